From an optimization exercise on the open Yosys and OpenROAD flow, aimed at small area; shortcuts taken in it are not production practice.
Only simulation tests tie the RTL to the original design; equivalence was not proved.
The runs stand in the order in which they began. Some may have run side by side, so a run need not build on the results above it, and the first need not be the original design.
Some runs may be left out. An edit can pass the tests and still lose a function that they never use.

## config.mk

```make
export PLATFORM = sky130hd
export DESIGN_NAME = mic_i2s_rx
export DESIGN_NICKNAME = mic_i2s_rx
export VERILOG_FILES = /design/flow/design.v
export SDC_FILE = /design/flow/constraint.sdc
export NUM_CORES = 4
export LEC_CHECK = 0
export CAP_MARGIN = 20
export CORE_MARGIN = 2
export CORE_UTILIZATION = 40
export PLACE_DENSITY = 0.6
export SLEW_MARGIN = 20
```

## constraint.sdc

```tcl
create_clock -name core_clock -period 10.0 [get_ports {clk}]
set_input_delay 2.0000 -clock core_clock [delete_from_list [all_inputs] [get_ports {clk}]]
set_output_delay 2.0000 -clock core_clock [all_outputs]
set_load 0.01 [all_outputs]
```

## design.v

```verilog
package mic_rx_pkg;
   localparam int N_LINES  = 32;
   localparam int N_CHAN   = 64;
   localparam int SAMPLE_W = 16;
   localparam int CHAN_W   = 6;
   localparam int DEF_CLK_DIV      = 16;
   localparam int DEF_SLOT_BITS    = 32;
   localparam int DEF_SAMPLE_BITS  = 16;
   localparam int DEF_SAMPLE_PHASE = 5;
   typedef logic [CHAN_W-1:0]   chan_t;
   typedef logic [SAMPLE_W-1:0] sample_t;
   function automatic sample_t pattern_word(input logic [9:0] fc, input chan_t ch);
      pattern_word = {fc, ch};
   endfunction
endpackage
module mic_clkgen
#(
   parameter int CLK_DIV      = mic_rx_pkg::DEF_CLK_DIV,
   parameter int SLOT_BITS    = mic_rx_pkg::DEF_SLOT_BITS,
   parameter int SAMPLE_BITS  = mic_rx_pkg::DEF_SAMPLE_BITS,
   parameter int SAMPLE_PHASE = mic_rx_pkg::DEF_SAMPLE_PHASE
) (
   input  logic clk,
   input  logic reset_n,
   input  logic enable,
   output logic mic_clk,
   output logic mic_ws,
   output logic sample_stb,
   output logic latch_stb,
   output logic frame_done
);
   localparam int CNT_W = $clog2(CLK_DIV);
   localparam int BIT_W = $clog2(SLOT_BITS);
   localparam logic [CNT_W-1:0] CNT_MAX   = CNT_W'(CLK_DIV - 1);
   localparam logic [CNT_W-1:0] CNT_HALF  = CNT_W'(CLK_DIV / 2);
   localparam logic [CNT_W-1:0] PHASE     = CNT_W'(SAMPLE_PHASE);
   localparam logic [BIT_W-1:0] BIT_MAX   = BIT_W'(SLOT_BITS - 1);
   localparam logic [BIT_W-1:0] BIT_SMP   = BIT_W'(SAMPLE_BITS);
   localparam logic [BIT_W-1:0] BIT_LATCH = BIT_W'(SAMPLE_BITS + 1);
   logic [CNT_W-1:0] cnt_q, cnt_d;
   logic [BIT_W-1:0] bit_q, bit_d;
   logic             ws_q, ws_d;
   logic             mic_clk_q, mic_clk_d;
   logic             phase_hit_s;
   always_comb begin
      cnt_d     = {CNT_W{1'b0}};
      bit_d     = {BIT_W{1'b0}};
      ws_d      = 1'b0;
      mic_clk_d = 1'b0;
      if (enable) begin
         if (cnt_q == CNT_MAX) begin
            cnt_d = {CNT_W{1'b0}};
            if (bit_q == BIT_MAX) begin
               bit_d = {BIT_W{1'b0}};
               ws_d  = ~ws_q;
            end else begin
               bit_d = bit_q + 1'b1;
               ws_d  = ws_q;
            end
         end else begin
            cnt_d = cnt_q + 1'b1;
            bit_d = bit_q;
            ws_d  = ws_q;
         end
         mic_clk_d = (cnt_d >= CNT_HALF);
      end else begin
         mic_clk_d = 1'b0;
      end
   end
   always_ff @(posedge clk or negedge reset_n) begin
      if (!reset_n) begin
         cnt_q     <= {CNT_W{1'b0}};
         bit_q     <= {BIT_W{1'b0}};
         ws_q      <= 1'b0;
         mic_clk_q <= 1'b0;
      end else begin
         cnt_q     <= cnt_d;
         bit_q     <= bit_d;
         ws_q      <= ws_d;
         mic_clk_q <= mic_clk_d;
      end
   end
   assign phase_hit_s = enable && (cnt_q == PHASE);
   assign sample_stb  = phase_hit_s && (bit_q != {BIT_W{1'b0}}) && (bit_q <= BIT_SMP);
   assign latch_stb   = phase_hit_s && (bit_q == BIT_LATCH);
   assign frame_done  = latch_stb && ws_q;
   assign mic_clk     = mic_clk_q;
   assign mic_ws      = ws_q;
endmodule
module mic_i2s_rx
#(
   parameter int CLK_DIV      = mic_rx_pkg::DEF_CLK_DIV,
   parameter int SLOT_BITS    = mic_rx_pkg::DEF_SLOT_BITS,
   parameter int SAMPLE_BITS  = mic_rx_pkg::DEF_SAMPLE_BITS,
   parameter int SAMPLE_PHASE = mic_rx_pkg::DEF_SAMPLE_PHASE
) (
   input  logic                clk,
   input  logic                reset_n,
   input  logic                enable,
   input  logic                clr_overrun,
   output logic                mic_clk,
   output logic                mic_ws,
   input  logic [mic_rx_pkg::N_LINES-1:0]  mic_data,
   output logic                out_valid,
   input  logic                out_ready,
   output logic [mic_rx_pkg::SAMPLE_W-1:0] out_data,
   output logic [mic_rx_pkg::CHAN_W-1:0]   out_chan,
   output logic                out_last,
   output logic [15:0]         frame_cnt,
   output logic                overrun
);
   logic    sample_stb, latch_stb, frame_done;
   logic [mic_rx_pkg::N_LINES-1:0][mic_rx_pkg::SAMPLE_W-1:0] sh_q;
   logic [mic_rx_pkg::N_LINES-1:0][mic_rx_pkg::SAMPLE_W-1:0] sh_d;
   logic [mic_rx_pkg::N_LINES-1:0][mic_rx_pkg::SAMPLE_W-1:0] odd_q;
   logic [mic_rx_pkg::N_LINES-1:0][mic_rx_pkg::SAMPLE_W-1:0] odd_d;
   logic [mic_rx_pkg::N_LINES-1:0][mic_rx_pkg::SAMPLE_W-1:0] lat_odd_s;
   logic [mic_rx_pkg::N_LINES-1:0][mic_rx_pkg::SAMPLE_W-1:0] lat_even_s;
   logic [mic_rx_pkg::N_CHAN-1:0][mic_rx_pkg::SAMPLE_W-1:0] obuf_q;
   logic [mic_rx_pkg::N_CHAN-1:0][mic_rx_pkg::SAMPLE_W-1:0] obuf_d;
   logic    busy_q, busy_d, start_q, start_d, overrun_q, overrun_d;
   logic    out_valid_q, out_valid_d, out_last_q, out_last_d;
   mic_rx_pkg::sample_t out_data_q, out_data_d;
   mic_rx_pkg::chan_t   out_chan_q, out_chan_d, nxt_chan_s;
   logic [15:0] frame_cnt_q, frame_cnt_d;
   mic_clkgen #(
      .CLK_DIV(CLK_DIV), .SLOT_BITS(SLOT_BITS),
      .SAMPLE_BITS(SAMPLE_BITS), .SAMPLE_PHASE(SAMPLE_PHASE)
   ) u_clkgen (
      .clk(clk), .reset_n(reset_n), .enable(enable),
      .mic_clk(mic_clk), .mic_ws(mic_ws),
      .sample_stb(sample_stb), .latch_stb(latch_stb), .frame_done(frame_done)
   );
   always_comb begin
      for (int j = 0; j < mic_rx_pkg::N_LINES; j++) begin
         lat_odd_s[j]  = sh_q[j];
         lat_even_s[j] = sh_q[j];
      end
   end
   always_comb begin
      for (int j = 0; j < mic_rx_pkg::N_LINES; j++) begin
         sh_d[j]  = sh_q[j];
         odd_d[j] = odd_q[j];
         if (!enable) begin
            sh_d[j]  = {mic_rx_pkg::SAMPLE_W{1'b0}};
            odd_d[j] = {mic_rx_pkg::SAMPLE_W{1'b0}};
         end else if (sample_stb) begin
            sh_d[j] = {sh_q[j][mic_rx_pkg::SAMPLE_W-2:0], mic_data[j]};
         end else if (latch_stb && !mic_ws) begin
            odd_d[j] = lat_odd_s[j];
         end else begin
            sh_d[j] = sh_q[j];
         end
      end
   end
   assign nxt_chan_s = out_chan_q + 6'd1;
   always_comb begin
      obuf_d      = obuf_q;
      busy_d      = busy_q;
      start_d     = 1'b0;
      overrun_d   = overrun_q;
      out_valid_d = out_valid_q;
      out_chan_d  = out_chan_q;
      out_data_d  = out_data_q;
      out_last_d  = out_last_q;
      frame_cnt_d = frame_cnt_q;
      if (frame_done && busy_q) begin
         overrun_d = 1'b1;
      end else if (clr_overrun) begin
         overrun_d = 1'b0;
      end else begin
         overrun_d = overrun_q;
      end
      if (frame_done && !busy_q) begin
         for (int j = 0; j < mic_rx_pkg::N_LINES; j++) begin
            obuf_d[2 * j + 1] = odd_q[j];
            obuf_d[2 * j]     = lat_even_s[j];
         end
         busy_d  = 1'b1;
         start_d = 1'b1;
      end else begin
         start_d = 1'b0;
      end
      if (start_q) begin
         out_valid_d = 1'b1;
         out_chan_d  = 6'd0;
         out_data_d  = obuf_q[0];
         out_last_d  = 1'b0;
      end else if (out_valid_q && out_ready) begin
         if (out_last_q) begin
            out_valid_d = 1'b0;
            out_chan_d  = 6'd0;
            out_data_d  = {mic_rx_pkg::SAMPLE_W{1'b0}};
            out_last_d  = 1'b0;
            busy_d      = 1'b0;
            frame_cnt_d = frame_cnt_q + 16'd1;
         end else begin
            out_chan_d = nxt_chan_s;
            out_data_d = obuf_q[nxt_chan_s];
            out_last_d = (nxt_chan_s == 6'd63);
         end
      end else begin
         out_valid_d = out_valid_q;
      end
   end
   always_ff @(posedge clk or negedge reset_n) begin
      if (!reset_n) begin
         for (int j = 0; j < mic_rx_pkg::N_LINES; j++) begin
            sh_q[j]  <= {mic_rx_pkg::SAMPLE_W{1'b0}};
            odd_q[j] <= {mic_rx_pkg::SAMPLE_W{1'b0}};
         end
         for (int c = 0; c < mic_rx_pkg::N_CHAN; c++) begin
            obuf_q[c] <= {mic_rx_pkg::SAMPLE_W{1'b0}};
         end
         busy_q      <= 1'b0;
         start_q     <= 1'b0;
         overrun_q   <= 1'b0;
         out_valid_q <= 1'b0;
         out_chan_q  <= 6'd0;
         out_data_q  <= {mic_rx_pkg::SAMPLE_W{1'b0}};
         out_last_q  <= 1'b0;
         frame_cnt_q <= 16'd0;
      end else begin
         sh_q        <= sh_d;
         odd_q       <= odd_d;
         obuf_q      <= obuf_d;
         busy_q      <= busy_d;
         start_q     <= start_d;
         overrun_q   <= overrun_d;
         out_valid_q <= out_valid_d;
         out_chan_q  <= out_chan_d;
         out_data_q  <= out_data_d;
         out_last_q  <= out_last_d;
         frame_cnt_q <= frame_cnt_d;
      end
   end
   assign out_valid = out_valid_q;
   assign out_data  = out_data_q;
   assign out_chan  = out_chan_q;
   assign out_last  = out_last_q;
   assign frame_cnt = frame_cnt_q;
   assign overrun   = overrun_q;
endmodule
```

## run.sh

```bash
#!/bin/bash
# synth_recipe.tcl (not shown) runs the flow's synth.tcl, then flattens the netlist and writes it again
# the make line also repeats each setting of config.mk as NAME=value (left out here)
make -C /OpenROAD-flow-scripts/flow DESIGN_CONFIG=/design/flow/config.mk WORK_HOME=/design/flow/orfs CLKGATE_MAP_FILE= SYNTH_SCRIPT=/design/flow/synth_recipe.tcl finish
```

==> impl_results.md, run 1 <==
* CP max FO at 145
* Setup TNS at 0 ps
* Post-synthesis cell type count at 52
* Post-synth top cells: nand2_1, dfrtp_1, mux2_2, a21boi_0, o21ai_1
* Relative slew slack at 28.6%
* Max Fclk at 195 MHz
* Post-synth top area cell: dfrtp_1
* Crit. End Element: flip-flop
* RSZ-0062 raised after global routing: false
* Largest net degree at the start of global routing at 207
* Via count at 54600
* Mux cell area share after synthesis at 20.2%
* Die Ht at 477 um
* CTS resizes at 0
* Core Area at 222000 um2
* Synthesized netlist cell count at 7370
* Initial antenna violation count at 11
* Clk slew on worst S/H paths at 60 ps
* Mapped Area at 89500 um2
* Adder-Cell Fraction of Synth Area at 0.126%
* Final hold vios at 0
* Residual overflow from global routing at 0
* Final period utilization at 51.4%
* GP Congestion at 0.780
* Row count at 173
* Fin. max-slew vios at 0
* Final WL at 210 mm
* Layout net count at 7268
* Port Buffer Count at 79
* DRC viols at 0
* Crit path kind: input port to flip-flop
* DR pass1 iterations at 5
* Crit-path cells: buf_8 -> nand3_1 -> nor3_1 -> nand2_1 -> nor2_4 -> buf_12 -> buf_4 -> mux2_2
* Maximum clock insertion buffer count at 3
* Sinks on Clock Net at 2102
* CP Data Arrival Time at 5880 ps
* Ys Warns at 2
* Crit path max-delay family: buffers and inverters
* Gr usage total at 18.6%
* Clock latency (worst-skew pair) at 870 ps
* DP HPWL at 123 mm
* Simple-gate share of the synthesized area at 9.61%
* Largest stage delay, worst path at 650 ps
* Synth top area share at 58.8%
* Worst hold path class: flip-flop to flip-flop
* Final setup fails at 0
* WL/cell at 20.3 um
* WP buf/inv at 3
* Main combinational cell family by area after synthesis: multiplexers
* Share of post-route cells with drive strength above 1 at 23.8%
* ANT nets after route at 0
* EDFF count, synth at 0
* Main flop type after synthesis: dfrtp_1
* Die footprint at 227000 um2
* Final Skew at 87.9 ps
* First-pass GRT wire length at 338 mm
* Net Count, Synth at 7416
* Final core occ at 44.9%
* Count leader, synth: nand2_1
* # hold bufs at CTS at 0
* Post-synthesis xor/xnor area fraction at 0.253%
* Status: no timing/DRC/antenna violations
* Synth top area cells: dfrtp_1, mux2_2, nand2_1
* Slowest CP cell: nor2_4
* Minimum clock period at 5140 ps
* Starting Density at 40.2%
* Syn_area_per_cell at 12.1 um2
* Compound-Gate Fraction of Synth Area at 8.07%
* Vias in the first global route at 56800
* H-tree level count at 4
* Vias/cell at 5.27
* TritonCTS clock tree: done
* Worst-Margin Slew at 1070 ps
* Synth Register Bits at 2102
* Seq/Total Area, Yosys at 58.8%
* Root Driver: clkbuf_16
* Setup bufs post-CTS at 0
* Async SR Flop Fraction at 100%
* TritonCTS Buffers at 217
* Starting DRC count in detailed routing at 3821
* Max-cap violations at 0
* IO Pins at 80
* CP required at 10740 ps
* Startpoint types: input port
* Die X-Extent at 477 um
* Area growth, synth to finish at 11.6%
## flip-flops by register name, indices dropped and copies added (netlist names)
name,cells
u_clkgen.bit_q,5
sh_q,512
u_clkgen.mic_clk_q,1
u_clkgen.ws_q,1
out_last_q,1
out_chan_q,6
out_valid_q,1
obuf_q,1024
frame_cnt_q,16
u_clkgen.cnt_q,4
overrun_q,1
start_q,1
odd_q,512
out_data_q,16
busy_q,1
## through the flow
| stage | hold WS (ps) | setup WS, ps | area (um2) | cells |
|---|---|---|---|---|
| 3_5_place_dp | 464 | 3940 | 92600 | 9977 |
| 4_1_cts | 478 | 4870 | 99800 | 10400 |
| 5_1_grt | 491 | 4560 | 99900 | 10400 |
| 2_1_floorplan | 444 | 6350 | 89500 | 7370 |
| 6_report | 472 | 4860 | 99900 | 10400 |
| 3_3_place_gp | 456 | 3880 | 92600 | 9977 |
## cells in the final DEF, fill, tap and decap left out, types with 11 or more instances in the layout
| master | n |
|---|---|
| mux2_2 | 1025 |
| a22oi_1 | 15 |
| nand3_1 | 55 |
| o211ai_1 | 14 |
| clkbuf_16 | 219 |
| dfrtp_1 | 2101 |
| o21ai_0 | 132 |
| buf_4 | 62 |
| a31oi_1 | 11 |
| o21ai_1 | 378 |
| a21boi_0 | 484 |
| clkbuf_1 | 65 |
| mux4_2 | 283 |
| nor2_1 | 16 |
| nand2_1 | 2112 |
| clkdlybuf4s50_1 | 77 |
| mux2i_1 | 16 |
| buf_12 | 33 |
| clkinv_2 | 39 |
| a22o_1 | 34 |
| clkbuf_8 | 46 |
| xnor2_1 | 11 |
## logic make-up after synthesis
| logic type | after synthesis |
|---|---|
| AOI/OAI and AO/OA | 1125 |
| xor gates and xnor gates | 25 |
| adders and majority gates | 9 |
| buffers and inverters | 548 |
| DFF | 2102 |
| muxes | 1324 |
| and+or+nand+nor | 2237 |
## cell type report
type | count | area [um2]
diodes | 1 | 2.50
clock buffers | 330 | 6360
clock inverters | 68 | 817
fillers | 20100 | 122000
inverters | 6 | 22.5
multi-input cells | 4720 | 34400
flip-flops and latches | 2102 | 52600
well taps | 2975 | 3720
repair buffers | 175 | 1970
## per-layer routing
metal / vias to the layer above / GRT usage, % / part of all wire, %
met4: 10 / 6.08 / 3.2
met1: 28500 / 26.5 / 47
met2: 823 / 29.2 / 46
met3: 315 / 3.04 / 4.1
met5: - / 0 / 0.031
li1: 25000 / - / -
## path summary, 6_finish.rpt
| kind | startpoint | to | slack (ps) | depth (start not counted) |
|---|---|---|---|---|
| max in group asynchronous | reset_n | odd_q[89] | 6680 | 3 |
| min in group asynchronous | reset_n | frame_cnt_q[15] | 1110 | 1 |
| worst max-delay path | enable | obuf_q[197] | 4860 | 8 |
| worst min-delay path | frame_cnt_q[15] | frame_cnt_q[15] | 470 | 1 |
| worst max register to register | out_chan_q[0] | out_data_q[1] | 5000 | 8 |
| worst min register to register | frame_cnt_q[15] | frame_cnt_q[15] | 470 | 1 |
## worst reg2reg max path, cell delays in order (launching register included)
cell,delay (ps)
dfrtp_4,760
buf_12,570
buf_12,570
buf_4,760
mux4_2,380
nand2_1,110
a32oi_1,730
nand4_1,700
o211ai_1,330
Power of run 1 is not shown: the default activity estimate is doubtful for this run.
==> run 2, diff against run 1 <==
==> design.v (replaced) <==
package mic_rx_pkg;
   localparam int N_LINES  = 32;
   localparam int N_CHAN   = 64;
   localparam int SAMPLE_W = 16;
   localparam int CHAN_W   = 6;
   localparam int DEF_CLK_DIV      = 16;
   localparam int DEF_SLOT_BITS    = 32;
   localparam int DEF_SAMPLE_BITS  = 16;
   localparam int DEF_SAMPLE_PHASE = 5;
   typedef logic [CHAN_W-1:0]   chan_t;
   typedef logic [SAMPLE_W-1:0] sample_t;
   function automatic sample_t pattern_word(input logic [9:0] fc, input chan_t ch);
      pattern_word = {fc, ch};
   endfunction
endpackage
module mic_clkgen (
   input  logic clk,
   input  logic reset_n,
   input  logic enable,
   output logic mic_clk,
   output logic mic_ws,
   output logic sample_stb,
   output logic frame_done
);
   logic [9:0] pos_q;
   logic       phase_hit_s;
   always_ff @(posedge clk or negedge reset_n) begin
      if (!reset_n)
         pos_q <= 10'd0;
      else if (enable)
         pos_q <= pos_q + 10'd1;
      else
         pos_q <= 10'd0;
   end
   assign phase_hit_s = enable && (pos_q[3:0] == 4'd5);
   assign sample_stb  = phase_hit_s && (pos_q[8:4] != 5'd0) && (pos_q[8:4] <= 5'd16);
   assign frame_done  = phase_hit_s && (pos_q[8:4] == 5'd17) && pos_q[9];
   assign mic_clk     = pos_q[3];
   assign mic_ws      = pos_q[9];
endmodule
module mic_i2s_rx (
   input  logic                clk,
   input  logic                reset_n,
   input  logic                enable,
   input  logic                clr_overrun,
   output logic                mic_clk,
   output logic                mic_ws,
   input  logic [mic_rx_pkg::N_LINES-1:0]  mic_data,
   output logic                out_valid,
   input  logic                out_ready,
   output logic [mic_rx_pkg::SAMPLE_W-1:0] out_data,
   output logic [mic_rx_pkg::CHAN_W-1:0]   out_chan,
   output logic                out_last,
   output logic [15:0]         frame_cnt,
   output logic                overrun
);
   localparam int NL     = mic_rx_pkg::N_LINES;
   localparam int NC     = mic_rx_pkg::N_CHAN;
   localparam int W      = mic_rx_pkg::SAMPLE_W;
   localparam int RL     = W + 1;       
   localparam int PAR_CH = 14;          
   logic sample_stb, frame_done;
   mic_clkgen u_clkgen (
      .clk(clk), .reset_n(reset_n), .enable(enable),
      .mic_clk(mic_clk), .mic_ws(mic_ws),
      .sample_stb(sample_stb), .frame_done(frame_done)
   );
   logic [NL-1:0][RL-1:0] ring_o_q;    
   logic [NL-1:0][RL-1:0] ring_e_q;    
   logic ins_o, ins_e;
   assign ins_o = sample_stb && !mic_ws;
   assign ins_e = sample_stb &&  mic_ws;
   always_ff @(posedge clk) begin
      for (int j = 0; j < NL; j++) begin
         ring_o_q[j] <= {ring_o_q[j][RL-2:0], ins_o ? mic_data[j] : ring_o_q[j][RL-1]};
         ring_e_q[j] <= {ring_e_q[j][RL-2:0], ins_e ? mic_data[j] : ring_e_q[j][RL-1]};
      end
   end
   logic [NC-1:0][W-1:0] word_s;      
   logic [NC-1:0]        tap_s;       
   always_comb begin
      for (int j = 0; j < NL; j++) begin
         for (int i = 0; i < W; i++) begin
            word_s[2 * j + 1][i] = ring_o_q[j][(RL - i) % RL];
            word_s[2 * j][i]     = ring_e_q[j][W - 1 - i];
         end
         tap_s[2 * j + 1] = ring_o_q[j][0];
         tap_s[2 * j]     = ring_e_q[j][W - 1];
      end
   end
   logic [NC-1:0][W-1:0] obuf_q;
   logic                 ld, cp_q, start_q, busy, out_valid_q, overrun_q;
   logic [3:0]           ph_q;
   logic [5:0]           chan_q;
   logic [15:0]          frame_cnt_q;
   assign busy = start_q || out_valid_q;
   assign ld   = frame_done && !busy;
   always_ff @(posedge clk) begin
      for (int c = 0; c < NC; c++) begin
         if (c < PAR_CH) begin
            if (ld) begin
               for (int i = 0; i < W; i++)
                  obuf_q[c][(W - i) % W] <= word_s[c][i];
            end else begin
               obuf_q[c] <= {obuf_q[c][W-2:0], obuf_q[c][W-1]};
            end
         end else begin
            obuf_q[c] <= {obuf_q[c][W-2:0],
                          (ld || cp_q) ? tap_s[c] : obuf_q[c][W-1]};
         end
      end
      ph_q <= ld ? 4'd0 : ph_q + 4'd1;
      cp_q <= ld || (cp_q && ph_q != 4'd14);
   end
   always_ff @(posedge clk or negedge reset_n) begin
      if (!reset_n) begin
         start_q     <= 1'b0;
         out_valid_q <= 1'b0;
         chan_q      <= 6'd0;
         frame_cnt_q <= 16'd0;
         overrun_q   <= 1'b0;
      end else begin
         start_q <= ld;
         if (start_q)
            out_valid_q <= 1'b1;
         else if (out_valid_q && out_ready && chan_q == 6'd63)
            out_valid_q <= 1'b0;
         if (out_valid_q && out_ready) begin
            chan_q <= chan_q + 6'd1;
            if (chan_q == 6'd63)
               frame_cnt_q <= frame_cnt_q + 16'd1;
         end
         if (frame_done && busy)
            overrun_q <= 1'b1;
         else if (clr_overrun)
            overrun_q <= 1'b0;
      end
   end
   logic [W-1:0] sel_s;
   assign sel_s = obuf_q[chan_q];
   always_comb begin
      for (int i = 0; i < W; i++)
         out_data[i] = sel_s[(ph_q - i) & (W - 1)];
   end
   assign out_valid = out_valid_q;
   assign out_chan  = chan_q;
   assign out_last  = &chan_q;
   assign frame_cnt = frame_cnt_q;
   assign overrun   = overrun_q;
endmodule
==> run 2 against run 1 <==
Worst setup slack got worse by 3000 ps; utilization increased by 1.9 points; first-iteration DRC count decreased by 55%; fmax decreased by 37%; critical path type is now flip-flop to primary output; critical endpoint is now out_data[13]; highest routed layer unchanged.
==> impl_results.md, run 2 <==
* Status: no timing/DRC/antenna violations
* CTS resizes at 0 (unchanged)
* DP Cell Count at 5447 (-45%)
* Setup TNS at 0 ps (unchanged)
* Max Fclk at 123 MHz (-37%)
* DRC viols at 0 (unchanged)
* Vias/cell at 4.77 (-9.4%)
* Initial antenna violation count at 4 (-7)
* GP Congestion at 0.856 (+9.7%)
* Critical R2R Capture: frame_cnt_q[15]
* Main flop type after synthesis: dfxtp_1
* Post-synthesis cell type count at 80 (+54%)
* Final core occ at 46.8% (+1.9 points)
* Synth top area share at 73.0% (+14 points)
* Die Ht at 385 um (-19%)
* Worst reg2reg path startpoint: chan_q[1]
* Final setup fails at 0 (unchanged)
* IO Pins at 80 (unchanged)
* CP Data Arrival Time at 6120 ps (+240 ps)
* Die footprint at 148000 um2 (-35%)
* Area growth, synth to finish at 16.0%
* Mapped Area at 58000 um2 (-35%)
* Core Area at 144000 um2 (-35%)
* ANT nets after route at 0 (unchanged)
* Worst hold start: ring_o_q[145]
* DP HPWL at 77.1 mm (-37%)
* # fillers at 12200 (-39%)
* DR pass1 iterations at 7 (+2)
* Setup bufs post-CTS at 0 (unchanged)
* Post-synth top area cell: dfxtp_1
* Net Count, Synth at 3629 (-51%)
* Maximum clock insertion buffer count at 3 (unchanged)
* Post-synth top cells: dfxtp_1, mux2_2, mux4_2, mux2i_1, clkbuf_1
* Via count at 27700 (-49%)
* Share of post-route cells with drive strength above 1 at 23.0% (-0.77 points)
* Root Driver: clkbuf_16
* Hold Path Sink: ring_o_q[146]
* Final period utilization at 81.2% (+30 points)
* CP required at 8000 ps (-2740 ps)
* Die X-Extent at 385 um (-19%)
* Top reg by flops: obuf_q
* Post-route insts no fill at 5809 (-44%)
* Max-cap violations at 0 (unchanged)
* CP max FO at 47 (-68%)
* Largest net degree at the start of global routing at 113 (-45%)
* Final hold vios at 0 (unchanged)
* Final WL at 118 mm (-44%)
* # hold bufs at CTS at 0 (unchanged)
* Most frequent cells in the layout: dfxtp_1, mux2_2, clkbuf_16, mux4_2, mux2i_1
* EDFF count, synth at 0 (unchanged)
* Relative slew slack at 23.5% (-5.1 points)
* H-tree level count at 4 (unchanged)
* R2r setup slk at 6470 ps (+1470 ps)
* Crit. End Element: primary output
* Port Buffer Count at 79 (unchanged)
* TritonCTS clock tree: done
* Fin. max-slew vios at 0 (unchanged)
* Top Registers: obuf_q x1024, ring_e_q x544, ring_o_q x544
* First-pass GRT wire length at 179 mm (-47%)
* Synthesized netlist cell count at 3579 (-51%)
* Crit path kind: flip-flop to primary output
* Gr usage total at 16.0% (-2.6 points)
* Vias in the first global route at 28500 (-50%)
* RSZ-0062 raised after global routing: false
* Sinks on Clock Net at 2152 (+2.4%)
* Ys Warns at 2 (unchanged)
* R2R depth at 9 (+1)
* WL/cell at 20.4 um (+0.42%)
* Worst hold path class: flip-flop to flip-flop
* Count leader, synth: dfxtp_1
* Layout net count at 3795 (-48%)
* Syn_area_per_cell at 16.2 um2 (+34%)
* Synth Register Bits at 2152 (+2.4%)
* Max FFs per register at 1024 (unchanged)
* Starting Density at 40.4% (+0.11 points)
* Commonest non-fill, non-tap cell in the layout: dfxtp_1
* TritonCTS Buffers at 199 (-8.3%)
* Worst-Margin Slew at 1140 ps (+70.1 ps)
* Startpoint types: flip-flop
* Minimum clock period at 8120 ps (+2980 ps)
* Final Skew at 66.0 ps (-22.0 ps)
* Seq/Total Area, Yosys at 74.5% (+16 points)
* Async SR Flop Fraction at 1.63% (-98 points)
* Row count at 139 (-20%)
* Hold path depth at 0 (-1)
* Clock latency (worst-skew pair) at 820 ps (-50 ps)
* Residual overflow from global routing at 0 (unchanged)
* Clk slew on worst S/H paths at 70 ps (about the same)
* Starting DRC count in detailed routing at 1701 (-55%)
* Synth top area cells: dfxtp_1, mux2_2, mux4_2
[run 2: cell types whose count changed after synthesis, moves of 35 or more]
cell      delta
o21ai_1    -374
a21oi_1     +39
mux2_2     -671
clkbuf_1   -236
nor2_1      +35
buf_2      -135
dfrtp_1   -2067
dfxtp_1   +2117
mux2i_1    +123
nand2_1   -2058
a221oi_1    +46
mux4_2     -123
a21boi_0   -483
o21ai_0     -95
[run 2: worst max-delay path by stage]
stage / end / from / slack [ps]
CTS: out_data[13] / chan_q[0] / 1910
finish: out_data[13] / chan_q[0] / 1880
detailed placement: out_data[13] / chan_q[0] / 2890
floorplan: out_data[0] / chan_q[1] / 5050
global placement: out_data[3] / chan_q[0] / 3050
global route: out_data[5] / chan_q[0] / 1660
[run 2: cells by family (layout without fill, tap and decap cells)]
group           after synthesis  in the layout  share of synthesized area (%)
fa+ha+maj                    13             13                          0.280
other cells                   0              1                              0
compound gates              290            290                           3.69
simple gates                221            221                           1.87
mux                         689            689                           17.1
buf+inv                     170            496                           1.88
xor+xnor                     44             44                          0.664
flops                      2152           2152                           74.5
[run 2: area by class of cell]
cell class                 instances  area [um2]  share of cell area [%]
multi-input combinational       1257       13700                    20.4
sequential                      2152       43300                    64.2
clock buffer                     291        5810                    8.62
clock inverter                    70         968                    1.44
timing repair buffer             116        1130                    1.67
tap                             1903        2380                    3.54
antenna                            1        2.50                 0.00372
inverter                          19        71.3                   0.106
[run 2: per-layer routing]
metal  GRT usage, %  vias up  wire length [um]
li1               -    13000                 -
met1           22.5    13800             56600
met2           24.3      710             52400
met3           3.75      179              6570
met4           5.29        2              2720
met5              0        -                10
[run 2: worst max-delay path, stage by stage, from the launching register on]
cell	delay, ps
dfrtp_4	900
buf_12	400
nand3_1	710
o221ai_1	430
a21oi_1	90
a2bb2oi_1	630
a211oi_1	170
nor4_1	870
o21ai_0	280
o32ai_1	180
clkdlybuf4s50_1	590
[run 2: stage by stage]
stage                     instance area, um2  worst slack [ps]  hold slack (ps)
final                                  67400              1880              289
after detailed placement               60600              2890              312
after CTS                              67300              1910              288
after global routing                   67300              1660              297
after global placement                 60600              3050              310
after floorplan                        58000              5050              310
Power of run 2 is not shown: the default activity estimate is doubtful for this run.
==> run 3, diff against run 2 <==
--- a/design.v
+++ b/design.v
@@ -58,7 +58,9 @@
    localparam int NC     = mic_rx_pkg::N_CHAN;
    localparam int W      = mic_rx_pkg::SAMPLE_W;
    localparam int RL     = W + 1;       
-   localparam int PAR_CH = 14;          
+   function automatic int seg_len(input int c);
+      seg_len = (c + 2 >= 16) ? 16 : (c + 2 >= 8) ? 8 : (c + 2 >= 4) ? 4 : 2;
+   endfunction
    logic sample_stb, frame_done;
    mic_clkgen u_clkgen (
       .clk(clk), .reset_n(reset_n), .enable(enable),
@@ -76,18 +78,9 @@
          ring_e_q[j] <= {ring_e_q[j][RL-2:0], ins_e ? mic_data[j] : ring_e_q[j][RL-1]};
       end
    end
-   logic [NC-1:0][W-1:0] word_s;      
-   logic [NC-1:0]        tap_s;       
-   always_comb begin
-      for (int j = 0; j < NL; j++) begin
-         for (int i = 0; i < W; i++) begin
-            word_s[2 * j + 1][i] = ring_o_q[j][(RL - i) % RL];
-            word_s[2 * j][i]     = ring_e_q[j][W - 1 - i];
-         end
-         tap_s[2 * j + 1] = ring_o_q[j][0];
-         tap_s[2 * j]     = ring_e_q[j][W - 1];
-      end
-   end
+   function automatic int tap_pos(input int c, input int b);
+      tap_pos = (c % 2) ? (RL - b) % RL : W - 1 - b;
+   endfunction
    logic [NC-1:0][W-1:0] obuf_q;
    logic                 ld, cp_q, start_q, busy, out_valid_q, overrun_q;
    logic [3:0]           ph_q;
@@ -95,20 +88,28 @@
    logic [15:0]          frame_cnt_q;
    assign busy = start_q || out_valid_q;
    assign ld   = frame_done && !busy;
-   always_ff @(posedge clk) begin
-      for (int c = 0; c < NC; c++) begin
-         if (c < PAR_CH) begin
-            if (ld) begin
-               for (int i = 0; i < W; i++)
-                  obuf_q[c][(W - i) % W] <= word_s[c][i];
-            end else begin
-               obuf_q[c] <= {obuf_q[c][W-2:0], obuf_q[c][W-1]};
-            end
-         end else begin
-            obuf_q[c] <= {obuf_q[c][W-2:0],
-                          (ld || cp_q) ? tap_s[c] : obuf_q[c][W-1]};
+   logic cp2, cp4, cp8, cp16;
+   assign cp2  = ld || (cp_q && ph_q == 4'd0);
+   assign cp4  = ld || (cp_q && ph_q <  4'd3);
+   assign cp8  = ld || (cp_q && ph_q <  4'd7);
+   assign cp16 = ld || cp_q;
+   for (genvar c = 0; c < NC; c++) begin : g_word
+      localparam int N = seg_len(c);
+      logic cp_s;
+      logic [W-1:0] d_s;
+      assign cp_s = (N == 2) ? cp2 : (N == 4) ? cp4 : (N == 8) ? cp8 : cp16;
+      always_comb begin
+         for (int p = 0; p < W; p++) begin
+            if (p % N == 0 && cp_s)
+               d_s[p] = (c % 2) ? ring_o_q[c / 2][tap_pos(c, (W - p) % W)]
+                                : ring_e_q[c / 2][tap_pos(c, (W - p) % W)];
+            else
+               d_s[p] = obuf_q[c][(p + W - 1) % W];
          end
       end
+      always_ff @(posedge clk) obuf_q[c] <= d_s;
+   end
+   always_ff @(posedge clk) begin
       ph_q <= ld ? 4'd0 : ph_q + 4'd1;
       cp_q <= ld || (cp_q && ph_q != 4'd14);
    end
@@ -137,7 +138,14 @@
       end
    end
    logic [W-1:0] sel_s;
-   assign sel_s = obuf_q[chan_q];
+   logic [15:0][W-1:0] l1_s;
+   logic [15:0] oh_s;
+   always_comb begin
+      for (int g = 0; g < 16; g++) l1_s[g] = obuf_q[4 * g + chan_q[1:0]];
+      for (int g = 0; g < 16; g++) oh_s[g] = (chan_q[5:2] == 4'(g));
+      sel_s = '0;
+      for (int g = 0; g < 16; g++) sel_s = sel_s | ({W{oh_s[g]}} & l1_s[g]);
+   end
    always_comb begin
       for (int i = 0; i < W; i++)
          out_data[i] = sel_s[(ph_q - i) & (W - 1)];
--- a/config.mk
+++ b/config.mk
@@ -8,5 +8,8 @@
 export CAP_MARGIN = 20
 export CORE_MARGIN = 2
 export CORE_UTILIZATION = 40
+export CTS_BUF_LIST = sky130_fd_sc_hd__clkbuf_16
+export CTS_CLUSTER_DIAMETER = 80
+export CTS_CLUSTER_SIZE = 30
 export PLACE_DENSITY = 0.6
 export SLEW_MARGIN = 20
==> run 3 against run 2 <==
Non-clock buffer count down 6; fmax up 3.1%; area after synthesis down 5.9%; highest routed layer unchanged.
==> impl_results.md, run 3 <==
* Status: no timing/DRC/antenna violations
* Startpoint types: flip-flop
* Relative slew slack at 30.7% (+7.2 points)
* Maximum clock insertion buffer count at 3 (unchanged)
* CP max FO at 45 (-4.3%)
* Syn_area_per_cell at 17.4 um2 (+7.5%)
* Slowest CP cell: dfrtp_4
* Crit-path cells: buf_4 -> mux4_2 -> a22oi_1 -> nand4_1 -> nor3_1 -> nor4_1 -> o22ai_1 -> nor3_1 -> clkdlybuf4s50_1
* Clk slew on worst S/H paths at 110 ps (+40 ps)
* Vias in the first global route at 24100 (-16%)
* Share of post-route cells with drive strength above 1 at 18.0% (-5.0 points)
* Post-synth top cells: dfxtp_1, mux4_2, mux2_2, a22oi_1, clkbuf_1
* ANT nets after route at 0 (unchanged)
* Largest net degree at the start of global routing at 119 (+5.3%)
* CP Data Arrival Time at 5880 ps (-240 ps)
* Most frequent cells in the layout: dfxtp_1, mux4_2, mux2_2, a22oi_1, clkbuf_16
* Top reg by flops: obuf_q
* Via count at 23400 (-16%)
* Setup TNS at 0 ps (unchanged)
* Crit path kind: flip-flop to primary output
* Final setup fails at 0 (unchanged)
* Worst hold path class: flip-flop to flip-flop
* Die X-Extent at 373 um (-3.0%)
* Setup bufs post-CTS at 0 (unchanged)
* DP Cell Count at 4908 (-9.9%)
* Final WL at 98.3 mm (-17%)
* Die Ht at 373 um (-3.0%)
* Starting Density at 40.3% (-0.046 points)
* Crit. End Element: primary output
* Largest stage delay, worst path at 1010 ps (+110 ps)
* Crit path max-delay family: simple AND/OR/NAND/NOR gates
* Starting DRC count in detailed routing at 1713 (+0.71%)
* DP HPWL at 65.5 mm (-15%)
* Ys Warns at 2 (unchanged)
* Minimum clock period at 7880 ps (-241 ps)
* Max Fclk at 127 MHz (+3.1%)
* CP required at 8000 ps (about the same)
* Async SR Flop Fraction at 1.63% (unchanged)
* Final hold vios at 0 (unchanged)
* Layout net count at 3266 (-14%)
* Post-synthesis cell type count at 42 (-48%)
* Most frequent CP cell: nor3_1
* DRC viols at 0 (unchanged)
* Core Area at 135000 um2 (-5.8%)
* Root Driver: clkbuf_16
* Synthesized netlist cell count at 3131 (-13%)
* Gr usage total at 14.1% (-2.0 points)
* Max FFs per register at 1024 (unchanged)
* Final period utilization at 78.8% (-2.4 points)
* Net Count, Synth at 3184 (-12%)
* Vias/cell at 4.66 (-2.3%)
* Initial antenna violation count at 4 (unchanged)
* Sinks on Clock Net at 2152 (unchanged)
* # hold bufs at CTS at 0 (unchanged)
* Die footprint at 139000 um2 (-5.9%)
* # fillers at 11900 (-2.7%)
* Top Registers: obuf_q x1024, ring_e_q x544, ring_o_q x544
* Clock latency (worst-skew pair) at 730 ps (-90 ps)
* RSZ-0062 raised after global routing: false
* Residual overflow from global routing at 0 (unchanged)
* Post-route insts no fill at 5019 (-14%)
* WHS at 309 ps (+19.8 ps)
* Seq/Total Area, Yosys at 79.2% (+4.7 points)
* Port Buffer Count at 79 (unchanged)
* Row count at 135 (-2.9%)
* Area growth, synth to finish at 9.70%
* Synth top area share at 77.6% (+4.6 points)
* Worst-Margin Slew at 1030 ps (-110 ps)
* Main flop type after synthesis: dfxtp_1
* TritonCTS Buffers at 84 (-58%)
* H-tree level count at 3 (-1)
* DR pass1 iterations at 5 (-2)
* Final Skew at 29.5 ps (-36.4 ps)
* TritonCTS clock tree: done
* EDFF count, synth at 0 (unchanged)
* GP Congestion at 0.860 (+0.55%)
* CTS resizes at 0 (unchanged)
* WL/cell at 19.6 um (-3.8%)
* Count leader, synth: dfxtp_1
* WP buf/inv at 2 (unchanged)
* IO Pins at 80 (unchanged)
* First-pass GRT wire length at 149 mm (-16%)
* Final core occ at 44.2% (-2.6 points)
* Synth top area cells: dfxtp_1, mux4_2, mux2_2
* Mapped Area at 54600 um2 (-5.9%)
* Post-synth top area cell: dfxtp_1
* Fin. max-slew vios at 0 (unchanged)
* Max-cap violations at 0 (unchanged)
* Synth Register Bits at 2152 (unchanged)
* Commonest non-fill, non-tap cell in the layout: dfxtp_1
run 3: worst paths after layout:
check,startpoint,end,slack (ps),cells past startpoint
max,chan_q[0],out_data[10],2120,9
min reg2reg,ring_e_q[381],ring_e_q[382],310,0
min in group asynchronous,reset_n,frame_cnt_q[3],1350,2
min,ring_e_q[381],ring_e_q[382],310,0
max reg2reg,chan_q[0],frame_cnt_q[12],6080,8
max in group asynchronous,reset_n,chan_q[1],8130,2
run 3: worst reg2reg max path: stages, from the launching register on:
cell     delay (ps)
dfrtp_4        1010
buf_4           660
ha_1            300
and2_1          220
and3_1          720
and2_0          430
nand3_1         200
nor2_1          160
xor2_1          150
run 3: per-stage QoR:
| step | setup WS, ps | instance area (um2) |
|---|---|---|
| final | 2120 | 59900 |
| after global routing | 1800 | 59900 |
| after CTS | 2030 | 59900 |
| after detailed placement | 2840 | 57500 |
| after global placement | 2890 | 57500 |
| after floorplan | 4870 | 54600 |
run 3: cell families after synthesis:
group | share of synthesized area, %
AND/OR/NAND/NOR | 2.33
buffers and inverters | 0.988
XOR/XNOR | 0.609
multiplexers | 14.6
AO/OA/AOI/OAI | 1.90
adder cells (fa/ha/maj) | 0.367
flip-flops | 79.2
run 3: routing by layer:
| metal | part of all wire, % | up-vias | routed length [um] | GRT usage (%) |
|---|---|---|---|---|
| met5 | 0.013 | - | 13 | 0 |
| met3 | 5.1 | 136 | 5040 | 3.18 |
| met4 | 2.4 | 2 | 2330 | 3.82 |
| li1 | - | 11100 | - | - |
| met2 | 45 | 413 | 44100 | 21.8 |
| met1 | 48 | 11800 | 46800 | 19.8 |
run 3: layout make-up:
type	count	area [um2]	share of cell area (%)
Tap cell	1781	2230	3.72
Sequential cell	2152	43300	72.2
Clock inverter	22	209	0.349
Antenna cell	1	2.50	0.00418
Multi-Input combinational cell	857	10900	18.2
Clock buffer	88	2200	3.68
Timing Repair Buffer	110	1070	1.78
Inverter	8	30.0	0.0501
Power of run 3 is not shown: the default activity estimate is doubtful for this run.
==> run 4, diff against run 3 <==
--- a/config.mk
+++ b/config.mk
@@ -8,8 +8,8 @@
 export CAP_MARGIN = 20
 export CORE_MARGIN = 2
 export CORE_UTILIZATION = 40
-export CTS_BUF_LIST = sky130_fd_sc_hd__clkbuf_16
-export CTS_CLUSTER_DIAMETER = 80
-export CTS_CLUSTER_SIZE = 30
+export CTS_BUF_LIST = sky130_fd_sc_hd__clkbuf_8
+export CTS_CLUSTER_DIAMETER = 60
+export CTS_CLUSTER_SIZE = 20
 export PLACE_DENSITY = 0.6
 export SLEW_MARGIN = 20
==> run 4 against run 3 <==
Still clean on timing, DRC and antenna; area after synthesis stayed put; synthesized cell count stayed put; die area stayed put; largest cell class unchanged.
==> impl_results.md, run 4 <==
* Crit path max-delay family: simple AND/OR/NAND/NOR gates
* Minimum clock period at 8030 ps (+149 ps)
* Worst hold path class: flip-flop to flip-flop
* CTS resizes at 0 (unchanged)
* Via count at 23700 (+1.3%)
* Crit-path cells: buf_4 -> mux4_2 -> a22oi_1 -> nand4_1 -> nor3_1 -> nor4_1 -> o22ai_1 -> nor3_1 -> clkdlybuf4s50_1
* Syn_area_per_cell at 17.4 um2 (unchanged)
* DP HPWL at 65.5 mm (unchanged)
* Slowest CP cell: dfrtp_4
* EDFF count, synth at 0 (unchanged)
* Vias in the first global route at 24600 (+2.2%)
* Register area at 43300 um2 (unchanged)
* Port Buffer Count at 79 (unchanged)
* Mapped Area at 54600 um2 (unchanged)
* CP max FO at 45 (unchanged)
* Count leader, synth: dfxtp_1
* Core Area at 135000 um2 (unchanged)
* Gr usage total at 14.3% (+0.23 points)
* Startpoint types: flip-flop
* Root Driver: clkbuf_8
* Async SR Flop Fraction at 1.63% (unchanged)
* Residual overflow from global routing at 0 (unchanged)
* Setup bufs post-CTS at 0 (unchanged)
* DRC viols at 0 (unchanged)
* Die Ht at 373 um (unchanged)
* DR pass1 iterations at 5 (unchanged)
* Clock latency (worst-skew pair) at 890 ps (+160 ps)
* Area growth, synth to finish at 9.47%
* Final hold vios at 0 (unchanged)
* Top Registers: obuf_q x1024, ring_e_q x544, ring_o_q x544
* CP Data Arrival Time at 6030 ps (+150 ps)
* Max FFs per register at 1024 (unchanged)
* Vias/cell at 4.65 (-0.17%)
* Die X-Extent at 373 um (unchanged)
* RSZ-0062 raised after global routing: false
* Starting Density at 40.3% (unchanged)
* Row count at 135 (unchanged)
* Max-cap violations at 0 (unchanged)
* Most frequent cells in the layout: dfxtp_1, mux4_2, mux2_2, clkbuf_8, a22oi_1
* Post-synth top area cell: dfxtp_1
* Maximum clock insertion buffer count at 3 (unchanged)
* Synth Register Bits at 2152 (unchanged)
* # fillers at 11900 (+0.40%)
* Post-synth top cells: dfxtp_1, mux4_2, mux2_2, a22oi_1, clkbuf_1
* Die footprint at 139000 um2 (unchanged)
* Setup TNS at 0 ps (unchanged)
* Synth top area share at 77.6% (unchanged)
* Final setup fails at 0 (unchanged)
* Clk slew on worst S/H paths at 120 ps (about the same)
* Net Count, Synth at 3184 (unchanged)
* First-pass GRT wire length at 151 mm (+1.1%)
* Synth top area cells: dfxtp_1, mux4_2, mux2_2
* WP buf/inv at 2 (unchanged)
* Most frequent CP cell: nor3_1
* Layout net count at 3314 (+1.5%)
* IO Pins at 80 (unchanged)
* Status: no timing/DRC/antenna violations
* Synthesized netlist cell count at 3131 (unchanged)
* TritonCTS Buffers at 132 (+57%)
* Final Skew at 48.5 ps (+18.9 ps)
* Largest net degree at the start of global routing at 119 (unchanged)
* Multi-input logic area at 10900 um2 (about the same)
* Seq/Total Area, Yosys at 79.2% (unchanged)
* Crit. End Element: primary output
* Crit path kind: flip-flop to primary output
* Post-synthesis cell type count at 42 (unchanged)
* Share of post-route cells with drive strength above 1 at 19.6% (+1.6 points)
* Area post-placement at 57500 um2 (unchanged)
* GP Congestion at 0.860 (unchanged)
* Relative slew slack at 33.1% (+2.4 points)
* H-tree level count at 4 (+1)
* Commonest non-fill, non-tap cell in the layout: dfxtp_1
* # hold bufs at CTS at 0 (unchanged)
* TritonCTS clock tree: done
* Max Fclk at 125 MHz (-1.9%)
* ANT nets after route at 0 (unchanged)
* Initial antenna violation count at 6 (+2)
* Ys Warns at 2 (unchanged)
* WL/cell at 19.5 um (-0.36%)
* Worst-Margin Slew at 996 ps (-36.0 ps)
* CP required at 8000 ps (about the same)
* Final design area excluding fillers at 59800 um2 (-0.20%)
* Top reg by flops: obuf_q
* Final WL at 99.4 mm (+1.1%)
* Largest stage delay, worst path at 1030 ps (+20 ps)
* Sinks on Clock Net at 2152 (unchanged)
* Final period utilization at 80.3% (+1.5 points)
* Main flop type after synthesis: dfxtp_1
* Fin. max-slew vios at 0 (unchanged)
* Starting DRC count in detailed routing at 1678 (-2.0%)
run 4: cell types whose count changed in the layout (fill, tap and decap cells not counted), sizes merged:
cell      previous run  this run
diode                1         6
clkbuf              88       139
inv                 23        33
clkinv               7         3
clkinvlp             0         8
bufinv               0         3
run 4: worst register-to-register path, delay by kind of cell, from the launching register on:
kind          cells  cell delay [ps]
buf+inv           1              670
simple gates      5             1770
flops             1             1030
xor+xnor          1              150
fa+ha+maj         1              290
run 4: logic make-up (layout without fill, tap and decap cells):
family                   after synthesis  after routing  synth area share, %
other                                  0              6                    0
buffers and inverters                122            296                0.988
AND/OR/NAND/NOR                      219            219                 2.33
flip-flops                          2152           2152                 79.2
adder cells (fa/ha/maj)               16             16                0.367
XOR/XNOR                              38             38                0.609
multiplexers                         444            444                 14.6
AO/OA/AOI/OAI                        140            140                 1.90
run 4: area by class of cell:
type	count	area share, %
clock buffers	139	3.20
clock inverters	39	0.615
inverters	8	0.0502
flip-flops and latches	2152	72.4
diodes	6	0.0251
well taps	1781	3.73
multi-input cells	857	18.2
repair buffers	110	1.79
run 4: per-stage QoR:
| stage | utilization [%] | instances | setup slack, ps | hold slack (ps) |
|---|---|---|---|---|
| 6_report | 44.1 | 5092 | 1970 | 310 |
| 5_1_grt | 44.1 | 5091 | 1610 | 312 |
| 4_1_cts | 44.1 | 5086 | 1820 | 315 |
| 3_5_place_dp | 42.4 | 4908 | 2840 | 312 |
| 3_3_place_gp | 42.4 | 4908 | 2890 | 310 |
| 2_1_floorplan | - | 3131 | 4870 | 310 |
run 4: final timing paths:
check / start / to / slack [ps] / depth (start not counted)
min in group asynchronous: reset_n / frame_cnt_q[14] / 1200 / 2
max in group asynchronous: reset_n / chan_q[1] / 8290 / 2
min reg2reg: ring_o_q[343] / ring_o_q[344] / 310 / 0
min: ring_o_q[343] / ring_o_q[344] / 310 / 0
max reg2reg: chan_q[0] / frame_cnt_q[12] / 6050 / 8
max: chan_q[0] / out_data[10] / 1970 / 9
run 4: per-layer routing:
layer	track usage, %	wire, um	vias up
met5	0	0	-
met4	5.05	2620	0
met3	3.50	5520	155
met2	21.8	44400	496
met1	19.9	46900	11900
li1	-	-	11200
Power of run 4 is not shown: the default activity estimate is doubtful for this run.
==> run 5, diff against run 4 <==
--- a/design.v
+++ b/design.v
@@ -13,30 +13,18 @@
       pattern_word = {fc, ch};
    endfunction
 endpackage
-module mic_clkgen (
-   input  logic clk,
-   input  logic reset_n,
-   input  logic enable,
-   output logic mic_clk,
-   output logic mic_ws,
-   output logic sample_stb,
-   output logic frame_done
+module mic_rdmux #(
+   parameter int N = 64,
+   parameter int W = 16
+) (
+   input  logic [N-1:0]        oh,
+   input  logic [N-1:0][W-1:0] d,
+   output logic [W-1:0]        q
 );
-   logic [9:0] pos_q;
-   logic       phase_hit_s;
-   always_ff @(posedge clk or negedge reset_n) begin
-      if (!reset_n)
-         pos_q <= 10'd0;
-      else if (enable)
-         pos_q <= pos_q + 10'd1;
-      else
-         pos_q <= 10'd0;
+   always_comb begin
+      q = '0;
+      for (int c = 0; c < N; c++) q = q | ({W{oh[c]}} & d[c]);
    end
-   assign phase_hit_s = enable && (pos_q[3:0] == 4'd5);
-   assign sample_stb  = phase_hit_s && (pos_q[8:4] != 5'd0) && (pos_q[8:4] <= 5'd16);
-   assign frame_done  = phase_hit_s && (pos_q[8:4] == 5'd17) && pos_q[9];
-   assign mic_clk     = pos_q[3];
-   assign mic_ws      = pos_q[9];
 endmodule
 module mic_i2s_rx (
    input  logic                clk,
@@ -61,17 +49,26 @@
    function automatic int seg_len(input int c);
       seg_len = (c + 2 >= 16) ? 16 : (c + 2 >= 8) ? 8 : (c + 2 >= 4) ? 4 : 2;
    endfunction
-   logic sample_stb, frame_done;
-   mic_clkgen u_clkgen (
-      .clk(clk), .reset_n(reset_n), .enable(enable),
-      .mic_clk(mic_clk), .mic_ws(mic_ws),
-      .sample_stb(sample_stb), .frame_done(frame_done)
-   );
+   logic [9:0] pos_q;
+   logic       phase_hit_s, sample_stb, frame_done;
+   always_ff @(posedge clk or negedge reset_n) begin
+      if (!reset_n)
+         pos_q <= 10'd0;
+      else if (enable)
+         pos_q <= pos_q + 10'd1;
+      else
+         pos_q <= 10'd0;
+   end
+   assign phase_hit_s = enable && (pos_q[3:0] == 4'd5);
+   assign sample_stb  = phase_hit_s && (pos_q[8:4] != 5'd0) && (pos_q[8:4] <= 5'd16);
+   assign frame_done  = phase_hit_s && (pos_q[8:4] == 5'd17) && pos_q[9];
+   assign mic_clk     = pos_q[3];
+   assign mic_ws      = pos_q[9];
    logic [NL-1:0][RL-1:0] ring_o_q;    
    logic [NL-1:0][RL-1:0] ring_e_q;    
    logic ins_o, ins_e;
-   assign ins_o = sample_stb && !mic_ws;
-   assign ins_e = sample_stb &&  mic_ws;
+   assign ins_o = sample_stb && !pos_q[9];
+   assign ins_e = sample_stb &&  pos_q[9];
    always_ff @(posedge clk) begin
       for (int j = 0; j < NL; j++) begin
          ring_o_q[j] <= {ring_o_q[j][RL-2:0], ins_o ? mic_data[j] : ring_o_q[j][RL-1]};
@@ -137,15 +134,12 @@
             overrun_q <= 1'b0;
       end
    end
-   logic [W-1:0] sel_s;
-   logic [15:0][W-1:0] l1_s;
-   logic [15:0] oh_s;
+   logic [W-1:0]  sel_s;
+   logic [NC-1:0] chan_oh;
    always_comb begin
-      for (int g = 0; g < 16; g++) l1_s[g] = obuf_q[4 * g + chan_q[1:0]];
-      for (int g = 0; g < 16; g++) oh_s[g] = (chan_q[5:2] == 4'(g));
-      sel_s = '0;
-      for (int g = 0; g < 16; g++) sel_s = sel_s | ({W{oh_s[g]}} & l1_s[g]);
+      for (int c = 0; c < NC; c++) chan_oh[c] = (chan_q == 6'(c));
    end
+   mic_rdmux #(.N(NC), .W(W)) u_rdmux (.oh(chan_oh), .d(obuf_q), .q(sel_s));
    always_comb begin
       for (int i = 0; i < W; i++)
          out_data[i] = sel_s[(ph_q - i) & (W - 1)];
--- a/config.mk
+++ b/config.mk
@@ -13,3 +13,4 @@
 export CTS_CLUSTER_SIZE = 20
 export PLACE_DENSITY = 0.6
 export SLEW_MARGIN = 20
+export SYNTH_HIERARCHICAL = 1
==> run 5 against run 4 <==
First-iteration DRC count grew 15%; fmax grew 4.7%; worst setup slack gained 360 ps; register-to-register slack gained 1400 ps; still clean; critical path depth grew 2; via count grew 7.4%; global-route usage grew 0.94 points; sequential share of layout area grew 2.0 points; sequential cell count is the same; utilization shrank 0.43 points; clock skew shrank 11 ps; final area shrank 2.7%; highest routed layer unchanged.
==> impl_results.md, run 5 <==
* Final period utilization at 76.7% (-3.6 points)
* Die footprint at 137000 um2 (-2.0%)
* Ys Warns at 8 (+6)
* TritonCTS clock tree: done
* R2R depth at 5 (-3)
* Most frequent cells in the layout: dfxtp_1, a22o_1, a221oi_1, mux2_2, clkbuf_8
* Sinks on Clock Net at 2152 (unchanged)
* CP Data Arrival Time at 5670 ps (-360 ps)
* Root Driver: clkbuf_8
* Initial antenna violation count at 13 (+7)
* EDFF count, synth at 0 (unchanged)
* DP HPWL at 72.3 mm (+10%)
* First-pass GRT wire length at 156 mm (+3.5%)
* Status: no timing/DRC/antenna violations
* IO Pins at 80 (unchanged)
* RSZ-0062 raised after global routing: false
* Synth Register Bits at 2152 (unchanged)
* Residual overflow from global routing at 0 (unchanged)
* Clock latency (worst-skew pair) at 850 ps (-40 ps)
* CTS resizes at 0 (unchanged)
* TritonCTS Buffers at 133 (+0.76%)
* Vias in the first global route at 24900 (+1.4%)
* # fillers at 12000 (+0.18%)
* Layout net count at 3542 (+6.9%)
* Setup crit start: chan_q[4]
* Worst hold start: ring_o_q[147]
* Die Ht at 370 um (-1.0%)
* Final Skew at 37.8 ps (-10.7 ps)
* H-tree level count at 4 (unchanged)
* Area growth, synth to finish at 8.73%
* Main combinational cell family by area after synthesis: compound AO/OA/AOI/OAI gates
* Minimum clock period at 7670 ps (-358 ps)
* Mux cell area share after synthesis at 4.89% (-9.7 points)
* Vias/cell at 4.80 (+3.2%)
* Worst hold path class: flip-flop to flip-flop
* Commonest non-fill, non-tap cell in the layout: dfxtp_1
* Mapped Area at 53500 um2 (-2.0%)
* Synth top area cells: dfxtp_1, a221oi_1, a22o_1
* WL/cell at 19.8 um (+1.6%)
* # hold bufs at CTS at 0 (unchanged)
* GP Congestion at 0.920 (+6.9%)
* Count leader, synth: dfxtp_1
* Top Registers: obuf_q x1024, ring_e_q x544, ring_o_q x544
* Final WL at 105 mm (+5.7%)
* DR pass1 iterations at 5 (unchanged)
* Max-cap violations at 0 (unchanged)
* Worst reg2reg path startpoint: ph_q[0]
* Post-synth top area cell: dfxtp_1
* Synthesized netlist cell count at 3405 (+8.8%)
* Setup TNS at 0 ps (unchanged)
* Crit. End Element: primary output
* Gr usage total at 15.2% (+0.94 points)
* ANT nets after route at 0 (unchanged)
* Port Buffer Count at 79 (unchanged)
* Share of post-route cells with drive strength above 1 at 11.7% (-8.0 points)
* Post-synthesis cell type count at 53 (+26%)
* Syn_area_per_cell at 15.7 um2 (-9.9%)
* Final hold vios at 0 (unchanged)
* Starting DRC count in detailed routing at 1927 (+15%)
* Die X-Extent at 370 um (-1.0%)
* Top reg by flops: obuf_q
* CP required at 8000 ps (about the same)
* Via count at 25400 (+7.4%)
* Row count at 134 (-0.74%)
* Post-synth top cells: dfxtp_1, a221oi_1, a22o_1, mux2_2, clkbuf_1
* Fin. max-slew vios at 0 (unchanged)
* Crit path kind: flip-flop to primary output
* Final setup fails at 0 (unchanged)
* Relative slew slack at 26.7% (-6.4 points)
* DRC viols at 0 (unchanged)
* Async SR Flop Fraction at 1.63% (unchanged)
* Setup bufs post-CTS at 0 (unchanged)
* Worst-Margin Slew at 1100 ps (+100 ps)
* CP max FO at 16 (-64%)
* Seq/Total Area, Yosys at 80.9% (+1.6 points)
* Compound-Gate Fraction of Synth Area at 8.67% (+6.8 points)
* Core Area at 133000 um2 (-1.7%)
* Maximum clock insertion buffer count at 3 (unchanged)
* Starting Density at 40.2% (-0.13 points)
* Max Fclk at 130 MHz (+4.7%)
* Synth top area share at 79.2% (+1.6 points)
* Net Count, Synth at 3461 (+8.7%)
* Startpoint types: flip-flop
* Clk slew on worst S/H paths at 120 ps (about the same)
* Largest net degree at the start of global routing at 51 (-57%)
* Hold path depth at 0 (unchanged)
* Post-synthesis xor/xnor area fraction at 0.622% (+0.013 points)
* Max FFs per register at 1024 (unchanged)
* Main flop type after synthesis: dfxtp_1
* Simple-gate share of the synthesized area at 2.60% (+0.26 points)
* Adder-Cell Fraction of Synth Area at 0.444% (+0.078 points)
[run 5: cell types whose count changed after synthesis, sizes merged, moves of 33 or more]
cell / delta
a221oi: +256
a22o: +256
a22oi: -128
buf: +33
mux2i: +41
mux4: -257
nor2: +60
nor3: -51
[run 5: worst paths after layout]
kind / to / slack (ps)
worst max-delay path: out_data[6] / 2330
max in group asynchronous: chan_q[2] / 8180
min in group asynchronous: frame_cnt_q[7] / 1270
worst max register to register: obuf_q[144] / 7400
worst min register to register: ring_o_q[148] / 310
worst min-delay path: ring_o_q[148] / 310
[run 5: cells by family after synthesis]
logic type      after synthesis
compound gates              530
xor+xnor                     38
fa+ha+maj                    19
buf+inv                     179
flops                      2152
mux                         227
simple gates                260
[run 5: critical path, cell delays in order, from the launching register on]
cell and delay (ps):
dfrtp_1 480, nand2b_1 810, nor2_1 500, a22o_1 330
a221oi_1 290, nand4_1 330, or4_1 780, mux2i_1 330
mux2i_1 140, o211ai_1 220, mux2i_1 120, clkdlybuf4s50_1 490
[run 5: layout make-up]
class                   instances  area, um2  area share (%)
flip-flops and latches       2152      43300            74.4
multi-input cells            1074       9290            16.0
well taps                    1768       2210            3.80
clock buffers                 141       1940            3.34
repair buffers                112       1030            1.78
clock inverters                35        375           0.645
inverters                      13       48.8          0.0839
diodes                          3       7.51          0.0129
[run 5: stage by stage]
stage	std cells	hold WS [ps]	instance area [um2]	util [%]	setup slack, ps
floorplan	3405	310	53500	-	4910
global placement	5119	310	55800	41.9	3320
detailed placement	5119	312	55800	41.9	3330
CTS	5295	304	58100	43.7	2340
global route	5298	301	58200	43.7	2060
finish	5298	307	58200	43.7	2330
[run 5: per-layer routing]
| layer | vias up | global-route usage (%) | part of all wire (%) |
|---|---|---|---|
| li1 | 12100 | - | - |
| met1 | 12500 | 22.1 | 49 |
| met2 | 579 | 22.8 | 43 |
| met3 | 160 | 2.96 | 4.9 |
| met4 | 0 | 4.79 | 2.5 |
| met5 | - | 0 | 0 |
Power of run 5 is not shown: the default activity estimate is doubtful for this run.
==> run 6, diff against run 5 <==
--- a/config.mk
+++ b/config.mk
@@ -7,10 +7,10 @@
 export LEC_CHECK = 0
 export CAP_MARGIN = 20
 export CORE_MARGIN = 2
-export CORE_UTILIZATION = 40
+export CORE_UTILIZATION = 60
 export CTS_BUF_LIST = sky130_fd_sc_hd__clkbuf_8
 export CTS_CLUSTER_DIAMETER = 60
 export CTS_CLUSTER_SIZE = 20
-export PLACE_DENSITY = 0.6
+export PLACE_DENSITY = 0.8
 export SLEW_MARGIN = 20
 export SYNTH_HIERARCHICAL = 1
==> run 6 against run 5 <==
Worst hold slack got worse by 27 ps; critical endpoint is now out_data[10]; non-clock buffer count is the same; utilization rose by 21 points; wire length fell by 3.2%; synthesized cell count unchanged; still clean; critical path type unchanged; clock skew up 25 ps; final cell count down 12%; register-to-register slack lost 90 ps; final area decreased by 1.9%.
==> impl_results.md, run 6 <==
* Max FFs per register at 1024 (unchanged)
* CTS resizes at 0 (unchanged)
* IO Pins at 80 (unchanged)
* Largest net degree at the start of global routing at 51 (unchanged)
* Vias in the first global route at 25400 (+1.8%)
* Vias/cell at 5.51 (+15%)
* Synth Register Bits at 2152 (unchanged)
* Status: no timing/DRC/antenna violations
* Share of post-route cells with drive strength above 1 at 11.0% (-0.64 points)
* Max Fclk at 135 MHz (+3.7%)
* Die X-Extent at 303 um (-18%)
* Layout net count at 3530 (-0.34%)
* Crit path kind: flip-flop to primary output
* Port Buffer Count at 79 (unchanged)
* Maximum clock insertion buffer count at 3 (unchanged)
* Startpoint types: flip-flop
* H-tree level count at 3 (-1)
* Relative slew slack at 25.9% (-0.82 points)
* Setup Slack @ Placement at 3550 ps (+227 ps)
* TritonCTS Buffers at 121 (-9.0%)
* TritonCTS clock tree: done
* GP Congestion at 0.938 (+2.0%)
* Count leader, synth: dfxtp_1
* EDFF count, synth at 0 (unchanged)
* ANT nets after route at 0 (unchanged)
* # hold bufs at CTS at 0 (unchanged)
* Die footprint at 91600 um2 (-33%)
* Most frequent cells in the layout: dfxtp_1, a22o_1, a221oi_1, mux2_2, clkbuf_8
* Setup bufs post-CTS at 0 (unchanged)
* Minimum clock period at 7390 ps (-276 ps)
* Via count at 25800 (+1.4%)
* Async SR Flop Fraction at 1.63% (unchanged)
* Root Driver: clkbuf_8
* Final period utilization at 73.9% (-2.8 points)
* Initial antenna violation count at 10 (-3)
* Final design area excluding fillers at 57100 um2 (-1.9%)
* Multi-input logic area at 9300 um2 (about the same)
* Worst hold path class: flip-flop to flip-flop
* Core Area at 88400 um2 (-34%)
* Sinks on Clock Net at 2152 (unchanged)
* RSZ-0062 raised after global routing: false
* DP HPWL at 70.9 mm (-2.0%)
* Starting Density at 60.5% (+20 points)
* Final WL at 102 mm (-3.2%)
* Final setup fails at 0 (unchanged)
* Die Ht at 303 um (-18%)
* # fillers at 6208 (-48%)
* Clock latency (worst-skew pair) at 820 ps (-30 ps)
* Seq/Total Area, Yosys at 80.9% (unchanged)
* DRC viols at 0 (unchanged)
* Post-synth top cells: dfxtp_1, a221oi_1, a22o_1, mux2_2, clkbuf_1
* Worst-Margin Slew at 1110 ps (+12.2 ps)
* Area growth, synth to finish at 6.67%
* WL/cell at 21.8 um (+9.7%)
* Synth top area share at 79.2% (unchanged)
* Clk slew on worst S/H paths at 120 ps (about the same)
* Residual overflow from global routing at 0 (unchanged)
* Post-synth top area cell: dfxtp_1
* CP Data Arrival Time at 5390 ps (-280 ps)
* Crit. End Element: primary output
* Post-synthesis cell type count at 53 (unchanged)
* Net Count, Synth at 3461 (unchanged)
* Final hold vios at 0 (unchanged)
* Gr usage total at 22.1% (+6.9 points)
* CP max FO at 16 (unchanged)
* Final Skew at 62.7 ps (+24.9 ps)
* Starting DRC count in detailed routing at 1942 (+0.78%)
* Ys Warns at 8 (unchanged)
* Mapped Area at 53500 um2 (unchanged)
* Main flop type after synthesis: dfxtp_1
* Fin. max-slew vios at 0 (unchanged)
* Row count at 109 (-19%)
* Final setup margin at 2610 ps (+276 ps)
* Synthesized netlist cell count at 3405 (unchanged)
* Synth top area cells: dfxtp_1, a221oi_1, a22o_1
* First-pass GRT wire length at 152 mm (-2.6%)
* Setup TNS at 0 ps (unchanged)
* Area post-placement at 55000 um2 (-1.4%)
* Commonest non-fill, non-tap cell in the layout: dfxtp_1
* Register area at 43300 um2 (about the same)
* Syn_area_per_cell at 15.7 um2 (unchanged)
* DR pass1 iterations at 5 (unchanged)
* Top reg by flops: obuf_q
* Max-cap violations at 0 (unchanged)
* Top Registers: obuf_q x1024, ring_e_q x544, ring_o_q x544
* CP required at 8000 ps (about the same)
==> run 6: stage by stage <==
| stage | cells | hold slack, ps | utilization, % |
|---|---|---|---|
| after global routing | 4672 | 279 | 64.6 |
| after CTS | 4668 | 282 | 64.5 |
| after detailed placement | 4514 | 312 | 62.3 |
| after floorplan | 3405 | 310 | - |
| final | 4674 | 280 | 64.6 |
| after global placement | 4514 | 310 | 62.2 |
==> run 6: path summary, 6_finish.rpt <==
kind	start	endpoint	slack, ps	cells after the start
worst max-delay path	chan_q[5]	out_data[10]	2610	12
worst min-delay path	ring_o_q[69]	ring_o_q[70]	280	0
worst max register to register	ph_q[1]	obuf_q[176]	7310	5
worst min register to register	ring_o_q[69]	ring_o_q[70]	280	0
max in group asynchronous	reset_n	pos_q[0]	8030	2
min in group asynchronous	reset_n	chan_q[1]	1590	2
==> run 6: per-layer routing <==
layer / global-route usage, % / wire (um)
met5: 0 / 26
met2: 34.4 / 45800
met3: 3.67 / 6440
met4: 7.67 / 3060
met1: 31.7 / 46400
==> run 6: area by class of cell <==
cell class / instances / area share [%]
multi-input cells: 1074 / 16.3
diodes: 4 / 0.0175
clock buffers: 124 / 2.99
well taps: 1165 / 2.55
flip-flops and latches: 2152 / 75.8
clock inverters: 30 / 0.432
repair buffers: 112 / 1.82
inverters: 13 / 0.0855
==> run 6: cells by family after synthesis <==
logic type | Yosys count | synth area share [%]
XOR/XNOR | 38 | 0.622
AO/OA/AOI/OAI | 530 | 8.67
multiplexers | 227 | 4.89
adder cells (fa/ha/maj) | 19 | 0.444
flip-flops | 2152 | 80.9
buffers and inverters | 179 | 1.92
AND/OR/NAND/NOR | 260 | 2.60
==> run 6: worst max-delay path, stage by stage (launching register included) <==
cell and delay [ps]:
dfrtp_1 460, nand2b_1 670, nor2_1 250, buf_4 290, a22o_1 240, a221oi_1 390
nand4_1 270, or4_1 730, mux2i_1 310, mux2i_1 120, o211ai_1 230, mux2i_1 120
clkdlybuf4s50_1 490
Power of run 6 is not shown: the default activity estimate is doubtful for this run.
==> run 7, diff against run 6 <==
--- a/design.v
+++ b/design.v
@@ -13,6 +13,18 @@
       pattern_word = {fc, ch};
    endfunction
 endpackage
+module mic_aoi222 (
+   input  logic a0, a1, b0, b1, c0, c1,
+   output logic y
+);
+   assign y = ~((a0 & a1) | (b0 & b1) | (c0 & c1));
+endmodule
+module mic_nand2 (
+   input  logic a, b,
+   output logic y
+);
+   assign y = ~(a & b);
+endmodule
 module mic_rdmux #(
    parameter int N = 64,
    parameter int W = 16
@@ -21,9 +33,24 @@
    input  logic [N-1:0][W-1:0] d,
    output logic [W-1:0]        q
 );
+   localparam int G = N / 3;          
+   localparam int R = N - 3 * G;      
+   logic [W-1:0][G+R-1:0] y_s;        
+   for (genvar i = 0; i < W; i++) begin : g_bit
+      for (genvar g = 0; g < G; g++) begin : g_grp
+         mic_aoi222 u_aoi (
+            .a0(oh[3 * g]),     .a1(d[3 * g][i]),
+            .b0(oh[3 * g + 1]), .b1(d[3 * g + 1][i]),
+            .c0(oh[3 * g + 2]), .c1(d[3 * g + 2][i]),
+            .y(y_s[i][g])
+         );
+      end
+      for (genvar r = 0; r < R; r++) begin : g_rem
+         mic_nand2 u_nand (.a(oh[3 * G + r]), .b(d[3 * G + r][i]), .y(y_s[i][G + r]));
+      end
+   end
    always_comb begin
-      q = '0;
-      for (int c = 0; c < N; c++) q = q | ({W{oh[c]}} & d[c]);
+      for (int i = 0; i < W; i++) q[i] = ~&y_s[i];
    end
 endmodule
 module mic_i2s_rx (
--- a/config.mk
+++ b/config.mk
@@ -7,10 +7,10 @@
 export LEC_CHECK = 0
 export CAP_MARGIN = 20
 export CORE_MARGIN = 2
-export CORE_UTILIZATION = 60
+export CORE_UTILIZATION = 70
 export CTS_BUF_LIST = sky130_fd_sc_hd__clkbuf_8
-export CTS_CLUSTER_DIAMETER = 60
+export CTS_CLUSTER_DIAMETER = 50
 export CTS_CLUSTER_SIZE = 20
-export PLACE_DENSITY = 0.8
+export PLACE_DENSITY = 0.9
 export SLEW_MARGIN = 20
 export SYNTH_HIERARCHICAL = 1
==> run 7 against run 6 <==
Utilization up 13 points; still clean on timing, DRC and antenna; sequential cell count did not move; final cell count shrank 5.8%.
==> impl_results.md, run 7 <==
* Status: no timing/DRC/antenna violations
* Final setup fails at 0 (unchanged)
* Synth top area cells: dfxtp_1, a222oi_1, mux2_2
* Residual overflow from global routing at 0 (unchanged)
* Core Area at 73100 um2 (-17%)
* GR Layer Usage met3 at 5.73% (+2.1 points)
* Critical R2R Capture: obuf_q[752]
* Maximum clock insertion buffer count at 3 (unchanged)
* # fillers at 4009 (-35%)
* Root Driver: clkbuf_8
* Max FFs per register at 1024 (unchanged)
* Post-synth top cells: dfxtp_1, a222oi_1, mux2_2, nand4_1, nor2_1
* Post-synthesis cell type count at 43 (-19%)
* Row count at 99 (-9.2%)
* Mapped Area at 51800 um2 (-3.2%)
* R2r setup slk at 6680 ps (-630 ps)
* First-pass GRT wire length at 162 mm (+6.9%)
* Max-cap violations at 0 (unchanged)
* Final period utilization at 79.0% (+5.0 points)
* # hold bufs at CTS at 0 (unchanged)
* Area growth, synth to finish at 9.15%
* Synthesized netlist cell count at 3156 (-7.3%)
* Top Registers: obuf_q x1024, ring_e_q x544, ring_o_q x544
* Largest net degree at the start of global routing at 36 (-29%)
* Syn_area_per_cell at 16.4 um2 (+4.4%)
* Final hold vios at 0 (unchanged)
* Seq/Total Area, Yosys at 83.5% (+2.7 points)
* Share of post-route cells with drive strength above 1 at 12.0% (+0.96 points)
* WL/cell at 24.5 um (+13%)
* H-tree level count at 4 (+1)
* Final core occ at 77.3% (+13 points)
* Initial antenna violation count at 2 (-8)
* Count leader, synth: dfxtp_1
* Synth top area share at 81.9% (+2.6 points)
* R2R depth at 7 (+2)
* Crit path kind: flip-flop to primary output
* Die X-Extent at 276 um (-8.8%)
* Relative slew slack at 21.7% (-4.1 points)
* Vias in the first global route at 26800 (+5.6%)
* Sinks on Clock Net at 2152 (unchanged)
* Final WL at 108 mm (+6.1%)
* Worst reg2reg path startpoint: pos_q[1]
* Setup TNS at 0 ps (unchanged)
* Main flop type after synthesis: dfxtp_1
* Hold path depth at 0 (unchanged)
* Max Fclk at 127 MHz (-6.4%)
* TritonCTS clock tree: done
* Port Buffer Count at 79 (unchanged)
* Ys Warns at 8 (unchanged)
* IO Pins at 80 (unchanged)
* Gr usage total at 28.6% (+6.5 points)
* DRC viols at 0 (unchanged)
* Top reg by flops: obuf_q
* Final Skew at 41.1 ps (-21.6 ps)
* DR pass1 iterations at 18 (+13)
* DP HPWL at 72.5 mm (+2.3%)
* Setup bufs post-CTS at 0 (unchanged)
* Startpoint types: flip-flop
* Net Count, Synth at 3212 (-7.2%)
* CP Data Arrival Time at 5900 ps (+510 ps)
* Fin. max-slew vios at 0 (unchanged)
* Post-synth top area cell: dfxtp_1
* Met1 Usage GRT at 38.0% (+6.3 points)
* EDFF count, synth at 0 (unchanged)
* Starting DRC count in detailed routing at 3805 (+96%)
* Setup Slack @ Placement at 3300 ps (-253 ps)
* Die Ht at 276 um (-8.8%)
* CTS resizes at 0 (unchanged)
* Setup crit start: chan_q[4]
* Worst hold start: ring_e_q[425]
* Layout net count at 3430 (-2.8%)
* Worst hold path class: flip-flop to flip-flop
* Worst-Margin Slew at 1170 ps (+57.6 ps)
* Most frequent cells in the layout: dfxtp_1, a222oi_1, clkbuf_8, mux2_2, nand4_1
* Die footprint at 76200 um2 (-17%)
* Commonest non-fill, non-tap cell in the layout: dfxtp_1
* Busiest grt layer: met2
* Synth Register Bits at 2152 (unchanged)
* Via count at 26300 (+2.0%)
* Starting Density at 70.8% (+10 points)
* Clock latency (worst-skew pair) at 840 ps (+20 ps)
* CP max FO at 16 (unchanged)
* RSZ-0062 raised after global routing: false
* TritonCTS Buffers at 135 (+12%)
* Async SR Flop Fraction at 1.63% (unchanged)
* ANT nets after route at 0 (unchanged)
* Minimum clock period at 7900 ps (+505 ps)
* Met2 usage at 45.4% (+11 points)
* GP Congestion at 0.968 (+3.2%)
* Hold Path Sink: ring_e_q[426]
* Final setup margin at 2100 ps (-505 ps)
* Vias/cell at 5.98 (+8.4%)
* CP required at 8000 ps (about the same)
* Clk slew on worst S/H paths at 120 ps (about the same)
* Crit. End Element: primary output
-- run 7: cell count changes after synthesis, sizes merged, moves of 19 or more --
cell,before,now
buf,84,22
clkbuf,82,16
nor4,3,22
a222oi,0,336
a22o,256,0
nand2,37,58
nand4,70,91
a221oi,256,0
-- run 7: cells by family after synthesis --
family,share of synthesized area [%]
flip-flops,83.5
AO/OA/AOI/OAI,6.78
AND/OR/NAND/NOR,3.22
multiplexers,4.95
buffers and inverters,0.420
XOR/XNOR,0.626
adder cells (fa/ha/maj),0.459
-- run 7: worst max-delay path by stage --
stage,endpoint,slack [ps],depth (start not counted)
after floorplan,out_data[11],5010,11
after global placement,out_data[4],3420,11
after detailed placement,out_data[8],3300,11
after CTS,out_data[8],2330,11
after global routing,out_data[12],1850,11
final,out_data[2],2100,11
-- run 7: metal layers --
layer  part of all wire [%]  vias to the layer above
met3                    7.3                      269
met2                     46                     1159
met4                    5.2                        2
met1                     41                    12900
li1                       -                    11900
met5                  0.010                        -
-- run 7: metrics by stage --
stage	instances	instance area, um2	hold WS, ps
after floorplan	3156	51800	310
final	4401	56500	317
after CTS	4398	56400	312
after global placement	4194	53900	310
after global routing	4401	56500	315
after detailed placement	4194	53900	312
-- run 7: final cells by class --
cell class	count	area (um2)	area share, %
multi-input combinational	953	8390	14.8
inverter	13	48.8	0.0863
antenna	1	2.50	0.00443
sequential	2152	43300	76.5
tap	959	1200	2.12
timing repair buffer	119	1090	1.92
clock inverter	56	497	0.879
clock buffer	148	2040	3.60
-- run 7: modules after synthesis, one instance, submodules excluded, excerpt --
module / cell area (um2) / times used / flip-flops and latches / cells inside
mic_aoi222: 10.0 / 336 / 0 / 1
mic_i2s_rx: 47600 / 1 / 2152 / 2692
mic_nand2: 3.75 / 16 / 0 / 1
-- run 7: worst max-delay path, cell delays in order (launching register included) --
cell             delay, ps
dfrtp_1                460
nand2b_1               670
nor2_1                 450
a222oi_1               600
nand4_1                270
nor4_1                 840
nand4_1                420
mux2i_1                320
mux2i_1                110
o211ai_1               260
mux2i_1                130
clkdlybuf4s50_1        500
Power of run 7 is not shown: the default activity estimate is doubtful for this run.
==> run 8, diff against run 7 <==
--- a/config.mk
+++ b/config.mk
@@ -7,10 +7,10 @@
 export LEC_CHECK = 0
 export CAP_MARGIN = 20
 export CORE_MARGIN = 2
-export CORE_UTILIZATION = 70
+export CORE_UTILIZATION = 60
 export CTS_BUF_LIST = sky130_fd_sc_hd__clkbuf_8
-export CTS_CLUSTER_DIAMETER = 50
-export CTS_CLUSTER_SIZE = 20
-export PLACE_DENSITY = 0.9
+export CTS_CLUSTER_DIAMETER = 60
+export CTS_CLUSTER_SIZE = 18
+export PLACE_DENSITY = 0.8
 export SLEW_MARGIN = 20
 export SYNTH_HIERARCHICAL = 1
==> run 8 against run 7 <==
Count of clock-buffer cells in the layout down 3; non-clock buffer count is 13 lower; die area rose by 16%; area after synthesis unchanged; fmax increased by 2.2%; critical path depth stayed put; final area is 0.34% lower; first-iteration DRC count down 2.1%; worst setup slack improved by 170 ps; synthesized cell count is the same; final cell count rose by 3.1%; critical endpoint is now out_data[8]; largest cell class unchanged.
==> impl_results.md, run 8 <==
* Initial antenna violation count at 4 (+2)
* Area growth, synth to finish at 8.78%
* Crit. End Element: primary output
* R2R depth at 7 (unchanged)
* RSZ-0062 raised after global routing: false
* Synth top area share at 81.9% (unchanged)
* ANT nets after route at 0 (unchanged)
* Hold path depth at 0 (unchanged)
* Die Ht at 298 um (+7.9%)
* Startpoint types: flip-flop
* EDFF count, synth at 0 (unchanged)
* Clk slew on worst S/H paths at 110 ps (about the same)
* Port Buffer Count at 79 (unchanged)
* Final Skew at 34.1 ps (-6.94 ps)
* Synthesized netlist cell count at 3156 (unchanged)
* Row count at 107 (+8.1%)
* Top reg by flops: obuf_q
* Top Registers: obuf_q x1024, ring_e_q x544, ring_o_q x544
* Worst hold start: ring_o_q[264]
* Critical R2R Capture: obuf_q[0]
* Via count at 25800 (-1.8%)
* Fin. max-slew vios at 0 (unchanged)
* Post-route insts no fill at 4539 (+3.1%)
* CP required at 8000 ps (about the same)
* Vias/cell at 5.69 (-4.8%)
* Worst reg2reg path startpoint: pos_q[1]
* Final setup fails at 0 (unchanged)
* First-pass GRT wire length at 147 mm (-9.7%)
* Residual overflow from global routing at 0 (unchanged)
* Final period utilization at 77.3% (-1.7 points)
* Post-synthesis cell type count at 43 (unchanged)
* Gr usage total at 21.6% (-7.0 points)
* Starting Density at 60.7% (-10 points)
* CP Data Arrival Time at 5730 ps (-170 ps)
* Register area at 43300 um2 (about the same)
* R2r setup slk at 7220 ps (+540 ps)
* Starting DRC count in detailed routing at 3724 (-2.1%)
* GP Congestion at 0.933 (-3.6%)
* Share of post-route cells with drive strength above 1 at 11.1% (-0.86 points)
* Final WL at 97.7 mm (-9.4%)
* Mapped Area at 51800 um2 (unchanged)
* Core Area at 85300 um2 (+17%)
* Async SR Flop Fraction at 1.63% (unchanged)
* Root Driver: clkbuf_8
* Layout net count at 3422 (-0.23%)
* CTS resizes at 0 (unchanged)
* Sinks on Clock Net at 2152 (unchanged)
* DRC viols at 0 (unchanged)
* CP max FO at 18 (+2)
* Max-cap violations at 0 (unchanged)
* DP HPWL at 65.9 mm (-9.1%)
* Final design area excluding fillers at 56300 um2 (-0.34%)
* Clock latency (worst-skew pair) at 840 ps (about the same)
* Slowest CP cell: a222oi_1
* H-tree level count at 4 (unchanged)
* Most frequent cells in the layout: dfxtp_1, a222oi_1, clkbuf_8, mux2_2, nand4_1
* Die X-Extent at 298 um (+7.9%)
* # fillers at 5826 (+45%)
* Crit-path cells: nand2_1 -> nor2_1 -> a222oi_1 -> nand4_1 -> nor4_1 -> nand4_1 -> mux2i_1 -> mux2i_1 -> o211ai_1 -> mux2i_1 -> clkdlybuf4s50_1
* Maximum clock insertion buffer count at 3 (unchanged)
* WP buf/inv at 1 (unchanged)
* Crit path kind: flip-flop to primary output
* Largest stage delay, worst path at 700 ps (-140 ps)
* Main flop type after synthesis: dfxtp_1
* Vias in the first global route at 25200 (-6.1%)
* Hold Path Sink: ring_o_q[265]
* Most frequent CP cell: mux2i_1
* Final core occ at 66.0% (-11 points)
* Relative slew slack at 20.5% (-1.2 points)
* Commonest non-fill, non-tap cell in the layout: dfxtp_1
* TritonCTS clock tree: done
* Seq/Total Area, Yosys at 83.5% (unchanged)
* Die footprint at 88700 um2 (+16%)
* Synth Register Bits at 2152 (unchanged)
* DR pass1 iterations at 9 (-9)
* Post-synth top area cell: dfxtp_1
* DP Cell Count at 4365 (+4.1%)
* TritonCTS Buffers at 140 (+3.7%)
* Largest net degree at the start of global routing at 51 (+42%)
* Area post-placement at 54000 um2 (+0.23%)
* Max FFs per register at 1024 (unchanged)
* Syn_area_per_cell at 16.4 um2 (unchanged)
* Net Count, Synth at 3212 (unchanged)
* Worst hold path class: flip-flop to flip-flop
* # hold bufs at CTS at 0 (unchanged)
* Status: no timing/DRC/antenna violations
* Post-synth top cells: dfxtp_1, a222oi_1, mux2_2, nand4_1, nor2_1
* Ys Warns at 8 (unchanged)
* WL/cell at 21.5 um (-12%)
* IO Pins at 80 (unchanged)
* Worst-Margin Slew at 1190 ps (+22.4 ps)
* Setup TNS at 0 ps (unchanged)
* Multi-input logic area at 8400 um2 (+0.18%)
* Minimum clock period at 7730 ps (-171 ps)
* Final hold vios at 0 (unchanged)
* Count leader, synth: dfxtp_1
* Crit path max-delay family: simple AND/OR/NAND/NOR gates
* Synth top area cells: dfxtp_1, a222oi_1, mux2_2
* Setup bufs post-CTS at 0 (unchanged)
* Max Fclk at 129 MHz (+2.2%)
==> run 8: per-module statistics from Yosys (local to each module, per instance), a selection <==
module | cell area [um2] | times used
mic_nand2 | 3.75 | 16
mic_aoi222 | 10.0 | 336
mic_i2s_rx | 47600 | 1
==> run 8: metal layers <==
layer  vias up  wire length [um]  GRT usage (%)
met3       228              7850           4.66
met2      1104             42900           32.6
met4         2              4320           10.1
met5         -                12              0
met1     12600             42600           30.1
li1      11900                 -              -
==> run 8: per-stage QoR <==
stage	setup WS [ps]	hold WS [ps]
finish	2270	305
global route	2060	304
CTS	2430	311
detailed placement	3410	312
global placement	3500	310
floorplan	5010	310
==> run 8: cell type report <==
cell class	count	area share, %
inverter	13	0.0866
multi-input combinational	953	14.9
sequential	2152	76.8
clock buffer	145	3.54
timing repair buffer	106	1.75
antenna	2	0.00889
clock inverter	24	0.351
tap	1144	2.54
==> run 8: cells by family (layout without fill, tap and decap cells) <==
| kind of cell | after synthesis | count (layout) | share of synthesized area, % |
|---|---|---|---|
| AOI/OAI and AO/OA | 356 | 356 | 6.78 |
| xor gates and xnor gates | 37 | 37 | 0.626 |
| adders and majority gates | 19 | 19 | 0.459 |
| buffers and inverters | 51 | 288 | 0.420 |
| DFF | 2152 | 2152 | 83.5 |
| muxes | 226 | 226 | 4.95 |
| other | 0 | 2 | 0 |
| and+or+nand+nor | 315 | 315 | 3.22 |
==> run 8: how the worst max path moves through the flow <==
stage               startpoint      endpoint  slack, ps  depth (start not counted)
finish               chan_q[4]   out_data[8]       2270                         11
global route         chan_q[4]   out_data[8]       2060                         12
CTS                  chan_q[4]   out_data[8]       2430                         11
detailed placement   chan_q[4]   out_data[8]       3410                         11
global placement     chan_q[1]   out_data[0]       3500                         13
floorplan            chan_q[4]  out_data[11]       5010                         11
==> run 8: worst reg2reg max path, cell delays in order, from the launching register on <==
cell	delay, ps
dfrtp_1	420
inv_1	70
ha_1	130
nand4b_1	210
nor4_4	320
buf_4	300
a31o_1	770
mux2_2	450
Power of run 8 is not shown: the default activity estimate is doubtful for this run.
==> run 9, diff against run 8 <==
==> flow/run.sh (new file) <==
#!/bin/bash
# Layout flow: the standard flow (standard.sh: ORFS synthesis to finish)
# with two changes to how the layout is made:
#  * port buffers are the smallest buffer cell (buf_1) instead of the one
#    buffer_ports picks by default;
#  * clock tree synthesis adds no dummy loads.
# Each tool's full output is in the logs under orfs/logs/; make's own output
# goes to flow_make.log in the work folder.
set -euo pipefail
cd "$(dirname "$0")/.."
export BUFFER_PORTS_ARGS="-buffer_cell sky130_fd_sc_hd__buf_1"
export CTS_ARGS="-sink_clustering_enable -repair_clock_nets -sink_clustering_size 18 -sink_clustering_max_diameter 60 -buf_list sky130_fd_sc_hd__clkbuf_8 -dont_use_dummy_load"
bash standard.sh finish > flow_make.log 2>&1
==> standard.sh (new file) <==
#!/bin/bash
# synth_recipe.tcl (not shown) runs the flow's synth.tcl, then flattens the netlist and writes it again
# the make line also repeats each setting of config.mk as NAME=value (left out here)
make -C /OpenROAD-flow-scripts/flow DESIGN_CONFIG=/design/flow/config.mk WORK_HOME=/design/flow/orfs CLKGATE_MAP_FILE= SYNTH_SCRIPT=/design/flow/synth_recipe.tcl "${@:-finish}"
--- a/config.mk
+++ b/config.mk
@@ -8,9 +8,6 @@
 export CAP_MARGIN = 20
 export CORE_MARGIN = 2
 export CORE_UTILIZATION = 60
-export CTS_BUF_LIST = sky130_fd_sc_hd__clkbuf_8
-export CTS_CLUSTER_DIAMETER = 60
-export CTS_CLUSTER_SIZE = 18
 export PLACE_DENSITY = 0.8
 export SLEW_MARGIN = 20
 export SYNTH_HIERARCHICAL = 1
removed: run.sh
==> run 9 against run 8 <==
Fmax rose by 3.5%; area after synthesis unchanged; still clean; worst hold slack got worse by 61 ps; critical path type unchanged; highest routed layer is now met4; sequential share of layout area grew 1.1 points.
==> impl_results.md, run 9 <==
* Status: no timing/DRC/antenna violations
* Post-route insts no fill at 4509 (-0.66%)
* EDFF count, synth at 0 (unchanged)
* Post-synthesis xor/xnor area fraction at 0.626% (unchanged)
* Residual overflow from global routing at 0 (unchanged)
* Post-synth top cells: dfxtp_1, a222oi_1, mux2_2, nand4_1, nor2_1
* Sinks on Clock Net at 2152 (unchanged)
* Area growth, synth to finish at 7.31%
* Syn_area_per_cell at 16.4 um2 (unchanged)
* DP Cell Count at 4362 (-0.069%)
* Worst hold path class: flip-flop to flip-flop
* WL/cell at 21.8 um (+1.4%)
* Setup bufs post-CTS at 0 (unchanged)
* Gr usage total at 21.8% (+0.17 points)
* Adder-Cell Fraction of Synth Area at 0.459% (unchanged)
* WP buf/inv at 2 (+1)
* H-tree level count at 4 (unchanged)
* Startpoint types: flip-flop
* Minimum clock period at 7470 ps (-259 ps)
* Post-synthesis cell type count at 43 (unchanged)
* Synth top area share at 81.9% (unchanged)
* RSZ-0062 raised after global routing: false
* Crit-path cells: nand2_1 -> nor2_1 -> buf_4 -> a222oi_1 -> nand4_1 -> nor4_1 -> nand4_1 -> mux2i_1 -> mux2i_1 -> o211ai_1 -> mux2i_1 -> buf_1
* Simple-gate share of the synthesized area at 3.22% (unchanged)
* Commonest non-fill, non-tap cell in the layout: dfxtp_1
* CP required at 8000 ps (about the same)
* Async SR Flop Fraction at 1.63% (unchanged)
* Largest stage delay, worst path at 660 ps (-40 ps)
* Most frequent cells in the layout: dfxtp_1, a222oi_1, mux2_2, clkbuf_8, nand4_1
* Final period utilization at 74.7% (-2.6 points)
* CP Data Arrival Time at 5470 ps (-260 ps)
* Crit path kind: flip-flop to primary output
* Largest net degree at the start of global routing at 51 (unchanged)
* Final hold vios at 0 (unchanged)
* Synth Register Bits at 2152 (unchanged)
* # fillers at 5822 (-0.069%)
* Clk slew on worst S/H paths at 110 ps (about the same)
* Vias/cell at 5.66 (-0.53%)
* Mapped Area at 51800 um2 (unchanged)
* R2r setup slk at 7290 ps (+70 ps)
* Count leader, synth: dfxtp_1
* TritonCTS clock tree: done
* Worst-Margin Slew at 1220 ps (+27.1 ps)
* First-pass GRT wire length at 147 mm (+0.44%)
* Core Area at 85300 um2 (unchanged)
* DP HPWL at 66.5 mm (+0.93%)
* Root Driver: clkbuf_8
* CTS resizes at 0 (unchanged)
* CP max FO at 18 (unchanged)
* Mux cell area share after synthesis at 4.95% (unchanged)
* Starting DRC count in detailed routing at 3626 (-2.6%)
* Layout net count at 3421 (-0.029%)
* R2R depth at 4 (-3)
* Port Buffer Count at 79 (unchanged)
* Row count at 107 (unchanged)
* Die Ht at 298 um (unchanged)
* Worst reg2reg path startpoint: ph_q[1]
* Die footprint at 88700 um2 (unchanged)
* Setup TNS at 0 ps (unchanged)
* DRC viols at 0 (unchanged)
* Relative slew slack at 18.7% (-1.8 points)
* Max-cap violations at 0 (unchanged)
* Net Count, Synth at 3212 (unchanged)
* Crit. End Element: primary output
* Setup Slack @ Placement at 3600 ps (+189 ps)
* Synthesized netlist cell count at 3156 (unchanged)
* Final setup margin at 2530 ps (+259 ps)
* Synth top area cells: dfxtp_1, a222oi_1, mux2_2
* Max Fclk at 134 MHz (+3.5%)
* Compound-Gate Fraction of Synth Area at 6.78% (unchanged)
* Top Registers: obuf_q x1024, ring_e_q x544, ring_o_q x544
* # hold bufs at CTS at 0 (unchanged)
* Slowest CP cell: nand2_1
* TritonCTS Buffers at 139 (-0.71%)
* Die X-Extent at 298 um (unchanged)
* Most frequent CP cell: mux2i_1
* Maximum clock insertion buffer count at 3 (unchanged)
* Clock latency (worst-skew pair) at 850 ps (about the same)
* Hold Path Sink: ring_e_q[331]
* Vias in the first global route at 24900 (-1.1%)
* Critical R2R Capture: obuf_q[30]
* Max FFs per register at 1024 (unchanged)
* Final setup fails at 0 (unchanged)
* Initial antenna violation count at 2 (-2)
* Via count at 25500 (-1.2%)
* Fin. max-slew vios at 0 (unchanged)
* Final Skew at 90.2 ps (+56.1 ps)
* Share of post-route cells with drive strength above 1 at 10.7% (-0.47 points)
* Starting Density at 60.7% (unchanged)
* IO Pins at 80 (unchanged)
* GP Congestion at 0.977 (+4.7%)
* Hold path depth at 0 (unchanged)
* Main combinational cell family by area after synthesis: compound AO/OA/AOI/OAI gates
* ANT nets after route at 0 (unchanged)
* DR pass1 iterations at 12 (+3)
* Main flop type after synthesis: dfxtp_1
* Ys Warns at 8 (unchanged)
* Final WL at 98.4 mm (+0.70%)
* Crit path max-delay family: simple AND/OR/NAND/NOR gates
* Worst hold start: ring_e_q[330]
* Top reg by flops: obuf_q
* Seq/Total Area, Yosys at 83.5% (unchanged)
* Post-synth top area cell: dfxtp_1
==> run 9: modules after synthesis (local to each module, per instance), a selection <==
module / times used / area [um2] / cells inside
mic_aoi222: 336 / 10.0 / 1
mic_i2s_rx: 1 / 47600 / 2692
mic_nand2: 16 / 3.75 / 1
==> run 9: worst max-delay path by stage <==
stage,startpoint,end,depth (start not counted)
2_1_floorplan,chan_q[4],out_data[11],11
3_3_place_gp,chan_q[4],out_data[8],11
3_5_place_dp,chan_q[4],out_data[0],11
4_1_cts,chan_q[4],out_data[0],11
5_1_grt,chan_q[4],out_data[6],11
6_report,chan_q[4],out_data[0],12
==> run 9: layout make-up <==
class	instances	area [um2]	share of cell area (%)
Timing Repair Buffer	106	500	0.901
Inverter	13	48.8	0.0878
Multi-Input combinational cell	953	8410	15.1
Tap cell	1144	1430	2.58
Sequential cell	2152	43300	77.8
Clock buffer	139	1910	3.44
Antenna cell	2	5.00	0.00901
==> run 9: worst register-to-register path, cell delays in order (launching register included) <==
cell and delay, ps:
dfxtp_1 1050, inv_1 320, ha_1 290, a31o_1 500, mux2_1 470
==> run 9: stage by stage <==
stage / hold WS (ps) / util (%) / instance area, um2
final: 244 / 65.2 / 55600
after global routing: 262 / 65.2 / 55600
after CTS: 235 / 65.0 / 55400
after detailed placement: 312 / 62.8 / 53500
after global placement: 310 / 62.7 / 53500
after floorplan: 310 / - / 51800
==> run 9: cell families after synthesis <==
group,after synthesis
AOI/OAI and AO/OA,356
xor gates and xnor gates,37
adders and majority gates,19
buffers and inverters,51
and+or+nand+nor,315
DFF,2152
muxes,226
==> run 9: per-layer routing <==
layer | track usage [%] | vias to the layer above | wire length, um
met5 | 0 | - | 0
met4 | 10.4 | 0 | 4600
met3 | 5.10 | 272 | 7700
met2 | 33.2 | 1039 | 43600
met1 | 29.7 | 12400 | 42500
li1 | - | 11900 | -
Power of run 9 is not shown: the default activity estimate is doubtful for this run.
==> run 10, diff against run 9 <==
--- a/design.v
+++ b/design.v
@@ -73,9 +73,8 @@
    localparam int NC     = mic_rx_pkg::N_CHAN;
    localparam int W      = mic_rx_pkg::SAMPLE_W;
    localparam int RL     = W + 1;       
-   function automatic int seg_len(input int c);
-      seg_len = (c + 2 >= 16) ? 16 : (c + 2 >= 8) ? 8 : (c + 2 >= 4) ? 4 : 2;
-   endfunction
+   localparam int LO_CH  = 14;          
+   localparam int LO_DLY = 14;          
    logic [9:0] pos_q;
    logic       phase_hit_s, sample_stb, frame_done;
    always_ff @(posedge clk or negedge reset_n) begin
@@ -102,8 +101,11 @@
          ring_e_q[j] <= {ring_e_q[j][RL-2:0], ins_e ? mic_data[j] : ring_e_q[j][RL-1]};
       end
    end
-   function automatic int tap_pos(input int c, input int b);
-      tap_pos = (c % 2) ? (RL - b) % RL : W - 1 - b;
+   function automatic int tap_pos(input int c, input int dly);
+      tap_pos = (c % 2) ? (RL - dly) % RL : W - 1 - dly;
+   endfunction
+   function automatic int ins_pos(input int dly);
+      ins_pos = (W - dly) % W;
    endfunction
    logic [NC-1:0][W-1:0] obuf_q;
    logic                 ld, cp_q, start_q, busy, out_valid_q, overrun_q;
@@ -112,26 +114,21 @@
    logic [15:0]          frame_cnt_q;
    assign busy = start_q || out_valid_q;
    assign ld   = frame_done && !busy;
-   logic cp2, cp4, cp8, cp16;
-   assign cp2  = ld || (cp_q && ph_q == 4'd0);
-   assign cp4  = ld || (cp_q && ph_q <  4'd3);
-   assign cp8  = ld || (cp_q && ph_q <  4'd7);
-   assign cp16 = ld || cp_q;
+   logic cp_lo, cp_hi;
+   assign cp_lo = (pos_q >= 10'(789 - LO_DLY)) && (pos_q <= 10'd790) &&
+                  !(out_valid_q && chan_q < 6'(LO_CH));
+   assign cp_hi = ld || cp_q;
    for (genvar c = 0; c < NC; c++) begin : g_word
-      localparam int N = seg_len(c);
-      logic cp_s;
-      logic [W-1:0] d_s;
-      assign cp_s = (N == 2) ? cp2 : (N == 4) ? cp4 : (N == 8) ? cp8 : cp16;
-      always_comb begin
-         for (int p = 0; p < W; p++) begin
-            if (p % N == 0 && cp_s)
-               d_s[p] = (c % 2) ? ring_o_q[c / 2][tap_pos(c, (W - p) % W)]
-                                : ring_e_q[c / 2][tap_pos(c, (W - p) % W)];
-            else
-               d_s[p] = obuf_q[c][(p + W - 1) % W];
-         end
+      localparam int DLY = (c < LO_CH) ? LO_DLY : 0;
+      localparam int P   = ins_pos(DLY);
+      logic cp_s, tap_s;
+      assign cp_s  = (c < LO_CH) ? cp_lo : cp_hi;
+      assign tap_s = (c % 2) ? ring_o_q[c / 2][tap_pos(c, DLY)]
+                             : ring_e_q[c / 2][tap_pos(c, DLY)];
+      always_ff @(posedge clk) begin
+         for (int p = 0; p < W; p++)
+            obuf_q[c][p] <= (p == P && cp_s) ? tap_s : obuf_q[c][(p + W - 1) % W];
       end
-      always_ff @(posedge clk) obuf_q[c] <= d_s;
    end
    always_ff @(posedge clk) begin
       ph_q <= ld ? 4'd0 : ph_q + 4'd1;
==> run 10 against run 9 <==
Sequential share of layout area rose by 0.76 points; count of clock-buffer cells in the layout rose by 1; first-iteration DRC count rose by 5.8%; critical endpoint is now out_data[12]; critical path type unchanged; final area fell by 0.97%; highest routed layer unchanged; worst setup slack got worse by 270 ps; global-route usage rose by 0.85 points.
==> impl_results.md, run 10 <==
* H-tree level count at 4 (unchanged)
* Synth Register Bits at 2152 (unchanged)
* Final WL at 99.4 mm (+1.0%)
* Synthesized netlist cell count at 3063 (-2.9%)
* Mapped Area at 51200 um2 (-1.1%)
* Gr usage total at 22.7% (+0.85 points)
* Max-cap violations at 0 (unchanged)
* Clock latency (worst-skew pair) at 840 ps (about the same)
* Via count at 25300 (-0.97%)
* Async SR Flop Fraction at 1.63% (unchanged)
* Final Skew at 66.0 ps (-24.3 ps)
* ANT nets after route at 0 (unchanged)
* DP HPWL at 67.6 mm (+1.7%)
* Top reg by flops: obuf_q
* WL/cell at 22.4 um (+2.9%)
* Starting Density at 60.3% (-0.41 points)
* Die footprint at 87700 um2 (-1.1%)
* Synth top area cells: dfxtp_1, a222oi_1, mux2_2
* Layout net count at 3340 (-2.4%)
* Post-synth top area cell: dfxtp_1
* Die X-Extent at 296 um (-0.57%)
* Starting DRC count in detailed routing at 3837 (+5.8%)
* EDFF count, synth at 0 (unchanged)
* Clk slew on worst S/H paths at 100 ps (about the same)
* Relative slew slack at 22.5% (+3.8 points)
* Setup crit start: chan_q[4]
* Largest net degree at the start of global routing at 51 (unchanged)
* TritonCTS clock tree: done
* Setup Slack @ Placement at 3530 ps (-65.9 ps)
* Top Registers: obuf_q x1024, ring_e_q x544, ring_o_q x544
* Post-route insts no fill at 4429 (-1.8%)
* Final setup margin at 2270 ps (-268 ps)
* Crit. End Element: primary output
* Post-synthesis cell type count at 41 (-4.7%)
* Sinks on Clock Net at 2152 (unchanged)
* Vias/cell at 5.71 (+0.82%)
* Die Ht at 296 um (-0.57%)
* Max FFs per register at 1024 (unchanged)
* Ys Warns at 8 (unchanged)
* RSZ-0062 raised after global routing: false
* Maximum clock insertion buffer count at 3 (unchanged)
* Port Buffer Count at 79 (unchanged)
* Share of post-route cells with drive strength above 1 at 10.7% (-0.017 points)
* CP max FO at 16 (-2)
* DR pass1 iterations at 10 (-2)
* Post-synth top cells: dfxtp_1, a222oi_1, mux2_2, nand4_1, nor2_1
* Final period utilization at 77.3% (+2.7 points)
* Worst reg2reg path startpoint: pos_q[4]
* DP Cell Count at 4286 (-1.7%)
* IO Pins at 80 (unchanged)
* Setup TNS at 0 ps (unchanged)
* Count leader, synth: dfxtp_1
* Seq/Total Area, Yosys at 84.5% (+0.97 points)
* GP Congestion at 0.991 (+1.4%)
* Startpoint types: flip-flop
* Synth top area share at 82.8% (+0.95 points)
* Max Fclk at 129 MHz (-3.5%)
* DRC viols at 0 (unchanged)
* CP required at 8000 ps (about the same)
* Worst hold start: ring_o_q[328]
* Commonest non-fill, non-tap cell in the layout: dfxtp_1
* Residual overflow from global routing at 0 (unchanged)
* Final setup fails at 0 (unchanged)
* Status: no timing/DRC/antenna violations
* Minimum clock period at 7730 ps (+268 ps)
* Worst-Margin Slew at 1160 ps (-57.5 ps)
* Fin. max-slew vios at 0 (unchanged)
* Setup bufs post-CTS at 0 (unchanged)
* Crit path kind: flip-flop to primary output
* Root Driver: clkbuf_8
* Worst hold path class: flip-flop to flip-flop
* Final hold vios at 0 (unchanged)
* Vias in the first global route at 24800 (-0.53%)
* Core Area at 84900 um2 (-0.47%)
* TritonCTS Buffers at 140 (+0.72%)
* # hold bufs at CTS at 0 (unchanged)
* Row count at 107 (unchanged)
* First-pass GRT wire length at 149 mm (+0.89%)
* CTS resizes at 0 (unchanged)
* CP Data Arrival Time at 5730 ps (+260 ps)
* Initial antenna violation count at 1 (-1)
* Net Count, Synth at 3117 (-3.0%)
* Most frequent cells in the layout: dfxtp_1, a222oi_1, clkbuf_8, mux2_2, nand4_1
* Area growth, synth to finish at 7.50%
* Syn_area_per_cell at 16.7 um2 (+1.9%)
* Main flop type after synthesis: dfxtp_1
[run 10: changes by cell type after synthesis, moves of 6 or more]
cell      before  now
mux4_2         8   20
nand2_1       58   47
o211ai_1       9    0
mux2_4         0   10
mux2_1        20    0
mux2_2       142  119
nand3_1       21   15
mux2i_1       56   24
nand4_1       91   85
buf_1          8    2
[run 10: Yosys stat by module (local to each module, per instance), a selection]
module	cell area, um2	cells	flip-flops and latches	times used
mic_aoi222	10.0	1	0	336
mic_nand2	3.75	1	0	16
mic_i2s_rx	47000	2599	2152	1
[run 10: kinds of logic (layout without fill, tap and decap cells)]
family	count (synthesis)	count (layout)	share of synthesized area (%)
buf+inv	45	266	0.389
mux	173	173	4.26
flops	2152	2152	84.5
fa+ha+maj	17	17	0.416
compound gates	346	346	6.71
other cells	0	1	0
simple gates	292	292	3.06
xor+xnor	38	38	0.650
[run 10: worst paths after layout]
kind / slack [ps] / cells past startpoint / to
max in group asynchronous: 8100 / 1 / frame_cnt_q[5]
min in group asynchronous: 1300 / 1 / overrun_q
max reg2reg: 7270 / 5 / ring_o_q[493]
min reg2reg: 270 / 0 / ring_o_q[329]
max: 2270 / 10 / out_data[12]
min: 270 / 0 / ring_o_q[329]
[run 10: metal layers]
metal  share of wire (%)  wire length [um]  track usage (%)  up-vias
met4                 3.9              3900             9.26        0
met5                   0                 0                0        -
met3                 8.1              8040             5.55      228
met2                  45             44900             35.0     1081
met1                  43             42600             30.9    12400
li1                    -                 -                -    11600
[run 10: area by class of cell]
cell class,count,area [um2]
inverters,11,41.3
diodes,1,2.50
well taps,1144,1430
flip-flops and latches,2152,43300
clock buffers,140,1930
fillers,5838,29900
repair buffers,115,568
multi-input cells,866,7800
[run 10: metrics by stage]
| stage | util, % | area (um2) | hold slack [ps] |
|---|---|---|---|
| 2_1_floorplan | - | 51200 | 310 |
| 3_3_place_gp | 62.5 | 53000 | 310 |
| 3_5_place_dp | 62.5 | 53000 | 312 |
| 4_1_cts | 64.8 | 55000 | 275 |
| 5_1_grt | 64.8 | 55000 | 267 |
| 6_report | 64.8 | 55000 | 268 |
[run 10: critical path, cell delays in order, from the launching register on]
cell	delay, ps
dfrtp_1	490
nand2b_1	640
nor2_1	230
buf_4	270
a222oi_1	560
nand4_1	320
nor4_1	840
nand4_1	300
mux4_2	630
mux4_2	500
buf_1	140
Power of run 10 is not shown: the default activity estimate is doubtful for this run.
==> run 11, diff against run 10 <==
--- a/flow/run.sh
+++ b/flow/run.sh
@@ -9,5 +9,5 @@
 set -euo pipefail
 cd "$(dirname "$0")/.."
 export BUFFER_PORTS_ARGS="-buffer_cell sky130_fd_sc_hd__buf_1"
-export CTS_ARGS="-sink_clustering_enable -repair_clock_nets -sink_clustering_size 18 -sink_clustering_max_diameter 60 -buf_list sky130_fd_sc_hd__clkbuf_8 -dont_use_dummy_load"
+export CTS_ARGS="-sink_clustering_enable -repair_clock_nets -sink_clustering_size 20 -sink_clustering_max_diameter 60 -buf_list {sky130_fd_sc_hd__clkbuf_4 sky130_fd_sc_hd__clkbuf_8 sky130_fd_sc_hd__clkbuf_16} -dont_use_dummy_load"
 bash standard.sh finish > flow_make.log 2>&1
==> run 11 against run 10 <==
Area after synthesis unchanged; highest routed layer is now met5; utilization increased by 1.4 points; fmax rose by 1.9%; clock skew shrank 3.6 ps; still clean on timing, DRC and antenna; count of clock-buffer cells in the layout down 19; non-clock buffer count up 2; synthesized cell count did not move.
==> impl_results.md, run 11 <==
* Worst hold start: ring_o_q[328]
* Hold path depth at 0 (unchanged)
* ANT nets after route at 0 (unchanged)
* Max Fclk at 132 MHz (+1.9%)
* Synth top area share at 82.8% (unchanged)
* Minimum clock period at 7590 ps (-142 ps)
* Commonest non-fill, non-tap cell in the layout: dfxtp_1
* Final period utilization at 75.9% (-1.4 points)
* Top Registers: obuf_q x1024, ring_e_q x544, ring_o_q x544
* Status: no timing/DRC/antenna violations
* Syn_area_per_cell at 16.7 um2 (unchanged)
* Async SR Flop Fraction at 1.63% (unchanged)
* Final design area excluding fillers at 56200 um2 (+2.1%)
* Root Driver: clkbuf_16
* Max FFs per register at 1024 (unchanged)
* Worst hold path class: flip-flop to flip-flop
* H-tree level count at 3 (-1)
* Hold Path Sink: ring_o_q[329]
* Main flop type after synthesis: dfxtp_1
* Net Count, Synth at 3117 (unchanged)
* Setup TNS at 0 ps (unchanged)
* CP max FO at 16 (unchanged)
* CP required at 8000 ps (about the same)
* Max-cap violations at 0 (unchanged)
* Crit. End Element: primary output
* Gr usage total at 23.3% (+0.65 points)
* Area growth, synth to finish at 9.76%
* Vias in the first global route at 25300 (+2.0%)
* # hold bufs at CTS at 0 (unchanged)
* Worst-Margin Slew at 1120 ps (-33.3 ps)
* Multi-input logic area at 7820 um2 (+0.27%)
* Starting Density at 60.3% (unchanged)
* Initial antenna violation count at 1 (unchanged)
* Ys Warns at 8 (unchanged)
* DP HPWL at 67.6 mm (unchanged)
* CTS resizes at 0 (unchanged)
* Post-synth top area cell: dfxtp_1
* Most frequent cells in the layout: dfxtp_1, a222oi_1, clkbuf_16, mux2_2, nand4_1
* Final hold vios at 0 (unchanged)
* Layout net count at 3323 (-0.51%)
* Final core occ at 66.2% (+1.4 points)
* EDFF count, synth at 0 (unchanged)
* Largest stage delay, worst path at 810 ps (-30 ps)
* Slowest CP cell: nor4_1
* Row count at 107 (unchanged)
* # fillers at 5627 (-3.6%)
* Top reg by flops: obuf_q
* Count leader, synth: dfxtp_1
* Synth top area cells: dfxtp_1, a222oi_1, mux2_2
* WHS at 257 ps (-11.5 ps)
* GP Congestion at 0.991 (unchanged)
* Die Ht at 296 um (unchanged)
* Starting DRC count in detailed routing at 3666 (-4.5%)
* Post-synth top cells: dfxtp_1, a222oi_1, mux2_2, nand4_1, nor2_1
* Port Buffer Count at 79 (unchanged)
* WP depth at 9 (-1)
* Residual overflow from global routing at 0 (unchanged)
* IO Pins at 80 (unchanged)
* Startpoint types: flip-flop
* Area post-placement at 53000 um2 (unchanged)
* Setup bufs post-CTS at 0 (unchanged)
* Synthesized netlist cell count at 3063 (unchanged)
* Relative slew slack at 24.8% (+2.2 points)
* RSZ-0062 raised after global routing: false
* Critical R2R Capture: ring_o_q[493]
* Crit path kind: flip-flop to primary output
* DRC viols at 0 (unchanged)
* TritonCTS clock tree: done
* R2R depth at 5 (unchanged)
* Final setup fails at 0 (unchanged)
* Final Skew at 62.3 ps (-3.62 ps)
* Share of post-route cells with drive strength above 1 at 10.5% (-0.19 points)
* Clock latency (worst-skew pair) at 710 ps (-130 ps)
* TritonCTS Buffers at 121 (-14%)
* Fin. max-slew vios at 0 (unchanged)
* Maximum clock insertion buffer count at 3 (unchanged)
* Crit path max-delay family: simple AND/OR/NAND/NOR gates
* Inserted Diodes at 0 (-1)
* Register area at 43300 um2 (unchanged)
* WP buf/inv at 1 (-1)
* Clk slew on worst S/H paths at 80 ps (-20 ps)
* Crit-path cells: nand2b_1 -> nor2_1 -> a222oi_1 -> nand4_1 -> nor4_1 -> nand4_1 -> mux4_2 -> mux4_2 -> buf_1
* R2r setup slk at 7290 ps (+20 ps)
* Largest net degree at the start of global routing at 51 (unchanged)
* Core Area at 84900 um2 (unchanged)
* Worst reg2reg path startpoint: pos_q[4]
* Vias/cell at 5.76 (+0.87%)
* DR pass1 iterations at 10 (unchanged)
* Final WL at 103 mm (+3.6%)
* Sinks on Clock Net at 2152 (unchanged)
* Post-synthesis cell type count at 41 (unchanged)
* Via count at 25400 (+0.46%)
* CP Data Arrival Time at 5590 ps (-140 ps)
* WL/cell at 23.3 um (+4.0%)
* First-pass GRT wire length at 154 mm (+3.5%)
* Die X-Extent at 296 um (unchanged)
* Seq/Total Area, Yosys at 84.5% (unchanged)
* Die footprint at 87700 um2 (unchanged)
* Mapped Area at 51200 um2 (unchanged)
* Synth Register Bits at 2152 (unchanged)
[run 11: cell counts after synthesis]
No cell type changed its count.
[run 11: layout make-up]
cell class	count	area share, %
flip-flops and latches	2152	77.0
multi-input cells	866	13.9
clock buffers	121	5.39
well taps	1144	2.55
repair buffers	117	1.07
inverters	11	0.0735
[run 11: metal layers]
layer  vias to the layer above  global-route usage (%)  wire, um
li1                      11500                       -         -
met1                     12500                    31.4     43300
met2                      1107                    37.3     47500
met3                       229                    4.82      8010
met4                         2                    9.04      4180
met5                         -                       0        13
[run 11: cells by family after synthesis]
group | after synthesis | synth area share (%)
AOI/OAI and AO/OA | 346 | 6.71
buffers and inverters | 45 | 0.389
adders and majority gates | 17 | 0.416
xor gates and xnor gates | 38 | 0.650
and+or+nand+nor | 292 | 3.06
muxes | 173 | 4.26
DFF | 2152 | 84.5
[run 11: worst max-delay path by stage]
stage / from / endpoint / slack [ps]
2_1_floorplan: chan_q[4] / out_data[8] / 4720
3_3_place_gp: chan_q[4] / out_data[0] / 3630
3_5_place_dp: chan_q[4] / out_data[4] / 3530
4_1_cts: chan_q[4] / out_data[4] / 2770
5_1_grt: chan_q[4] / out_data[11] / 2240
6_report: chan_q[4] / out_data[4] / 2410
[run 11: per-stage QoR]
step,std cells,worst slack [ps]
after floorplan,3063,4720
after global placement,4285,3630
after CTS,4407,2770
after global routing,4411,2240
final,4411,2410
after detailed placement,4286,3530
[run 11: per-module statistics from Yosys (local to each module, per instance), a selection]
module / cell area (um2) / copies in the design
mic_aoi222: 10.0 / 336
mic_i2s_rx: 47000 / 1
mic_nand2: 3.75 / 16
[run 11: worst reg2reg max path, delay by kind of cell, from the launching register on]
kind | cells | cell delay [ps]
XOR/XNOR | 1 | 240
AND/OR/NAND/NOR | 2 | 970
buffers and inverters | 1 | 490
flip-flops | 1 | 470
multiplexers | 1 | 410
Power of run 11 is not shown: the default activity estimate is doubtful for this run.
==> run 12, diff against run 11 <==
--- a/design.v
+++ b/design.v
@@ -161,7 +161,7 @@
    logic [W-1:0]  sel_s;
    logic [NC-1:0] chan_oh;
    always_comb begin
-      for (int c = 0; c < NC; c++) chan_oh[c] = (chan_q == 6'(c));
+      for (int c = 0; c < NC; c++) chan_oh[c] = out_valid_q && (chan_q == 6'(c));
    end
    mic_rdmux #(.N(NC), .W(W)) u_rdmux (.oh(chan_oh), .d(obuf_q), .q(sel_s));
    always_comb begin
--- a/flow/run.sh
+++ b/flow/run.sh
@@ -9,5 +9,5 @@
 set -euo pipefail
 cd "$(dirname "$0")/.."
 export BUFFER_PORTS_ARGS="-buffer_cell sky130_fd_sc_hd__buf_1"
-export CTS_ARGS="-sink_clustering_enable -repair_clock_nets -sink_clustering_size 20 -sink_clustering_max_diameter 60 -buf_list {sky130_fd_sc_hd__clkbuf_4 sky130_fd_sc_hd__clkbuf_8 sky130_fd_sc_hd__clkbuf_16} -dont_use_dummy_load"
+export CTS_ARGS="-sink_clustering_enable -repair_clock_nets -sink_clustering_size 18 -sink_clustering_max_diameter 60 -buf_list sky130_fd_sc_hd__clkbuf_8 -dont_use_dummy_load"
 bash standard.sh finish > flow_make.log 2>&1
==> run 12 against run 11 <==
Critical path depth rose by 1; via count fell by 1.3%; worst hold slack improved by 25 ps; clock skew rose by 16 ps; non-clock buffer count fell by 17; die area rose by 0.16%; count of clock-buffer cells in the layout rose by 21; first-iteration DRC count rose by 2.7%; sequential cell count did not move; utilization fell by 1.3 points.
==> impl_results.md, run 12 <==
* Status: no timing/DRC/antenna violations
* TritonCTS clock tree: done
* Final setup fails at 0 (unchanged)
* Die Ht at 296 um (about the same)
* First-pass GRT wire length at 146 mm (-5.0%)
* CP Data Arrival Time at 5850 ps (+260 ps)
* Share of post-route cells with drive strength above 1 at 10.9% (+0.41 points)
* Syn_area_per_cell at 16.7 um2 (+0.20%)
* Maximum clock insertion buffer count at 3 (unchanged)
* Via count at 25100 (-1.3%)
* Commonest non-fill, non-tap cell in the layout: dfxtp_1
* Setup bufs post-CTS at 0 (unchanged)
* Worst-Margin Slew at 1150 ps (+21.2 ps)
* Setup TNS at 0 ps (unchanged)
* Main flop type after synthesis: dfxtp_1
* TritonCTS Buffers at 142 (+17%)
* Seq/Total Area, Yosys at 84.4% (-0.14 points)
* Minimum clock period at 7850 ps (+262 ps)
* Async SR Flop Fraction at 1.63% (unchanged)
* Synthesized netlist cell count at 3062 (-0.033%)
* EDFF count, synth at 0 (unchanged)
* Top reg by flops: obuf_q
* Synth Register Bits at 2152 (unchanged)
* Sinks on Clock Net at 2152 (unchanged)
* Metal1 wirelength at 42.1 mm (-2.7%)
* Post-route insts no fill at 4418 (+0.16%)
* Gr usage total at 22.0% (-1.3 points)
* Row count at 107 (unchanged)
* Met3 Routed Length at 7.21 mm (-10%)
* Core Area at 84900 um2 (unchanged)
* Vias in the first global route at 24900 (-1.6%)
* Ys Warns at 8 (unchanged)
* IO Pins at 80 (unchanged)
* Starting DRC count in detailed routing at 3764 (+2.7%)
* Count leader, synth: dfxtp_1
* Clk slew on worst S/H paths at 100 ps (+20 ps)
* DR pass1 iterations at 9 (-1)
* Max FFs per register at 1024 (unchanged)
* CP max FO at 17 (+1)
* WL/cell at 21.8 um (-6.8%)
* Residual overflow from global routing at 0 (unchanged)
* Largest net degree at the start of global routing at 42 (-18%)
* DP HPWL at 64.2 mm (-5.1%)
* # fillers at 5797 (+3.0%)
* Post-synth top cells: dfxtp_1, a222oi_1, mux2_2, nand4_1, nor2_1
* Fin. max-slew vios at 0 (unchanged)
* Final WL at 96.2 mm (-6.6%)
* Net Count, Synth at 3116 (-0.032%)
* Top Layer Used: met4
* Crit. End Element: primary output
* Most frequent cells in the layout: dfxtp_1, a222oi_1, clkbuf_8, mux2_2, nand4_1
* ANT nets after route at 0 (unchanged)
* Final setup margin at 2150 ps (-262 ps)
* Worst reg2reg path startpoint: pos_q[4]
* Final period utilization at 78.5% (+2.6 points)
* Final core occ at 64.8% (-1.3 points)
* Max Fclk at 127 MHz (-3.3%)
* Starting Density at 60.4% (+0.10 points)
* Mapped Area at 51300 um2 (+0.17%)
* Die X-Extent at 296 um (about the same)
* Startpoint types: flip-flop
* Post-synth top area cell: dfxtp_1
* Max-cap violations at 0 (unchanged)
* Setup crit start: out_valid_q
* CTS resizes at 0 (unchanged)
* Relative slew slack at 22.9% (-1.8 points)
* Synth top area share at 82.7% (-0.14 points)
* Area growth, synth to finish at 7.34%
* Post-synthesis cell type count at 46 (+12%)
* Clock latency (worst-skew pair) at 830 ps (+120 ps)
* RSZ-0062 raised after global routing: false
* Top Registers: obuf_q x1024, ring_e_q x544, ring_o_q x544
* CP required at 8000 ps (about the same)
* DP Cell Count at 4274 (-0.28%)
* Synth top area cells: dfxtp_1, a222oi_1, mux2_2
* Layout net count at 3329 (+0.18%)
* Root Driver: clkbuf_8
* Crit path kind: flip-flop to primary output
* Final hold vios at 0 (unchanged)
* Final Skew at 78.7 ps (+16.3 ps)
* GP Congestion at 0.970 (-2.2%)
* Port Buffer Count at 79 (unchanged)
* DRC viols at 0 (unchanged)
* H-tree level count at 4 (+1)
* # hold bufs at CTS at 0 (unchanged)
* Vias/cell at 5.67 (-1.5%)
* Initial antenna violation count at 5 (+4)
* Metal2 WL at 43.4 mm (-8.7%)
* Worst hold path class: flip-flop to flip-flop
* Die footprint at 87800 um2 (+0.16%)
* Worst hold start: ring_o_q[337]
* Setup Slack @ Placement at 2930 ps (-598 ps)
## run 12: cell count changes after synthesis, moves of 4 or more
cell | previous run | this run
clkbuf_1 | 13 | 8
nand2_1 | 47 | 43
buf_6 | 1 | 10
xor2_1 | 14 | 18
buf_2 | 16 | 7
xnor2_1 | 24 | 20
## run 12: final cells by class
type / count / area [um2] / area share, %
flip-flops and latches: 2152 / 43300 / 78.6
multi-input cells: 867 / 7880 / 14.3
clock buffers: 142 / 1950 / 3.55
well taps: 1144 / 1430 / 2.60
repair buffers: 100 / 463 / 0.841
inverters: 12 / 45.0 / 0.0818
diodes: 1 / 2.50 / 0.00455
## run 12: worst paths after layout
kind	to	slack (ps)	cells after the start
setup / recovery	out_data[8]	2150	10
hold / removal	ring_o_q[338]	280	0
setup reg to reg	ring_e_q[289]	7150	5
hold reg to reg	ring_o_q[338]	280	0
max in group asynchronous	frame_cnt_q[7]	8060	1
min in group asynchronous	chan_q[1]	1310	1
## run 12: per-module statistics from Yosys (local to each module, per instance), a selection
module / cells / flops+latches
mic_i2s_rx: 2598 / 2152
mic_nand2: 1 / 0
mic_aoi222: 1 / 0
## run 12: worst max-delay path, stage by stage, from the launching register on
cell,delay [ps]
dfrtp_1,520
or3b_1,660
nor2_1,340
buf_4,280
a222oi_1,430
nand4_1,300
nor4_1,960
nand4_1,320
mux4_2,610
mux4_2,490
buf_1,140
## run 12: kinds of logic after synthesis
logic type | Yosys count | synth area share, %
buffers and inverters | 43 | 0.491
flip-flops | 2152 | 84.4
AND/OR/NAND/NOR | 293 | 3.10
multiplexers | 174 | 4.28
XOR/XNOR | 38 | 0.649
adder cells (fa/ha/maj) | 17 | 0.415
AO/OA/AOI/OAI | 345 | 6.70
## run 12: metal layers
metal	vias to the layer above	track usage, %
met5	-	0
met4	0	8.92
met3	226	4.37
met2	1083	34.0
met1	12200	30.7
li1	11500	-
## run 12: per-stage QoR
| step | hold WS [ps] | area (um2) |
|---|---|---|
| after floorplan | 310 | 51300 |
| after global placement | 310 | 52900 |
| after detailed placement | 312 | 53000 |
| after CTS | 279 | 54900 |
| after global routing | 289 | 55000 |
| final | 282 | 55000 |
Power of run 12 is not shown: the default activity estimate is doubtful for this run.
==> run 13, diff against run 12 <==
--- a/flow/run.sh
+++ b/flow/run.sh
@@ -9,5 +9,5 @@
 set -euo pipefail
 cd "$(dirname "$0")/.."
 export BUFFER_PORTS_ARGS="-buffer_cell sky130_fd_sc_hd__buf_1"
-export CTS_ARGS="-sink_clustering_enable -repair_clock_nets -sink_clustering_size 18 -sink_clustering_max_diameter 60 -buf_list sky130_fd_sc_hd__clkbuf_8 -dont_use_dummy_load"
+export CTS_ARGS="-sink_clustering_enable -repair_clock_nets -sink_clustering_size 20 -sink_clustering_max_diameter 50 -buf_list sky130_fd_sc_hd__clkbuf_8 -dont_use_dummy_load"
 bash standard.sh finish > flow_make.log 2>&1
==> run 13 against run 12 <==
Wire length grew 0.11%; fmax shrank 0.84%; synthesized cell count is the same; register-to-register slack lost 20 ps; non-clock buffer count grew 1; sequential share of layout area grew 0.13 points; sequential cell count is the same; via count grew 0.37%; final cell count shrank 0.11%; global-route usage is essentially flat; critical path type unchanged; critical endpoint unchanged; largest cell class unchanged.
==> impl_results.md, run 13 <==
* Met2 usage at 34.2% (+0.22 points)
* DP Cell Count at 4274 (unchanged)
* Top Registers: obuf_q x1024, ring_e_q x544, ring_o_q x544
* Largest stage delay, worst path at 970 ps (about the same)
* First-pass GRT wire length at 146 mm (about the same)
* Ys Warns at 8 (unchanged)
* Final core occ at 64.7% (-0.10 points)
* Post-synthesis cell type count at 46 (unchanged)
* Setup crit start: out_valid_q
* Post-route insts no fill at 4413 (-0.11%)
* Most frequent cells in the layout: dfxtp_1, a222oi_1, clkbuf_8, mux2_2, nand4_1
* IO Pins at 80 (unchanged)
* Core Area at 84900 um2 (unchanged)
* Post-synth top area cell: dfxtp_1
* Row count at 107 (unchanged)
* Setup TNS at 0 ps (unchanged)
* Seq/Total Area, Yosys at 84.4% (unchanged)
* Final WL at 96.3 mm (+0.11%)
* Syn_area_per_cell at 16.7 um2 (unchanged)
* WL/cell at 21.8 um (+0.22%)
* TritonCTS Buffers at 135 (-4.9%)
* Relative slew slack at 19.4% (-3.5 points)
* Via count at 25100 (+0.37%)
* Synth top area cells: dfxtp_1, a222oi_1, mux2_2
* Mapped Area at 51300 um2 (unchanged)
* Fin. max-slew vios at 0 (unchanged)
* Net Count, Synth at 3116 (unchanged)
* Setup bufs post-CTS at 0 (unchanged)
* Synth top area share at 82.7% (unchanged)
* Max FFs per register at 1024 (unchanged)
* Post-synth top cells: dfxtp_1, a222oi_1, mux2_2, nand4_1, nor2_1
* CTS resizes at 0 (unchanged)
* Final hold vios at 0 (unchanged)
* Crit path kind: flip-flop to primary output
* Gr usage total at 22.0% (about the same)
* Die X-Extent at 296 um (unchanged)
* TritonCTS clock tree: done
* CP required at 8000 ps (about the same)
* Count leader, synth: dfxtp_1
* Maximum clock insertion buffer count at 3 (unchanged)
* Synthesized netlist cell count at 3062 (unchanged)
* Largest net degree at the start of global routing at 42 (unchanged)
* DR pass1 iterations at 10 (+1)
* DP HPWL at 64.2 mm (unchanged)
* Crit-path cells: or3b_1 -> nor2_1 -> buf_4 -> a222oi_1 -> nand4_1 -> nor4_1 -> nand4_1 -> mux4_2 -> mux4_2 -> buf_1
* Share of post-route cells with drive strength above 1 at 10.7% (-0.13 points)
* Top reg by flops: obuf_q
* ANT nets after route at 0 (unchanged)
* DRC viols at 0 (unchanged)
* Starting DRC count in detailed routing at 3637 (-3.4%)
* Main flop type after synthesis: dfxtp_1
* WHS at 245 ps (-37.2 ps)
* Busiest grt layer: met2
* Minimum clock period at 7920 ps (+66.8 ps)
* # hold bufs at CTS at 0 (unchanged)
* Worst-Margin Slew at 1200 ps (+59.3 ps)
* Commonest non-fill, non-tap cell in the layout: dfxtp_1
* CP max FO at 17 (unchanged)
* GR Layer Usage met3 at 4.30% (-0.075 points)
* Layout net count at 3323 (-0.18%)
* Area growth, synth to finish at 7.17%
* RSZ-0062 raised after global routing: false
* Slowest CP cell: nor4_1
* Async SR Flop Fraction at 1.63% (unchanged)
* Met1 Usage GRT at 30.4% (-0.24 points)
* Worst hold start: ring_e_q[319]
* Final setup fails at 0 (unchanged)
* Max Fclk at 126 MHz (-0.84%)
* Worst hold path class: flip-flop to flip-flop
* Vias/cell at 5.70 (+0.48%)
* Initial antenna violation count at 6 (+1)
* Status: no timing/DRC/antenna violations
* Multi-input logic area at 7880 um2 (about the same)
* Max-cap violations at 0 (unchanged)
* # fillers at 5786 (-0.19%)
* Die Ht at 296 um (unchanged)
* Port Buffer Count at 79 (unchanged)
* Clk slew on worst S/H paths at 110 ps (about the same)
* Register area at 43300 um2 (unchanged)
* Final period utilization at 79.2% (+0.67 points)
* EDFF count, synth at 0 (unchanged)
* Synth Register Bits at 2152 (unchanged)
* Clock latency (worst-skew pair) at 820 ps (about the same)
* Residual overflow from global routing at 0 (unchanged)
* H-tree level count at 4 (unchanged)
* Die footprint at 87800 um2 (unchanged)
* Vias in the first global route at 25000 (+0.44%)
* Starting Density at 60.4% (unchanged)
* Sinks on Clock Net at 2152 (unchanged)
* Startpoint types: flip-flop
* Worst reg2reg path startpoint: pos_q[4]
* CP Data Arrival Time at 5920 ps (+70 ps)
* GP Congestion at 0.970 (unchanged)
* Root Driver: clkbuf_8
* Final Skew at 92.1 ps (+13.4 ps)
* Crit. End Element: primary output
[run 13: cell types whose count changed in the layout (fill, tap and decap cells not counted)]
cell and delta:
nor2_2 +2, buf_4 +1, nor4_2 -1, diode_2 +1
nor4_1 +1, clkbuf_8 -7, nor2_1 -2
[run 13: critical path, delay by kind of cell, from the launching register on]
kind | cells | cell delay [ps]
AOI/OAI and AO/OA | 1 | 450
buffers and inverters | 2 | 420
DFF | 1 | 520
muxes | 2 | 1100
and+or+nand+nor | 5 | 2600
[run 13: worst paths after layout]
check | to | slack (ps) | cells past startpoint
max | out_data[8] | 2080 | 10
min | ring_e_q[320] | 240 | 0
max reg2reg | ring_e_q[289] | 7130 | 5
min reg2reg | ring_e_q[320] | 240 | 0
max in group asynchronous | chan_q[5] | 8060 | 1
min in group asynchronous | frame_cnt_q[9] | 1300 | 1
[run 13: Yosys stat by module, one instance, submodules excluded, excerpt]
module	cells	area [um2]
mic_nand2	1	3.75
mic_aoi222	1	10.0
mic_i2s_rx	2598	47100
[run 13: metrics by stage]
stage | setup slack (ps) | cell area [um2]
2_1_floorplan | 4590 | 51300
3_3_place_gp | 2990 | 52900
3_5_place_dp | 2930 | 53000
4_1_cts | 1970 | 54800
5_1_grt | 1940 | 54900
6_report | 2080 | 54900
[run 13: area by class of cell]
class | count | area share, %
Sequential cell | 2152 | 78.7
Multi-Input combinational cell | 867 | 14.3
Clock buffer | 135 | 3.38
Tap cell | 1144 | 2.61
Timing Repair Buffer | 101 | 0.856
Inverter | 12 | 0.0820
Antenna cell | 2 | 0.00911
[run 13: cell families (layout without fill, tap and decap cells)]
group	after synthesis	in the layout	share of synthesized area (%)
buf+inv	43	248	0.491
xor+xnor	38	38	0.649
flops	2152	2152	84.4
mux	174	174	4.28
other cells	0	2	0
fa+ha+maj	17	17	0.415
simple gates	293	293	3.10
compound gates	345	345	6.70
[run 13: metal layers]
layer  vias up  routed length (um)
met4         2                3610
met1     12300               42100
met2      1098               43500
met3       250                7000
li1      11500                   -
met5         -                  13
Power of run 13 is not shown: the default activity estimate is doubtful for this run.
==> run 14, diff against run 13 <==
--- a/flow/run.sh
+++ b/flow/run.sh
@@ -9,5 +9,5 @@
 set -euo pipefail
 cd "$(dirname "$0")/.."
 export BUFFER_PORTS_ARGS="-buffer_cell sky130_fd_sc_hd__buf_1"
-export CTS_ARGS="-sink_clustering_enable -repair_clock_nets -sink_clustering_size 20 -sink_clustering_max_diameter 50 -buf_list sky130_fd_sc_hd__clkbuf_8 -dont_use_dummy_load"
+export CTS_ARGS="-sink_clustering_enable -repair_clock_nets -sink_clustering_size 20 -sink_clustering_max_diameter 40 -buf_list sky130_fd_sc_hd__clkbuf_8 -dont_use_dummy_load"
 bash standard.sh finish > flow_make.log 2>&1
==> run 14 against run 13 <==
Largest cell class unchanged; sequential share of layout area down 0.49 points; clock skew up 43 ps; wire length up 0.11%; final cell count up 0.54%.
==> impl_results.md, run 14 <==
* Commonest non-fill, non-tap cell in the layout: dfxtp_1
* Maximum clock insertion buffer count at 3 (unchanged)
* DP HPWL at 64.2 mm (unchanged)
* RSZ-0062 raised after global routing: false
* CP Data Arrival Time at 5900 ps (-20 ps)
* CP max FO at 17 (unchanged)
* Seq/Total Area, Yosys at 84.4% (unchanged)
* Setup bufs post-CTS at 0 (unchanged)
* Worst-Margin Slew at 1180 ps (-20.7 ps)
* Vias in the first global route at 25200 (+0.74%)
* TritonCTS Buffers at 160 (+19%)
* Die footprint at 87800 um2 (unchanged)
* CTS resizes at 0 (unchanged)
* Worst reg2reg path startpoint: pos_q[4]
* Worst hold path class: flip-flop to flip-flop
* Clock latency (worst-skew pair) at 880 ps (+60 ps)
* # hold bufs at CTS at 0 (unchanged)
* ANT nets after route at 0 (unchanged)
* Most frequent cells in the layout: dfxtp_1, a222oi_1, clkbuf_8, mux2_2, nand4_1
* Port Buffer Count at 79 (unchanged)
* Final WL at 96.4 mm (+0.11%)
* Synth top area cells: dfxtp_1, a222oi_1, mux2_2
* Core Area at 84900 um2 (unchanged)
* DR pass1 iterations at 8 (-2)
* DRC viols at 0 (unchanged)
* R2R depth at 5 (unchanged)
* WHS at 228 ps (-17.0 ps)
* Async SR Flop Fraction at 1.63% (unchanged)
* Ys Warns at 8 (unchanged)
* Hold path depth at 0 (unchanged)
* Starting DRC count in detailed routing at 3302 (-9.2%)
* IO Pins at 80 (unchanged)
* Max FFs per register at 1024 (unchanged)
* Fin. max-slew vios at 0 (unchanged)
* Gr usage total at 22.0% (about the same)
* First-pass GRT wire length at 146 mm (about the same)
* Mapped Area at 51300 um2 (unchanged)
* Startpoint types: flip-flop
* Crit path kind: flip-flop to primary output
* Synth Register Bits at 2152 (unchanged)
* Top reg by flops: obuf_q
* Vias/cell at 5.68 (-0.31%)
* Starting Density at 60.4% (unchanged)
* Root Driver: clkbuf_8
* Post-synth top cells: dfxtp_1, a222oi_1, mux2_2, nand4_1, nor2_1
* Final Skew at 135 ps (+42.8 ps)
* R2r setup slk at 7190 ps (+60 ps)
* GP Congestion at 0.970 (unchanged)
* Residual overflow from global routing at 0 (unchanged)
* Post-synthesis cell type count at 46 (unchanged)
* Syn_area_per_cell at 16.7 um2 (unchanged)
* Sinks on Clock Net at 2152 (unchanged)
* Hold Path Sink: ring_o_q[432]
* WL/cell at 21.7 um (-0.43%)
* Top Registers: obuf_q x1024, ring_e_q x544, ring_o_q x544
* Relative slew slack at 20.3% (+0.95 points)
* Final hold vios at 0 (unchanged)
* Count leader, synth: dfxtp_1
* H-tree level count at 4 (unchanged)
* Row count at 107 (unchanged)
* Status: no timing/DRC/antenna violations
* Die X-Extent at 296 um (unchanged)
* Clk slew on worst S/H paths at 110 ps (about the same)
* Synth top area share at 82.7% (unchanged)
* Initial antenna violation count at 5 (-1)
* Synthesized netlist cell count at 3062 (unchanged)
* EDFF count, synth at 0 (unchanged)
* Final setup fails at 0 (unchanged)
* Max-cap violations at 0 (unchanged)
* Share of post-route cells with drive strength above 1 at 11.4% (+0.62 points)
* Layout net count at 3347 (+0.72%)
* Crit. End Element: primary output
* Main flop type after synthesis: dfxtp_1
* Final period utilization at 79.0% (-0.24 points)
* Largest net degree at the start of global routing at 42 (unchanged)
* Net Count, Synth at 3116 (unchanged)
* Critical R2R Capture: ring_e_q[289]
* Post-synth top area cell: dfxtp_1
* Setup TNS at 0 ps (unchanged)
* TritonCTS clock tree: done
* Max Fclk at 127 MHz (+0.30%)
* Via count at 25200 (+0.23%)
* Die Ht at 296 um (unchanged)
* CP required at 8000 ps (about the same)
* Area growth, synth to finish at 7.84%
* Minimum clock period at 7900 ps (-23.6 ps)
* Worst hold start: ring_o_q[431]
run 14: cell count changes in the layout (fill, tap and decap cells not counted):
cell | previous run | this run
clkbuf_8 | 135 | 160
nor2_1 | 39 | 42
nor4_2 | 2 | 4
nor4_1 | 18 | 16
buf_4 | 21 | 20
nor2_2 | 37 | 34
run 14: cell families after synthesis:
kind of cell	share of synthesized area, %
mux	4.28
fa+ha+maj	0.415
xor+xnor	0.649
compound gates	6.70
buf+inv	0.491
simple gates	3.10
flops	84.4
run 14: through the flow:
step	instance area, um2	util [%]	worst slack, ps	instances
2_1_floorplan	51300	-	4590	3062
3_3_place_gp	52900	62.4	2990	4273
3_5_place_dp	53000	62.4	2930	4274
4_1_cts	55200	65.0	1940	4434
5_1_grt	55300	65.1	2120	4436
6_report	55300	65.1	2100	4437
run 14: how the worst max path moves through the flow:
stage | from | end | slack, ps | cells past startpoint
detailed placement | out_valid_q | out_data[8] | 2930 | 9
floorplan | out_valid_q | out_data[8] | 4590 | 11
global route | out_valid_q | out_data[12] | 2120 | 9
global placement | out_valid_q | out_data[4] | 2990 | 9
CTS | out_valid_q | out_data[8] | 1940 | 9
finish | out_valid_q | out_data[4] | 2100 | 10
run 14: layout make-up:
| type | count | area (um2) |
|---|---|---|
| flip-flops and latches | 2152 | 43300 |
| fillers | 5758 | 29600 |
| multi-input cells | 867 | 7890 |
| clock buffers | 160 | 2200 |
| well taps | 1144 | 1430 |
| repair buffers | 100 | 463 |
| inverters | 12 | 45.0 |
| diodes | 2 | 5.00 |
run 14: modules after synthesis (local to each module, per instance), excerpt:
| module | area (um2) | flops+latches | cells inside |
|---|---|---|---|
| mic_aoi222 | 10.0 | 0 | 1 |
| mic_nand2 | 3.75 | 0 | 1 |
| mic_i2s_rx | 47100 | 2152 | 2598 |
run 14: worst max-delay path: stages (launching register included):
cell      delay [ps]
dfrtp_1          530
or3b_1           670
nor2_1           360
buf_4            280
a222oi_1         430
nand4_1          310
nor4_1           950
nand4_1          310
mux4_2           620
mux4_2           500
buf_1            140
run 14: per-layer routing:
layer,wire length [um],GRT usage [%],vias up
li1,-,-,11600
met1,42000,30.0,12300
met2,43500,34.2,1092
met3,7200,4.94,258
met4,3700,9.14,0
met5,0,0,-
Power of run 14 is not shown: the default activity estimate is doubtful for this run.
==> run 15, diff against run 14 <==
--- a/flow/run.sh
+++ b/flow/run.sh
@@ -9,5 +9,5 @@
 set -euo pipefail
 cd "$(dirname "$0")/.."
 export BUFFER_PORTS_ARGS="-buffer_cell sky130_fd_sc_hd__buf_1"
-export CTS_ARGS="-sink_clustering_enable -repair_clock_nets -sink_clustering_size 20 -sink_clustering_max_diameter 40 -buf_list sky130_fd_sc_hd__clkbuf_8 -dont_use_dummy_load"
+export CTS_ARGS="-sink_clustering_enable -repair_clock_nets -sink_clustering_size 22 -sink_clustering_max_diameter 40 -buf_list sky130_fd_sc_hd__clkbuf_8 -dont_use_dummy_load"
 bash standard.sh finish > flow_make.log 2>&1
==> run 15 against run 14 <==
Highest routed layer unchanged; worst hold slack better by 28 ps; still clean on timing, DRC and antenna; critical path type unchanged; die area unchanged; sequential share of layout area increased by 0.13 points; global-route usage barely moved; via count barely moved; critical path depth did not move.
==> impl_results.md, run 15 <==
* Port Buffer Count at 79 (unchanged)
* Mapped Area at 51300 um2 (unchanged)
* Most frequent cells in the layout: dfxtp_1, a222oi_1, clkbuf_8, mux2_2, nand4_1
* Via count at 25200 (-0.028%)
* CTS resizes at 0 (unchanged)
* Maximum clock insertion buffer count at 3 (unchanged)
* Top reg by flops: obuf_q
* RSZ-0062 raised after global routing: false
* Root Driver: clkbuf_8
* Worst-Margin Slew at 1220 ps (+39.0 ps)
* Main flop type after synthesis: dfxtp_1
* CP max FO at 17 (unchanged)
* Post-synth top area cell: dfxtp_1
* DRC viols at 0 (unchanged)
* Starting DRC count in detailed routing at 3834 (+16%)
* Synth top area cells: dfxtp_1, a222oi_1, mux2_2
* Final Skew at 118 ps (-17.0 ps)
* Residual overflow from global routing at 0 (unchanged)
* DR pass1 iterations at 9 (+1)
* Area growth, synth to finish at 7.66%
* Final period utilization at 79.9% (+0.93 points)
* EDFF count, synth at 0 (unchanged)
* Max Fclk at 125 MHz (-1.2%)
* DP HPWL at 64.2 mm (unchanged)
* Die X-Extent at 296 um (unchanged)
* Max FFs per register at 1024 (unchanged)
* Post-synth top cells: dfxtp_1, a222oi_1, mux2_2, nand4_1, nor2_1
* Fin. max-slew vios at 0 (unchanged)
* Synth top area share at 82.7% (unchanged)
* ANT nets after route at 0 (unchanged)
* Minimum clock period at 7990 ps (+93.3 ps)
* Die Ht at 296 um (unchanged)
* GP Congestion at 0.970 (unchanged)
* Async SR Flop Fraction at 1.63% (unchanged)
* IO Pins at 80 (unchanged)
* Die footprint at 87800 um2 (unchanged)
* Post-synthesis cell type count at 46 (unchanged)
* Commonest non-fill, non-tap cell in the layout: dfxtp_1
* TritonCTS Buffers at 154 (-3.8%)
* Core Area at 84900 um2 (unchanged)
* Max-cap violations at 0 (unchanged)
* Initial antenna violation count at 5 (unchanged)
* Vias/cell at 5.69 (about the same)
* Clock latency (worst-skew pair) at 860 ps (-20 ps)
* Crit path kind: flip-flop to primary output
* Sinks on Clock Net at 2152 (unchanged)
* # hold bufs at CTS at 0 (unchanged)
* Relative slew slack at 17.7% (-2.6 points)
* # fillers at 5791 (+0.57%)
* Starting Density at 60.4% (unchanged)
* WHS at 256 ps (+28.2 ps)
* Startpoint types: flip-flop
* Syn_area_per_cell at 16.7 um2 (unchanged)
* Synth Register Bits at 2152 (unchanged)
* Synthesized netlist cell count at 3062 (unchanged)
* H-tree level count at 4 (unchanged)
* Top Registers: obuf_q x1024, ring_e_q x544, ring_o_q x544
* Setup TNS at 0 ps (unchanged)
* Crit. End Element: primary output
* Row count at 107 (unchanged)
* Setup Slack @ Placement at 2930 ps (unchanged)
* Setup bufs post-CTS at 0 (unchanged)
* WL/cell at 21.7 um (about the same)
* Final WL at 96.4 mm (about the same)
* Largest net degree at the start of global routing at 42 (unchanged)
* Clk slew on worst S/H paths at 120 ps (about the same)
* Vias in the first global route at 24900 (-0.83%)
* Seq/Total Area, Yosys at 84.4% (unchanged)
* TritonCTS clock tree: done
* CP Data Arrival Time at 5990 ps (+90 ps)
* Final setup margin at 2010 ps (-93.3 ps)
* Gr usage total at 21.9% (-0.045 points)
* Share of post-route cells with drive strength above 1 at 11.1% (-0.22 points)
* Ys Warns at 8 (unchanged)
* First-pass GRT wire length at 146 mm (-0.20%)
* Status: no timing/DRC/antenna violations
* Final setup fails at 0 (unchanged)
* Final hold vios at 0 (unchanged)
* Count leader, synth: dfxtp_1
* CP required at 8000 ps (about the same)
* Worst hold path class: flip-flop to flip-flop
* Net Count, Synth at 3116 (unchanged)
* Layout net count at 3341 (-0.18%)
-- run 15: cell counts after synthesis --
Identical to the previous run, type by type.
-- run 15: layer usage --
| layer | wire [um] | share of wire (%) | GRT usage (%) |
|---|---|---|---|
| met1 | 41800 | 43 | 30.4 |
| met2 | 43800 | 46 | 34.3 |
| met3 | 7470 | 7.8 | 4.42 |
| met4 | 3280 | 3.4 | 8.35 |
| met5 | 0 | 0 | 0 |
-- run 15: area by class of cell --
type	count	area (um2)	area share [%]
flip-flops and latches	2152	43300	78.4
multi-input cells	867	7870	14.3
clock buffers	154	2120	3.84
well taps	1144	1430	2.59
repair buffers	100	463	0.839
inverters	12	45.0	0.0816
diodes	3	7.51	0.0136
-- run 15: worst paths after layout --
check | cells past startpoint | from | end | slack (ps)
min | 0 | ring_o_q[58] | ring_o_q[59] | 260
min reg2reg | 0 | ring_o_q[58] | ring_o_q[59] | 260
max in group asynchronous | 1 | reset_n | pos_q[1] | 8060
min in group asynchronous | 1 | reset_n | pos_q[6] | 1320
max | 10 | out_valid_q | out_data[8] | 2010
max reg2reg | 5 | pos_q[4] | ring_e_q[289] | 7220
-- run 15: kinds of logic (layout without fill, tap and decap cells) --
| logic type | count (synthesis) | count (layout) | synth area share, % |
|---|---|---|---|
| DFF | 2152 | 2152 | 84.4 |
| AOI/OAI and AO/OA | 345 | 345 | 6.70 |
| and+or+nand+nor | 293 | 293 | 3.10 |
| muxes | 174 | 174 | 4.28 |
| buffers and inverters | 43 | 266 | 0.491 |
| xor gates and xnor gates | 38 | 38 | 0.649 |
| adders and majority gates | 17 | 17 | 0.415 |
| other | 0 | 3 | 0 |
-- run 15: worst max-delay path, cell delays in order (launching register included) --
cell and delay (ps):
dfrtp_1 520, or3b_1 680, nor2_1 360, buf_4 280, a222oi_1 420, nand4_1 280
nor4_1 1050, nand4_1 340, mux4_2 620, mux4_2 500, buf_1 140
-- run 15: through the flow --
stage / cells / area [um2] / utilization, %
floorplan: 3062 / 51300 / -
global placement: 4273 / 52900 / 62.4
detailed placement: 4274 / 53000 / 62.4
CTS: 4428 / 55100 / 64.9
global route: 4431 / 55200 / 65.0
finish: 4432 / 55200 / 65.0
-- run 15: per-module statistics from Yosys, one instance, submodules excluded, a selection --
module	flops+latches	cells
mic_i2s_rx	2152	2598
mic_aoi222	0	1
mic_nand2	0	1
Power of run 15 is not shown: the default activity estimate is doubtful for this run.
==> run 16, diff against run 15 <==
--- a/design.v
+++ b/design.v
@@ -53,7 +53,13 @@
       for (int i = 0; i < W; i++) q[i] = ~&y_s[i];
    end
 endmodule
-module mic_i2s_rx (
+module mic_i2s_rx
+#(
+   parameter int CLK_DIV      = mic_rx_pkg::DEF_CLK_DIV,
+   parameter int SLOT_BITS    = mic_rx_pkg::DEF_SLOT_BITS,
+   parameter int SAMPLE_BITS  = mic_rx_pkg::DEF_SAMPLE_BITS,
+   parameter int SAMPLE_PHASE = mic_rx_pkg::DEF_SAMPLE_PHASE
+) (
    input  logic                clk,
    input  logic                reset_n,
    input  logic                enable,
--- a/flow/run.sh
+++ b/flow/run.sh
@@ -9,5 +9,5 @@
 set -euo pipefail
 cd "$(dirname "$0")/.."
 export BUFFER_PORTS_ARGS="-buffer_cell sky130_fd_sc_hd__buf_1"
-export CTS_ARGS="-sink_clustering_enable -repair_clock_nets -sink_clustering_size 22 -sink_clustering_max_diameter 40 -buf_list sky130_fd_sc_hd__clkbuf_8 -dont_use_dummy_load"
+export CTS_ARGS="-sink_clustering_enable -repair_clock_nets -sink_clustering_size 18 -sink_clustering_max_diameter 60 -buf_list sky130_fd_sc_hd__clkbuf_8 -dont_use_dummy_load"
 bash standard.sh finish > flow_make.log 2>&1
==> run 16 against run 15 <==
Largest cell class unchanged; critical path depth unchanged; worst hold slack improved by 26 ps; area after synthesis unchanged; sequential share of layout area increased by 0.23 points; critical path type unchanged; global-route usage up 0.059 points; register-to-register slack worse by 70 ps; critical endpoint unchanged; final area down 0.29%; worst setup slack gained 140 ps; count of clock-buffer cells in the layout decreased by 12; synthesized cell count did not move; sequential cell count unchanged.
==> impl_results.md, run 16 <==
* CP Data Arrival Time at 5850 ps (-140 ps)
* First-pass GRT wire length at 146 mm (+0.15%)
* Seq/Total Area, Yosys at 84.4% (unchanged)
* Async SR Flop Fraction at 1.63% (unchanged)
* Final WL at 96.2 mm (-0.19%)
* Synthesized netlist cell count at 3062 (unchanged)
* Ys Warns at 8 (unchanged)
* Final setup margin at 2150 ps (+137 ps)
* Syn_area_per_cell at 16.7 um2 (unchanged)
* WL/cell at 21.8 um (+0.12%)
* Share of post-route cells with drive strength above 1 at 10.9% (-0.26 points)
* TritonCTS Buffers at 142 (-7.8%)
* TritonCTS clock tree: done
* Core Area at 84900 um2 (unchanged)
* Die X-Extent at 296 um (unchanged)
* Clk slew on worst S/H paths at 100 ps (-20 ps)
* Post-synth top area cell: dfxtp_1
* Setup TNS at 0 ps (unchanged)
* Worst-Margin Slew at 1150 ps (-77.6 ps)
* CP max FO at 17 (unchanged)
* Die Ht at 296 um (unchanged)
* Area post-placement at 53000 um2 (unchanged)
* Startpoint types: flip-flop
* DR pass1 iterations at 9 (unchanged)
* Minimum clock period at 7850 ps (-137 ps)
* Clock latency (worst-skew pair) at 830 ps (-30 ps)
* Starting Density at 60.4% (unchanged)
* Post-synthesis cell type count at 46 (unchanged)
* Fin. max-slew vios at 0 (unchanged)
* Count leader, synth: dfxtp_1
* Final period utilization at 78.5% (-1.4 points)
* Largest net degree at the start of global routing at 42 (unchanged)
* Via count at 25100 (-0.57%)
* Final hold vios at 0 (unchanged)
* Setup bufs post-CTS at 0 (unchanged)
* Final core occ at 64.8% (-0.19 points)
* Post-synth top cells: dfxtp_1, a222oi_1, mux2_2, nand4_1, nor2_1
* Gr usage total at 22.0% (+0.059 points)
* ANT nets after route at 0 (unchanged)
* Sinks on Clock Net at 2152 (unchanged)
* DP HPWL at 64.2 mm (unchanged)
* Port Buffer Count at 79 (unchanged)
* Die footprint at 87800 um2 (unchanged)
* Final design area excluding fillers at 55000 um2 (-0.29%)
* Crit-path cells: or3b_1 -> nor2_1 -> buf_4 -> a222oi_1 -> nand4_1 -> nor4_1 -> nand4_1 -> mux4_2 -> mux4_2 -> buf_1
* Top Registers: obuf_q x1024, ring_e_q x544, ring_o_q x544
* Final setup fails at 0 (unchanged)
* DRC viols at 0 (unchanged)
* Synth top area cells: dfxtp_1, a222oi_1, mux2_2
* Net Count, Synth at 3116 (unchanged)
* Layout net count at 3329 (-0.36%)
* Largest stage delay, worst path at 960 ps (-90 ps)
* Max-cap violations at 0 (unchanged)
* H-tree level count at 4 (unchanged)
* RSZ-0062 raised after global routing: false
* Initial antenna violation count at 5 (unchanged)
* Crit. End Element: primary output
* Most frequent cells in the layout: dfxtp_1, a222oi_1, clkbuf_8, mux2_2, nand4_1
* Synth top area share at 82.7% (unchanged)
* Top reg by flops: obuf_q
* Commonest non-fill, non-tap cell in the layout: dfxtp_1
* Starting DRC count in detailed routing at 3764 (-1.8%)
* Main flop type after synthesis: dfxtp_1
* IO Pins at 80 (unchanged)
* Maximum clock insertion buffer count at 3 (unchanged)
* Final Skew at 78.7 ps (-39.3 ps)
* Max Fclk at 127 MHz (+1.7%)
* # hold bufs at CTS at 0 (unchanged)
* Slowest CP cell: nor4_1
* Vias/cell at 5.67 (-0.25%)
* Area growth, synth to finish at 7.34%
* Synth Register Bits at 2152 (unchanged)
* EDFF count, synth at 0 (unchanged)
* Crit path kind: flip-flop to primary output
* GP Congestion at 0.970 (unchanged)
* Max FFs per register at 1024 (unchanged)
* Worst hold path class: flip-flop to flip-flop
* Row count at 107 (unchanged)
* Root Driver: clkbuf_8
* Mapped Area at 51300 um2 (unchanged)
* Residual overflow from global routing at 0 (unchanged)
* Setup Slack @ Placement at 2930 ps (unchanged)
* CTS resizes at 0 (unchanged)
* Vias in the first global route at 24900 (-0.35%)
* CP required at 8000 ps (about the same)
* Status: no timing/DRC/antenna violations
* Relative slew slack at 22.9% (+5.2 points)
## run 16: changes by cell type in the layout (fill, tap and decap cells not counted)
cell	delta
clkbuf_8	-12
diode_2	-2
nor2_1	-1
nor2_2	+1
nor4_1	-1
nor4_2	+1
## run 16: cell type report
type	instances	area [um2]
inverters	12	45.0
clock buffers	142	1950
flip-flops and latches	2152	43300
well taps	1144	1430
repair buffers	100	463
fillers	5797	29800
diodes	1	2.50
multi-input cells	867	7880
## run 16: modules after synthesis, one instance, submodules excluded, a selection
| module | cells | flip-flops and latches | times used |
|---|---|---|---|
| mic_aoi222 | 1 | 0 | 336 |
| mic_i2s_rx | 2598 | 2152 | 1 |
| mic_nand2 | 1 | 0 | 16 |
## run 16: cell families (layout without fill, tap and decap cells)
logic type	count (synthesis)	after routing	share of synthesized area, %
compound gates	345	345	6.70
buf+inv	43	254	0.491
mux	174	174	4.28
flops	2152	2152	84.4
other cells	0	1	0
xor+xnor	38	38	0.649
fa+ha+maj	17	17	0.415
simple gates	293	293	3.10
## run 16: worst max-delay path, delay by kind of cell, from the launching register on
kind | cells | cell delay (ps)
and+or+nand+nor | 5 | 2580
AOI/OAI and AO/OA | 1 | 430
muxes | 2 | 1100
DFF | 1 | 520
buffers and inverters | 2 | 420
## run 16: path summary, 6_finish.rpt
check	from	slack, ps	cells after the start	endpoint
setup / recovery	out_valid_q	2150	10	out_data[8]
hold / removal	ring_o_q[337]	280	0	ring_o_q[338]
setup reg to reg	pos_q[4]	7150	5	ring_e_q[289]
hold reg to reg	ring_o_q[337]	280	0	ring_o_q[338]
max in group asynchronous	reset_n	8060	1	frame_cnt_q[7]
min in group asynchronous	reset_n	1310	1	chan_q[1]
## run 16: metrics by stage
stage | hold slack [ps] | instances
2_1_floorplan | 310 | 3062
3_3_place_gp | 310 | 4273
3_5_place_dp | 312 | 4274
4_1_cts | 279 | 4416
5_1_grt | 289 | 4418
6_report | 282 | 4418
## run 16: per-layer routing
metal / GRT usage [%] / up-vias / share of wire [%]
met4: 8.92 / 0 / 3.7
met2: 34.0 / 1083 / 45
met1: 30.7 / 12200 / 44
met5: 0 / - / 0
met3: 4.37 / 226 / 7.5
li1: - / 11500 / -
Power of run 16 is not shown: the default activity estimate is doubtful for this run.

[what the ideal ports hide]
The flow's constraints put no driver on any port. The routed layouts listed below were extracted and timed again, unchanged, in two steps. Step 1: set_driving_cell puts a clkbuf_16 on clk and a buf_2 on each other input, an assumption about the parent block. Step 2 times the ports against the registers' clock, not the clock port: input delays grow and output delays shrink by t, the midpoint of the rising clock arrivals with the driver on. Three values: no drivers, after step 1, after step 2; two values: the first two.
| run | t, ns | slack for setup (ns) | worst data-port slew with drivers (ns) | pins driven straight from the clock port |
|---|---|---|---|---|
| run 1 | 0.917 | 4.864 / 4.898 / 3.981 | 0.11 | 1 |
| run 2 | 0.870 | 1.883 / 1.807 / 2.677 | 0.19 | 1 |
| run 3 | 0.784 | 2.124 / 2.050 / 2.834 | 0.08 | 1 |
| run 4 | 0.926 | 1.975 / 1.911 / 2.837 | 0.09 | 1 |
| run 5 | 0.891 | 2.333 / 2.267 / 3.158 | 0.08 | 1 |
| run 6 | 0.851 | 2.609 / 2.544 / 3.395 | 0.07 | 1 |
| run 7 | 0.882 | 2.104 / 2.038 / 2.920 | 0.08 | 1 |
| run 8 | 0.883 | 2.275 / 2.208 / 3.091 | 0.13 | 1 |
| run 9 | 0.862 | 2.533 / 2.466 / 3.328 | 0.15 | 1 |
| run 10 | 0.861 | 2.266 / 2.203 / 3.064 | 0.09 | 1 |
| run 11 | 0.744 | 2.408 / 2.339 / 3.083 | 0.08 | 1 |
| run 12 | 0.856 | 2.146 / 2.078 / 2.934 | 0.11 | 1 |
| run 13 | 0.852 | 2.079 / 2.013 / 2.865 | 0.11 | 1 |
| run 14 | 0.873 | 2.103 / 2.038 / 2.911 | 0.10 | 1 |
| run 15 | 0.862 | 2.009 / 1.944 / 2.806 | 0.11 | 1 |
| run 16 | 0.856 | 2.146 / 2.078 / 2.934 | 0.11 | 1 |
After both steps every run listed still meets setup and hold. For run 1, which loses most, drivers alone change the setup slack by +0.034 ns; drivers and shift together by -0.883 ns.
